This is an optimization exercise on Yosys and OpenROAD, whose aim is small area, not a production implementation.
At most, simulation tests tie the RTL to the original design; equivalence was not proved.
Runs are listed by start time; runs that overlapped did not see each other's results, and the first one shown may already differ from the original design.
Not every run is shown, and edits may drop behaviour that the tests do not exercise.
Function not checked in run 9: the RTL went through the layout flow alone.
Power and IR drop assume default switching activity.

### flow/design.v
package skf_pkg;
    localparam int VALUE_W   = 32;
    localparam int COV_FRAC  = 30;
    localparam int COV_W     = COV_FRAC + 2;
    localparam int REG_W     = COV_W;
    localparam int CFG_IDX_W = 2;
    localparam int PASS_LAST = 32;
    localparam logic [CFG_IDX_W-1:0] REG_PROCESS_NOISE     = CFG_IDX_W'(0);
    localparam logic [CFG_IDX_W-1:0] REG_MEASUREMENT_NOISE = CFG_IDX_W'(1);
    localparam logic [REG_W-1:0]     Q_RESET   = REG_W'(1073742);
    localparam logic [REG_W-1:0]     R_RESET   = REG_W'(10737418);
    localparam logic [2:0] P_IDLE = 3'd0;   
    localparam logic [2:0] P_PRE  = 3'd1;   
    localparam logic [2:0] P_DIV  = 3'd2;   
    localparam logic [2:0] P_EMUL = 3'd3;   
    localparam logic [2:0] P_ECPY = 3'd4;   
    localparam logic [2:0] P_GAP  = 3'd5;   
    localparam logic [2:0] P_CMUL = 3'd6;   
    localparam logic [2:0] P_CCPY = 3'd7;   
endpackage
module skf_sadd (
    input  logic a,
    input  logic b,
    input  logic ci,
    output logic s,
    output logic co
);
    assign s  = a ^ b ^ ci;
    assign co = (a & b) | (ci & (a ^ b));
endmodule
import skf_pkg::*;
module scalar_kalman_filter_unit (
    input  logic                                 i_clk,
    input  logic                                 i_rst_n,
    input  logic                                 i_in_valid,
    output logic                                 o_in_stall,
    input  logic signed [skf_pkg::VALUE_W-1:0]   i_sample,
    output logic                                 o_out_valid,
    input  logic                                 i_out_stall,
    output logic signed [skf_pkg::VALUE_W-1:0]   o_estimate,
    input  logic                                 i_cfg_we,
    input  logic [skf_pkg::CFG_IDX_W-1:0]        i_cfg_index,
    input  logic [skf_pkg::REG_W-1:0]            i_cfg_data
);
    logic [5:0]  r_cyc;         
    logic [4:0]  r_pc;          
    logic [2:0]  r_ph;
    logic        r_out_valid;
    logic [REG_W-1:0]   r_q, r_r;
    logic [VALUE_W-1:0] r_est;
    logic [32:0]        r_cov;   
    logic [32:0]        r_rem;   
    logic [33:0]        r_g;     
    logic [32:0]        r_smp;   
    logic               r_qdef, r_rdef, r_covdef, r_estz;
    logic r_c1, r_c2, r_c3;      
    logic r_d;                   
    logic r_gcap;                
    logic r_seen;                
    logic r_rneg;                
    logic r_satp, r_satd;        
    logic r_rz, r_s1z, r_s1m;    
    logic [REG_W-1:0]   q_reset, r_reset;
    assign q_reset = Q_RESET;
    assign r_reset = R_RESET;
    logic j0, j32;
    logic [4:0] bi;
    logic ph_idle, ph_pre, ph_div, ph_emul, ph_ecpy, ph_gap, ph_cmul, ph_ccpy;
    logic q_bit, r_bit, s_bit, cov_bit, pred_bit, est_bit;
    logic g_bit, m_bit;
    logic gz, gm, gbit_w;
    logic a_x, a_y, a_ci, a_s, a_co;
    logic b_x, b_ci, b_s, b_co, den_bit;
    logic sub, acc_bit, m_x, m_y, m_ci, m_s, m_co;
    logic ring32, est_sh, est_in, cov_in, rem32_in, rem31_in, g31_in, g0_in;
    assign j32 = r_cyc[5];
    assign j0  = (r_cyc == 6'd0);
    assign bi  = r_cyc[4:0];
    assign ph_idle = (r_ph == P_IDLE);
    assign ph_pre  = (r_ph == P_PRE);
    assign ph_div  = (r_ph == P_DIV);
    assign ph_emul = (r_ph == P_EMUL);
    assign ph_ecpy = (r_ph == P_ECPY);
    assign ph_gap  = (r_ph == P_GAP);
    assign ph_cmul = (r_ph == P_CMUL);
    assign ph_ccpy = (r_ph == P_CCPY);
    assign q_bit    = !j32 && (r_qdef ? q_reset[bi] : r_q[bi]);
    assign r_bit    = !j32 && (r_rdef ? r_reset[bi] : r_r[bi]);
    assign s_bit    = i_sample[j32 ? 5'd31 : bi];
    assign cov_bit  = !j32 && (r_covdef ? (bi == 5'd30) : r_cov[0]);
    assign pred_bit = !j32 && (r_satp || r_cov[0]);
    assign est_bit  = !r_estz && (j32 ? r_est[VALUE_W-1] : r_est[0]);
    assign g_bit = j0 ? r_g[0] : r_gcap;
    assign m_bit = g_bit ^ r_seen;
    assign gz     = r_rz && r_s1z && !r_satp;
    assign gm     = !gz && (r_satp || r_s1m || r_rz);
    assign gbit_w = gm || (!gz && !m_s);
    assign a_x  = ph_pre ? cov_bit : (g_bit && r_smp[0]);
    assign a_y  = ph_pre ? q_bit : (m_bit && est_bit);
    assign a_ci = !j0 && r_c1;
    skf_sadd u_add_a (.a(a_x), .b(a_y), .ci(a_ci), .s(a_s), .co(a_co));
    assign b_x  = ph_pre ? (a_s && !j32) : pred_bit;
    assign b_ci = !j0 && r_c2;
    skf_sadd u_add_b (.a(b_x), .b(r_bit), .ci(b_ci), .s(b_s), .co(b_co));
    assign den_bit = !j32 && (r_satd || b_s);
    assign sub     = !r_rneg;
    assign acc_bit = (r_pc != 5'd0) && (j32 ? (ph_emul && r_d) : r_rem[0]);
    assign m_x     = ph_div ? (!j0 && r_d) : acc_bit;
    assign m_y     = ph_div ? (den_bit ^ sub) : (ph_emul ? a_s : (m_bit && pred_bit));
    assign m_ci    = j0 ? (ph_div && sub) : r_c3;
    skf_sadd u_add_m (.a(m_x), .b(m_y), .ci(m_ci), .s(m_s), .co(m_co));
    assign ring32   = ph_emul || ph_ecpy || ph_gap || ph_cmul;
    assign cov_in   = ph_pre  ? (a_s && !j32) :
                      ph_ccpy ? (!j32 && (r_seen ? r_rem[0] : r_cov[0])) : r_cov[0];
    assign rem32_in = ph_pre ? (a_s && !j32) : (ph_div ? m_s : r_rem[0]);
    assign rem31_in = (ph_emul || ph_cmul) ? m_s : r_rem[32];
    assign g31_in   = ring32 ? r_g[0] : r_g[32];
    assign g0_in    = (ph_div && j32) ? gbit_w : r_g[1];
    assign est_sh   = (ph_emul || ph_ecpy) && !j32;
    assign est_in   = ph_ecpy ? (r_seen ? r_rem[0] : (!r_estz && r_est[0])) : r_est[0];
    always_ff @(posedge i_clk) begin
        r_cov <= {cov_in, r_cov[32:1]};
        r_rem <= {rem32_in, rem31_in, r_rem[31:1]};
        r_g   <= {r_g[0], r_g[33], g31_in, r_g[31:2], g0_in};
        r_smp <= {ph_pre ? s_bit : r_smp[0], r_smp[32:1]};
        if (est_sh) r_est <= {est_in, r_est[VALUE_W-1:1]};
        r_c1 <= a_co;
        r_c2 <= b_co;
        r_c3 <= m_co;
        r_d  <= r_rem[0];
        if (j0) r_gcap <= r_g[0];
        if (ph_idle) begin
            r_rz  <= 1'b1;
            r_s1z <= 1'b1;
            r_s1m <= 1'b1;
        end else if (ph_pre && !j32) begin
            r_rz  <= r_rz && !r_bit;
            r_s1z <= r_s1z && !a_s;
            r_s1m <= r_s1m && a_s;
        end
        if (ph_pre && j32) begin
            r_satp <= a_s;
            r_satd <= b_s;
        end
        if (ph_pre) r_rneg <= 1'b0;
        else if (ph_div && j32) r_rneg <= m_s;
        if (j32) begin
            if (ph_emul || ph_cmul) r_seen <= r_seen || g_bit;
            else if (!ph_ecpy) r_seen <= 1'b0;
        end
        if (i_cfg_we && i_cfg_index == REG_PROCESS_NOISE) r_q <= i_cfg_data;
        if (i_cfg_we && i_cfg_index == REG_MEASUREMENT_NOISE) r_r <= i_cfg_data;
        if (!i_rst_n) begin
            r_cyc       <= '0;
            r_pc        <= '0;
            r_ph        <= P_IDLE;
            r_out_valid <= 1'b0;
            r_qdef      <= 1'b1;
            r_rdef      <= 1'b1;
            r_covdef    <= 1'b1;
            r_estz      <= 1'b1;
        end else begin
            r_cyc <= j32 ? 6'd0 : r_cyc + 6'd1;
            if (i_cfg_we && i_cfg_index == REG_PROCESS_NOISE) r_qdef <= 1'b0;
            if (i_cfg_we && i_cfg_index == REG_MEASUREMENT_NOISE) r_rdef <= 1'b0;
            if (ph_pre && j32) r_covdef <= 1'b0;
            if (ph_ecpy && j32) r_estz <= 1'b0;
            if (ph_ecpy && j32) begin
                r_out_valid <= 1'b1;
            end else if (!i_out_stall) begin
                r_out_valid <= 1'b0;
            end
            if (j32) begin
                r_pc <= ((ph_div || ph_emul || ph_cmul) && r_pc != 5'd29) ? r_pc + 5'd1 : 5'd0;
                case (r_ph)
                    P_IDLE: if (i_in_valid && (!r_out_valid || !i_out_stall)) r_ph <= P_PRE;
                    P_PRE:  r_ph <= P_DIV;
                    P_DIV:  if (r_pc == 5'd29) r_ph <= P_EMUL;
                    P_EMUL: if (r_pc == 5'd29) r_ph <= P_ECPY;
                    P_ECPY: r_ph <= P_GAP;
                    P_GAP:  r_ph <= P_CMUL;
                    P_CMUL: if (r_pc == 5'd29) r_ph <= P_CCPY;
                    default: r_ph <= P_IDLE;
                endcase
            end
        end
    end
    assign o_in_stall  = !(ph_pre && j32);
    assign o_out_valid = r_out_valid;
    assign o_estimate  = r_est;
endmodule
### flow/run.sh
#!/bin/bash
# synth_recipe.tcl (not shown) runs the flow's synth.tcl, then flattens the netlist and writes it again
# the make line also repeats each setting of config.mk as NAME=value (left out here)
make -C /OpenROAD-flow-scripts/flow DESIGN_CONFIG=/design/flow/config.mk WORK_HOME=/design/flow/orfs CLKGATE_MAP_FILE= SYNTH_SCRIPT=/design/flow/synth_recipe.tcl finish
### flow/config.mk
export PLATFORM = sky130hd
export DESIGN_NAME = scalar_kalman_filter_unit
export DESIGN_NICKNAME = scalar_kalman_filter_unit
export VERILOG_FILES = /design/flow/design.v
export SDC_FILE = /design/flow/constraint.sdc
export NUM_CORES = 4
export LEC_CHECK = 0
export CAP_MARGIN = 20
export CORE_MARGIN = 2
export CORE_UTILIZATION = 40
export SLEW_MARGIN = 20
### flow/constraint.sdc
create_clock -name core_clock -period 12.0 [get_ports {i_clk}]
set_input_delay 2.4000 -clock core_clock [delete_from_list [all_inputs] [get_ports {i_clk}]]
set_output_delay 2.4000 -clock core_clock [all_outputs]
set_load 0.01 [all_outputs]
==> results of run 1 <==
## worst register-to-register path, cell delays in order (launching register included)
cell      delay [ns]
dfxtp_1         0.88
inv_1           0.40
ha_1            0.30
nand2_1         0.20
mux2i_1         0.33
ha_1            0.30
nand4b_1        0.11
a21oi_1         0.10
fa_1            0.64
nand2_1         0.10
a21oi_1         0.22
fa_1            0.46
nor2_1          0.12
nor2_1          0.05
xor2_1          0.13
o21ai_0         0.15
a21oi_1         0.11
fa_1            0.58
nor2_1          0.06
a211oi_1        0.21
a21oi_1         0.07
## final timing paths
kind	from	endpoint	slack, ns	cells past startpoint
max reg2reg	r_cyc[1]	r_rem[32]	6.34	20
min reg2reg	r_smp[11]	r_smp[10]	0.32	0
min	r_smp[11]	r_smp[10]	0.32	0
max	r_cyc[1]	r_rem[32]	6.34	20
## sequential cells by signal, indices dropped and copies added (netlist names), 3 cells and up
signal  cells
r_est      32
r_cyc       6
r_q        32
r_g        34
r_r        32
r_pc        5
r_cov      33
r_smp      33
r_ph        3
r_rem      33
## synth_stat cells, types with 6 or more instances
library cell	count
ha_1	7
nor2_1	33
clkbuf_1	8
nor2b_1	9
nand3_1	7
nor3_1	13
edfxtp_1	99
inv_1	13
mux2i_1	12
o21ai_0	17
dfxtp_1	161
mux4_2	9
a21oi_1	24
nand2_1	28
buf_2	10
and2_1	6
xor2_1	8
## layer usage
metal / up-vias / track usage / wire length, µm
li1: 2230 / - / -
met1: 2204 / 0.191 / 6940
met2: 138 / 0.229 / 6940
met3: 35 / 0.0330 / 756
met4: 0 / 0.0490 / 424
met5: - / 0 / 0
## through the flow
stage | area (µm²) | std cells | power, mW | hold slack, ns
global route | 10300 | 954 | 1.84 | 0.330
global placement | 9520 | 909 | 1.03 | 0.310
CTS | 10300 | 954 | 1.79 | 0.326
finish | 10300 | 954 | 1.77 | 0.325
floorplan | 8240 | 555 | 0.990 | 0.310
detailed placement | 9520 | 909 | 1.03 | 0.312
## power by group
group | leakage [nW] | switching (mW) | internal [mW]
sequential | 2.09 | 0.00727 | 0.927
clock | 0.420 | 0.323 | 0.439
combinational | 1.15 | 0.0315 | 0.0404
total | 3.66 | 0.362 | 1.41
## cells by family (layout without fill, tap and decap cells)
| kind of cell | count (synthesis) | in the layout |
|---|---|---|
| and+or+nand+nor | 119 | 119 |
| adders and majority gates | 10 | 10 |
| DFF | 260 | 260 |
| buffers and inverters | 41 | 170 |
| AOI/OAI and AO/OA | 86 | 86 |
| xor gates and xnor gates | 11 | 11 |
| muxes | 28 | 28 |
## layout by cell type, fill, tap and decap left out, drive strengths merged, types with 4 or more instances in the layout
cell type        n
nand4            5
nor3            14
o21ai           18
ha               7
clkbuf          33
buf              6
nand3            7
clkdlybuf4s50  104
xor2             8
mux4            10
edfxtp          99
mux2i           12
mux2             6
nand2           28
nand2b           5
nor2            34
nor2b            9
and2             6
o311ai           4
dfxtp          161
a31oi            5
clkinv           5
a21oi           24
inv             21
## cell type report
cell class	count	area, µm²
inverters	15	56.3
well taps	270	338
clock inverters	12	93.8
fillers	1674	9890
clock buffers	33	737
repair buffers	110	1090
flip-flops and latches	260	6200
multi-input cells	254	1840
==> flow_metrics.py, run 1 <==
metrics = {
    "timing": {
        "hold_viol_final": 0,
        "rsz0062_at_grt": "no",
        "slew_headroom": 0.426,
        "setup_tns_ns": 0,
        "drv_slew": 0,
        "skew_ns": 0.0117,
        "finalSetupViolCount": 0,
        "finalCritPeriodShare": 0.472,
        "fmax_mhz": 177,
        "tightest_slew_ns": 0.861,
        "setup_ws_ns": 6.34,
        "period_needed_ns": 5.66,
    },
    "critical_path": {
        "crit_fanout": 21,
        "critPathBufInv": 1,
        "crit_chain": "inv_1 > ha_1 > nand2_1 > mux2i_1 > ha_1 > nand4b_1 > a21oi_1 > fa_1 > nand2_1 > a21oi_1 > fa_1 > nor2_1 > nor2_1 > xor2_1 > o21ai_0 > a21oi_1 > fa_1 > nor2_1 > a211oi_1 > a21oi_1",
        "crit_path_max_incr_delay_ns": 0.88,
        "critPathSlowestCell": "dfxtp_1",
        "critPathRequiredTime_ns": 12.39,
        "path_common_cell": "a21oi_1",
        "worstSetupEndpointType": "register",
        "path_class": "register to register",
        "critical_path.top_delay_family": "adder cells",
        "cp-start-kind": "register",
        "cp.arrival_ns": 6.05,
    },
    "pwr": {
        "p_per_area_nw_per_um2": 171,
        "irDropWorstVdd_mv": 0.0931,
        "p_leak_nw": 3.66,
    },
    "logic_synthesis": {
        "synth_compound_area_frac": 0.0708,
        "yosys.area.top_type": "dfxtp_1",
        "synthAdderAreaFrac": 0.0179,
        "syn_inst": 555,
        "syn_nets": 636,
        "synth-edff-count": 99,
        "synth_cell_type_count": 67,
        "ys.flop_type": "dfxtp_1",
        "synth_area_per_cell_um2": 14.8,
        "synth-xor-area-share": 0.0117,
        "async_flop_share": 0,
        "synthSimpleGateAreaFrac": 0.0710,
        "ys_seq_elements": 260,
        "yosysSeqAreaShare": 0.752,
        "netlist_top_cells_area": "dfxtp_1 39%, edfxtp_1 36%, mux4_2 2.5%",
        "ys_warn_count": 1,
        "synth_mux_area_frac": 0.0510,
        "synth_comb_area_leader": "simple AND/OR/NAND/NOR gates",
        "synth_top_area_frac": 0.391,
        "netlist_area_um2": 8240,
    },
    "global_route": {
        "grt_usage": 0.142,
        "grt_max_degree": 49,
        "first_global_vias": 4810,
        "overflow": 0,
        "grt_pass1_wl_mm": 24.9,
        "antenna_found_initial": 0,
    },
    "flow_run": {
        "cap_violations": 0,
    },
    "die": {
        "fp.dieW_um": 147,
        "rows": 52,
        "core_area_um2": 20200,
        "dieHeight_um": 147,
        "die_area_um2": 21800,
        "start_util": 0.407,
        "io_pins": 105,
    },
    "routing": {
        "finalWirelength_mm": 15.1,
        "first_iter_violations": 308,
        "vias_per_cell": 4.83,
        "drc": 0,
        "ant_nets": 0,
        "post_drt_wl_per_cell_um": 15.8,
        "vias": 4607,
        "drt-pass1-iter-count": 4,
    },
    "cts": {
        "cts.clk_slew.worst_paths_ns": 0.06,
        "cts_setup_buffers": 0,
        "clk_latency_ns": 0.52,
        "cts_tree": "built",
        "numCtsBuffers": 25,
        "cts_sinks": 260,
        "ctsResizeCount": 0,
        "postCtsHoldBufs": 0,
        "root_buffer": "clkbuf_16",
        "clk_path_buf_depth": 3,
        "h-tree-depth": 1,
    },
    "placed_design": {
        "port_buffers": 104,
        "dp_worst_setup_slack_ns": 6.35,
        "dp_hpwl_mm": 10.0,
        "gp_congestion": 0.815,
    },
    "final_layout": {
        "area_growth_pct": 25.6,
        "finalNetCount": 747,
        "post-route-util": 0.511,
        "antenna_cells": 0,
        "final_layout_size_suffix_gt1_frac": 0.108,
    },
    "outcome": {
        "outcome": "no timing/DRC/antenna violations",
    },
    "worst_hold_path": {
        "holdCritPathClass": "register to register",
    },
}
==> inputs of run 2 (changes only) <==
--- a/flow/config.mk
+++ b/flow/config.mk
@@ -6,6 +6,7 @@
 export NUM_CORES = 4
 export LEC_CHECK = 0
+export ABC_AREA = 1
 export CAP_MARGIN = 20
 export CORE_MARGIN = 2
-export CORE_UTILIZATION = 40
+export CORE_UTILIZATION = 70
 export SLEW_MARGIN = 20
==> flow_metrics.py, run 2 <==
metrics = {
    "routing": {
        "drc": 0,
        "vias_per_cell": 5.88,
        "first_iter_violations": 664,
        "ant_nets": 0,
        "finalWirelength_mm": 19.7,
        "drt-pass1-iter-count": 8,
        "vias": 5701,
        "post_drt_wl_per_cell_um": 20.3,
    },
    "die": {
        "die_area_um2": 12700,
        "dieHeight_um": 113,
        "io_pins": 105,
        "core_area_um2": 11500,
        "start_util": 0.720,
        "rows": 39,
        "fp.dieW_um": 113,
    },
    "final_layout": {
        "stdcell_area_um2": 10300,
        "num-fill-cells": 436,
        "finalNetCount": 889,
        "antenna_cells": 0,
        "final_layout_size_suffix_gt1_frac": 0.0666,
        "layout_commonest_cell": "dfxtp_1",
        "largest_reg_flops": 34,
        "regMostFlops": "r_g",
        "post-route-util": 0.895,
        "layout_common_cells": "161 x dfxtp_1, 118 x nand2_1, 104 x clkdlybuf4s50_1",
        "final_cells": 969,
        "area_growth_pct": 24.3,
    },
    "global_route": {
        "grt_usage": 0.315,
        "overflow": 0,
        "grt_max_degree": 36,
        "grt_pass1_wl_mm": 30.9,
        "first_global_vias": 5812,
        "antenna_found_initial": 0,
    },
    "logic_synthesis": {
        "ys_warn_count": 1,
        "synth_mux_area_frac": 0.00136,
        "synth_cell_type_count": 31,
        "synthTopCellsByCount": "161 x dfxtp_1, 118 x nand2_1, 99 x edfxtp_1",
        "yosys.area.top_type": "dfxtp_1",
        "synthAdderAreaFrac": 0.0179,
        "ys.flop_type": "dfxtp_1",
        "synth_comb_area_leader": "simple AND/OR/NAND/NOR gates",
        "ys_seq_elements": 260,
        "synth-xor-area-share": 0.00424,
        "netlist_area_um2": 8260,
        "synth_compound_area_frac": 0.0456,
        "synth_top_area_frac": 0.390,
        "netlist_top_cells_area": "dfxtp_1 39%, edfxtp_1 36%, nand2_1 5.4%",
        "synthSimpleGateAreaFrac": 0.138,
        "synth-edff-count": 99,
        "syn_inst": 692,
        "yosysSeqAreaShare": 0.750,
        "syn_nets": 773,
        "async_flop_share": 0,
        "yosys.cell_count.top_type": "dfxtp_1",
        "synth_area_per_cell_um2": 11.9,
    },
    "cts": {
        "root_buffer": "clkbuf_16",
        "clk_latency_ns": 0.51,
        "cts_sinks": 260,
        "numCtsBuffers": 24,
        "h-tree-depth": 1,
        "cts_tree": "built",
        "ctsResizeCount": 0,
        "postCtsHoldBufs": 0,
        "cts.clk_slew.worst_paths_ns": 0.07,
        "cts_setup_buffers": 0,
        "clk_path_buf_depth": 3,
    },
    "pwr": {
        "p_per_area_nw_per_um2": 178,
        "intPower_mw": 1.45,
        "power.share.sequential": 0.514,
        "power_mw": 1.83,
        "p_leak_nw": 4.10,
        "clkPwrFrac": 0.438,
        "combPwrFrac": 0.048,
        "switchingPower_mw": 0.385,
        "irDropWorstVdd_mv": 0.200,
        "swShare": 0.210,
    },
    "timing": {
        "hold_viol_final": 0,
        "setup_tns_ns": 0,
        "slew_headroom": 0.439,
        "period_needed_ns": 5.56,
        "holdWs_ns": 0.316,
        "tightest_slew_ns": 0.840,
        "setup_ws_ns": 6.44,
        "rsz0062_at_grt": "no",
        "fmax_mhz": 180,
        "skew_ns": 0.0148,
        "finalSetupViolCount": 0,
        "drv_slew": 0,
        "finalCritPeriodShare": 0.463,
    },
    "critical_path": {
        "worstSetupEndpointType": "register",
        "reg2regPathDepth": 18,
        "r2r_end": "r_g[0]",
        "cp-start-kind": "register",
        "crit_fanout": 23,
        "path_class": "register to register",
        "cp.arrival_ns": 5.94,
        "critPathRequiredTime_ns": 12.39,
        "reg2reg_slack_ns": 6.44,
        "r2r_start": "r_cyc[1]",
    },
    "placed_design": {
        "dp_worst_setup_slack_ns": 6.68,
        "gp_congestion": 0.878,
        "placed_area_um2": 9400,
        "dp.cells": 925,
        "dp_hpwl_mm": 11.4,
        "port_buffers": 104,
    },
    "worst_hold_path": {
        "hold_end": "r_smp[0]",
        "hp-start": "r_smp[1]",
        "holdCritPathClass": "register to register",
        "whs_path_depth": 0,
    },
    "outcome": {
        "outcome": "no timing/DRC/antenna violations",
    },
    "flow_run": {
        "cap_violations": 0,
    },
}
[run 2: changes by cell type in the layout (fill, tap and decap cells not counted), moves of 12 or more]
cell,delta
inv_1,+47
mux2i_1,-12
nand2_1,+90
nand3_1,+62
nor2_1,+22
o21ai_0,+28
[run 2: worst max-delay path by stage]
stage | start | end | slack, ns | depth (start not counted)
CTS | r_cyc[1] | r_g[0] | 6.49 | 18
detailed placement | r_cyc[1] | r_g[0] | 6.68 | 18
global route | r_cyc[1] | r_g[0] | 6.09 | 18
global placement | r_cyc[1] | r_g[0] | 6.87 | 18
finish | r_cyc[1] | r_g[0] | 6.44 | 18
floorplan | i_cfg_index[0] | r_q[0] | 6.82 | 1
[run 2: power groups by stage]
stage	sequential [mW]	combinational, mW	clock, mW
finish	0.940	0.0878	0.803
global route	0.941	0.0956	0.837
CTS	0.940	0.0863	0.804
detailed placement	0.958	0.0822	0
global placement	0.958	0.0785	0
floorplan	0.953	0.0496	0
[run 2: layout make-up]
type	instances	area, µm²	area share
Inverter	63	236	0.0230
Multi-Input combinational cell	351	1720	0.167
Sequential cell	260	6200	0.604
Timing Repair Buffer	108	1070	0.104
Clock inverter	8	81.3	0.00792
Tap cell	143	179	0.0174
Clock buffer	36	781	0.0761
[run 2: worst max-delay path, stage by stage, from the launching register on]
cell and delay (ns):
dfxtp_1 0.87, inv_1 0.55, ha_1 0.33, nand4_1 0.24, nand2_1 0.11, o21ai_2 0.11, ha_1 0.28, nand4_1 0.10
nand2_1 0.09, fa_1 0.52, nand2_1 0.15, nand2_1 0.09, fa_1 0.56, o21ai_0 0.10, xor2_1 0.17, o21ai_0 0.23
fa_1 0.52, o31ai_1 0.29, a21oi_1 0.12
[run 2: layer usage]
metal | part of all wire | global-route usage | wire [µm] | vias up
met4 | 0.056 | 0.158 | 1110 | 0
met2 | 0.51 | 0.556 | 9980 | 407
met5 | 0 | 0 | 0 | -
met1 | 0.35 | 0.371 | 6990 | 2635
li1 | - | - | - | 2550
met3 | 0.083 | 0.0556 | 1630 | 109
[run 2: logic make-up (layout without fill, tap and decap cells)]
logic type | after synthesis | after routing
simple gates | 265 | 265
xor+xnor | 4 | 4
compound gates | 71 | 71
buf+inv | 81 | 215
mux | 1 | 1
fa+ha+maj | 10 | 10
flops | 260 | 260
==> inputs of run 3 (changes only) <==
==> flow/flow/run.sh (new file) <==
#!/bin/bash
# Standard ORFS layout, with the smallest buffer on the ports and a clock tree
# of small buffers without dummy loads. Make's output goes to flow.log here;
# each ORFS step keeps its own log under orfs/logs.
set -euo pipefail
bash standard.sh \
  "BUFFER_PORTS_ARGS=-buffer_cell sky130_fd_sc_hd__buf_1" \
  "CTS_ARGS=-sink_clustering_enable -repair_clock_nets -buf_list sky130_fd_sc_hd__clkbuf_8 -sink_clustering_size 20 -sink_clustering_max_diameter 60 -dont_use_dummy_load" \
  finish > flow.log 2>&1
==> flow/standard.sh (new file) <==
#!/bin/bash
# synth_recipe.tcl (not shown) runs the flow's synth.tcl, then flattens the netlist and writes it again
# the make line also repeats each setting of config.mk as NAME=value (left out here)
make -C /OpenROAD-flow-scripts/flow DESIGN_CONFIG=/design/flow/config.mk WORK_HOME=/design/flow/orfs CLKGATE_MAP_FILE= SYNTH_SCRIPT=/design/flow/synth_recipe.tcl "${@:-finish}"
--- a/flow/config.mk
+++ b/flow/config.mk
@@ -6,7 +6,6 @@
 export NUM_CORES = 4
 export LEC_CHECK = 0
-export ABC_AREA = 1
 export CAP_MARGIN = 20
 export CORE_MARGIN = 2
-export CORE_UTILIZATION = 70
+export CORE_UTILIZATION = 40
 export SLEW_MARGIN = 20
removed: flow/run.sh
==> flow_metrics.py, run 3 <==
metrics = {
    "final_layout": {
        "finalNetCount": 740,
        "antenna_cells": 0,
        "layout_commonest_cell": "dfxtp_1",
        "largest_reg_flops": 34,
        "final_cells": 927,
        "regMostFlops": "r_g",
        "post-route-util": 0.450,
        "final_layout_size_suffix_gt1_frac": 0.0746,
        "num-fill-cells": 1809,
        "stdcell_area_um2": 9110,
        "area_growth_pct": 10.7,
        "layout_common_cells": "160 x dfxtp_1, 104 x buf_1, 99 x edfxtp_1",
    },
    "cts": {
        "numCtsBuffers": 18,
        "cts.clk_slew.worst_paths_ns": 0.11,
        "clk_latency_ns": 0.52,
        "h-tree-depth": 1,
        "postCtsHoldBufs": 0,
        "cts_setup_buffers": 0,
        "cts_sinks": 260,
        "cts_tree": "built",
        "ctsResizeCount": 0,
        "root_buffer": "clkbuf_8",
        "clk_path_buf_depth": 3,
    },
    "global_route": {
        "grt_max_degree": 49,
        "grt_pass1_wl_mm": 23.7,
        "grt_usage": 0.135,
        "overflow": 0,
        "first_global_vias": 4614,
        "antenna_found_initial": 0,
    },
    "die": {
        "start_util": 0.407,
        "fp.dieW_um": 147,
        "io_pins": 105,
        "die_area_um2": 21800,
        "dieHeight_um": 147,
        "rows": 52,
        "core_area_um2": 20200,
    },
    "routing": {
        "met1Wirelength_mm": 6.78,
        "met3_length_um": 833,
        "drt-pass1-iter-count": 6,
        "dr_wl_met2_mm": 6.71,
        "top_layer": "met4",
        "drc": 0,
        "ant_nets": 0,
        "finalWirelength_mm": 14.8,
        "post_drt_wl_per_cell_um": 16.0,
        "first_iter_violations": 343,
        "vias_per_cell": 4.93,
        "vias": 4569,
    },
    "logic_synthesis": {
        "synth-edff-count": 99,
        "yosys.cell_count.top_type": "dfxtp_1",
        "synth_cell_type_count": 67,
        "synthTopCellsByCount": "161 x dfxtp_1, 99 x edfxtp_1, 33 x nor2_1",
        "syn_inst": 555,
        "ys_warn_count": 1,
        "netlist_top_cells_area": "dfxtp_1 39%, edfxtp_1 36%, mux4_2 2.5%",
        "netlist_area_um2": 8240,
        "syn_nets": 636,
        "synth_top_area_frac": 0.391,
        "async_flop_share": 0,
        "ys.flop_type": "dfxtp_1",
        "yosysSeqAreaShare": 0.752,
        "yosys.area.top_type": "dfxtp_1",
        "synth_area_per_cell_um2": 14.8,
        "ys_seq_elements": 260,
    },
    "placed_design": {
        "port_buffers": 104,
        "dp.cells": 909,
        "dp_hpwl_mm": 9.90,
        "placed_area_um2": 8870,
        "gp_congestion": 0.862,
        "dp_worst_setup_slack_ns": 6.32,
    },
    "timing": {
        "rsz0062_at_grt": "no",
        "skew_ns": 0.0547,
        "finalSetupViolCount": 0,
        "setup_ws_ns": 6.33,
        "holdWs_ns": 0.302,
        "setup_tns_ns": 0,
        "hold_viol_final": 0,
        "tightest_slew_ns": 0.862,
        "slew_headroom": 0.425,
        "period_needed_ns": 5.67,
        "finalCritPeriodShare": 0.473,
        "fmax_mhz": 176,
        "drv_slew": 0,
    },
    "pwr": {
        "p_leak_nw": 3.07,
        "p_per_area_nw_per_um2": 150,
        "power_mw": 1.37,
        "irDropWorstVdd_mv": 0.0912,
    },
    "critical_path": {
        "cp-start-kind": "register",
        "path_class": "register to register",
        "cp.arrival_ns": 6.07,
        "crit_fanout": 21,
        "worstSetupEndpointType": "register",
        "critPathRequiredTime_ns": 12.39,
    },
    "worst_hold_path": {
        "holdCritPathClass": "register to register",
    },
    "outcome": {
        "outcome": "no timing/DRC/antenna violations",
    },
    "flow_run": {
        "cap_violations": 0,
    },
}
run 3: changes by cell type after synthesis, moves of 5 or more:
| cell | change |
|---|---|
| a21oi_1 | +9 |
| and2_1 | +6 |
| clkbuf_1 | +5 |
| inv_1 | -48 |
| mux2i_1 | +12 |
| mux4_2 | +9 |
| nand2_1 | -90 |
| nand2b_1 | +5 |
| nand3_1 | -62 |
| nand4_1 | -7 |
| nor2_1 | -23 |
| nor2b_1 | +9 |
| nor3_1 | +7 |
| o21ai_0 | -28 |
run 3: cell families (layout without fill, tap and decap cells):
group | Yosys count | count (layout) | synth area share
compound gates | 86 | 86 | 0.0708
simple gates | 119 | 119 | 0.0710
mux | 28 | 28 | 0.0510
xor+xnor | 11 | 11 | 0.0117
flops | 260 | 260 | 0.752
buf+inv | 41 | 143 | 0.0252
fa+ha+maj | 10 | 10 | 0.0179
run 3: path summary, 6_finish.rpt:
kind | start | to | slack (ns) | cells past startpoint
worst max-delay path | r_cyc[1] | r_rem[32] | 6.33 | 20
worst min-delay path | r_smp[4] | r_smp[3] | 0.30 | 0
worst max register to register | r_cyc[1] | r_rem[32] | 6.33 | 20
worst min register to register | r_smp[4] | r_smp[3] | 0.30 | 0
run 3: critical path, cell delays in order, from the launching register on:
cell and delay, ns:
dfxtp_1 0.90, inv_1 0.40, ha_1 0.30, nand2_1 0.19, mux2i_1 0.32, ha_1 0.30
nand4b_1 0.11, a21oi_1 0.12, fa_1 0.61, nand2_1 0.09, a21oi_1 0.23, fa_1 0.46
nor2_1 0.12, nor2_1 0.06, xor2_1 0.15, o21ai_0 0.16, a21oi_1 0.12, fa_1 0.59
nor2_1 0.06, a211oi_1 0.20, a21oi_1 0.06
run 3: cell type report:
| type | count | area (µm²) | share of cell area |
|---|---|---|---|
| tap | 270 | 338 | 0.0371 |
| sequential | 260 | 6200 | 0.680 |
| timing repair buffer | 110 | 435 | 0.0478 |
| clock buffer | 18 | 248 | 0.0272 |
| multi-input combinational | 254 | 1840 | 0.202 |
| inverter | 15 | 56.3 | 0.00618 |
run 3: power breakdown:
part	leakage (nW)	switching [mW]	internal [mW]	total (mW)
registers	2.09	0.00729	0.926	0.934
clock network	0.129	0.240	0.136	0.375
logic	0.849	0.0317	0.0256	0.0573
total	3.07	0.279	1.09	1.37
run 3: metal layers:
metal,vias up,GRT usage
met2,157,0.212
met5,-,0
li1,2183,-
met1,2189,0.186
met4,0,0.0510
met3,40,0.0284
==> inputs of run 4 (changes only) <==
==> flow/flow/run.sh (replaced) <==
#!/bin/bash
# Standard ORFS layout, with the smallest buffer on the ports and a clock tree
# of small buffers without dummy loads. Make's output goes to flow.log here;
# each ORFS step keeps its own log under orfs/logs.
set -euo pipefail
bash standard.sh \
  "BUFFER_PORTS_ARGS=-buffer_cell sky130_fd_sc_hd__buf_1" \
  "CTS_ARGS=-sink_clustering_enable -repair_clock_nets -buf_list sky130_fd_sc_hd__clkbuf_16 -sink_clustering_size 30 -sink_clustering_max_diameter 80 -dont_use_dummy_load" \
  finish > flow.log 2>&1
==> flow_metrics.py, run 4 <==
metrics = {
    "die": {
        "fp.dieW_um": 147,
        "start_util": 0.407,
        "dieHeight_um": 147,
        "io_pins": 105,
        "rows": 52,
        "die_area_um2": 21800,
        "core_area_um2": 20200,
    },
    "logic_synthesis": {
        "synthTopCellsByCount": "161 x dfxtp_1, 99 x edfxtp_1, 33 x nor2_1",
        "ys_warn_count": 1,
        "netlist_top_cells_area": "dfxtp_1 39%, edfxtp_1 36%, mux4_2 2.5%",
        "synth_area_per_cell_um2": 14.8,
        "netlist_area_um2": 8240,
        "synth_cell_type_count": 67,
        "syn_inst": 555,
        "synthAdderAreaFrac": 0.0179,
        "synth_top_area_frac": 0.391,
        "synth-edff-count": 99,
        "synth_mux_area_frac": 0.0510,
        "synthSimpleGateAreaFrac": 0.0710,
        "yosys.cell_count.top_type": "dfxtp_1",
        "synth_comb_area_leader": "simple AND/OR/NAND/NOR gates",
        "ys_seq_elements": 260,
        "synth-xor-area-share": 0.0117,
        "syn_nets": 636,
        "yosys.area.top_type": "dfxtp_1",
        "synth_compound_area_frac": 0.0708,
        "async_flop_share": 0,
        "yosysSeqAreaShare": 0.752,
        "ys.flop_type": "dfxtp_1",
    },
    "final_layout": {
        "antenna_cells": 0,
        "regMostFlops": "r_g",
        "regArea_um2": 6200,
        "finalNetCount": 735,
        "multi_input_area_um2": 1840,
        "layout_commonest_cell": "dfxtp_1",
        "largest_reg_flops": 34,
        "stdcell_area_um2": 9190,
        "area_growth_pct": 11.6,
        "layout_common_cells": "160 x dfxtp_1, 104 x buf_1, 99 x edfxtp_1",
        "num-fill-cells": 1797,
        "final_layout_size_suffix_gt1_frac": 0.0675,
    },
    "timing": {
        "slew_headroom": 0.434,
        "period_needed_ns": 5.59,
        "tightest_slew_ns": 0.848,
        "finalSetupViolCount": 0,
        "fmax_mhz": 179,
        "hold_viol_final": 0,
        "finalCritPeriodShare": 0.466,
        "skew_ns": 0.0671,
        "setup_tns_ns": 0,
        "rsz0062_at_grt": "no",
        "drv_slew": 0,
    },
    "pwr": {
        "irDropWorstVdd_mv": 0.0869,
        "clkPwrFrac": 0.307,
        "switchingPower_mw": 0.282,
        "power.share.sequential": 0.653,
        "p_per_area_nw_per_um2": 155,
        "intPower_mw": 1.15,
        "swShare": 0.197,
        "combPwrFrac": 0.040,
        "p_leak_nw": 3.10,
    },
    "placed_design": {
        "dp_hpwl_mm": 9.90,
        "port_buffers": 104,
        "gp_congestion": 0.862,
        "placed_area_um2": 8870,
    },
    "routing": {
        "drt-pass1-iter-count": 4,
        "vias": 4514,
        "finalWirelength_mm": 14.7,
        "drc": 0,
        "first_iter_violations": 375,
        "ant_nets": 0,
        "vias_per_cell": 4.90,
        "post_drt_wl_per_cell_um": 15.9,
    },
    "global_route": {
        "grt.busiest_layer": "met2",
        "antenna_found_initial": 0,
        "grt_usage": 0.133,
        "grt_use_met3": 0.0244,
        "met1_usage": 0.182,
        "overflow": 0,
        "use_met2": 0.217,
        "grt_max_degree": 49,
        "first_global_vias": 4600,
        "grt_pass1_wl_mm": 23.5,
    },
    "cts": {
        "clk_latency_ns": 0.49,
        "h-tree-depth": 1,
        "cts_setup_buffers": 0,
        "clk_path_buf_depth": 3,
        "numCtsBuffers": 13,
        "cts.clk_slew.worst_paths_ns": 0.11,
        "cts_sinks": 260,
        "root_buffer": "clkbuf_16",
        "postCtsHoldBufs": 0,
        "ctsResizeCount": 0,
        "cts_tree": "built",
    },
    "worst_hold_path": {
        "holdCritPathClass": "register to register",
        "hp-start": "r_smp[31]",
    },
    "critical_path": {
        "critPathSlowestCell": "dfxtp_1",
        "critical_path.top_delay_family": "adder cells",
        "critPathBufInv": 1,
        "path_class": "register to register",
        "worstSetupEndpointType": "register",
        "reg2reg_slack_ns": 6.41,
        "path_common_cell": "a21oi_1",
        "crit_chain": "inv_1 > ha_1 > nand2_1 > mux2i_1 > ha_1 > nand4b_1 > a21oi_1 > fa_1 > nand2_1 > a21oi_1 > fa_1 > nor2_1 > nor2_1 > xor2_1 > o21ai_0 > a21oi_1 > fa_1 > nor2_1 > a211oi_1 > a21oi_1",
        "crit_path_max_incr_delay_ns": 0.87,
        "crit_fanout": 21,
        "r2r_start": "r_cyc[1]",
        "crit_start": "r_cyc[1]",
        "cp.arrival_ns": 5.96,
        "cp-start-kind": "register",
        "critPathRequiredTime_ns": 12.38,
    },
    "flow_run": {
        "cap_violations": 0,
    },
    "outcome": {
        "outcome": "no timing/DRC/antenna violations",
    },
}
## run 4: cell count changes in the layout (fill, tap and decap cells not counted), sizes merged
cell    change
clkbuf      -5
## run 4: final cells by class
cell class	count	area share
Timing Repair Buffer	110	0.0474
Tap cell	270	0.0368
Multi-Input combinational cell	254	0.200
Sequential cell	260	0.674
Clock buffer	13	0.0354
Inverter	15	0.00613
## run 4: final timing paths
kind | end | cells past startpoint
worst max register to register | r_rem[32] | 20
worst min register to register | r_smp[30] | 0
worst max-delay path | r_rem[32] | 20
worst min-delay path | r_smp[30] | 0
## run 4: kinds of logic (layout without fill, tap and decap cells)
logic type	Yosys count	after routing
flip-flops	260	260
AND/OR/NAND/NOR	119	119
AO/OA/AOI/OAI	86	86
buffers and inverters	41	138
multiplexers	28	28
XOR/XNOR	11	11
adder cells (fa/ha/maj)	10	10
## run 4: layer usage
metal  up-vias  share of wire
li1       2181              -
met1      2169           0.46
met2       135           0.46
met3        29          0.050
met4         0          0.025
met5         -              0
## run 4: power by group through the flow
stage	sequential, mW	combinational, mW	clock, mW
after global routing	0.935	0.0632	0.483
after global placement	0.954	0.0562	0
after CTS	0.934	0.0578	0.454
after detailed placement	0.954	0.0575	0
final	0.934	0.0571	0.439
after floorplan	0.950	0.0408	0
## run 4: per-stage QoR
step / setup WS, ns / hold WS (ns) / util / power [mW] / std cells
global route: 5.89 / 0.308 / 0.454 / 1.48 / 922
floorplan: 6.69 / 0.310 / - / 0.990 / 555
detailed placement: 6.32 / 0.312 / 0.438 / 1.01 / 909
CTS: 6.40 / 0.295 / 0.454 / 1.45 / 922
finish: 6.41 / 0.296 / 0.454 / 1.43 / 922
global placement: 6.62 / 0.310 / 0.438 / 1.01 / 909
==> inputs of run 5 (changes only) <==
==> flow/flow/run.sh (replaced) <==
#!/bin/bash
# Standard ORFS layout, with the smallest buffer on the ports and a clock tree
# of small buffers without dummy loads. Make's output goes to flow.log here;
# each ORFS step keeps its own log under orfs/logs.
set -euo pipefail
bash standard.sh \
  "BUFFER_PORTS_ARGS=-buffer_cell sky130_fd_sc_hd__buf_1" \
  "CTS_ARGS=-sink_clustering_enable -repair_clock_nets -buf_list sky130_fd_sc_hd__clkbuf_4 -sink_clustering_size 12 -sink_clustering_max_diameter 30 -dont_use_dummy_load" \
  finish > flow.log 2>&1
--- a/flow/config.mk
+++ b/flow/config.mk
@@ -8,4 +8,4 @@
 export CAP_MARGIN = 20
 export CORE_MARGIN = 2
-export CORE_UTILIZATION = 40
+export CORE_UTILIZATION = 65
 export SLEW_MARGIN = 20
==> flow_metrics.py, run 5 <==
metrics = {
    "worst_hold_path": {
        "holdCritPathClass": "register to register",
        "hp-start": "r_rem[10]",
        "hold_end": "r_rem[9]",
        "whs_path_depth": 0,
    },
    "final_layout": {
        "regMostFlops": "r_g",
        "area_growth_pct": 10.1,
        "final_cells": 855,
        "final_layout_size_suffix_gt1_frac": 0.109,
        "largest_reg_flops": 34,
        "layout_commonest_cell": "dfxtp_1",
        "num-fill-cells": 877,
        "finalNetCount": 765,
        "layout_common_cells": "160 x dfxtp_1, 104 x buf_1, 99 x edfxtp_1",
        "post-route-util": 0.725,
    },
    "logic_synthesis": {
        "ys_warn_count": 1,
        "ys_seq_elements": 260,
        "netlist_top_cells_area": "dfxtp_1 39%, edfxtp_1 36%, mux4_2 2.5%",
        "ys.flop_type": "dfxtp_1",
        "synth_area_per_cell_um2": 14.8,
        "synthTopCellsByCount": "161 x dfxtp_1, 99 x edfxtp_1, 33 x nor2_1",
        "yosys.area.top_type": "dfxtp_1",
        "syn_inst": 555,
        "synth-edff-count": 99,
        "netlist_area_um2": 8240,
        "async_flop_share": 0,
        "yosysSeqAreaShare": 0.752,
        "synth_top_area_frac": 0.391,
        "yosys.cell_count.top_type": "dfxtp_1",
        "syn_nets": 636,
        "synth_cell_type_count": 67,
    },
    "cts": {
        "postCtsHoldBufs": 0,
        "ctsResizeCount": 0,
        "clk_path_buf_depth": 3,
        "clk_latency_ns": 0.62,
        "cts.clk_slew.worst_paths_ns": 0.10,
        "root_buffer": "clkbuf_4",
        "numCtsBuffers": 43,
        "cts_setup_buffers": 0,
        "cts_sinks": 260,
        "cts_tree": "built",
        "h-tree-depth": 2,
    },
    "die": {
        "die_area_um2": 13600,
        "rows": 41,
        "io_pins": 105,
        "core_area_um2": 12500,
        "dieHeight_um": 117,
        "fp.dieW_um": 117,
        "start_util": 0.658,
    },
    "timing": {
        "drv_slew": 0,
        "setup_ws_ns": 6.41,
        "hold_viol_final": 0,
        "tightest_slew_ns": 0.865,
        "slew_headroom": 0.423,
        "setup_tns_ns": 0,
        "finalCritPeriodShare": 0.466,
        "rsz0062_at_grt": "no",
        "holdWs_ns": 0.279,
        "finalSetupViolCount": 0,
        "skew_ns": 0.0616,
        "period_needed_ns": 5.59,
        "fmax_mhz": 179,
    },
    "critical_path": {
        "crit_fanout": 21,
        "cp.arrival_ns": 6.05,
        "r2r_end": "r_rem[32]",
        "path_class": "register to register",
        "r2r_start": "r_cyc[1]",
        "cp-start-kind": "register",
        "reg2regPathDepth": 20,
        "critPathRequiredTime_ns": 12.47,
        "worstSetupEndpointType": "register",
        "reg2reg_slack_ns": 6.41,
        "crit_start": "r_cyc[1]",
    },
    "global_route": {
        "grt_pass1_wl_mm": 22.4,
        "grt.busiest_layer": "met2",
        "grt_max_degree": 49,
        "use_met2": 0.321,
        "antenna_found_initial": 0,
        "overflow": 0,
        "met1_usage": 0.309,
        "grt_usage": 0.217,
        "grt_use_met3": 0.0514,
        "first_global_vias": 4609,
    },
    "outcome": {
        "outcome": "no timing/DRC/antenna violations",
    },
    "routing": {
        "post_drt_wl_per_cell_um": 16.5,
        "finalWirelength_mm": 14.1,
        "drc": 0,
        "first_iter_violations": 481,
        "drt-pass1-iter-count": 5,
        "ant_nets": 0,
        "vias": 4680,
        "vias_per_cell": 5.47,
    },
    "flow_run": {
        "cap_violations": 0,
    },
    "pwr": {
        "irDropWorstVdd_mv": 0.131,
        "p_leak_nw": 3.14,
        "p_per_area_nw_per_um2": 155,
    },
    "placed_design": {
        "dp_worst_setup_slack_ns": 6.40,
        "gp_congestion": 0.936,
        "port_buffers": 104,
        "dp.cells": 811,
        "dp_hpwl_mm": 9.20,
    },
}
[run 5: cell counts after synthesis]
Identical to the previous run, type by type.
[run 5: worst max-delay path by stage]
stage / to / slack, ns / depth (start not counted)
6_report: r_rem[32] / 6.41 / 20
5_1_grt: r_g[0] / 5.93 / 21
4_1_cts: r_rem[32] / 6.44 / 20
3_5_place_dp: r_rem[32] / 6.40 / 20
3_3_place_gp: r_rem[32] / 6.66 / 20
2_1_floorplan: r_q[0] / 6.69 / 1
[run 5: kinds of logic after synthesis]
kind of cell | synth area share
and+or+nand+nor | 0.0710
buffers and inverters | 0.0252
DFF | 0.752
muxes | 0.0510
AOI/OAI and AO/OA | 0.0708
xor gates and xnor gates | 0.0117
adders and majority gates | 0.0179
[run 5: worst max-delay path, cell delays in order (launching register included)]
cell and delay (ns):
dfxtp_1 0.88, inv_1 0.41, ha_1 0.30, nand2_1 0.19
mux2i_1 0.34, ha_1 0.30, nand4b_1 0.10, a21oi_1 0.10
fa_1 0.62, nand2_1 0.09, a21oi_1 0.21, fa_1 0.44
nor2_1 0.13, nor2_1 0.06, xor2_1 0.15, o21ai_0 0.16
a21oi_1 0.11, fa_1 0.59, nor2_1 0.06, a211oi_1 0.20
a21oi_1 0.07
[run 5: power by group]
group	leakage, nW	switching [mW]	internal, mW	total [mW]
logic	0.849	0.0303	0.0255	0.0557
clock network	0.198	0.252	0.164	0.416
registers	2.09	0.00772	0.927	0.934
total	3.14	0.290	1.12	1.41
[run 5: final cells by class]
class                           instances  area, µm²  share of cell area
Tap cell                              172        215              0.0237
Timing Repair Buffer                  110        435              0.0480
Antenna cell                            1       2.50            0.000276
Clock buffer                           43        323              0.0356
Sequential cell                       260       6200               0.683
Multi-Input combinational cell        254       1840               0.203
Inverter                               15       56.3             0.00621
[run 5: per-stage QoR]
stage               power (mW)  cell area (µm²)
finish                    1.41             9070
global route              1.47             9070
CTS                       1.42             9070
detailed placement        1.01             8740
global placement          1.01             8740
floorplan                0.990             8240
[run 5: metal layers]
layer  wire length, µm  share of wire  vias to the layer above
met5                 0              0                        -
met4               307          0.022                        0
met3              1010          0.072                       27
met2              6310           0.45                      190
met1              6460           0.46                     2216
li1                  -              -                     2247
==> inputs of run 6 (changes only) <==
==> flow/design.v (replaced) <==
package skf_pkg;
    localparam int VALUE_W   = 32;
    localparam int COV_FRAC  = 30;
    localparam int COV_W     = COV_FRAC + 2;
    localparam int REG_W     = COV_W;
    localparam int CFG_IDX_W = 2;
    localparam logic [CFG_IDX_W-1:0] REG_PROCESS_NOISE     = CFG_IDX_W'(0);
    localparam logic [CFG_IDX_W-1:0] REG_MEASUREMENT_NOISE = CFG_IDX_W'(1);
    localparam logic [REG_W-1:0]     Q_RESET   = REG_W'(1073742);
    localparam logic [REG_W-1:0]     R_RESET   = REG_W'(10737418);
    localparam logic [2:0] P_IDLE = 3'd0;   
    localparam logic [2:0] P_PRE  = 3'd1;   
    localparam logic [2:0] P_DIV  = 3'd2;   
    localparam logic [2:0] P_EMUL = 3'd3;   
    localparam logic [2:0] P_ECPY = 3'd4;   
    localparam logic [2:0] P_CMUL = 3'd5;   
    localparam logic [2:0] P_CCPY = 3'd6;   
endpackage
module skf_sadd (
    input  logic a,
    input  logic b,
    input  logic ci,
    output logic s,
    output logic co
);
    assign s  = a ^ b ^ ci;
    assign co = (a & b) | (ci & (a ^ b));
endmodule
import skf_pkg::*;
module scalar_kalman_filter_unit (
    input  logic                                 i_clk,
    input  logic                                 i_rst_n,
    input  logic                                 i_in_valid,
    output logic                                 o_in_stall,
    input  logic signed [skf_pkg::VALUE_W-1:0]   i_sample,
    output logic                                 o_out_valid,
    input  logic                                 i_out_stall,
    output logic signed [skf_pkg::VALUE_W-1:0]   o_estimate,
    input  logic                                 i_cfg_we,
    input  logic [skf_pkg::CFG_IDX_W-1:0]        i_cfg_index,
    input  logic [skf_pkg::REG_W-1:0]            i_cfg_data
);
    logic [4:0]  r_cyc;         
    logic [4:0]  r_pc;          
    logic [2:0]  r_ph;
    logic        r_out_valid;
    logic [REG_W-1:0]   r_q, r_r;
    logic [VALUE_W-1:0] r_est;
    logic [31:0]        r_cov;   
    logic [31:0]        r_rem;   
    logic [32:0]        r_g;     
    logic [31:0]        r_smp;   
    logic               r_qdef, r_rdef, r_covdef, r_estz;
    logic r_c1, r_c2, r_c3;      
    logic r_d;                   
    logic r_gcap;                
    logic r_seen;                
    logic r_rneg;                
    logic r_satp, r_satd;        
    logic r_rz, r_s1z, r_s1m;    
    logic [REG_W-1:0]   q_reset, r_reset;
    assign q_reset = Q_RESET;
    assign r_reset = R_RESET;
    logic j0, j31;
    logic ph_idle, ph_pre, ph_div, ph_emul, ph_ecpy, ph_cmul, ph_ccpy;
    logic q_bit, r_bit, s_bit, cov_bit, pred_bit, est_bit;
    logic g_bit, m_bit;
    logic gz, gm, div_sign, gbit_w;
    logic a_x, a_y, a_ci, a_s, a_co;
    logic b_x, b_ci, b_s, b_co, den_bit;
    logic sub, acc_bit, m_x, m_y, m_ci, m_s, m_co, m_hi;
    logic mul, est_sh, est_in, cov_in, rem31_in, rem30_in, g30_in, g0_in;
    assign j0  = (r_cyc == 5'd0);
    assign j31 = (r_cyc == 5'd31);
    assign ph_idle = (r_ph == P_IDLE);
    assign ph_pre  = (r_ph == P_PRE);
    assign ph_div  = (r_ph == P_DIV);
    assign ph_emul = (r_ph == P_EMUL);
    assign ph_ecpy = (r_ph == P_ECPY);
    assign ph_cmul = (r_ph == P_CMUL);
    assign ph_ccpy = (r_ph == P_CCPY);
    assign mul     = ph_emul || ph_cmul;
    assign q_bit    = r_qdef ? q_reset[r_cyc] : r_q[r_cyc];
    assign r_bit    = r_rdef ? r_reset[r_cyc] : r_r[r_cyc];
    assign s_bit    = i_sample[r_cyc];
    assign cov_bit  = r_covdef ? (r_cyc == 5'd30) : r_cov[0];
    assign pred_bit = r_satp || r_cov[0];
    assign est_bit  = !r_estz && r_est[0];
    assign g_bit = j0 ? r_g[0] : r_gcap;
    assign m_bit = g_bit ^ r_seen;
    assign a_x  = ph_pre ? cov_bit : (g_bit && r_smp[0]);
    assign a_y  = ph_pre ? q_bit : (m_bit && est_bit);
    assign a_ci = !j0 && r_c1;
    skf_sadd u_add_a (.a(a_x), .b(a_y), .ci(a_ci), .s(a_s), .co(a_co));
    assign b_x  = ph_pre ? a_s : pred_bit;
    assign b_ci = !j0 && r_c2;
    skf_sadd u_add_b (.a(b_x), .b(r_bit), .ci(b_ci), .s(b_s), .co(b_co));
    assign den_bit = r_satd || b_s;
    assign sub     = !r_rneg;
    assign acc_bit = (r_pc != 5'd0) && r_rem[0];
    assign m_x     = ph_div ? (!j0 && r_d) : acc_bit;
    assign m_y     = ph_div ? (den_bit ^ sub) : (ph_emul ? a_s : (m_bit && pred_bit));
    assign m_ci    = j0 ? (ph_div && sub) : r_c3;
    skf_sadd u_add_m (.a(m_x), .b(m_y), .ci(m_ci), .s(m_s), .co(m_co));
    assign div_sign = r_rem[0] ^ sub ^ m_co;
    assign m_hi     = ph_emul ? (m_x ^ a_x ^ a_y ^ a_co ^ m_co) : m_co;
    assign gz     = r_rz && r_s1z && !r_satp;
    assign gm     = !gz && (r_satp || r_s1m || r_rz);
    assign gbit_w = gm || (!gz && !div_sign);
    assign cov_in   = ph_pre  ? a_s :
                      ph_ccpy ? (r_seen ? r_rem[0] : r_cov[0]) : r_cov[0];
    assign rem31_in = ph_pre ? a_s : ph_div ? m_s : (mul && j31) ? m_hi : r_rem[0];
    assign rem30_in = (mul && !j0) ? m_s : r_rem[31];
    assign g30_in   = (mul || ph_ecpy) ? r_g[0] : r_g[31];
    assign g0_in    = (ph_div && j31) ? gbit_w : r_g[1];
    assign est_sh   = ph_emul || ph_ecpy;
    assign est_in   = ph_ecpy ? (r_seen ? r_rem[0] : (!r_estz && r_est[0])) : r_est[0];
    always_ff @(posedge i_clk) begin
        r_cov <= {cov_in, r_cov[31:1]};
        r_rem <= {rem31_in, rem30_in, r_rem[30:1]};
        r_g   <= {r_g[0], r_g[32], g30_in, r_g[30:2], g0_in};
        r_smp <= {ph_pre ? s_bit : r_smp[0], r_smp[31:1]};
        if (est_sh) r_est <= {est_in, r_est[VALUE_W-1:1]};
        r_c1 <= a_co;
        r_c2 <= b_co;
        r_c3 <= m_co;
        r_d  <= r_rem[0];
        if (j0) r_gcap <= r_g[0];
        if (ph_idle) begin
            r_rz  <= 1'b1;
            r_s1z <= 1'b1;
            r_s1m <= 1'b1;
        end else if (ph_pre) begin
            r_rz  <= r_rz && !r_bit;
            r_s1z <= r_s1z && !a_s;
            r_s1m <= r_s1m && a_s;
        end
        if (ph_pre && j31) begin
            r_satp <= a_co;
            r_satd <= b_co;
        end
        if (ph_pre) r_rneg <= 1'b0;
        else if (ph_div && j31) r_rneg <= div_sign;
        if (j31) begin
            r_seen <= mul && (r_seen || g_bit);
        end
        if (i_cfg_we && i_cfg_index == REG_PROCESS_NOISE) r_q <= i_cfg_data;
        if (i_cfg_we && i_cfg_index == REG_MEASUREMENT_NOISE) r_r <= i_cfg_data;
        if (!i_rst_n) begin
            r_cyc       <= '0;
            r_pc        <= '0;
            r_ph        <= P_IDLE;
            r_out_valid <= 1'b0;
            r_qdef      <= 1'b1;
            r_rdef      <= 1'b1;
            r_covdef    <= 1'b1;
            r_estz      <= 1'b1;
        end else begin
            r_cyc <= r_cyc + 5'd1;
            if (i_cfg_we && i_cfg_index == REG_PROCESS_NOISE) r_qdef <= 1'b0;
            if (i_cfg_we && i_cfg_index == REG_MEASUREMENT_NOISE) r_rdef <= 1'b0;
            if (ph_pre && j31) r_covdef <= 1'b0;
            if (ph_ecpy && j31) r_estz <= 1'b0;
            if (ph_ecpy && j31) begin
                r_out_valid <= 1'b1;
            end else if (!i_out_stall) begin
                r_out_valid <= 1'b0;
            end
            if (j31) begin
                r_pc <= ((ph_div || mul) && r_pc != 5'd29) ? r_pc + 5'd1 : 5'd0;
                case (r_ph)
                    P_IDLE: if (i_in_valid && (!r_out_valid || !i_out_stall)) r_ph <= P_PRE;
                    P_PRE:  r_ph <= P_DIV;
                    P_DIV:  if (r_pc == 5'd29) r_ph <= P_EMUL;
                    P_EMUL: if (r_pc == 5'd29) r_ph <= P_ECPY;
                    P_ECPY: r_ph <= P_CMUL;
                    P_CMUL: if (r_pc == 5'd29) r_ph <= P_CCPY;
                    default: r_ph <= P_IDLE;
                endcase
            end
        end
    end
    assign o_in_stall  = !(ph_pre && j31);
    assign o_out_valid = r_out_valid;
    assign o_estimate  = r_est;
endmodule
==> flow/flow/run.sh (replaced) <==
#!/bin/bash
# Standard ORFS layout, with the smallest buffer on the ports and a clock tree
# of small buffers without dummy loads. Make's output goes to flow.log here;
# each ORFS step keeps its own log under orfs/logs.
set -euo pipefail
bash standard.sh \
  "BUFFER_PORTS_ARGS=-buffer_cell sky130_fd_sc_hd__buf_1" \
  "CTS_ARGS=-sink_clustering_enable -repair_clock_nets -buf_list sky130_fd_sc_hd__clkbuf_8 -sink_clustering_size 20 -sink_clustering_max_diameter 60 -dont_use_dummy_load" \
  finish > flow.log 2>&1
--- a/flow/config.mk
+++ b/flow/config.mk
@@ -8,4 +8,4 @@
 export CAP_MARGIN = 20
 export CORE_MARGIN = 2
-export CORE_UTILIZATION = 65
+export CORE_UTILIZATION = 40
 export SLEW_MARGIN = 20
==> flow_metrics.py, run 6 <==
metrics = {
    "routing": {
        "post_drt_wl_per_cell_um": 15.3,
        "drc": 0,
        "vias_per_cell": 4.77,
        "first_iter_violations": 328,
        "drt-pass1-iter-count": 5,
        "vias": 4291,
        "finalWirelength_mm": 13.7,
        "ant_nets": 0,
    },
    "critical_path": {
        "cp-start-kind": "register",
        "crit_chain": "inv_1 > ha_1 > nor4b_4 > mux2i_1 > ha_1 > nand3b_1 > nor2_1 > a31o_2 > fa_1 > nor2_1 > a21oi_1 > fa_1 > nor2_1 > xnor2_1 > o21ai_0 > a22o_1 > fa_1 > xnor2_1 > xnor2_1 > nor3_1 > a21oi_1 > nor2_1 > a21oi_1",
        "worstSetupEndpointType": "register",
        "crit_fanout": 39,
        "r2r_end": "r_g[0]",
        "reg2reg_slack_ns": 6.06,
        "path_common_cell": "nor2_1",
        "critPathSlowestCell": "dfxtp_2",
        "critical_path.top_delay_family": "adder cells",
        "cp.arrival_ns": 6.36,
        "critPathRequiredTime_ns": 12.43,
        "path_class": "register to register",
        "crit_path_max_incr_delay_ns": 0.94,
        "reg2regPathDepth": 23,
        "critPathBufInv": 1,
        "r2r_start": "r_cyc[1]",
    },
    "die": {
        "io_pins": 105,
        "die_area_um2": 21400,
        "core_area_um2": 20000,
        "dieHeight_um": 146,
        "fp.dieW_um": 146,
        "start_util": 0.403,
        "rows": 52,
    },
    "pwr": {
        "clkPwrFrac": 0.273,
        "p_per_area_nw_per_um2": 149,
        "irDropWorstVdd_mv": 0.0850,
        "combPwrFrac": 0.042,
        "swShare": 0.205,
        "p_leak_nw": 3.06,
        "intPower_mw": 1.07,
        "switchingPower_mw": 0.276,
        "power.share.sequential": 0.685,
    },
    "worst_hold_path": {
        "hold_end": "r_rem[29]",
        "whs_path_depth": 0,
        "hp-start": "r_rem[30]",
        "holdCritPathClass": "register to register",
    },
    "final_layout": {
        "multi_input_area_um2": 1860,
        "antenna_cells": 0,
        "regArea_um2": 6100,
        "finalNetCount": 713,
        "num-fill-cells": 1820,
        "regMostFlops": "r_g",
        "largest_reg_flops": 33,
        "area_growth_pct": 11.4,
        "layout_commonest_cell": "dfxtp_1",
        "final_layout_size_suffix_gt1_frac": 0.0795,
        "layout_common_cells": "154 x dfxtp_1, 104 x buf_1, 99 x edfxtp_1",
    },
    "timing": {
        "period_needed_ns": 5.94,
        "setup_tns_ns": 0,
        "finalSetupViolCount": 0,
        "finalCritPeriodShare": 0.495,
        "rsz0062_at_grt": "no",
        "fmax_mhz": 168,
        "hold_viol_final": 0,
        "drv_slew": 0,
        "slew_headroom": 0.391,
        "tightest_slew_ns": 0.914,
        "skew_ns": 0.0266,
        "holdWs_ns": 0.313,
    },
    "global_route": {
        "overflow": 0,
        "antenna_found_initial": 0,
        "grt_usage": 0.129,
        "first_global_vias": 4315,
        "grt_max_degree": 40,
        "grt_pass1_wl_mm": 22.3,
    },
    "logic_synthesis": {
        "netlist_area_um2": 8080,
        "synthTopCellsByCount": "156 x dfxtp_1, 99 x edfxtp_1, 29 x nor2_1",
        "netlist_top_cells_area": "dfxtp_1 39%, edfxtp_1 37%, mux4_2 4.5%",
        "syn_nets": 604,
        "ys.flop_type": "dfxtp_1",
        "yosys.area.top_type": "dfxtp_1",
        "async_flop_share": 0,
        "yosys.cell_count.top_type": "dfxtp_1",
        "ys_warn_count": 1,
        "synth_area_per_cell_um2": 15.5,
        "ys_seq_elements": 255,
        "syn_inst": 522,
        "synth_cell_type_count": 62,
        "synth_top_area_frac": 0.386,
        "synth-edff-count": 99,
        "yosysSeqAreaShare": 0.754,
    },
    "cts": {
        "cts.clk_slew.worst_paths_ns": 0.11,
        "root_buffer": "clkbuf_8",
        "ctsResizeCount": 0,
        "h-tree-depth": 1,
        "postCtsHoldBufs": 0,
        "clk_path_buf_depth": 3,
        "cts_sinks": 255,
        "cts_tree": "built",
        "numCtsBuffers": 17,
        "cts_setup_buffers": 0,
        "clk_latency_ns": 0.52,
    },
    "outcome": {
        "outcome": "no timing/DRC/antenna violations",
    },
    "placed_design": {
        "dp_hpwl_mm": 9.31,
        "gp_congestion": 0.812,
        "port_buffers": 104,
    },
    "flow_run": {
        "cap_violations": 0,
    },
}
[run 6: cell types whose count changed after synthesis, moves of 4 or more]
cell | before | now
buf_2 | 10 | 3
buf_6 | 4 | 0
nor2_1 | 33 | 29
nand2_1 | 28 | 19
a21oi_1 | 24 | 18
nor3_1 | 13 | 6
mux4_2 | 9 | 16
inv_1 | 13 | 17
dfxtp_1 | 161 | 156
[run 6: cells by family after synthesis]
| group | after synthesis | synth area share |
|---|---|---|
| flip-flops | 255 | 0.754 |
| buffers and inverters | 35 | 0.0172 |
| AND/OR/NAND/NOR | 98 | 0.0647 |
| AO/OA/AOI/OAI | 76 | 0.0611 |
| adder cells (fa/ha/maj) | 11 | 0.0198 |
| XOR/XNOR | 13 | 0.0158 |
| multiplexers | 34 | 0.0673 |
[run 6: layer usage]
metal	global-route usage	share of wire	wire length (µm)
met4	0.0340	0.022	306
met3	0.0259	0.050	692
met1	0.180	0.47	6480
met2	0.208	0.46	6270
met5	0	0	0
[run 6: through the flow]
| step | std cells | total power, mW | area (µm²) | worst slack, ns | util |
|---|---|---|---|---|---|
| after detailed placement | 882 | 0.998 | 8770 | 6.02 | 0.438 |
| after CTS | 899 | 1.36 | 9000 | 6.00 | 0.449 |
| final | 899 | 1.34 | 9010 | 6.06 | 0.449 |
| after floorplan | 522 | 0.976 | 8080 | 6.69 | - |
| after global routing | 899 | 1.40 | 9010 | 5.53 | 0.449 |
| after global placement | 882 | 0.996 | 8770 | 6.24 | 0.438 |
[run 6: power by group through the flow]
stage                     Clock, mW  Combinational, mW  Sequential, mW
after floorplan                   0             0.0434           0.933
after detailed placement          0             0.0575           0.941
after global placement            0             0.0559           0.941
after global routing          0.418             0.0631           0.923
final                         0.367             0.0565           0.921
after CTS                     0.385             0.0577           0.921
[run 6: layout make-up]
| type | instances | area share |
|---|---|---|
| clock buffer | 17 | 0.0260 |
| inverter | 18 | 0.00750 |
| multi-input combinational | 232 | 0.206 |
| sequential | 255 | 0.677 |
| tap | 270 | 0.0375 |
| timing repair buffer | 107 | 0.0458 |
[run 6: how the worst max path moves through the flow]
| stage | start | to | slack (ns) | depth (start not counted) |
|---|---|---|---|---|
| after detailed placement | r_cyc[1] | r_rem[31] | 6.02 | 22 |
| final | r_cyc[1] | r_g[0] | 6.06 | 23 |
| after CTS | r_cyc[1] | r_rem[31] | 6.00 | 22 |
| after global routing | r_cyc[1] | r_rem[31] | 5.53 | 22 |
| after floorplan | i_cfg_index[0] | r_q[0] | 6.69 | 1 |
| after global placement | r_cyc[1] | r_rem[31] | 6.24 | 22 |
==> inputs of run 7 (changes only) <==
==> flow/flow/run.sh (replaced) <==
#!/bin/bash
# Standard ORFS layout, with the smallest buffer on the ports and a clock tree
# of small buffers without dummy loads. Make's output goes to flow.log here;
# each ORFS step keeps its own log under orfs/logs.
set -euo pipefail
bash standard.sh \
  "BUFFER_PORTS_ARGS=-buffer_cell sky130_fd_sc_hd__buf_1" \
  "CTS_ARGS=-sink_clustering_enable -repair_clock_nets -buf_list sky130_fd_sc_hd__clkbuf_8 -sink_clustering_size 20 -sink_clustering_max_diameter 45 -dont_use_dummy_load" \
  finish > flow.log 2>&1
--- a/flow/config.mk
+++ b/flow/config.mk
@@ -8,4 +8,4 @@
 export CAP_MARGIN = 20
 export CORE_MARGIN = 2
-export CORE_UTILIZATION = 40
+export CORE_UTILIZATION = 55
 export SLEW_MARGIN = 20
==> flow_metrics.py, run 7 <==
metrics = {
    "cts": {
        "root_buffer": "clkbuf_8",
        "clk_latency_ns": 0.53,
        "cts_tree": "built",
        "ctsResizeCount": 0,
        "h-tree-depth": 1,
        "cts_sinks": 255,
        "postCtsHoldBufs": 0,
        "numCtsBuffers": 25,
        "cts.clk_slew.worst_paths_ns": 0.07,
        "cts_setup_buffers": 0,
        "clk_path_buf_depth": 3,
    },
    "final_layout": {
        "layout_commonest_cell": "dfxtp_1",
        "area_growth_pct": 11.6,
        "final_layout_size_suffix_gt1_frac": 0.0908,
        "antenna_cells": 0,
        "largest_reg_flops": 33,
        "regMostFlops": "r_g",
        "num-fill-cells": 1100,
        "multi_input_area_um2": 1860,
        "layout_common_cells": "156 x dfxtp_1, 104 x buf_1, 99 x edfxtp_1",
        "finalNetCount": 723,
        "post-route-util": 0.625,
        "regArea_um2": 6100,
    },
    "placed_design": {
        "gp_congestion": 0.864,
        "dp_hpwl_mm": 9.15,
        "dp_worst_setup_slack_ns": 6.26,
        "port_buffers": 104,
    },
    "worst_hold_path": {
        "whs_path_depth": 0,
        "hp-start": "r_rem[29]",
        "holdCritPathClass": "register to register",
        "hold_end": "r_rem[28]",
    },
    "pwr": {
        "swShare": 0.198,
        "p_leak_nw": 3.12,
        "p_per_area_nw_per_um2": 156,
        "clkPwrFrac": 0.303,
        "combPwrFrac": 0.046,
        "switchingPower_mw": 0.278,
        "intPower_mw": 1.13,
        "irDropWorstVdd_mv": 0.105,
        "power.share.sequential": 0.651,
    },
    "logic_synthesis": {
        "ys_seq_elements": 255,
        "synth_cell_type_count": 62,
        "netlist_top_cells_area": "dfxtp_1 39%, edfxtp_1 37%, mux4_2 4.5%",
        "synthTopCellsByCount": "156 x dfxtp_1, 99 x edfxtp_1, 29 x nor2_1",
        "syn_nets": 604,
        "ys_warn_count": 1,
        "netlist_area_um2": 8080,
        "async_flop_share": 0,
        "ys.flop_type": "dfxtp_1",
        "yosys.area.top_type": "dfxtp_1",
        "synth_top_area_frac": 0.386,
        "synth-edff-count": 99,
        "yosys.cell_count.top_type": "dfxtp_1",
        "syn_inst": 522,
        "synth_area_per_cell_um2": 15.5,
        "yosysSeqAreaShare": 0.754,
    },
    "critical_path": {
        "cp.arrival_ns": 6.16,
        "worstSetupEndpointType": "register",
        "crit_fanout": 31,
        "critical_path.top_delay_family": "adder cells",
        "critPathRequiredTime_ns": 12.38,
        "r2r_start": "r_cyc[0]",
        "crit_start": "r_cyc[0]",
        "crit_path_max_incr_delay_ns": 0.56,
        "critPathBufInv": 2,
        "critPathSlowestCell": "fa_1",
        "r2r_end": "r_rem[31]",
        "cp-start-kind": "register",
        "reg2regPathDepth": 23,
        "path_class": "register to register",
        "reg2reg_slack_ns": 6.22,
        "crit_chain": "buf_4 > inv_1 > ha_1 > nor4b_4 > mux2i_1 > ha_1 > nand3b_1 > nor2_1 > a31o_2 > fa_1 > nor2_1 > a21oi_1 > fa_1 > nor2_1 > xnor2_1 > o21ai_0 > a22o_1 > fa_1 > o22a_1 > o221ai_1 > a31oi_1 > a21oi_1 > nand3_1",
    },
    "die": {
        "core_area_um2": 14400,
        "start_util": 0.560,
        "io_pins": 105,
        "fp.dieW_um": 125,
        "dieHeight_um": 125,
        "die_area_um2": 15700,
        "rows": 44,
    },
    "timing": {
        "period_needed_ns": 5.78,
        "fmax_mhz": 173,
        "hold_viol_final": 0,
        "skew_ns": 0.0576,
        "setup_tns_ns": 0,
        "finalCritPeriodShare": 0.481,
        "tightest_slew_ns": 0.693,
        "setup_ws_ns": 6.22,
        "drv_slew": 0,
        "slew_headroom": 0.538,
        "finalSetupViolCount": 0,
        "rsz0062_at_grt": "no",
    },
    "global_route": {
        "first_global_vias": 4373,
        "grt_usage": 0.175,
        "grt_max_degree": 40,
        "grt_pass1_wl_mm": 22.3,
        "antenna_found_initial": 0,
        "overflow": 0,
    },
    "routing": {
        "drc": 0,
        "first_iter_violations": 236,
        "finalWirelength_mm": 13.6,
        "drt-pass1-iter-count": 4,
        "vias": 4338,
        "ant_nets": 0,
        "vias_per_cell": 5.27,
        "post_drt_wl_per_cell_um": 16.5,
    },
    "outcome": {
        "outcome": "no timing/DRC/antenna violations",
    },
    "flow_run": {
        "cap_violations": 0,
    },
}
==> run 7: cell counts after synthesis <==
No cell type changed its count.
==> run 7: logic make-up after synthesis <==
logic type	count (synthesis)	share of synthesized area
flip-flops	255	0.754
adder cells (fa/ha/maj)	11	0.0198
buffers and inverters	35	0.0172
AND/OR/NAND/NOR	98	0.0647
AO/OA/AOI/OAI	76	0.0611
multiplexers	34	0.0673
XOR/XNOR	13	0.0158
==> run 7: cell type report <==
type                    count  share of cell area
multi-input cells         232               0.206
clock buffers              25              0.0381
inverters                  18             0.00749
repair buffers            109              0.0474
well taps                 184              0.0255
flip-flops and latches    255               0.676
==> run 7: worst max path at each step <==
stage / end / slack (ns) / cells after the start
after global placement: r_rem[31] / 6.43 / 23
after CTS: r_rem[31] / 6.23 / 23
after floorplan: r_q[0] / 6.69 / 1
after global routing: r_rem[31] / 5.71 / 23
after detailed placement: r_rem[31] / 6.26 / 23
final: r_rem[31] / 6.22 / 23
==> run 7: per-layer routing <==
layer | GRT usage | part of all wire | wire, µm | vias to the layer above
met5 | 0 | 0 | 0 | -
met4 | 0.0484 | 0.021 | 279 | 0
met3 | 0.0364 | 0.047 | 639 | 19
met2 | 0.293 | 0.49 | 6640 | 100
met1 | 0.236 | 0.44 | 6030 | 2112
li1 | - | - | - | 2107
==> run 7: stage by stage <==
stage	cell area, µm²	hold WS [ns]	power, mW	instances
global route	9020	0.315	1.46	823
global placement	8680	0.311	0.997	798
CTS	9020	0.316	1.42	823
finish	9020	0.313	1.40	823
floorplan	8080	0.310	0.976	522
detailed placement	8680	0.312	0.998	798
==> run 7: power by group through the flow <==
stage	Clock [mW]	Sequential [mW]	Combinational, mW
floorplan	0	0.933	0.0434
global placement	0	0.933	0.0639
detailed placement	0	0.934	0.0649
CTS	0.444	0.914	0.0651
global route	0.471	0.915	0.0710
finish	0.425	0.914	0.0642
==> inputs of run 8 (changes only) <==
==> flow/flow/run.sh (replaced) <==
#!/bin/bash
# Standard ORFS layout, with the smallest buffer on the ports and a clock tree
# of small buffers without dummy loads. Make's output goes to flow.log here;
# each ORFS step keeps its own log under orfs/logs.
set -euo pipefail
bash standard.sh \
  "BUFFER_PORTS_ARGS=-buffer_cell sky130_fd_sc_hd__buf_1" \
  "CTS_ARGS=-sink_clustering_enable -repair_clock_nets -buf_list sky130_fd_sc_hd__clkbuf_8 -sink_clustering_size 20 -sink_clustering_max_diameter 60 -root_buf sky130_fd_sc_hd__clkbuf_4 -tree_buf sky130_fd_sc_hd__clkbuf_4 -dont_use_dummy_load" \
  finish > flow.log 2>&1
--- a/flow/config.mk
+++ b/flow/config.mk
@@ -8,4 +8,4 @@
 export CAP_MARGIN = 20
 export CORE_MARGIN = 2
-export CORE_UTILIZATION = 55
+export CORE_UTILIZATION = 40
 export SLEW_MARGIN = 20
==> flow_metrics.py, run 8 <==
metrics = {
    "outcome": {
        "outcome": "no timing/DRC/antenna violations",
    },
    "final_layout": {
        "antenna_cells": 0,
        "num-fill-cells": 1824,
        "finalNetCount": 713,
        "final_layout_size_suffix_gt1_frac": 0.0795,
        "area_growth_pct": 11.2,
        "largest_reg_flops": 33,
        "layout_commonest_cell": "dfxtp_1",
        "post-route-util": 0.448,
        "stdcell_area_um2": 8990,
        "layout_common_cells": "154 x dfxtp_1, 104 x buf_1, 99 x edfxtp_1",
        "regMostFlops": "r_g",
    },
    "logic_synthesis": {
        "ys.flop_type": "dfxtp_1",
        "async_flop_share": 0,
        "synthAdderAreaFrac": 0.0198,
        "ys_warn_count": 1,
        "yosys.area.top_type": "dfxtp_1",
        "synth-xor-area-share": 0.0158,
        "netlist_area_um2": 8080,
        "syn_inst": 522,
        "yosysSeqAreaShare": 0.754,
        "synth_compound_area_frac": 0.0611,
        "synthTopCellsByCount": "156 x dfxtp_1, 99 x edfxtp_1, 29 x nor2_1",
        "synth_area_per_cell_um2": 15.5,
        "synth_mux_area_frac": 0.0673,
        "syn_nets": 604,
        "synth_cell_type_count": 62,
        "synth_top_area_frac": 0.386,
        "synth_comb_area_leader": "multiplexers",
        "netlist_top_cells_area": "dfxtp_1 39%, edfxtp_1 37%, mux4_2 4.5%",
        "ys_seq_elements": 255,
        "yosys.cell_count.top_type": "dfxtp_1",
        "synthSimpleGateAreaFrac": 0.0647,
        "synth-edff-count": 99,
    },
    "die": {
        "rows": 52,
        "io_pins": 105,
        "fp.dieW_um": 146,
        "start_util": 0.403,
        "core_area_um2": 20000,
        "dieHeight_um": 146,
        "die_area_um2": 21400,
    },
    "critical_path": {
        "crit_chain": "inv_1 > ha_1 > nor4b_4 > mux2i_1 > ha_1 > nand3b_1 > nor2_1 > a31o_2 > fa_1 > nor2_1 > a21oi_1 > fa_1 > nor2_1 > xnor2_1 > o21ai_0 > a22o_1 > fa_1 > o22a_1 > o221ai_1 > a31oi_1 > a21oi_1 > nand3_1",
        "crit_path_max_incr_delay_ns": 0.94,
        "path_class": "register to register",
        "cp-start-kind": "register",
        "critPathRequiredTime_ns": 12.49,
        "worstSetupEndpointType": "register",
        "critPathSlowestCell": "dfxtp_2",
        "cp.arrival_ns": 6.44,
        "critical_path.top_delay_family": "adder cells",
        "crit_fanout": 39,
        "critPathBufInv": 1,
    },
    "cts": {
        "cts_sinks": 255,
        "cts.clk_slew.worst_paths_ns": 0.11,
        "numCtsBuffers": 17,
        "clk_path_buf_depth": 3,
        "h-tree-depth": 1,
        "cts_setup_buffers": 0,
        "root_buffer": "clkbuf_4",
        "ctsResizeCount": 0,
        "clk_latency_ns": 0.61,
        "cts_tree": "built",
        "postCtsHoldBufs": 0,
    },
    "timing": {
        "period_needed_ns": 5.94,
        "finalSetupViolCount": 0,
        "drv_slew": 0,
        "fmax_mhz": 168,
        "skew_ns": 0.0237,
        "rsz0062_at_grt": "no",
        "hold_viol_final": 0,
        "finalCritPeriodShare": 0.495,
        "tightest_slew_ns": 0.914,
        "slew_headroom": 0.391,
        "setup_tns_ns": 0,
    },
    "global_route": {
        "grt_max_degree": 40,
        "use_met2": 0.208,
        "grt_pass1_wl_mm": 22.3,
        "overflow": 0,
        "grt.busiest_layer": "met2",
        "first_global_vias": 4318,
        "antenna_found_initial": 0,
        "grt_usage": 0.129,
        "grt_use_met3": 0.0272,
        "met1_usage": 0.180,
    },
    "placed_design": {
        "gp_congestion": 0.812,
        "placed_area_um2": 8770,
        "port_buffers": 104,
        "dp_hpwl_mm": 9.31,
    },
    "pwr": {
        "p_leak_nw": 3.05,
        "swShare": 0.206,
        "combPwrFrac": 0.043,
        "irDropWorstVdd_mv": 0.0845,
        "power.share.sequential": 0.692,
        "intPower_mw": 1.06,
        "clkPwrFrac": 0.265,
        "p_per_area_nw_per_um2": 148,
        "switchingPower_mw": 0.274,
    },
    "routing": {
        "ant_nets": 0,
        "post_drt_wl_per_cell_um": 15.4,
        "finalWirelength_mm": 13.8,
        "first_iter_violations": 325,
        "vias_per_cell": 4.76,
        "vias": 4276,
        "drt-pass1-iter-count": 4,
        "drc": 0,
    },
    "worst_hold_path": {
        "holdCritPathClass": "register to register",
    },
    "flow_run": {
        "cap_violations": 0,
    },
}
-- run 8: cells by family (layout without fill, tap and decap cells) --
| family | count (synthesis) | after routing |
|---|---|---|
| adders and majority gates | 11 | 11 |
| buffers and inverters | 35 | 142 |
| and+or+nand+nor | 98 | 98 |
| AOI/OAI and AO/OA | 76 | 76 |
| xor gates and xnor gates | 13 | 13 |
| DFF | 255 | 255 |
| muxes | 34 | 34 |
-- run 8: layer usage --
metal	routed length, µm	share of wire
met4	233	0.017
met1	6530	0.47
met5	0	0
met3	717	0.052
met2	6320	0.46
-- run 8: layout make-up --
class,count,area [µm²],share of cell area
sequential,255,6100,0.679
multi-input combinational,232,1860,0.206
timing repair buffer,107,413,0.0459
tap,270,338,0.0376
clock buffer,17,215,0.0239
inverter,18,67.6,0.00752
-- run 8: stage by stage --
stage	worst slack, ns	hold slack [ns]	instances	power, mW
after global routing	5.54	0.324	899	1.39
final	6.06	0.315	899	1.33
after floorplan	6.69	0.310	522	0.976
after CTS	6.00	0.314	899	1.35
after global placement	6.24	0.311	882	0.996
after detailed placement	6.02	0.312	882	0.998
-- run 8: power by group through the flow --
stage	Clock, mW	Sequential [mW]	Combinational, mW
floorplan	0	0.933	0.0434
global placement	0	0.941	0.0559
detailed placement	0	0.941	0.0575
CTS	0.371	0.921	0.0577
global route	0.404	0.923	0.0631
finish	0.352	0.921	0.0565
-- run 8: final timing paths --
path / depth (start not counted) / slack [ns] / to / start
hold / removal: 0 / 0.32 / r_rem[29] / r_rem[30]
setup / recovery: 22 / 6.06 / r_rem[31] / r_cyc[1]
setup reg to reg: 22 / 6.06 / r_rem[31] / r_cyc[1]
hold reg to reg: 0 / 0.32 / r_rem[29] / r_rem[30]
==> inputs of run 9 (changes only) <==
--- a/flow/design.v
+++ b/flow/design.v
@@ -51,5 +51,6 @@
     logic [32:0]        r_g;     
     logic [31:0]        r_smp;   
-    logic               r_qdef, r_rdef, r_covdef, r_estz;
+    logic               r_qdef, r_rdef;
+    logic               r_fresh;  
     logic r_c1, r_c2, r_c3;      
     logic r_d;                   
@@ -84,7 +85,7 @@
     assign r_bit    = r_rdef ? r_reset[r_cyc] : r_r[r_cyc];
     assign s_bit    = i_sample[r_cyc];
-    assign cov_bit  = r_covdef ? (r_cyc == 5'd30) : r_cov[0];
+    assign cov_bit  = r_fresh ? (r_cyc == 5'd30) : r_cov[0];
     assign pred_bit = r_satp || r_cov[0];
-    assign est_bit  = !r_estz && r_est[0];
+    assign est_bit  = !r_fresh && r_est[0];
     assign g_bit = j0 ? r_g[0] : r_gcap;
     assign m_bit = g_bit ^ r_seen;
@@ -115,5 +116,5 @@
     assign g0_in    = (ph_div && j31) ? gbit_w : r_g[1];
     assign est_sh   = ph_emul || ph_ecpy;
-    assign est_in   = ph_ecpy ? (r_seen ? r_rem[0] : (!r_estz && r_est[0])) : r_est[0];
+    assign est_in   = ph_ecpy ? (r_seen ? r_rem[0] : (!r_fresh && r_est[0])) : r_est[0];
     always_ff @(posedge i_clk) begin
         r_cov <= {cov_in, r_cov[31:1]};
@@ -154,12 +155,10 @@
             r_qdef      <= 1'b1;
             r_rdef      <= 1'b1;
-            r_covdef    <= 1'b1;
-            r_estz      <= 1'b1;
+            r_fresh     <= 1'b1;
         end else begin
             r_cyc <= r_cyc + 5'd1;
             if (i_cfg_we && i_cfg_index == REG_PROCESS_NOISE) r_qdef <= 1'b0;
             if (i_cfg_we && i_cfg_index == REG_MEASUREMENT_NOISE) r_rdef <= 1'b0;
-            if (ph_pre && j31) r_covdef <= 1'b0;
-            if (ph_ecpy && j31) r_estz <= 1'b0;
+            if (ph_ecpy && j31) r_fresh <= 1'b0;
             if (ph_ecpy && j31) begin
                 r_out_valid <= 1'b1;
==> flow_metrics.py, run 9 <==
metrics = {
    "outcome": {
        "outcome": "no timing/DRC/antenna violations",
    },
    "cts": {
        "numCtsBuffers": 18,
        "clk_path_buf_depth": 3,
        "clk_latency_ns": 0.65,
        "ctsResizeCount": 0,
        "cts_setup_buffers": 0,
        "cts_sinks": 254,
        "cts.clk_slew.worst_paths_ns": 0.11,
        "h-tree-depth": 1,
        "root_buffer": "clkbuf_4",
        "cts_tree": "built",
        "postCtsHoldBufs": 0,
    },
    "critical_path": {
        "crit_path_max_incr_delay_ns": 0.95,
        "crit_chain": "clkinv_1 > ha_1 > or4b_4 > mux2i_4 > ha_1 > nand2_1 > o21ai_0 > inv_1 > a41oi_1 > fa_1 > nor2_1 > a21oi_1 > fa_1 > nor2_1 > xnor2_1 > o21ai_0 > a22o_1 > fa_1 > xnor2_1 > xnor2_1 > nor3_1 > a21oi_1 > nor2_1 > a31oi_1",
        "cp-start-kind": "register",
        "critPathBufInv": 2,
        "critical_path.top_delay_family": "adder cells",
        "critPathSlowestCell": "dfxtp_2",
        "path_class": "register to register",
        "cp.arrival_ns": 6.94,
        "crit_fanout": 37,
        "critPathRequiredTime_ns": 12.50,
        "worstSetupEndpointType": "register",
    },
    "timing": {
        "hold_viol_final": 0,
        "skew_ns": 0.102,
        "setup_tns_ns": 0,
        "drv_slew": 0,
        "tightest_slew_ns": 0.925,
        "period_needed_ns": 6.43,
        "rsz0062_at_grt": "no",
        "slew_headroom": 0.383,
        "finalSetupViolCount": 0,
        "finalCritPeriodShare": 0.536,
        "fmax_mhz": 155,
    },
    "logic_synthesis": {
        "synth_compound_area_frac": 0.0592,
        "ys_warn_count": 1,
        "synthTopCellsByCount": "155 x dfxtp_1, 99 x edfxtp_1, 33 x nand2_1",
        "yosys.cell_count.top_type": "dfxtp_1",
        "synth_cell_type_count": 67,
        "netlist_area_um2": 8160,
        "synth_comb_area_leader": "simple AND/OR/NAND/NOR gates",
        "syn_nets": 618,
        "synthAdderAreaFrac": 0.0196,
        "ys_seq_elements": 254,
        "syn_inst": 536,
        "synthSimpleGateAreaFrac": 0.0758,
        "async_flop_share": 0,
        "netlist_top_cells_area": "dfxtp_1 38%, edfxtp_1 36%, mux4_2 4.1%",
        "ys.flop_type": "dfxtp_1",
        "synth_top_area_frac": 0.380,
        "synth_mux_area_frac": 0.0658,
        "yosysSeqAreaShare": 0.745,
        "yosys.area.top_type": "dfxtp_1",
        "synth-xor-area-share": 0.0152,
        "synth_area_per_cell_um2": 15.2,
        "synth-edff-count": 99,
    },
    "pwr": {
        "p_leak_nw": 3.09,
        "irDropWorstVdd_mv": 0.0896,
        "p_per_area_nw_per_um2": 147,
        "power_mw": 1.33,
    },
    "worst_hold_path": {
        "holdCritPathClass": "register to register",
    },
    "die": {
        "fp.dieW_um": 147,
        "core_area_um2": 20100,
        "dieHeight_um": 147,
        "die_area_um2": 21600,
        "rows": 52,
        "start_util": 0.406,
        "io_pins": 105,
    },
    "final_layout": {
        "largest_reg_flops": 33,
        "final_layout_size_suffix_gt1_frac": 0.0889,
        "layout_common_cells": "154 x dfxtp_1, 104 x buf_1, 99 x edfxtp_1",
        "regMostFlops": "r_g",
        "layout_commonest_cell": "dfxtp_1",
        "area_growth_pct": 11.0,
        "num-fill-cells": 1826,
        "finalNetCount": 725,
    },
    "global_route": {
        "grt_usage": 0.135,
        "antenna_found_initial": 1,
        "first_global_vias": 4544,
        "grt_pass1_wl_mm": 23.6,
        "overflow": 0,
        "grt_max_degree": 40,
    },
    "placed_design": {
        "port_buffers": 104,
        "gp_congestion": 0.842,
        "dp_hpwl_mm": 9.82,
    },
    "flow_run": {
        "cap_violations": 0,
    },
    "routing": {
        "vias_per_cell": 4.82,
        "first_iter_violations": 331,
        "finalWirelength_mm": 14.6,
        "post_drt_wl_per_cell_um": 16.0,
        "drt-pass1-iter-count": 4,
        "ant_nets": 0,
        "vias": 4400,
        "drc": 0,
    },
}
-- run 9: worst paths after layout --
kind	start	to	slack [ns]	cells past startpoint
hold reg to reg	r_g[25]	r_g[24]	0.27	0
setup / recovery	r_cyc[0]	r_g[0]	5.57	24
hold / removal	r_g[25]	r_g[24]	0.27	0
setup reg to reg	r_cyc[0]	r_g[0]	5.57	24
-- run 9: logic make-up after synthesis --
group,count (synthesis)
compound gates,74
xor+xnor,12
fa+ha+maj,11
buf+inv,36
flops,254
mux,33
simple gates,116
-- run 9: stage by stage --
stage | util | setup WS (ns) | instance area (µm²) | std cells | hold WS [ns]
final | 0.451 | 5.57 | 9060 | 912 | 0.269
after global routing | 0.451 | 4.95 | 9060 | 912 | 0.277
after CTS | 0.450 | 5.56 | 9050 | 911 | 0.257
after detailed placement | 0.439 | 5.59 | 8830 | 893 | 0.312
after global placement | 0.439 | 5.74 | 8830 | 893 | 0.312
after floorplan | - | 6.66 | 8160 | 536 | 0.310
-- run 9: routing by layer --
| metal | track usage | vias up | share of wire |
|---|---|---|---|
| li1 | - | 2128 | - |
| met1 | 0.187 | 2143 | 0.47 |
| met2 | 0.219 | 104 | 0.47 |
| met3 | 0.0239 | 25 | 0.040 |
| met4 | 0.0417 | 0 | 0.025 |
| met5 | 0 | - | 0 |
-- run 9: final cells by class --
class                   count  area [µm²]  share of cell area
flip-flops and latches    254        6080               0.671
multi-input cells         246        1930               0.213
repair buffers            109         428              0.0472
well taps                 270         338              0.0373
clock buffers              18         229              0.0253
inverters                  14        52.6             0.00580
diodes                      1        2.50            0.000276
-- run 9: report_power, final --
group          switching, mW  leakage (nW)  internal (mW)
Clock                  0.236         0.122          0.123
Sequential           0.00794          2.15          0.908
Combinational         0.0310         0.821         0.0290
Total                  0.275          3.09           1.06
-- run 9: worst reg2reg max path: cells and delay by family (launching register included) --
family	cells	cell delay [ns]
xor gates and xnor gates	3	0.48
buffers and inverters	2	0.65
DFF	1	0.95
adders and majority gates	5	1.98
and+or+nand+nor	6	0.86
AOI/OAI and AO/OA	7	1.05
muxes	1	0.30
==> inputs of run 10 (changes only) <==
--- a/flow/design.v
+++ b/flow/design.v
@@ -9,11 +9,13 @@
     localparam logic [REG_W-1:0]     Q_RESET   = REG_W'(1073742);
     localparam logic [REG_W-1:0]     R_RESET   = REG_W'(10737418);
-    localparam logic [2:0] P_IDLE = 3'd0;   
-    localparam logic [2:0] P_PRE  = 3'd1;   
-    localparam logic [2:0] P_DIV  = 3'd2;   
-    localparam logic [2:0] P_EMUL = 3'd3;   
-    localparam logic [2:0] P_ECPY = 3'd4;   
-    localparam logic [2:0] P_CMUL = 3'd5;   
-    localparam logic [2:0] P_CCPY = 3'd6;   
+    localparam logic [2:0] P_IDLE = 3'b000;   
+    localparam logic [2:0] P_PRE  = 3'b001;   
+    localparam logic [2:0] P_DIV  = 3'b010;   
+    localparam logic [2:0] P_CCPY = 3'b011;   
+    localparam logic [2:0] P_EMUL = 3'b100;   
+    localparam logic [2:0] P_CMUL = 3'b101;   
+    localparam logic [2:0] P_ECPY = 3'b110;   
+    localparam logic [4:0] PC_FIRST = 5'b00001;
+    localparam logic [4:0] PC_LAST  = 5'b01000;   
 endpackage
 module skf_sadd (
@@ -51,6 +53,5 @@
     logic [32:0]        r_g;     
     logic [31:0]        r_smp;   
-    logic               r_qdef, r_rdef;
-    logic               r_fresh;  
+    logic               r_qdef, r_rdef, r_covdef, r_estz;
     logic r_c1, r_c2, r_c3;      
     logic r_d;                   
@@ -78,14 +79,14 @@
     assign ph_div  = (r_ph == P_DIV);
     assign ph_emul = (r_ph == P_EMUL);
-    assign ph_ecpy = (r_ph == P_ECPY);
+    assign ph_ecpy = r_ph[2] && r_ph[1];
     assign ph_cmul = (r_ph == P_CMUL);
     assign ph_ccpy = (r_ph == P_CCPY);
-    assign mul     = ph_emul || ph_cmul;
+    assign mul     = r_ph[2] && !r_ph[1];
     assign q_bit    = r_qdef ? q_reset[r_cyc] : r_q[r_cyc];
     assign r_bit    = r_rdef ? r_reset[r_cyc] : r_r[r_cyc];
     assign s_bit    = i_sample[r_cyc];
-    assign cov_bit  = r_fresh ? (r_cyc == 5'd30) : r_cov[0];
+    assign cov_bit  = r_covdef ? (r_cyc == 5'd30) : r_cov[0];
     assign pred_bit = r_satp || r_cov[0];
-    assign est_bit  = !r_fresh && r_est[0];
+    assign est_bit  = !r_estz && r_est[0];
     assign g_bit = j0 ? r_g[0] : r_gcap;
     assign m_bit = g_bit ^ r_seen;
@@ -99,5 +100,5 @@
     assign den_bit = r_satd || b_s;
     assign sub     = !r_rneg;
-    assign acc_bit = (r_pc != 5'd0) && r_rem[0];
+    assign acc_bit = (r_pc != PC_FIRST) && r_rem[0];
     assign m_x     = ph_div ? (!j0 && r_d) : acc_bit;
     assign m_y     = ph_div ? (den_bit ^ sub) : (ph_emul ? a_s : (m_bit && pred_bit));
@@ -113,8 +114,8 @@
     assign rem31_in = ph_pre ? a_s : ph_div ? m_s : (mul && j31) ? m_hi : r_rem[0];
     assign rem30_in = (mul && !j0) ? m_s : r_rem[31];
-    assign g30_in   = (mul || ph_ecpy) ? r_g[0] : r_g[31];
+    assign g30_in   = r_ph[2] ? r_g[0] : r_g[31];
     assign g0_in    = (ph_div && j31) ? gbit_w : r_g[1];
-    assign est_sh   = ph_emul || ph_ecpy;
-    assign est_in   = ph_ecpy ? (r_seen ? r_rem[0] : (!r_fresh && r_est[0])) : r_est[0];
+    assign est_sh   = r_ph[2] && !r_ph[0];
+    assign est_in   = ph_ecpy ? (r_seen ? r_rem[0] : (!r_estz && r_est[0])) : r_est[0];
     always_ff @(posedge i_clk) begin
         r_cov <= {cov_in, r_cov[31:1]};
@@ -150,15 +151,17 @@
         if (!i_rst_n) begin
             r_cyc       <= '0;
-            r_pc        <= '0;
+            r_pc        <= PC_FIRST;
             r_ph        <= P_IDLE;
             r_out_valid <= 1'b0;
             r_qdef      <= 1'b1;
             r_rdef      <= 1'b1;
-            r_fresh     <= 1'b1;
+            r_covdef    <= 1'b1;
+            r_estz      <= 1'b1;
         end else begin
             r_cyc <= r_cyc + 5'd1;
             if (i_cfg_we && i_cfg_index == REG_PROCESS_NOISE) r_qdef <= 1'b0;
             if (i_cfg_we && i_cfg_index == REG_MEASUREMENT_NOISE) r_rdef <= 1'b0;
-            if (ph_ecpy && j31) r_fresh <= 1'b0;
+            if (ph_pre && j31) r_covdef <= 1'b0;
+            if (ph_ecpy && j31) r_estz <= 1'b0;
             if (ph_ecpy && j31) begin
                 r_out_valid <= 1'b1;
@@ -167,12 +170,12 @@
             end
             if (j31) begin
-                r_pc <= ((ph_div || mul) && r_pc != 5'd29) ? r_pc + 5'd1 : 5'd0;
+                r_pc <= ((ph_div || mul) && r_pc != PC_LAST) ? {r_pc[3:0], r_pc[4] ^ r_pc[2]} : PC_FIRST;
                 case (r_ph)
                     P_IDLE: if (i_in_valid && (!r_out_valid || !i_out_stall)) r_ph <= P_PRE;
                     P_PRE:  r_ph <= P_DIV;
-                    P_DIV:  if (r_pc == 5'd29) r_ph <= P_EMUL;
-                    P_EMUL: if (r_pc == 5'd29) r_ph <= P_ECPY;
+                    P_DIV:  if (r_pc == PC_LAST) r_ph <= P_EMUL;
+                    P_EMUL: if (r_pc == PC_LAST) r_ph <= P_ECPY;
                     P_ECPY: r_ph <= P_CMUL;
-                    P_CMUL: if (r_pc == 5'd29) r_ph <= P_CCPY;
+                    P_CMUL: if (r_pc == PC_LAST) r_ph <= P_CCPY;
                     default: r_ph <= P_IDLE;
                 endcase
==> flow_metrics.py, run 10 <==
metrics = {
    "logic_synthesis": {
        "async_flop_share": 0,
        "synth_top_area_frac": 0.384,
        "synthTopCellsByCount": "156 x dfxtp_1, 99 x edfxtp_1, 26 x nor2_1",
        "ys_warn_count": 1,
        "yosysSeqAreaShare": 0.750,
        "synth_area_per_cell_um2": 15.5,
        "syn_inst": 524,
        "ys_seq_elements": 255,
        "netlist_top_cells_area": "dfxtp_1 38%, edfxtp_1 37%, mux4_2 4.7%",
        "netlist_area_um2": 8130,
        "synth-edff-count": 99,
        "yosys.cell_count.top_type": "dfxtp_1",
        "syn_nets": 603,
        "synth_cell_type_count": 63,
        "yosys.area.top_type": "dfxtp_1",
        "ys.flop_type": "dfxtp_1",
    },
    "pwr": {
        "p_per_area_nw_per_um2": 147,
        "irDropWorstVdd_mv": 0.0936,
        "power.share.sequential": 0.696,
        "clkPwrFrac": 0.261,
        "p_leak_nw": 3.12,
        "combPwrFrac": 0.043,
        "intPower_mw": 1.06,
        "swShare": 0.202,
        "switchingPower_mw": 0.267,
    },
    "global_route": {
        "first_global_vias": 4300,
        "antenna_found_initial": 1,
        "overflow": 0,
        "grt_max_degree": 42,
        "grt_pass1_wl_mm": 22.4,
        "grt_usage": 0.128,
    },
    "die": {
        "die_area_um2": 21500,
        "fp.dieW_um": 147,
        "rows": 52,
        "start_util": 0.405,
        "core_area_um2": 20100,
        "io_pins": 105,
        "dieHeight_um": 147,
    },
    "cts": {
        "ctsResizeCount": 0,
        "cts_sinks": 255,
        "postCtsHoldBufs": 0,
        "clk_latency_ns": 0.60,
        "cts_tree": "built",
        "cts_setup_buffers": 0,
        "clk_path_buf_depth": 3,
        "root_buffer": "clkbuf_4",
        "cts.clk_slew.worst_paths_ns": 0.12,
        "numCtsBuffers": 17,
        "h-tree-depth": 1,
    },
    "routing": {
        "post_drt_wl_per_cell_um": 15.4,
        "first_iter_violations": 283,
        "ant_nets": 0,
        "drt-pass1-iter-count": 6,
        "finalWirelength_mm": 13.8,
        "vias": 4368,
        "drc": 0,
        "vias_per_cell": 4.88,
    },
    "critical_path": {
        "crit_fanout": 38,
        "cp.arrival_ns": 6.09,
        "cp-start-kind": "register",
        "crit_start": "r_cyc[1]",
        "r2r_start": "r_cyc[1]",
        "worstSetupEndpointType": "register",
        "critPathRequiredTime_ns": 12.46,
        "path_class": "register to register",
    },
    "final_layout": {
        "finalNetCount": 706,
        "largest_reg_flops": 33,
        "final_layout_size_suffix_gt1_frac": 0.0816,
        "layout_common_cells": "155 x dfxtp_1, 104 x buf_1, 99 x edfxtp_1",
        "layout_commonest_cell": "dfxtp_1",
        "area_growth_pct": 10.4,
        "regMostFlops": "r_g",
    },
    "placed_design": {
        "port_buffers": 104,
        "gp_congestion": 0.812,
        "dp_hpwl_mm": 9.17,
        "dp_worst_setup_slack_ns": 6.10,
    },
    "timing": {
        "finalSetupViolCount": 0,
        "period_needed_ns": 5.64,
        "hold_viol_final": 0,
        "tightest_slew_ns": 0.880,
        "setup_ws_ns": 6.36,
        "skew_ns": 0.0473,
        "drv_slew": 0,
        "fmax_mhz": 177,
        "rsz0062_at_grt": "no",
        "setup_tns_ns": 0,
        "finalCritPeriodShare": 0.470,
        "slew_headroom": 0.413,
    },
    "worst_hold_path": {
        "hp-start": "r_smp[30]",
        "holdCritPathClass": "register to register",
    },
    "outcome": {
        "outcome": "no timing/DRC/antenna violations",
    },
    "flow_run": {
        "cap_violations": 0,
    },
}
run 10: stage by stage:
stage / power [mW] / utilization / instances / instance area [µm²] / hold WS (ns)
floorplan: 0.978 / - / 524 / 8130 / 0.310
global placement: 0.996 / 0.436 / 878 / 8760 / 0.313
detailed placement: 0.997 / 0.436 / 878 / 8760 / 0.312
CTS: 1.34 / 0.446 / 895 / 8980 / 0.281
global route: 1.38 / 0.447 / 896 / 8980 / 0.267
finish: 1.32 / 0.447 / 896 / 8980 / 0.277
run 10: critical path: stages, from the launching register on:
cell	delay, ns
dfxtp_1	0.31
buf_4	0.26
inv_1	0.19
ha_1	0.19
or4b_4	0.54
mux2i_4	0.23
ha_1	0.30
nand2_1	0.05
o21ai_0	0.18
nand4_1	0.23
inv_1	0.14
fa_1	0.52
nor2_1	0.14
a21oi_1	0.08
fa_1	0.51
nor2_1	0.15
xnor2_1	0.13
a21oi_1	0.10
fa_1	0.52
xnor2_1	0.26
xnor2_1	0.09
nor3_1	0.14
a21oi_1	0.06
nor2_1	0.08
a31oi_1	0.08
run 10: power by group through the flow:
stage | registers, mW | clock network [mW] | logic (mW)
6_report | 0.920 | 0.346 | 0.0572
3_5_place_dp | 0.940 | 0 | 0.0571
4_1_cts | 0.920 | 0.365 | 0.0573
3_3_place_gp | 0.940 | 0 | 0.0561
2_1_floorplan | 0.933 | 0 | 0.0446
5_1_grt | 0.923 | 0.394 | 0.0627
run 10: worst paths after layout:
check	endpoint	cells after the start	slack (ns)
setup / recovery	r_g[0]	24	6.36
hold / removal	r_smp[29]	0	0.28
setup reg to reg	r_g[0]	24	6.36
hold reg to reg	r_smp[29]	0	0.28
run 10: kinds of logic after synthesis:
kind of cell,after synthesis,share of synthesized area
compound gates,70,0.0580
xor+xnor,8,0.00862
fa+ha+maj,8,0.0151
buf+inv,39,0.0240
flops,255,0.750
mux,37,0.0738
simple gates,107,0.0709
run 10: per-layer routing:
layer  GRT usage  part of all wire  vias to the layer above
met4      0.0393             0.030                        0
met3      0.0228             0.038                       26
li1            -                 -                     2098
met1       0.181              0.47                     2126
met2       0.204              0.46                      118
met5           0                 0                        -
run 10: area by class of cell:
class | count | area, µm²
fill | 1801 | 11100
sequential | 255 | 6100
multi-input combinational | 230 | 1850
timing repair buffer | 108 | 420
tap | 270 | 338
clock buffer | 17 | 215
inverter | 15 | 56.3
antenna | 1 | 2.50
==> inputs of run 11 (changes only) <==
--- a/flow/design.v
+++ b/flow/design.v
@@ -9,13 +9,11 @@
     localparam logic [REG_W-1:0]     Q_RESET   = REG_W'(1073742);
     localparam logic [REG_W-1:0]     R_RESET   = REG_W'(10737418);
-    localparam logic [2:0] P_IDLE = 3'b000;   
-    localparam logic [2:0] P_PRE  = 3'b001;   
-    localparam logic [2:0] P_DIV  = 3'b010;   
-    localparam logic [2:0] P_CCPY = 3'b011;   
-    localparam logic [2:0] P_EMUL = 3'b100;   
-    localparam logic [2:0] P_CMUL = 3'b101;   
-    localparam logic [2:0] P_ECPY = 3'b110;   
-    localparam logic [4:0] PC_FIRST = 5'b00001;
-    localparam logic [4:0] PC_LAST  = 5'b01000;   
+    localparam logic [2:0] P_IDLE = 3'd0;   
+    localparam logic [2:0] P_PRE  = 3'd1;   
+    localparam logic [2:0] P_DIV  = 3'd2;   
+    localparam logic [2:0] P_EMUL = 3'd3;   
+    localparam logic [2:0] P_ECPY = 3'd4;   
+    localparam logic [2:0] P_CMUL = 3'd5;   
+    localparam logic [2:0] P_CCPY = 3'd6;   
 endpackage
 module skf_sadd (
@@ -52,5 +50,4 @@
     logic [31:0]        r_rem;   
     logic [32:0]        r_g;     
-    logic [31:0]        r_smp;   
     logic               r_qdef, r_rdef, r_covdef, r_estz;
     logic r_c1, r_c2, r_c3;      
@@ -66,5 +63,5 @@
     logic j0, j31;
     logic ph_idle, ph_pre, ph_div, ph_emul, ph_ecpy, ph_cmul, ph_ccpy;
-    logic q_bit, r_bit, s_bit, cov_bit, pred_bit, est_bit;
+    logic q_bit, r_bit, s_bit, cov_bit, pred_bit, est_bit, smp_bit, take;
     logic g_bit, m_bit;
     logic gz, gm, div_sign, gbit_w;
@@ -79,8 +76,8 @@
     assign ph_div  = (r_ph == P_DIV);
     assign ph_emul = (r_ph == P_EMUL);
-    assign ph_ecpy = r_ph[2] && r_ph[1];
+    assign ph_ecpy = (r_ph == P_ECPY);
     assign ph_cmul = (r_ph == P_CMUL);
     assign ph_ccpy = (r_ph == P_CCPY);
-    assign mul     = r_ph[2] && !r_ph[1];
+    assign mul     = ph_emul || ph_cmul;
     assign q_bit    = r_qdef ? q_reset[r_cyc] : r_q[r_cyc];
     assign r_bit    = r_rdef ? r_reset[r_cyc] : r_r[r_cyc];
@@ -89,7 +86,8 @@
     assign pred_bit = r_satp || r_cov[0];
     assign est_bit  = !r_estz && r_est[0];
+    assign smp_bit  = r_estz ? r_est[0] : s_bit;
     assign g_bit = j0 ? r_g[0] : r_gcap;
     assign m_bit = g_bit ^ r_seen;
-    assign a_x  = ph_pre ? cov_bit : (g_bit && r_smp[0]);
+    assign a_x  = ph_pre ? cov_bit : (g_bit && smp_bit);
     assign a_y  = ph_pre ? q_bit : (m_bit && est_bit);
     assign a_ci = !j0 && r_c1;
@@ -100,5 +98,5 @@
     assign den_bit = r_satd || b_s;
     assign sub     = !r_rneg;
-    assign acc_bit = (r_pc != PC_FIRST) && r_rem[0];
+    assign acc_bit = (r_pc != 5'd0) && r_rem[0];
     assign m_x     = ph_div ? (!j0 && r_d) : acc_bit;
     assign m_y     = ph_div ? (den_bit ^ sub) : (ph_emul ? a_s : (m_bit && pred_bit));
@@ -114,13 +112,13 @@
     assign rem31_in = ph_pre ? a_s : ph_div ? m_s : (mul && j31) ? m_hi : r_rem[0];
     assign rem30_in = (mul && !j0) ? m_s : r_rem[31];
-    assign g30_in   = r_ph[2] ? r_g[0] : r_g[31];
+    assign g30_in   = (mul || ph_ecpy) ? r_g[0] : r_g[31];
     assign g0_in    = (ph_div && j31) ? gbit_w : r_g[1];
-    assign est_sh   = r_ph[2] && !r_ph[0];
-    assign est_in   = ph_ecpy ? (r_seen ? r_rem[0] : (!r_estz && r_est[0])) : r_est[0];
+    assign est_sh   = ph_emul || ph_ecpy || (ph_pre && r_estz);
+    assign est_in   = ph_pre  ? s_bit :
+                      ph_ecpy ? (r_seen ? r_rem[0] : (!r_estz && r_est[0])) : r_est[0];
     always_ff @(posedge i_clk) begin
         r_cov <= {cov_in, r_cov[31:1]};
         r_rem <= {rem31_in, rem30_in, r_rem[30:1]};
         r_g   <= {r_g[0], r_g[32], g30_in, r_g[30:2], g0_in};
-        r_smp <= {ph_pre ? s_bit : r_smp[0], r_smp[31:1]};
         if (est_sh) r_est <= {est_in, r_est[VALUE_W-1:1]};
         r_c1 <= a_co;
@@ -151,5 +149,5 @@
         if (!i_rst_n) begin
             r_cyc       <= '0;
-            r_pc        <= PC_FIRST;
+            r_pc        <= '0;
             r_ph        <= P_IDLE;
             r_out_valid <= 1'b0;
@@ -170,12 +168,12 @@
             end
             if (j31) begin
-                r_pc <= ((ph_div || mul) && r_pc != PC_LAST) ? {r_pc[3:0], r_pc[4] ^ r_pc[2]} : PC_FIRST;
+                r_pc <= ((ph_div || mul) && r_pc != 5'd29) ? r_pc + 5'd1 : 5'd0;
                 case (r_ph)
                     P_IDLE: if (i_in_valid && (!r_out_valid || !i_out_stall)) r_ph <= P_PRE;
                     P_PRE:  r_ph <= P_DIV;
-                    P_DIV:  if (r_pc == PC_LAST) r_ph <= P_EMUL;
-                    P_EMUL: if (r_pc == PC_LAST) r_ph <= P_ECPY;
+                    P_DIV:  if (r_pc == 5'd29) r_ph <= P_EMUL;
+                    P_EMUL: if (r_pc == 5'd29) r_ph <= P_ECPY;
                     P_ECPY: r_ph <= P_CMUL;
-                    P_CMUL: if (r_pc == PC_LAST) r_ph <= P_CCPY;
+                    P_CMUL: if (r_pc == 5'd29) r_ph <= P_CCPY;
                     default: r_ph <= P_IDLE;
                 endcase
@@ -183,5 +181,6 @@
         end
     end
-    assign o_in_stall  = !(ph_pre && j31);
+    assign take        = r_estz ? ph_pre : (ph_emul && r_pc == 5'd29);
+    assign o_in_stall  = !(take && j31);
     assign o_out_valid = r_out_valid;
     assign o_estimate  = r_est;
==> flow_metrics.py, run 11 <==
metrics = {
    "critical_path": {
        "reg2regPathDepth": 21,
        "crit_fanout": 6,
        "crit_end": "r_g[0]",
        "cp.arrival_ns": 6.60,
        "cp-start-kind": "input pin",
        "worstSetupEndpointType": "register",
        "reg2reg_slack_ns": 5.98,
        "r2r_end": "r_g[0]",
        "crit_start": "i_sample[23]",
        "r2r_start": "r_cyc[0]",
        "critPathRequiredTime_ns": 12.47,
        "path_class": "input pin to register",
    },
    "timing": {
        "period_needed_ns": 6.13,
        "slew_headroom": 0.338,
        "setup_tns_ns": 0,
        "skew_ns": 0.0554,
        "fmax_mhz": 163,
        "hold_viol_final": 0,
        "rsz0062_at_grt": "no",
        "finalCritPeriodShare": 0.511,
        "tightest_slew_ns": 0.991,
        "finalSetupViolCount": 0,
        "holdWs_ns": 0.289,
        "drv_slew": 0,
    },
    "cts": {
        "root_buffer": "clkbuf_4",
        "cts.clk_slew.worst_paths_ns": 0.11,
        "clk_latency_ns": 0.62,
        "cts_tree": "built",
        "numCtsBuffers": 16,
        "cts_sinks": 223,
        "postCtsHoldBufs": 0,
        "clk_path_buf_depth": 3,
        "h-tree-depth": 1,
        "cts_setup_buffers": 0,
        "ctsResizeCount": 0,
    },
    "logic_synthesis": {
        "yosys.area.top_type": "edfxtp_1",
        "synth_cell_type_count": 68,
        "yosysSeqAreaShare": 0.715,
        "ys.flop_type": "dfxtp_1",
        "synthTopCellsByCount": "124 x dfxtp_1, 99 x edfxtp_1, 28 x nand2_1",
        "ys_warn_count": 1,
        "netlist_area_um2": 7620,
        "netlist_top_cells_area": "edfxtp_1 39%, dfxtp_1 33%, mux4_2 4.1%",
        "syn_nets": 601,
        "ys_seq_elements": 223,
        "synth_top_area_frac": 0.390,
        "synth-edff-count": 99,
        "async_flop_share": 0,
        "syn_inst": 519,
        "synth_area_per_cell_um2": 14.7,
        "yosys.cell_count.top_type": "dfxtp_1",
    },
    "global_route": {
        "grt_pass1_wl_mm": 22.3,
        "first_global_vias": 4426,
        "grt_usage": 0.137,
        "overflow": 0,
        "grt_max_degree": 40,
        "antenna_found_initial": 1,
    },
    "final_layout": {
        "layout_common_cells": "123 x dfxtp_1, 104 x buf_1, 99 x edfxtp_1",
        "finalNetCount": 703,
        "area_growth_pct": 10.7,
        "layout_commonest_cell": "dfxtp_1",
        "num-fill-cells": 1637,
        "regMostFlops": "r_g",
        "post-route-util": 0.451,
        "largest_reg_flops": 33,
        "final_cells": 854,
        "final_layout_size_suffix_gt1_frac": 0.0872,
    },
    "die": {
        "core_area_um2": 18700,
        "die_area_um2": 20200,
        "start_util": 0.408,
        "rows": 50,
        "fp.dieW_um": 142,
        "dieHeight_um": 142,
        "io_pins": 105,
    },
    "routing": {
        "first_iter_violations": 266,
        "vias": 4355,
        "vias_per_cell": 5.10,
        "ant_nets": 0,
        "drt-pass1-iter-count": 4,
        "post_drt_wl_per_cell_um": 15.9,
        "finalWirelength_mm": 13.6,
        "drc": 0,
    },
    "pwr": {
        "p_per_area_nw_per_um2": 141,
        "irDropWorstVdd_mv": 0.0858,
        "power_mw": 1.19,
        "p_leak_nw": 2.86,
    },
    "placed_design": {
        "dp_hpwl_mm": 9.20,
        "dp.cells": 837,
        "port_buffers": 104,
        "gp_congestion": 0.887,
    },
    "worst_hold_path": {
        "holdCritPathClass": "register to register",
    },
    "outcome": {
        "outcome": "no timing/DRC/antenna violations",
    },
    "flow_run": {
        "cap_violations": 0,
    },
}
-- run 11: stage by stage --
| stage | setup WS (ns) | cell area (µm²) |
|---|---|---|
| global placement | 5.32 | 8230 |
| CTS | 5.89 | 8440 |
| detailed placement | 5.22 | 8230 |
| finish | 5.87 | 8440 |
| floorplan | 5.62 | 7620 |
| global route | 5.34 | 8440 |
-- run 11: how the worst min path moves through the flow --
stage	start	endpoint	slack, ns	cells after the start
final	r_g[11]	r_g[10]	0.29	0
after global routing	r_cov[4]	r_cov[3]	0.30	0
after CTS	r_g[11]	r_g[10]	0.29	0
after detailed placement	r_g[27]	r_g[26]	0.31	0
after global placement	r_cov[3]	r_cov[2]	0.31	0
after floorplan	r_cov[1]	r_cov[0]	0.31	0
-- run 11: area by class of cell --
cell class                 instances  area, µm²  area share
antenna                            1       2.50    0.000297
tap                              234        293      0.0347
multi-input combinational        258       2010       0.238
clock buffer                      16        201      0.0239
sequential                       223       5460       0.647
inverter                          13       48.8     0.00578
timing repair buffer             109        428      0.0507
-- run 11: logic make-up after synthesis --
| kind of cell | share of synthesized area |
|---|---|
| mux | 0.0665 |
| flops | 0.715 |
| xor+xnor | 0.0138 |
| simple gates | 0.0784 |
| fa+ha+maj | 0.0210 |
| compound gates | 0.0825 |
| buf+inv | 0.0223 |
-- run 11: power breakdown --
group	internal, mW	switching (mW)
Combinational	0.0283	0.0310
Clock	0.109	0.209
Sequential	0.805	0.00778
Total	0.942	0.247
-- run 11: routing by layer --
layer	track usage	wire length [µm]	up-vias
li1	-	-	2089
met1	0.182	6210	2115
met2	0.224	6300	122
met3	0.0296	734	29
met4	0.0447	358	0
met5	0	0	-
-- run 11: worst max-delay path, cell delays in order --
cell and delay (ns):
buf_1 0.07, mux4_2 0.46, a22o_1 0.25, a211o_1 0.29, nand2_1 0.09, o41a_1 0.20
fa_1 0.51, a21oi_1 0.23, fa_1 0.41, nor2_1 0.13, xor2_1 0.08, o211ai_1 0.15
o21ai_0 0.14, fa_1 0.48, xnor2_1 0.26, xnor2_1 0.09, nor3_1 0.14, a21oi_1 0.06
nor2_1 0.08, a31oi_1 0.08
==> inputs of run 12 (changes only) <==
==> flow/flow/run.sh (replaced) <==
#!/bin/bash
# Standard ORFS layout, with the smallest buffer on the ports and a clock tree
# of small buffers without dummy loads. Make's output goes to flow.log here;
# each ORFS step keeps its own log under orfs/logs.
set -euo pipefail
bash standard.sh \
  "BUFFER_PORTS_ARGS=-buffer_cell sky130_fd_sc_hd__buf_1" \
  "CTS_ARGS=-sink_clustering_enable -repair_clock_nets -buf_list sky130_fd_sc_hd__clkbuf_8 -sink_clustering_size 24 -sink_clustering_max_diameter 55 -root_buf sky130_fd_sc_hd__clkbuf_4 -tree_buf sky130_fd_sc_hd__clkbuf_4 -dont_use_dummy_load" \
  finish > flow.log 2>&1
==> flow_metrics.py, run 12 <==
metrics = {
    "outcome": {
        "outcome": "no timing/DRC/antenna violations",
    },
    "final_layout": {
        "area_growth_pct": 11.0,
        "layout_commonest_cell": "dfxtp_1",
        "post-route-util": 0.453,
        "largest_reg_flops": 33,
        "regMostFlops": "r_g",
        "final_layout_size_suffix_gt1_frac": 0.0902,
        "layout_common_cells": "123 x dfxtp_1, 104 x buf_1, 99 x edfxtp_1",
        "finalNetCount": 705,
        "num-fill-cells": 1638,
    },
    "timing": {
        "slew_headroom": 0.335,
        "finalCritPeriodShare": 0.519,
        "finalSetupViolCount": 0,
        "skew_ns": 0.0821,
        "fmax_mhz": 161,
        "tightest_slew_ns": 0.995,
        "hold_viol_final": 0,
        "holdWs_ns": 0.294,
        "period_needed_ns": 6.23,
        "drv_slew": 0,
        "rsz0062_at_grt": "no",
        "setup_tns_ns": 0,
    },
    "worst_hold_path": {
        "hp-start": "r_cov[17]",
        "holdCritPathClass": "register to register",
    },
    "critical_path": {
        "crit_path_max_incr_delay_ns": 0.58,
        "cp-start-kind": "input pin",
        "cp.depth": 19,
        "critical_path.top_delay_family": "compound AO/OA/AOI/OAI gates",
        "crit_chain": "buf_1 > mux4_2 > a22o_1 > a211o_1 > nand2_1 > o41a_1 > fa_1 > a21oi_1 > fa_1 > nor2_1 > xor2_1 > o211ai_1 > o21ai_0 > fa_1 > o22ai_1 > o21ai_0 > o21ai_0 > a31o_2 > o221ai_2",
        "reg2regPathDepth": 20,
        "critPathBufInv": 1,
        "worstSetupEndpointType": "register",
        "reg2reg_slack_ns": 5.81,
        "crit_fanout": 6,
        "crit_end": "r_rem[31]",
        "crit_start": "i_sample[23]",
        "r2r_start": "r_cyc[0]",
        "cp.arrival_ns": 6.73,
        "critPathRequiredTime_ns": 12.50,
        "path_class": "input pin to register",
        "critPathSlowestCell": "fa_1",
        "r2r_end": "r_rem[31]",
    },
    "logic_synthesis": {
        "ys_warn_count": 1,
        "synth_cell_type_count": 68,
        "yosys.area.top_type": "edfxtp_1",
        "ys_seq_elements": 223,
        "synth-edff-count": 99,
        "yosysSeqAreaShare": 0.715,
        "ys.flop_type": "dfxtp_1",
        "yosys.cell_count.top_type": "dfxtp_1",
        "syn_nets": 601,
        "synth_top_area_frac": 0.390,
        "synth_area_per_cell_um2": 14.7,
        "async_flop_share": 0,
        "netlist_top_cells_area": "edfxtp_1 39%, dfxtp_1 33%, mux4_2 4.1%",
        "syn_inst": 519,
        "netlist_area_um2": 7620,
        "synthTopCellsByCount": "124 x dfxtp_1, 99 x edfxtp_1, 28 x nand2_1",
    },
    "global_route": {
        "grt_max_degree": 40,
        "grt_usage": 0.138,
        "grt_pass1_wl_mm": 22.4,
        "overflow": 0,
        "antenna_found_initial": 1,
        "first_global_vias": 4445,
    },
    "cts": {
        "numCtsBuffers": 18,
        "ctsResizeCount": 0,
        "cts.clk_slew.worst_paths_ns": 0.12,
        "clk_path_buf_depth": 3,
        "postCtsHoldBufs": 0,
        "h-tree-depth": 1,
        "cts_sinks": 223,
        "cts_tree": "built",
        "root_buffer": "clkbuf_4",
        "clk_latency_ns": 0.64,
        "cts_setup_buffers": 0,
    },
    "die": {
        "die_area_um2": 20200,
        "core_area_um2": 18700,
        "dieHeight_um": 142,
        "start_util": 0.408,
        "fp.dieW_um": 142,
        "rows": 50,
        "io_pins": 105,
    },
    "routing": {
        "met1Wirelength_mm": 6.24,
        "drc": 0,
        "met3_length_um": 816,
        "drt-pass1-iter-count": 4,
        "finalWirelength_mm": 13.7,
        "vias": 4383,
        "first_iter_violations": 260,
        "top_layer": "met4",
        "post_drt_wl_per_cell_um": 16.0,
        "ant_nets": 0,
        "vias_per_cell": 5.12,
        "dr_wl_met2_mm": 6.36,
    },
    "pwr": {
        "power_mw": 1.21,
        "intPower_mw": 0.956,
        "swShare": 0.208,
        "irDropWorstVdd_mv": 0.0862,
        "combPwrFrac": 0.049,
        "switchingPower_mw": 0.252,
        "p_leak_nw": 2.88,
        "power.share.sequential": 0.673,
        "p_per_area_nw_per_um2": 143,
        "clkPwrFrac": 0.278,
    },
    "placed_design": {
        "gp_congestion": 0.887,
        "dp_hpwl_mm": 9.20,
        "port_buffers": 104,
    },
    "flow_run": {
        "cap_violations": 0,
    },
}
[run 12: cell families after synthesis]
kind of cell | count (synthesis) | synth area share
fa+ha+maj | 11 | 0.0210
simple gates | 112 | 0.0784
mux | 32 | 0.0665
flops | 223 | 0.715
compound gates | 91 | 0.0825
buf+inv | 38 | 0.0223
xor+xnor | 12 | 0.0138
[run 12: how the worst min path moves through the flow]
stage | end | slack [ns] | cells past startpoint
4_1_cts | r_cov[16] | 0.30 | 0
6_report | r_cov[16] | 0.29 | 0
3_5_place_dp | r_g[26] | 0.31 | 0
3_3_place_gp | r_cov[2] | 0.31 | 0
2_1_floorplan | r_cov[0] | 0.31 | 0
5_1_grt | r_cov[27] | 0.30 | 0
[run 12: worst register-to-register path, cell delays in order, from the launching register on]
cell      delay (ns)
dfxtp_2         0.96
inv_2           0.27
ha_1            0.27
or4b_4          0.27
mux2i_2         0.29
ha_1            0.29
a31oi_1         0.44
o21bai_1        0.23
fa_1            0.56
a21oi_1         0.23
fa_1            0.41
nor2_1          0.13
xor2_1          0.08
o211ai_1        0.16
o21ai_0         0.16
fa_1            0.58
o22ai_1         0.09
o21ai_0         0.15
o21ai_0         0.15
a31o_2          0.26
o221ai_2        0.05
[run 12: per-layer routing]
layer,global-route usage,vias to the layer above
met5,0,-
met4,0.0426,0
met3,0.0347,21
met2,0.225,118
met1,0.181,2150
li1,-,2094
[run 12: area by class of cell]
| type | instances | area (µm²) | area share |
|---|---|---|---|
| diodes | 1 | 2.50 | 0.000296 |
| inverters | 13 | 48.8 | 0.00576 |
| well taps | 234 | 293 | 0.0346 |
| flip-flops and latches | 223 | 5460 | 0.645 |
| multi-input cells | 258 | 2010 | 0.237 |
| repair buffers | 109 | 428 | 0.0505 |
| clock buffers | 18 | 229 | 0.0270 |
[run 12: stage by stage]
step / cell area [µm²] / cells / worst slack, ns
floorplan: 7620 / 519 / 5.62
global placement: 8230 / 837 / 5.32
detailed placement: 8230 / 837 / 5.22
CTS: 8460 / 855 / 5.82
global route: 8470 / 856 / 5.18
finish: 8470 / 856 / 5.77
[run 12: power by group through the flow]
stage	combinational, mW	sequential, mW	clock [mW]
global route	0.0656	0.815	0.380
floorplan	0.0440	0.825	0
detailed placement	0.0597	0.830	0
CTS	0.0599	0.813	0.352
finish	0.0594	0.813	0.336
global placement	0.0584	0.830	0
==> inputs of run 13 (changes only) <==
==> flow/flow/run.sh (replaced) <==
#!/bin/bash
# Standard ORFS layout, with the smallest buffer on the ports and a clock tree
# of small buffers without dummy loads. Make's output goes to flow.log here;
# each ORFS step keeps its own log under orfs/logs.
set -euo pipefail
bash standard.sh \
  "BUFFER_PORTS_ARGS=-buffer_cell sky130_fd_sc_hd__buf_1" \
  "CTS_ARGS=-sink_clustering_enable -repair_clock_nets -buf_list sky130_fd_sc_hd__clkbuf_8 -sink_clustering_size 20 -sink_clustering_max_diameter 60 -root_buf sky130_fd_sc_hd__clkbuf_4 -tree_buf sky130_fd_sc_hd__clkbuf_4 -dont_use_dummy_load" \
  finish > flow.log 2>&1
--- a/flow/config.mk
+++ b/flow/config.mk
@@ -8,4 +8,4 @@
 export CAP_MARGIN = 20
 export CORE_MARGIN = 2
-export CORE_UTILIZATION = 40
+export CORE_UTILIZATION = 50
 export SLEW_MARGIN = 20
==> flow_metrics.py, run 13 <==
metrics = {
    "routing": {
        "post_drt_wl_per_cell_um": 16.1,
        "drt-pass1-iter-count": 4,
        "finalWirelength_mm": 13.0,
        "vias": 4296,
        "top_layer": "met4",
        "ant_nets": 0,
        "met3_length_um": 677,
        "met1Wirelength_mm": 6.12,
        "drc": 0,
        "first_iter_violations": 180,
        "vias_per_cell": 5.32,
        "dr_wl_met2_mm": 5.96,
    },
    "cts": {
        "cts_setup_buffers": 0,
        "clk_latency_ns": 0.59,
        "root_buffer": "clkbuf_4",
        "cts.clk_slew.worst_paths_ns": 0.11,
        "cts_sinks": 223,
        "ctsResizeCount": 0,
        "postCtsHoldBufs": 0,
        "h-tree-depth": 1,
        "cts_tree": "built",
        "clk_path_buf_depth": 3,
        "numCtsBuffers": 15,
    },
    "logic_synthesis": {
        "synth_compound_area_frac": 0.0825,
        "netlist_top_cells_area": "edfxtp_1 39%, dfxtp_1 33%, mux4_2 4.1%",
        "ys.flop_type": "dfxtp_1",
        "ys_seq_elements": 223,
        "synthTopCellsByCount": "124 x dfxtp_1, 99 x edfxtp_1, 28 x nand2_1",
        "synth_mux_area_frac": 0.0665,
        "synth_top_area_frac": 0.390,
        "synth_cell_type_count": 68,
        "syn_inst": 519,
        "netlist_area_um2": 7620,
        "synth_comb_area_leader": "compound AO/OA/AOI/OAI gates",
        "synthAdderAreaFrac": 0.0210,
        "yosys.area.top_type": "edfxtp_1",
        "synthSimpleGateAreaFrac": 0.0784,
        "yosys.cell_count.top_type": "dfxtp_1",
        "synth-edff-count": 99,
        "synth_area_per_cell_um2": 14.7,
        "async_flop_share": 0,
        "synth-xor-area-share": 0.0138,
        "syn_nets": 601,
        "yosysSeqAreaShare": 0.715,
        "ys_warn_count": 1,
    },
    "final_layout": {
        "stdcell_area_um2": 8370,
        "area_growth_pct": 9.76,
        "largest_reg_flops": 33,
        "layout_common_cells": "123 x dfxtp_1, 104 x buf_1, 99 x edfxtp_1",
        "final_layout_size_suffix_gt1_frac": 0.0858,
        "final_cells": 808,
        "regMostFlops": "r_g",
        "finalNetCount": 702,
        "post-route-util": 0.557,
        "num-fill-cells": 1240,
        "layout_commonest_cell": "dfxtp_1",
    },
    "worst_hold_path": {
        "holdCritPathClass": "register to register",
        "hp-start": "r_cov[9]",
    },
    "timing": {
        "tightest_slew_ns": 1.03,
        "setup_ws_ns": 5.85,
        "setup_tns_ns": 0,
        "rsz0062_at_grt": "no",
        "finalSetupViolCount": 0,
        "finalCritPeriodShare": 0.512,
        "slew_headroom": 0.311,
        "hold_viol_final": 0,
        "fmax_mhz": 163,
        "period_needed_ns": 6.15,
        "holdWs_ns": 0.332,
        "skew_ns": 0.0333,
        "drv_slew": 0,
    },
    "die": {
        "fp.dieW_um": 127,
        "core_area_um2": 15000,
        "io_pins": 105,
        "rows": 45,
        "start_util": 0.507,
        "dieHeight_um": 127,
        "die_area_um2": 16300,
    },
    "critical_path": {
        "crit_fanout": 6,
        "worstSetupEndpointType": "register",
        "r2r_start": "r_cyc[2]",
        "crit_start": "i_sample[23]",
        "critPathRequiredTime_ns": 12.51,
        "cp-start-kind": "input pin",
        "path_class": "input pin to register",
        "cp.arrival_ns": 6.65,
    },
    "placed_design": {
        "dp.cells": 791,
        "placed_area_um2": 8180,
        "dp_hpwl_mm": 8.88,
        "port_buffers": 104,
        "gp_congestion": 0.813,
        "dp_worst_setup_slack_ns": 5.23,
    },
    "global_route": {
        "grt_pass1_wl_mm": 21.2,
        "first_global_vias": 4239,
        "overflow": 0,
        "grt_max_degree": 39,
        "antenna_found_initial": 1,
        "grt_usage": 0.164,
    },
    "flow_run": {
        "cap_violations": 0,
    },
    "pwr": {
        "power_mw": 1.18,
        "p_leak_nw": 2.86,
        "p_per_area_nw_per_um2": 141,
        "irDropWorstVdd_mv": 0.107,
    },
    "outcome": {
        "outcome": "no timing/DRC/antenna violations",
    },
}
==> run 13: cell counts after synthesis <==
Identical to the previous run, type by type.
==> run 13: layout make-up <==
cell class,count,area (µm²),share of cell area
timing repair buffer,109,428,0.0511
multi-input combinational,258,2010,0.240
sequential,223,5460,0.652
clock buffer,15,188,0.0224
inverter,13,48.8,0.00583
antenna,2,5.00,0.000598
tap,188,235,0.0281
==> run 13: logic make-up (layout without fill, tap and decap cells) <==
group	Yosys count	after routing
AOI/OAI and AO/OA	91	91
xor gates and xnor gates	12	12
adders and majority gates	11	11
buffers and inverters	38	137
DFF	223	223
muxes	32	32
other	0	2
and+or+nand+nor	112	112
==> run 13: path summary, 6_finish.rpt <==
check / end / slack (ns) / cells after the start
max: r_rem[31] / 5.85 / 19
min: r_cov[8] / 0.33 / 0
max reg2reg: r_rem[31] / 6.38 / 18
min reg2reg: r_cov[8] / 0.33 / 0
==> run 13: critical path, cell delays in order <==
cell and delay, ns:
buf_1 0.08, mux4_2 0.45, a22o_1 0.25, a211o_1 0.30
nand2_1 0.08, o41a_1 0.19, fa_1 0.52, a21oi_1 0.23
fa_1 0.41, nor2_1 0.13, xor2_1 0.07, o211ai_1 0.15
o21ai_0 0.14, fa_1 0.55, o22ai_1 0.08, o21ai_0 0.15
o21ai_0 0.15, a31o_2 0.26, o221ai_2 0.06
==> run 13: power breakdown <==
group | total (mW) | internal (mW) | switching [mW]
clock | 0.305 | 0.102 | 0.203
sequential | 0.810 | 0.805 | 0.00575
combinational | 0.0611 | 0.0283 | 0.0327
total | 1.18 | 0.935 | 0.241
==> run 13: metal layers <==
metal | track usage | vias to the layer above
li1 | - | 2080
met1 | 0.228 | 2075
met2 | 0.267 | 117
met3 | 0.0339 | 24
met4 | 0.0433 | 0
met5 | 0 | -
==> inputs of run 14 (changes only) <==
==> flow/flow/run.sh (replaced) <==
#!/bin/bash
# Standard ORFS layout, with the smallest buffer on the ports and a clock tree
# of small buffers without dummy loads. Make's output goes to flow.log here;
# each ORFS step keeps its own log under orfs/logs.
set -euo pipefail
bash standard.sh \
  "BUFFER_PORTS_ARGS=-buffer_cell sky130_fd_sc_hd__buf_1" \
  "CTS_ARGS=-sink_clustering_enable -repair_clock_nets -buf_list sky130_fd_sc_hd__clkbuf_8 -sink_clustering_size 20 -sink_clustering_max_diameter 60 -dont_use_dummy_load" \
  finish > flow.log 2>&1
--- a/flow/config.mk
+++ b/flow/config.mk
@@ -8,4 +8,4 @@
 export CAP_MARGIN = 20
 export CORE_MARGIN = 2
-export CORE_UTILIZATION = 50
+export CORE_UTILIZATION = 40
 export SLEW_MARGIN = 20
==> flow_metrics.py, run 14 <==
metrics = {
    "outcome": {
        "outcome": "no timing/DRC/antenna violations",
    },
    "timing": {
        "fmax_mhz": 160,
        "tightest_slew_ns": 1.02,
        "slew_headroom": 0.317,
        "skew_ns": 0.0342,
        "setup_tns_ns": 0,
        "period_needed_ns": 6.24,
        "finalSetupViolCount": 0,
        "finalCritPeriodShare": 0.520,
        "rsz0062_at_grt": "no",
        "hold_viol_final": 0,
        "drv_slew": 0,
    },
    "logic_synthesis": {
        "synth_top_area_frac": 0.390,
        "yosys.cell_count.top_type": "dfxtp_1",
        "netlist_top_cells_area": "edfxtp_1 39%, dfxtp_1 33%, mux4_2 4.1%",
        "synth_cell_type_count": 68,
        "netlist_area_um2": 7620,
        "yosysSeqAreaShare": 0.715,
        "ys.flop_type": "dfxtp_1",
        "synthTopCellsByCount": "124 x dfxtp_1, 99 x edfxtp_1, 28 x nand2_1",
        "async_flop_share": 0,
        "synth_area_per_cell_um2": 14.7,
        "ys_warn_count": 1,
        "syn_nets": 601,
        "syn_inst": 519,
        "ys_seq_elements": 223,
        "yosys.area.top_type": "edfxtp_1",
        "synth-edff-count": 99,
    },
    "pwr": {
        "p_per_area_nw_per_um2": 142,
        "irDropWorstVdd_mv": 0.0861,
        "p_leak_nw": 2.87,
        "power_mw": 1.20,
    },
    "placed_design": {
        "dp.cells": 837,
        "gp_congestion": 0.887,
        "port_buffers": 104,
        "dp_hpwl_mm": 9.20,
    },
    "critical_path": {
        "r2r_start": "r_cyc[0]",
        "crit_start": "i_sample[23]",
        "crit_fanout": 6,
        "path_class": "input pin to register",
        "critPathRequiredTime_ns": 12.36,
        "crit_path_max_incr_delay_ns": 0.52,
        "critPathSlowestCell": "fa_1",
        "cp-start-kind": "input pin",
        "worstSetupEndpointType": "register",
        "path_common_cell": "fa_1",
        "cp.arrival_ns": 6.61,
        "critical_path.top_delay_family": "compound AO/OA/AOI/OAI gates",
        "crit_chain": "buf_1 > mux4_2 > a22o_1 > a211o_1 > nand2_1 > o41a_1 > fa_1 > a21oi_1 > fa_1 > nor2_1 > xor2_1 > o211ai_1 > o21ai_0 > fa_1 > xnor2_1 > xnor2_1 > nor3_1 > a21oi_1 > nor2_1 > a31oi_1",
        "critPathBufInv": 1,
    },
    "final_layout": {
        "post-route-util": 0.452,
        "regArea_um2": 5460,
        "largest_reg_flops": 33,
        "layout_commonest_cell": "dfxtp_1",
        "layout_common_cells": "123 x dfxtp_1, 104 x buf_1, 99 x edfxtp_1",
        "finalNetCount": 703,
        "area_growth_pct": 10.9,
        "final_layout_size_suffix_gt1_frac": 0.0872,
        "multi_input_area_um2": 2010,
        "num-fill-cells": 1633,
        "antenna_cells": 0,
        "final_cells": 853,
        "regMostFlops": "r_g",
    },
    "routing": {
        "drt-pass1-iter-count": 5,
        "finalWirelength_mm": 13.6,
        "vias": 4367,
        "post_drt_wl_per_cell_um": 15.9,
        "ant_nets": 0,
        "drc": 0,
        "first_iter_violations": 249,
        "vias_per_cell": 5.12,
    },
    "die": {
        "core_area_um2": 18700,
        "io_pins": 105,
        "start_util": 0.408,
        "rows": 50,
        "dieHeight_um": 142,
        "fp.dieW_um": 142,
        "die_area_um2": 20200,
    },
    "global_route": {
        "first_global_vias": 4426,
        "grt_pass1_wl_mm": 22.3,
        "grt_max_degree": 40,
        "antenna_found_initial": 0,
        "overflow": 0,
        "grt_usage": 0.137,
    },
    "cts": {
        "cts.clk_slew.worst_paths_ns": 0.11,
        "cts_sinks": 223,
        "h-tree-depth": 1,
        "ctsResizeCount": 0,
        "postCtsHoldBufs": 0,
        "cts_setup_buffers": 0,
        "clk_path_buf_depth": 3,
        "root_buffer": "clkbuf_8",
        "cts_tree": "built",
        "clk_latency_ns": 0.51,
        "numCtsBuffers": 16,
    },
    "flow_run": {
        "cap_violations": 0,
    },
    "worst_hold_path": {
        "holdCritPathClass": "register to register",
        "hp-start": "r_g[11]",
    },
}
run 14: cell counts after synthesis:
Identical to the previous run, type by type.
run 14: worst paths after layout:
| path | to | cells past startpoint | slack (ns) |
|---|---|---|---|
| min reg2reg | r_g[10] | 0 | 0.31 |
| max | r_g[0] | 20 | 5.76 |
| min | r_g[10] | 0 | 0.31 |
| max reg2reg | r_g[0] | 21 | 5.96 |
run 14: worst reg2reg max path: stages (launching register included):
cell      delay [ns]
dfxtp_2         0.97
inv_2           0.27
ha_1            0.27
or4b_4          0.27
mux2i_2         0.29
ha_1            0.29
a31oi_1         0.43
o21bai_1        0.23
fa_1            0.56
a21oi_1         0.23
fa_1            0.41
nor2_1          0.13
xor2_1          0.08
o211ai_1        0.15
o21ai_0         0.15
fa_1            0.47
xnor2_1         0.26
xnor2_1         0.09
nor3_1          0.14
a21oi_1         0.06
nor2_1          0.08
a31oi_1         0.08
run 14: logic make-up (layout without fill, tap and decap cells):
logic type                 count (synthesis)  in the layout  synth area share
xor gates and xnor gates                  12             12            0.0138
and+or+nand+nor                          112            112            0.0784
buffers and inverters                     38            138            0.0223
muxes                                     32             32            0.0665
DFF                                      223            223             0.715
AOI/OAI and AO/OA                         91             91            0.0825
adders and majority gates                 11             11            0.0210
run 14: final cells by class:
class | instances | area share
repair buffers | 109 | 0.0506
inverters | 13 | 0.00577
well taps | 234 | 0.0346
multi-input cells | 258 | 0.238
flip-flops and latches | 223 | 0.645
clock buffers | 16 | 0.0260
run 14: layer usage:
layer / vias up / track usage / part of all wire
met2: 119 / 0.224 / 0.46
li1: 2092 / - / -
met3: 28 / 0.0296 / 0.052
met1: 2128 / 0.182 / 0.46
met4: 0 / 0.0463 / 0.027
met5: - / 0 / 0
run 14: power by group:
group / total, mW / switching (mW) / internal (mW) / leakage, nW
logic: 0.0594 / 0.0311 / 0.0283 / 0.850
registers: 0.813 / 0.00779 / 0.805 / 1.91
clock network: 0.330 / 0.209 / 0.121 / 0.115
run 14: per-stage QoR:
step                      cell area (µm²)  setup WS [ns]  hold WS [ns]
after floorplan                      7620           5.62         0.310
after CTS                            8450           5.78         0.311
final                                8450           5.76         0.310
after detailed placement             8230           5.22         0.312
after global routing                 8450           5.32         0.319
after global placement               8230           5.32         0.312
==> inputs of run 15 (changes only) <==
--- a/flow/design.v
+++ b/flow/design.v
@@ -50,5 +50,6 @@
     logic [31:0]        r_rem;   
     logic [32:0]        r_g;     
-    logic               r_qdef, r_rdef, r_covdef, r_estz;
+    logic               r_qdef, r_rdef;
+    logic               r_fresh;  
     logic r_c1, r_c2, r_c3;      
     logic r_d;                   
@@ -83,8 +84,8 @@
     assign r_bit    = r_rdef ? r_reset[r_cyc] : r_r[r_cyc];
     assign s_bit    = i_sample[r_cyc];
-    assign cov_bit  = r_covdef ? (r_cyc == 5'd30) : r_cov[0];
+    assign cov_bit  = r_fresh ? (r_cyc == 5'd30) : r_cov[0];
     assign pred_bit = r_satp || r_cov[0];
-    assign est_bit  = !r_estz && r_est[0];
-    assign smp_bit  = r_estz ? r_est[0] : s_bit;
+    assign est_bit  = !r_fresh && r_est[0];
+    assign smp_bit  = r_fresh ? r_est[0] : s_bit;
     assign g_bit = j0 ? r_g[0] : r_gcap;
     assign m_bit = g_bit ^ r_seen;
@@ -114,7 +115,7 @@
     assign g30_in   = (mul || ph_ecpy) ? r_g[0] : r_g[31];
     assign g0_in    = (ph_div && j31) ? gbit_w : r_g[1];
-    assign est_sh   = ph_emul || ph_ecpy || (ph_pre && r_estz);
+    assign est_sh   = ph_emul || ph_ecpy || (ph_pre && r_fresh);
     assign est_in   = ph_pre  ? s_bit :
-                      ph_ecpy ? (r_seen ? r_rem[0] : (!r_estz && r_est[0])) : r_est[0];
+                      ph_ecpy ? (r_seen ? r_rem[0] : (!r_fresh && r_est[0])) : r_est[0];
     always_ff @(posedge i_clk) begin
         r_cov <= {cov_in, r_cov[31:1]};
@@ -154,12 +155,10 @@
             r_qdef      <= 1'b1;
             r_rdef      <= 1'b1;
-            r_covdef    <= 1'b1;
-            r_estz      <= 1'b1;
+            r_fresh     <= 1'b1;
         end else begin
             r_cyc <= r_cyc + 5'd1;
             if (i_cfg_we && i_cfg_index == REG_PROCESS_NOISE) r_qdef <= 1'b0;
             if (i_cfg_we && i_cfg_index == REG_MEASUREMENT_NOISE) r_rdef <= 1'b0;
-            if (ph_pre && j31) r_covdef <= 1'b0;
-            if (ph_ecpy && j31) r_estz <= 1'b0;
+            if (ph_ecpy && j31) r_fresh <= 1'b0;
             if (ph_ecpy && j31) begin
                 r_out_valid <= 1'b1;
@@ -181,5 +180,5 @@
         end
     end
-    assign take        = r_estz ? ph_pre : (ph_emul && r_pc == 5'd29);
+    assign take        = r_fresh ? ph_pre : (ph_emul && r_pc == 5'd29);
     assign o_in_stall  = !(take && j31);
     assign o_out_valid = r_out_valid;
==> flow/flow/run.sh (replaced) <==
#!/bin/bash
# Standard ORFS layout, with the smallest buffer on the ports and a clock tree
# of small buffers without dummy loads. Make's output goes to flow.log here;
# each ORFS step keeps its own log under orfs/logs.
set -euo pipefail
bash standard.sh \
  "BUFFER_PORTS_ARGS=-buffer_cell sky130_fd_sc_hd__buf_1" \
  "CTS_ARGS=-sink_clustering_enable -repair_clock_nets -buf_list sky130_fd_sc_hd__clkbuf_8 -sink_clustering_size 20 -sink_clustering_max_diameter 60 -root_buf sky130_fd_sc_hd__clkbuf_4 -tree_buf sky130_fd_sc_hd__clkbuf_4 -dont_use_dummy_load" \
  finish > flow.log 2>&1
==> flow_metrics.py, run 15 <==
metrics = {
    "placed_design": {
        "port_buffers": 104,
        "gp_congestion": 0.851,
        "dp_hpwl_mm": 9.41,
    },
    "critical_path": {
        "crit_start": "i_sample[2]",
        "crit_path_max_incr_delay_ns": 0.48,
        "r2r_end": "r_g[0]",
        "critPathRequiredTime_ns": 12.53,
        "cp-start-kind": "input pin",
        "critPathSlowestCell": "fa_1",
        "r2r_start": "r_cyc[0]",
        "reg2reg_slack_ns": 6.29,
        "worstSetupEndpointType": "register",
        "crit_end": "r_g[0]",
        "cp.arrival_ns": 6.71,
        "reg2regPathDepth": 23,
        "crit_fanout": 6,
        "crit_chain": "buf_1 > mux4_2 > o2111ai_1 > o31ai_1 > nor4_1 > o31ai_1 > inv_1 > fa_1 > a21oi_1 > fa_1 > nor2_1 > xor2_1 > o211ai_1 > o21ai_0 > fa_1 > xnor2_1 > xnor2_1 > nor3_1 > a21oi_1 > nor2_1 > a21oi_1",
        "path_class": "input pin to register",
    },
    "routing": {
        "post_drt_wl_per_cell_um": 16.3,
        "vias": 4333,
        "drc": 0,
        "ant_nets": 0,
        "first_iter_violations": 286,
        "vias_per_cell": 5.09,
        "finalWirelength_mm": 13.9,
        "drt-pass1-iter-count": 5,
    },
    "pwr": {
        "intPower_mw": 0.935,
        "swShare": 0.210,
        "switchingPower_mw": 0.248,
        "power.share.sequential": 0.679,
        "combPwrFrac": 0.052,
        "p_per_area_nw_per_um2": 143,
        "p_leak_nw": 2.84,
        "irDropWorstVdd_mv": 0.0979,
        "clkPwrFrac": 0.269,
    },
    "cts": {
        "ctsResizeCount": 0,
        "cts_tree": "built",
        "h-tree-depth": 1,
        "clk_path_buf_depth": 3,
        "root_buffer": "clkbuf_4",
        "postCtsHoldBufs": 0,
        "clk_latency_ns": 0.59,
        "cts_sinks": 222,
        "cts.clk_slew.worst_paths_ns": 0.10,
        "numCtsBuffers": 16,
        "cts_setup_buffers": 0,
    },
    "timing": {
        "setup_tns_ns": 0,
        "drv_slew": 0,
        "rsz0062_at_grt": "no",
        "finalCritPeriodShare": 0.516,
        "tightest_slew_ns": 0.688,
        "fmax_mhz": 162,
        "skew_ns": 0.0383,
        "hold_viol_final": 0,
        "slew_headroom": 0.542,
        "period_needed_ns": 6.19,
        "finalSetupViolCount": 0,
    },
    "logic_synthesis": {
        "synth_area_per_cell_um2": 14.4,
        "yosysSeqAreaShare": 0.729,
        "yosys.cell_count.top_type": "dfxtp_1",
        "yosys.area.top_type": "edfxtp_1",
        "syn_nets": 599,
        "ys_warn_count": 1,
        "synth_cell_type_count": 57,
        "synthTopCellsByCount": "123 x dfxtp_1, 99 x edfxtp_1, 31 x nor2_1",
        "syn_inst": 517,
        "synth-edff-count": 99,
        "ys_seq_elements": 222,
        "ys.flop_type": "dfxtp_1",
        "synth_top_area_frac": 0.399,
        "netlist_area_um2": 7450,
        "async_flop_share": 0,
        "netlist_top_cells_area": "edfxtp_1 40%, dfxtp_1 33%, mux4_2 2.7%",
    },
    "flow_run": {
        "cap_violations": 0,
    },
    "global_route": {
        "first_global_vias": 4337,
        "antenna_found_initial": 1,
        "grt_max_degree": 40,
        "overflow": 0,
        "grt_usage": 0.143,
        "grt_pass1_wl_mm": 22.8,
    },
    "die": {
        "rows": 49,
        "io_pins": 105,
        "die_area_um2": 19700,
        "core_area_um2": 18100,
        "fp.dieW_um": 140,
        "dieHeight_um": 140,
        "start_util": 0.411,
    },
    "final_layout": {
        "layout_common_cells": "122 x dfxtp_1, 104 x buf_1, 99 x edfxtp_1",
        "layout_commonest_cell": "dfxtp_1",
        "regMostFlops": "r_g",
        "largest_reg_flops": 33,
        "num-fill-cells": 1648,
        "area_growth_pct": 11.2,
        "final_layout_size_suffix_gt1_frac": 0.0660,
        "finalNetCount": 705,
        "post-route-util": 0.456,
    },
    "worst_hold_path": {
        "holdCritPathClass": "register to register",
    },
    "outcome": {
        "outcome": "no timing/DRC/antenna violations",
    },
}
-- run 15: worst min-delay path by stage --
stage                    from        end  cells after the start
floorplan            r_cov[1]   r_cov[0]                      0
global placement      r_g[32]    r_g[31]                      0
detailed placement  r_cov[16]  r_cov[15]                      0
CTS                 r_rem[18]  r_rem[17]                      0
global route         r_cov[6]   r_cov[5]                      0
finish              r_rem[18]  r_rem[17]                      0
-- run 15: metrics by stage --
stage,cell area [µm²],power (mW),setup slack (ns),hold slack (ns),std cells
floorplan,7450,0.861,5.69,0.310,517
global placement,8080,0.882,5.26,0.312,834
detailed placement,8080,0.883,5.24,0.312,834
CTS,8280,1.20,5.87,0.325,850
global route,8280,1.24,5.47,0.331,851
finish,8280,1.18,5.81,0.322,851
-- run 15: layout make-up --
class | count | area (µm²) | share of cell area
Timing Repair Buffer | 109 | 428 | 0.0517
Tap cell | 229 | 287 | 0.0346
Clock buffer | 16 | 201 | 0.0243
Inverter | 18 | 67.6 | 0.00816
Antenna cell | 1 | 2.50 | 0.000302
Sequential cell | 222 | 5440 | 0.656
Multi-Input combinational cell | 256 | 1860 | 0.225
-- run 15: metal layers --
metal / GRT usage / vias to the layer above / routed length, µm
met5: 0 / - / 0
met4: 0.0416 / 0 / 296
met3: 0.0301 / 24 / 762
met2: 0.225 / 147 / 6330
met1: 0.201 / 2085 / 6490
li1: - / 2077 / -
-- run 15: power by group through the flow --
stage | logic, mW | clock network (mW) | registers [mW]
5_1_grt | 0.0689 | 0.363 | 0.805
4_1_cts | 0.0624 | 0.334 | 0.804
3_5_place_dp | 0.0621 | 0 | 0.821
6_report | 0.0615 | 0.318 | 0.804
3_3_place_gp | 0.0611 | 0 | 0.821
2_1_floorplan | 0.0414 | 0 | 0.820
-- run 15: critical path, delay by kind of cell --
kind,cells,cell delay [ns]
AOI/OAI and AO/OA,8,1.33
buffers and inverters,2,0.20
xor gates and xnor gates,3,0.48
and+or+nand+nor,4,0.46
adders and majority gates,3,1.38
muxes,1,0.47
-- run 15: cell families (layout without fill, tap and decap cells) --
group           after synthesis  in the layout  synth area share
buf+inv                      39            143            0.0217
other cells                   0              1                 0
flops                       222            222             0.729
xor+xnor                     14             14            0.0165
simple gates                113            113            0.0746
compound gates               83             83            0.0710
mux                          35             35            0.0653
fa+ha+maj                    11             11            0.0215
==> inputs of run 16 (changes only) <==
--- a/flow/config.mk
+++ b/flow/config.mk
@@ -8,4 +8,4 @@
 export CAP_MARGIN = 20
 export CORE_MARGIN = 2
-export CORE_UTILIZATION = 40
+export CORE_UTILIZATION = 50
 export SLEW_MARGIN = 20
==> flow_metrics.py, run 16 <==
metrics = {
    "pwr": {
        "irDropWorstVdd_mv": 0.0984,
        "power_mw": 1.18,
        "p_leak_nw": 2.84,
        "p_per_area_nw_per_um2": 143,
    },
    "critical_path": {
        "path_class": "input pin to register",
        "cp.arrival_ns": 6.76,
        "worstSetupEndpointType": "register",
        "cp-start-kind": "input pin",
        "critPathRequiredTime_ns": 12.49,
        "r2r_end": "r_g[0]",
        "reg2regPathDepth": 23,
        "reg2reg_slack_ns": 6.25,
        "crit_fanout": 6,
        "r2r_start": "r_cyc[0]",
    },
    "final_layout": {
        "area_growth_pct": 10.4,
        "finalNetCount": 705,
        "layout_commonest_cell": "dfxtp_1",
        "final_layout_size_suffix_gt1_frac": 0.0660,
        "regMostFlops": "r_g",
        "layout_common_cells": "122 x dfxtp_1, 104 x buf_1, 99 x edfxtp_1",
        "largest_reg_flops": 33,
    },
    "logic_synthesis": {
        "netlist_area_um2": 7450,
        "synth_area_per_cell_um2": 14.4,
        "yosys.cell_count.top_type": "dfxtp_1",
        "syn_inst": 517,
        "syn_nets": 599,
        "synth_cell_type_count": 57,
        "netlist_top_cells_area": "edfxtp_1 40%, dfxtp_1 33%, mux4_2 2.7%",
        "synthTopCellsByCount": "123 x dfxtp_1, 99 x edfxtp_1, 31 x nor2_1",
        "yosysSeqAreaShare": 0.729,
        "ys.flop_type": "dfxtp_1",
        "synth-edff-count": 99,
        "yosys.area.top_type": "edfxtp_1",
        "synth_top_area_frac": 0.399,
        "ys_warn_count": 1,
        "async_flop_share": 0,
        "ys_seq_elements": 222,
    },
    "cts": {
        "cts_sinks": 222,
        "ctsResizeCount": 0,
        "clk_latency_ns": 0.56,
        "h-tree-depth": 1,
        "clk_path_buf_depth": 3,
        "cts_setup_buffers": 0,
        "postCtsHoldBufs": 0,
        "root_buffer": "clkbuf_4",
        "numCtsBuffers": 16,
        "cts.clk_slew.worst_paths_ns": 0.11,
        "cts_tree": "built",
    },
    "timing": {
        "slew_headroom": 0.545,
        "drv_slew": 0,
        "finalCritPeriodShare": 0.523,
        "setup_tns_ns": 0,
        "period_needed_ns": 6.27,
        "holdWs_ns": 0.308,
        "rsz0062_at_grt": "no",
        "skew_ns": 0.0242,
        "fmax_mhz": 159,
        "finalSetupViolCount": 0,
        "hold_viol_final": 0,
        "tightest_slew_ns": 0.683,
    },
    "placed_design": {
        "dp_hpwl_mm": 8.62,
        "port_buffers": 104,
        "gp_congestion": 0.847,
    },
    "worst_hold_path": {
        "hold_end": "r_cov[17]",
        "holdCritPathClass": "register to register",
        "whs_path_depth": 0,
        "hp-start": "r_cov[18]",
    },
    "routing": {
        "drc": 0,
        "finalWirelength_mm": 12.9,
        "first_iter_violations": 274,
        "drt-pass1-iter-count": 4,
        "vias_per_cell": 5.32,
        "ant_nets": 0,
        "post_drt_wl_per_cell_um": 16.0,
        "vias": 4285,
    },
    "global_route": {
        "grt_max_degree": 40,
        "overflow": 0,
        "antenna_found_initial": 1,
        "grt_usage": 0.166,
        "grt_pass1_wl_mm": 21.6,
        "first_global_vias": 4360,
    },
    "flow_run": {
        "cap_violations": 0,
    },
    "die": {
        "start_util": 0.513,
        "core_area_um2": 14500,
        "io_pins": 105,
        "rows": 44,
        "fp.dieW_um": 126,
        "die_area_um2": 15900,
        "dieHeight_um": 126,
    },
    "outcome": {
        "outcome": "no timing/DRC/antenna violations",
    },
}
-- run 16: area by class of cell --
cell class	instances	area (µm²)
Multi-Input combinational cell	256	1860
Sequential cell	222	5440
Timing Repair Buffer	109	428
Fill cell	1219	6310
Inverter	18	67.6
Tap cell	184	230
Clock buffer	16	201
Antenna cell	1	2.50
-- run 16: per-layer routing --
metal | GRT usage | vias up | wire [µm] | part of all wire
li1 | - | 2078 | - | -
met1 | 0.229 | 2071 | 6010 | 0.47
met2 | 0.272 | 120 | 6100 | 0.47
met3 | 0.0297 | 16 | 609 | 0.047
met4 | 0.0511 | 0 | 187 | 0.014
met5 | 0 | - | 0 | 0
-- run 16: through the flow --
stage / cell area (µm²) / instances / setup WS [ns] / util
floorplan: 7450 / 517 / 5.69 / -
global placement: 8020 / 789 / 5.37 / 0.552
detailed placement: 8020 / 789 / 5.18 / 0.552
CTS: 8220 / 805 / 5.80 / 0.566
global route: 8230 / 806 / 5.36 / 0.566
finish: 8230 / 806 / 5.73 / 0.566
-- run 16: worst max path at each step --
stage / start / end / slack (ns)
2_1_floorplan: i_sample[13] / r_g[0] / 5.69
3_3_place_gp: i_sample[12] / r_g[0] / 5.37
3_5_place_dp: i_sample[12] / r_g[0] / 5.18
4_1_cts: i_sample[12] / r_g[0] / 5.80
5_1_grt: i_sample[12] / r_g[0] / 5.36
6_report: i_sample[12] / r_g[0] / 5.73
-- run 16: power breakdown --
part | switching, mW | internal [mW]
logic | 0.0337 | 0.0264
clock network | 0.205 | 0.109
registers | 0.00415 | 0.800
-- run 16: cell families (layout without fill, tap and decap cells) --
| family | after synthesis | count (layout) | synth area share |
|---|---|---|---|
| buf+inv | 39 | 143 | 0.0217 |
| simple gates | 113 | 113 | 0.0746 |
| other cells | 0 | 1 | 0 |
| mux | 35 | 35 | 0.0653 |
| xor+xnor | 14 | 14 | 0.0165 |
| flops | 222 | 222 | 0.729 |
| compound gates | 83 | 83 | 0.0710 |
| fa+ha+maj | 11 | 11 | 0.0215 |
-- run 16: critical path: stages --
cell      delay, ns
buf_1          0.10
mux4_2         0.23
mux2i_1        0.07
o31ai_1        0.31
nor4_1         0.10
o31ai_1        0.35
inv_1          0.11
fa_1           0.65
a21oi_1        0.13
fa_1           0.55
nor2_1         0.05
xor2_1         0.13
o211ai_1       0.15
o21ai_0        0.15
fa_1           0.49
xnor2_1        0.27
xnor2_1        0.15
nor3_1         0.06
a21oi_1        0.11
nor2_1         0.06
a21oi_1        0.14
==> inputs of run 17 (changes only) <==
--- a/flow/config.mk
+++ b/flow/config.mk
@@ -8,4 +8,4 @@
 export CAP_MARGIN = 20
 export CORE_MARGIN = 2
-export CORE_UTILIZATION = 50
+export CORE_UTILIZATION = 60
 export SLEW_MARGIN = 20
==> flow_metrics.py, run 17 <==
metrics = {
    "logic_synthesis": {
        "netlist_area_um2": 7450,
        "yosys.area.top_type": "edfxtp_1",
        "synthTopCellsByCount": "123 x dfxtp_1, 99 x edfxtp_1, 31 x nor2_1",
        "async_flop_share": 0,
        "syn_inst": 517,
        "ys_warn_count": 1,
        "synth_cell_type_count": 57,
        "synth_area_per_cell_um2": 14.4,
        "ys_seq_elements": 222,
        "yosys.cell_count.top_type": "dfxtp_1",
        "syn_nets": 599,
        "synth-edff-count": 99,
        "ys.flop_type": "dfxtp_1",
        "synth_top_area_frac": 0.399,
        "yosysSeqAreaShare": 0.729,
        "netlist_top_cells_area": "edfxtp_1 40%, dfxtp_1 33%, mux4_2 2.7%",
    },
    "routing": {
        "post_drt_wl_per_cell_um": 16.2,
        "finalWirelength_mm": 12.8,
        "drc": 0,
        "vias_per_cell": 5.35,
        "vias": 4218,
        "first_iter_violations": 361,
        "drt-pass1-iter-count": 4,
        "ant_nets": 0,
    },
    "pwr": {
        "p_per_area_nw_per_um2": 143,
        "swShare": 0.201,
        "combPwrFrac": 0.051,
        "clkPwrFrac": 0.262,
        "p_leak_nw": 2.84,
        "irDropWorstVdd_mv": 0.140,
        "power.share.sequential": 0.687,
        "switchingPower_mw": 0.235,
        "intPower_mw": 0.935,
    },
    "final_layout": {
        "layout_commonest_cell": "dfxtp_1",
        "final_cells": 789,
        "antenna_cells": 0,
        "post-route-util": 0.680,
        "finalNetCount": 705,
        "layout_common_cells": "122 x dfxtp_1, 104 x buf_1, 99 x edfxtp_1",
        "largest_reg_flops": 33,
        "regMostFlops": "r_g",
        "final_layout_size_suffix_gt1_frac": 0.0660,
        "area_growth_pct": 10.1,
    },
    "timing": {
        "finalSetupViolCount": 0,
        "period_needed_ns": 6.18,
        "drv_slew": 0,
        "slew_headroom": 0.528,
        "rsz0062_at_grt": "no",
        "finalCritPeriodShare": 0.515,
        "tightest_slew_ns": 0.708,
        "fmax_mhz": 162,
        "hold_viol_final": 0,
        "skew_ns": 0.0684,
        "setup_tns_ns": 0,
    },
    "outcome": {
        "outcome": "no timing/DRC/antenna violations",
    },
    "placed_design": {
        "gp_congestion": 0.891,
        "dp_hpwl_mm": 8.74,
        "dp.cells": 773,
        "port_buffers": 104,
    },
    "critical_path": {
        "critPathRequiredTime_ns": 12.46,
        "crit_fanout": 6,
        "cp.arrival_ns": 6.63,
        "path_class": "input pin to register",
        "cp-start-kind": "input pin",
        "worstSetupEndpointType": "register",
    },
    "cts": {
        "cts_tree": "built",
        "cts_sinks": 222,
        "numCtsBuffers": 16,
        "cts_setup_buffers": 0,
        "clk_latency_ns": 0.57,
        "h-tree-depth": 1,
        "postCtsHoldBufs": 0,
        "root_buffer": "clkbuf_4",
        "ctsResizeCount": 0,
        "cts.clk_slew.worst_paths_ns": 0.10,
        "clk_path_buf_depth": 3,
    },
    "global_route": {
        "first_global_vias": 4210,
        "grt_max_degree": 41,
        "grt_usage": 0.197,
        "overflow": 0,
        "grt_pass1_wl_mm": 20.8,
        "antenna_found_initial": 0,
    },
    "die": {
        "io_pins": 105,
        "start_util": 0.618,
        "dieHeight_um": 115,
        "rows": 40,
        "fp.dieW_um": 115,
        "die_area_um2": 13300,
        "core_area_um2": 12100,
    },
    "worst_hold_path": {
        "holdCritPathClass": "register to register",
    },
    "flow_run": {
        "cap_violations": 0,
    },
}
-- run 17: final timing paths --
check	startpoint	end	slack (ns)	cells past startpoint
hold / removal	r_cov[30]	r_cov[29]	0.30	0
setup / recovery	i_sample[15]	r_g[0]	5.82	21
setup reg to reg	r_cyc[1]	r_g[0]	6.20	23
hold reg to reg	r_cov[30]	r_cov[29]	0.30	0
-- run 17: final cells by class --
class | count | area, µm²
inverter | 18 | 67.6
tap | 168 | 210
multi-input combinational | 256 | 1860
clock buffer | 16 | 201
timing repair buffer | 109 | 428
sequential | 222 | 5440
fill | 906 | 3860
-- run 17: kinds of logic (layout without fill, tap and decap cells) --
kind of cell | count (synthesis) | in the layout | synth area share
AOI/OAI and AO/OA | 83 | 83 | 0.0710
xor gates and xnor gates | 14 | 14 | 0.0165
adders and majority gates | 11 | 11 | 0.0215
buffers and inverters | 39 | 143 | 0.0217
DFF | 222 | 222 | 0.729
muxes | 35 | 35 | 0.0653
and+or+nand+nor | 113 | 113 | 0.0746
-- run 17: through the flow --
step                      hold slack (ns)  setup slack (ns)  instance area [µm²]  power [mW]
after CTS                           0.304              5.84                 8200        1.18
final                               0.303              5.82                 8200        1.17
after global routing                0.308              5.37                 8200        1.22
after floorplan                     0.310              5.69                 7450       0.861
after detailed placement            0.312              5.26                 8000       0.881
after global placement              0.311              5.38                 8000       0.880
-- run 17: power groups by stage --
stage | Sequential, mW | Combinational, mW | Clock [mW]
after floorplan | 0.820 | 0.0414 | 0
after global placement | 0.821 | 0.0589 | 0
after detailed placement | 0.821 | 0.0599 | 0
after CTS | 0.804 | 0.0601 | 0.320
after global routing | 0.805 | 0.0659 | 0.348
final | 0.804 | 0.0595 | 0.307
-- run 17: critical path: stages --
cell	delay, ns
buf_1	0.08
mux4_2	0.23
mux2i_1	0.07
o31ai_1	0.27
nor4_1	0.09
o31ai_1	0.35
inv_1	0.11
fa_1	0.65
a21oi_1	0.12
fa_1	0.54
nor2_1	0.05
xor2_1	0.13
o211ai_1	0.15
o21ai_0	0.14
fa_1	0.48
xnor2_1	0.26
xnor2_1	0.15
nor3_1	0.06
a21oi_1	0.11
nor2_1	0.05
a21oi_1	0.13
-- run 17: metal layers --
| metal | GRT usage | vias to the layer above | share of wire |
|---|---|---|---|
| li1 | - | 2077 | - |
| met1 | 0.275 | 2022 | 0.45 |
| met2 | 0.331 | 102 | 0.50 |
| met3 | 0.0319 | 17 | 0.041 |
| met4 | 0.0474 | 0 | 0.016 |
| met5 | 0 | - | 0 |
==> inputs of run 18 (changes only) <==
==> flow/flow/run.sh (replaced) <==
#!/bin/bash
# Standard ORFS layout, with the smallest buffer on the ports and a clock tree
# of small buffers without dummy loads. Make's output goes to flow.log here;
# each ORFS step keeps its own log under orfs/logs.
set -euo pipefail
bash standard.sh \
  "BUFFER_PORTS_ARGS=-buffer_cell sky130_fd_sc_hd__buf_1" \
  "CTS_ARGS=-sink_clustering_enable -repair_clock_nets -buf_list sky130_fd_sc_hd__clkbuf_8 -sink_clustering_size 28 -sink_clustering_max_diameter 45 -root_buf sky130_fd_sc_hd__clkbuf_4 -tree_buf sky130_fd_sc_hd__clkbuf_4 -dont_use_dummy_load" \
  finish > flow.log 2>&1
--- a/flow/config.mk
+++ b/flow/config.mk
@@ -8,4 +8,4 @@
 export CAP_MARGIN = 20
 export CORE_MARGIN = 2
-export CORE_UTILIZATION = 60
+export CORE_UTILIZATION = 50
 export SLEW_MARGIN = 20
==> flow_metrics.py, run 18 <==
metrics = {
    "pwr": {
        "p_leak_nw": 2.88,
        "combPwrFrac": 0.049,
        "swShare": 0.206,
        "power.share.sequential": 0.654,
        "switchingPower_mw": 0.253,
        "p_per_area_nw_per_um2": 148,
        "irDropWorstVdd_mv": 0.0981,
        "intPower_mw": 0.977,
        "clkPwrFrac": 0.297,
    },
    "timing": {
        "tightest_slew_ns": 0.681,
        "setup_tns_ns": 0,
        "slew_headroom": 0.546,
        "finalSetupViolCount": 0,
        "fmax_mhz": 163,
        "finalCritPeriodShare": 0.512,
        "period_needed_ns": 6.15,
        "hold_viol_final": 0,
        "skew_ns": 0.0755,
        "holdWs_ns": 0.291,
        "rsz0062_at_grt": "no",
        "drv_slew": 0,
    },
    "die": {
        "io_pins": 105,
        "dieHeight_um": 126,
        "core_area_um2": 14500,
        "fp.dieW_um": 126,
        "die_area_um2": 15900,
        "rows": 44,
        "start_util": 0.513,
    },
    "global_route": {
        "grt_max_degree": 40,
        "grt_usage": 0.169,
        "overflow": 0,
        "grt_pass1_wl_mm": 21.7,
        "first_global_vias": 4418,
        "antenna_found_initial": 1,
    },
    "routing": {
        "finalWirelength_mm": 13.1,
        "post_drt_wl_per_cell_um": 16.1,
        "vias": 4338,
        "first_iter_violations": 251,
        "drt-pass1-iter-count": 4,
        "drc": 0,
        "vias_per_cell": 5.34,
        "ant_nets": 0,
    },
    "logic_synthesis": {
        "synthTopCellsByCount": "123 x dfxtp_1, 99 x edfxtp_1, 31 x nor2_1",
        "async_flop_share": 0,
        "yosys.cell_count.top_type": "dfxtp_1",
        "ys_seq_elements": 222,
        "netlist_top_cells_area": "edfxtp_1 40%, dfxtp_1 33%, mux4_2 2.7%",
        "syn_nets": 599,
        "yosysSeqAreaShare": 0.729,
        "synth-edff-count": 99,
        "ys_warn_count": 1,
        "synth_cell_type_count": 57,
        "synth_top_area_frac": 0.399,
        "netlist_area_um2": 7450,
        "syn_inst": 517,
        "yosys.area.top_type": "edfxtp_1",
        "ys.flop_type": "dfxtp_1",
        "synth_area_per_cell_um2": 14.4,
    },
    "final_layout": {
        "regMostFlops": "r_g",
        "finalNetCount": 711,
        "final_layout_size_suffix_gt1_frac": 0.0750,
        "area_growth_pct": 11.5,
        "layout_commonest_cell": "dfxtp_1",
        "layout_common_cells": "122 x dfxtp_1, 104 x buf_1, 99 x edfxtp_1",
        "largest_reg_flops": 33,
        "num-fill-cells": 1201,
    },
    "critical_path": {
        "cp.arrival_ns": 6.74,
        "critPathBufInv": 2,
        "critPathRequiredTime_ns": 12.59,
        "path_class": "input pin to register",
        "crit_path_max_incr_delay_ns": 0.65,
        "crit_fanout": 6,
        "crit_chain": "buf_1 > mux4_2 > mux2i_1 > o31ai_1 > nor4_1 > o31ai_1 > inv_1 > fa_1 > a21oi_1 > fa_1 > nor2_1 > xor2_1 > o211ai_1 > o21ai_0 > fa_1 > xnor2_1 > xnor2_1 > nor3_1 > a21oi_1 > nor2_1 > a21oi_1",
        "crit_start": "i_sample[12]",
        "r2r_start": "r_cyc[0]",
        "critPathSlowestCell": "fa_1",
        "worstSetupEndpointType": "register",
        "critical_path.top_delay_family": "adder cells",
        "cp-start-kind": "input pin",
    },
    "worst_hold_path": {
        "hp-start": "r_g[12]",
        "holdCritPathClass": "register to register",
    },
    "cts": {
        "root_buffer": "clkbuf_4",
        "cts.clk_slew.worst_paths_ns": 0.11,
        "ctsResizeCount": 0,
        "h-tree-depth": 1,
        "clk_path_buf_depth": 3,
        "postCtsHoldBufs": 0,
        "numCtsBuffers": 22,
        "cts_sinks": 222,
        "cts_setup_buffers": 0,
        "clk_latency_ns": 0.66,
        "cts_tree": "built",
    },
    "placed_design": {
        "gp_congestion": 0.847,
        "port_buffers": 104,
        "dp_hpwl_mm": 8.62,
    },
    "outcome": {
        "outcome": "no timing/DRC/antenna violations",
    },
    "flow_run": {
        "cap_violations": 0,
    },
}
[run 18: power groups by stage]
stage / Combinational (mW) / Clock (mW) / Sequential (mW)
floorplan: 0.0414 / 0 / 0.820
global placement: 0.0599 / 0 / 0.821
detailed placement: 0.0611 / 0 / 0.821
CTS: 0.0612 / 0.382 / 0.804
global route: 0.0675 / 0.413 / 0.805
finish: 0.0603 / 0.366 / 0.804
[run 18: cells by family (layout without fill, tap and decap cells)]
kind of cell               Yosys count  count (layout)  synth area share
other                                0               1                 0
AOI/OAI and AO/OA                   83              83            0.0710
muxes                               35              35            0.0653
adders and majority gates           11              11            0.0215
buffers and inverters               39             149            0.0217
DFF                                222             222             0.729
and+or+nand+nor                    113             113            0.0746
xor gates and xnor gates            14              14            0.0165
[run 18: cell type report]
type                    instances  area, µm²  share of cell area
flip-flops and latches        222       5440               0.654
inverters                      18       67.6             0.00813
clock buffers                  22        284              0.0342
repair buffers                109        428              0.0515
well taps                     184        230              0.0277
diodes                          1       2.50            0.000301
multi-input cells             256       1860               0.224
[run 18: routing by layer]
metal,GRT usage,share of wire,up-vias
met1,0.229,0.46,2086
met4,0.0595,0.027,0
li1,-,-,2088
met3,0.0382,0.054,30
met2,0.270,0.46,134
met5,0,0,-
[run 18: final timing paths]
kind	endpoint	slack, ns	cells past startpoint
max reg2reg	r_g[0]	6.26	23
max	r_g[0]	5.85	21
min	r_g[11]	0.29	0
min reg2reg	r_g[11]	0.29	0
[run 18: stage by stage]
stage / utilization / power, mW / cells / setup WS, ns / instance area [µm²]
floorplan: - / 0.861 / 517 / 5.69 / 7450
global placement: 0.552 / 0.881 / 789 / 5.37 / 8020
detailed placement: 0.552 / 0.882 / 789 / 5.18 / 8020
CTS: 0.571 / 1.25 / 811 / 5.91 / 8310
global route: 0.572 / 1.29 / 812 / 5.46 / 8310
finish: 0.572 / 1.23 / 812 / 5.85 / 8310
==> inputs of run 19 (changes only) <==
==> flow/flow/run.sh (replaced) <==
#!/bin/bash
# Standard ORFS layout (standard.sh) with three changes:
#  - synthesis is the standard flow's own, but abc maps with an area-oriented script
#    (flow/synth_area.tcl, flow/area.abc); registers are mapped as before;
#  - the port buffers are the smallest buffer, buf_1;
#  - the clock tree uses clkbuf_8 leaves, clkbuf_4 above them, no dummy loads.
# Make's output goes to flow.log here; each ORFS step keeps its own log under
# orfs/logs.
set -euo pipefail
here=$PWD
export FLOW_SYNTH_TCL=$here/synth_recipe.tcl
export AREA_ABC_SCRIPT=$here/flow/area.abc
bash standard.sh \
  "SYNTH_SCRIPT=$here/flow/synth_area.tcl" \
  "BUFFER_PORTS_ARGS=-buffer_cell sky130_fd_sc_hd__buf_1" \
  "CTS_ARGS=-sink_clustering_enable -repair_clock_nets -buf_list sky130_fd_sc_hd__clkbuf_8 -sink_clustering_size 20 -sink_clustering_max_diameter 60 -root_buf sky130_fd_sc_hd__clkbuf_4 -tree_buf sky130_fd_sc_hd__clkbuf_4 -dont_use_dummy_load" \
  finish > flow.log 2>&1
==> flow/flow/area.abc (new file) <==
strash
dch
map -a
==> flow/flow/synth_area.tcl (new file) <==
# The standard synthesis (synth_recipe.tcl, which sources ORFS synth.tcl),
# with one change: abc maps the logic with the area-oriented script in
# AREA_ABC_SCRIPT instead of ORFS's delay-oriented one. Every other abc
# argument (liberty, don't-use cells, constraints) is kept.
proc abc {args} {
  set out {}
  set i 0
  while {$i < [llength $args]} {
    set a [lindex $args $i]
    if {$a eq "-script"} {
      incr i
      lappend out -script $::env(AREA_ABC_SCRIPT)
    } else {
      lappend out $a
    }
    incr i
  }
  yosys abc {*}$out
}
source $::env(FLOW_SYNTH_TCL)
==> flow_metrics.py, run 19 <==
metrics = {
    "outcome": {
        "outcome": "no timing/DRC/antenna violations",
    },
    "global_route": {
        "grt_usage": 0.181,
        "antenna_found_initial": 1,
        "overflow": 0,
        "grt_max_degree": 40,
        "grt_pass1_wl_mm": 21.5,
        "first_global_vias": 4366,
    },
    "routing": {
        "vias_per_cell": 5.29,
        "post_drt_wl_per_cell_um": 15.8,
        "finalWirelength_mm": 13.5,
        "met1Wirelength_mm": 6.31,
        "vias": 4527,
        "drt-pass1-iter-count": 5,
        "top_layer": "met4",
        "drc": 0,
        "ant_nets": 0,
        "first_iter_violations": 323,
        "dr_wl_met2_mm": 6.11,
        "met3_length_um": 760,
    },
    "die": {
        "core_area_um2": 13900,
        "fp.dieW_um": 124,
        "io_pins": 105,
        "dieHeight_um": 124,
        "die_area_um2": 15300,
        "start_util": 0.515,
        "rows": 43,
    },
    "final_layout": {
        "finalNetCount": 758,
        "layout_common_cells": "123 x dfxtp_1, 104 x buf_1, 99 x edfxtp_1",
        "largest_reg_flops": 33,
        "post-route-util": 0.577,
        "layout_commonest_cell": "dfxtp_1",
        "area_growth_pct": 12.2,
        "final_layout_size_suffix_gt1_frac": 0.0386,
        "regMostFlops": "r_g",
    },
    "logic_synthesis": {
        "ys_seq_elements": 222,
        "async_flop_share": 0,
        "yosys.area.top_type": "edfxtp_1",
        "synth-edff-count": 99,
        "syn_nets": 630,
        "synth_cell_type_count": 31,
        "ys.flop_type": "dfxtp_1",
        "syn_inst": 548,
        "yosysSeqAreaShare": 0.758,
        "synth_top_area_frac": 0.414,
        "netlist_top_cells_area": "edfxtp_1 41%, dfxtp_1 34%, o21ai_0 4.2%",
        "yosys.cell_count.top_type": "dfxtp_1",
        "synthTopCellsByCount": "123 x dfxtp_1, 99 x edfxtp_1, 66 x nor2_1",
        "ys_warn_count": 1,
        "synth_area_per_cell_um2": 13.1,
        "netlist_area_um2": 7170,
    },
    "pwr": {
        "irDropWorstVdd_mv": 0.101,
        "combPwrFrac": 0.052,
        "p_leak_nw": 2.70,
        "clkPwrFrac": 0.264,
        "power_mw": 1.18,
        "p_per_area_nw_per_um2": 147,
        "power.share.sequential": 0.684,
        "swShare": 0.210,
        "switchingPower_mw": 0.248,
        "intPower_mw": 0.932,
    },
    "critical_path": {
        "cp.arrival_ns": 6.51,
        "crit_chain": "buf_4 > clkinv_1 > ha_1 > nand4_1 > nand2_1 > o21ai_0 > clkinv_1 > ha_1 > a31oi_1 > a31o_2 > fa_1 > clkinv_1 > nor2_1 > a21oi_1 > fa_1 > nor2_1 > xnor2_1 > o221ai_1 > fa_1 > xnor2_1 > xnor2_1 > o21bai_1 > a31oi_1",
        "crit_fanout": 28,
        "critPathRequiredTime_ns": 12.50,
        "critical_path.top_delay_family": "adder cells",
        "worstSetupEndpointType": "register",
        "path_class": "register to register",
        "cp-start-kind": "register",
        "crit_path_max_incr_delay_ns": 0.68,
        "critPathBufInv": 4,
        "critPathSlowestCell": "clkinv_1",
    },
    "placed_design": {
        "port_buffers": 104,
        "dp_hpwl_mm": 9.23,
        "gp_congestion": 0.906,
    },
    "cts": {
        "postCtsHoldBufs": 0,
        "cts_tree": "built",
        "clk_latency_ns": 0.60,
        "cts_sinks": 222,
        "cts_setup_buffers": 0,
        "ctsResizeCount": 0,
        "numCtsBuffers": 16,
        "cts.clk_slew.worst_paths_ns": 0.11,
        "clk_path_buf_depth": 3,
        "root_buffer": "clkbuf_4",
        "h-tree-depth": 1,
    },
    "timing": {
        "finalCritPeriodShare": 0.500,
        "rsz0062_at_grt": "no",
        "tightest_slew_ns": 0.785,
        "slew_headroom": 0.473,
        "hold_viol_final": 0,
        "period_needed_ns": 6.01,
        "drv_slew": 0,
        "setup_tns_ns": 0,
        "finalSetupViolCount": 0,
        "holdWs_ns": 0.305,
        "skew_ns": 0.0704,
        "fmax_mhz": 167,
    },
    "flow_run": {
        "cap_violations": 0,
    },
    "worst_hold_path": {
        "holdCritPathClass": "register to register",
    },
}
## run 19: changes by cell type in the layout (fill, tap and decap cells not counted), moves of 5 or more
cell      delta
nor2b_1     -10
o22ai_1      +7
inv_1       -16
mux2_2       -6
and2_1       -6
o221ai_1     +5
mux4_2       -9
nor2_1      +33
mux2i_1     -19
o21ai_0     +39
nand2_1     +18
clkinv_1    +36
a221oi_1     +5
clkbuf_8     -6
## run 19: path summary, 6_finish.rpt
| path | slack (ns) | end | cells after the start | start |
|---|---|---|---|---|
| hold / removal | 0.30 | r_g[7] | 0 | r_g[8] |
| setup / recovery | 5.99 | r_g[0] | 23 | r_cyc[1] |
| setup reg to reg | 5.99 | r_g[0] | 23 | r_cyc[1] |
| hold reg to reg | 0.30 | r_g[7] | 0 | r_g[8] |
## run 19: power by group through the flow
stage	Combinational (mW)	Clock [mW]	Sequential [mW]
global placement	0.0599	0	0.824
CTS	0.0612	0.327	0.807
detailed placement	0.0610	0	0.825
finish	0.0612	0.312	0.807
floorplan	0.0331	0	0.825
global route	0.0691	0.351	0.809
## run 19: cell families after synthesis
kind of cell / synth area share
AO/OA/AOI/OAI: 0.117
XOR/XNOR: 0.0110
adder cells (fa/ha/maj): 0.0223
buffers and inverters: 0.0194
flip-flops: 0.758
AND/OR/NAND/NOR: 0.0724
## run 19: layer usage
metal / vias up / GRT usage
met5: - / 0
met4: 0 / 0.0526
met3: 23 / 0.0339
met2: 144 / 0.296
met1: 2142 / 0.249
li1: 2218 / -
## run 19: final cells by class
| type | instances | area (µm²) |
|---|---|---|
| Antenna cell | 2 | 5.00 |
| Multi-Input combinational cell | 289 | 1600 |
| Timing Repair Buffer | 110 | 435 |
| Inverter | 37 | 139 |
| Clock buffer | 16 | 201 |
| Sequential cell | 222 | 5440 |
| Fill cell | 1211 | 5890 |
| Tap cell | 180 | 225 |
## run 19: stage by stage
step | setup slack [ns] | std cells | cell area [µm²]
final | 5.99 | 856 | 8050
after global routing | 5.41 | 856 | 8050
after detailed placement | 5.60 | 838 | 7840
after CTS | 6.00 | 854 | 8040
after floorplan | 6.01 | 548 | 7170
after global placement | 5.70 | 838 | 7840
==> inputs of run 20 (changes only) <==
==> flow/flow/area.abc (replaced) <==
strash
dch
amap
==> flow_metrics.py, run 20 <==
metrics = {
    "timing": {
        "drv_slew": 0,
        "period_needed_ns": 6.71,
        "setup_tns_ns": 0,
        "slew_headroom": 0.555,
        "hold_viol_final": 0,
        "fmax_mhz": 149,
        "skew_ns": 0.0648,
        "rsz0062_at_grt": "no",
        "finalSetupViolCount": 0,
        "finalCritPeriodShare": 0.559,
        "tightest_slew_ns": 0.665,
    },
    "critical_path": {
        "crit_fanout": 3,
        "crit_path_max_incr_delay_ns": 0.48,
        "cp.depth": 25,
        "path_class": "input pin to register",
        "r2r_end": "r_g[0]",
        "critPathRequiredTime_ns": 12.47,
        "reg2regPathDepth": 27,
        "critPathSlowestCell": "fa_1",
        "worstSetupEndpointType": "register",
        "crit_start": "i_sample[28]",
        "r2r_start": "r_cyc[0]",
        "critical_path.top_delay_family": "compound AO/OA/AOI/OAI gates",
        "reg2reg_slack_ns": 5.93,
        "cp-start-kind": "input pin",
        "crit_end": "r_g[0]",
        "cp.arrival_ns": 7.18,
        "critPathBufInv": 4,
    },
    "logic_synthesis": {
        "synth_area_per_cell_um2": 13.9,
        "ys.flop_type": "dfxtp_1",
        "synth_cell_type_count": 41,
        "ys_warn_count": 1,
        "netlist_top_cells_area": "edfxtp_1 42%, dfxtp_1 34%, nor2_1 2.5%",
        "yosysSeqAreaShare": 0.761,
        "async_flop_share": 0,
        "yosys.area.top_type": "edfxtp_1",
        "netlist_area_um2": 7150,
        "synthTopCellsByCount": "123 x dfxtp_1, 99 x edfxtp_1, 48 x nor2_1",
        "yosys.cell_count.top_type": "dfxtp_1",
        "syn_inst": 515,
        "synth_top_area_frac": 0.416,
        "syn_nets": 597,
        "synth-edff-count": 99,
        "ys_seq_elements": 222,
    },
    "die": {
        "die_area_um2": 15300,
        "core_area_um2": 13900,
        "fp.dieW_um": 124,
        "rows": 43,
        "start_util": 0.513,
        "io_pins": 105,
        "dieHeight_um": 124,
    },
    "routing": {
        "finalWirelength_mm": 13.9,
        "post_drt_wl_per_cell_um": 16.9,
        "vias": 4485,
        "vias_per_cell": 5.45,
        "drc": 0,
        "first_iter_violations": 377,
        "drt-pass1-iter-count": 5,
        "ant_nets": 0,
    },
    "pwr": {
        "power.share.sequential": 0.679,
        "combPwrFrac": 0.056,
        "swShare": 0.213,
        "p_per_area_nw_per_um2": 148,
        "irDropWorstVdd_mv": 0.0910,
        "p_leak_nw": 2.69,
        "switchingPower_mw": 0.253,
        "power_mw": 1.19,
        "intPower_mw": 0.934,
        "clkPwrFrac": 0.265,
    },
    "cts": {
        "ctsResizeCount": 0,
        "clk_path_buf_depth": 3,
        "clk_latency_ns": 0.58,
        "cts_sinks": 222,
        "root_buffer": "clkbuf_4",
        "postCtsHoldBufs": 0,
        "cts_setup_buffers": 0,
        "cts_tree": "built",
        "cts.clk_slew.worst_paths_ns": 0.10,
        "numCtsBuffers": 16,
        "h-tree-depth": 1,
    },
    "global_route": {
        "grt_max_degree": 44,
        "overflow": 0,
        "grt_pass1_wl_mm": 21.8,
        "antenna_found_initial": 1,
        "grt_usage": 0.185,
        "first_global_vias": 4175,
    },
    "outcome": {
        "outcome": "no timing/DRC/antenna violations",
    },
    "worst_hold_path": {
        "holdCritPathClass": "register to register",
    },
    "final_layout": {
        "final_layout_size_suffix_gt1_frac": 0.0389,
        "num-fill-cells": 1191,
        "post-route-util": 0.576,
        "regMostFlops": "r_g",
        "largest_reg_flops": 33,
        "layout_commonest_cell": "dfxtp_1",
        "layout_common_cells": "123 x dfxtp_1, 104 x buf_1, 99 x edfxtp_1",
        "area_growth_pct": 12.3,
        "finalNetCount": 726,
    },
    "placed_design": {
        "dp_hpwl_mm": 9.27,
        "port_buffers": 104,
        "gp_congestion": 0.862,
    },
    "flow_run": {
        "cap_violations": 0,
    },
}
-- run 20: worst min path at each step --
stage / start / to / cells past startpoint
floorplan: r_cov[1] / r_cov[0] / 0
global route: r_rem[5] / r_rem[4] / 0
global placement: r_rem[11] / r_rem[10] / 0
detailed placement: r_g[21] / r_g[20] / 0
finish: r_g[11] / r_g[10] / 0
CTS: r_rem[5] / r_rem[4] / 0
-- run 20: area by class of cell --
class	instances	area, µm²	area share
diodes	1	2.50	0.000312
clock buffers	16	201	0.0251
inverters	41	154	0.0192
multi-input cells	252	1560	0.195
flip-flops and latches	222	5440	0.677
well taps	180	225	0.0281
repair buffers	111	443	0.0552
-- run 20: power groups by stage --
stage / combinational [mW] / sequential, mW / clock, mW
3_3_place_gp: 0.0659 / 0.823 / 0
6_report: 0.0666 / 0.806 / 0.315
5_1_grt: 0.0750 / 0.808 / 0.356
3_5_place_dp: 0.0671 / 0.824 / 0
2_1_floorplan: 0.0344 / 0.826 / 0
4_1_cts: 0.0674 / 0.806 / 0.328
-- run 20: cells by family after synthesis --
family / share of synthesized area
buffers and inverters: 0.0215
adders and majority gates: 0.0224
and+or+nand+nor: 0.0590
DFF: 0.761
AOI/OAI and AO/OA: 0.136
-- run 20: layer usage --
metal | vias to the layer above | share of wire | track usage
li1 | 2181 | - | -
met1 | 2141 | 0.44 | 0.249
met2 | 143 | 0.48 | 0.309
met3 | 20 | 0.058 | 0.0374
met4 | 0 | 0.019 | 0.0426
met5 | - | 0 | 0
-- run 20: metrics by stage --
step                      cells  setup WS [ns]  hold WS, ns  area (µm²)
after floorplan             515           5.43        0.310        7150
after global placement      806           4.91        0.311        7820
after detailed placement    806           4.71        0.312        7820
after CTS                   822           5.33        0.329        8020
after global routing        823           4.94        0.325        8030
final                       823           5.29        0.328        8030
==> inputs of run 21 (changes only) <==
--- a/flow/flow/run.sh
+++ b/flow/flow/run.sh
@@ -14,4 +14,4 @@
   "SYNTH_SCRIPT=$here/flow/synth_area.tcl" \
   "BUFFER_PORTS_ARGS=-buffer_cell sky130_fd_sc_hd__buf_1" \
-  "CTS_ARGS=-sink_clustering_enable -repair_clock_nets -buf_list sky130_fd_sc_hd__clkbuf_8 -sink_clustering_size 20 -sink_clustering_max_diameter 60 -root_buf sky130_fd_sc_hd__clkbuf_4 -tree_buf sky130_fd_sc_hd__clkbuf_4 -dont_use_dummy_load" \
+  "CTS_ARGS=-sink_clustering_enable -repair_clock_nets -buf_list sky130_fd_sc_hd__clkbuf_8 -sink_clustering_size 20 -sink_clustering_max_diameter 45 -root_buf sky130_fd_sc_hd__clkbuf_4 -tree_buf sky130_fd_sc_hd__clkbuf_4 -dont_use_dummy_load" \
   finish > flow.log 2>&1
==> flow_metrics.py, run 21 <==
metrics = {
    "global_route": {
        "grt_max_degree": 44,
        "met1_usage": 0.253,
        "antenna_found_initial": 1,
        "grt_pass1_wl_mm": 22.0,
        "grt.busiest_layer": "met2",
        "grt_usage": 0.187,
        "first_global_vias": 4223,
        "overflow": 0,
        "grt_use_met3": 0.0374,
        "use_met2": 0.306,
    },
    "logic_synthesis": {
        "syn_inst": 515,
        "synth-xor-area-share": 0,
        "ys.flop_type": "dfxtp_1",
        "yosys.area.top_type": "edfxtp_1",
        "yosys.cell_count.top_type": "dfxtp_1",
        "async_flop_share": 0,
        "synthAdderAreaFrac": 0.0224,
        "ys_warn_count": 1,
        "netlist_top_cells_area": "edfxtp_1 42%, dfxtp_1 34%, nor2_1 2.5%",
        "syn_nets": 597,
        "synthSimpleGateAreaFrac": 0.0590,
        "synth_mux_area_frac": 0,
        "synth_cell_type_count": 41,
        "netlist_area_um2": 7150,
        "synthTopCellsByCount": "123 x dfxtp_1, 99 x edfxtp_1, 48 x nor2_1",
        "synth-edff-count": 99,
        "ys_seq_elements": 222,
        "synth_compound_area_frac": 0.136,
        "synth_top_area_frac": 0.416,
        "yosysSeqAreaShare": 0.761,
        "synth_comb_area_leader": "compound AO/OA/AOI/OAI gates",
        "synth_area_per_cell_um2": 13.9,
    },
    "pwr": {
        "power.share.sequential": 0.660,
        "combPwrFrac": 0.055,
        "switchingPower_mw": 0.260,
        "intPower_mw": 0.962,
        "p_per_area_nw_per_um2": 151,
        "clkPwrFrac": 0.286,
        "irDropWorstVdd_mv": 0.0943,
        "p_leak_nw": 2.72,
        "swShare": 0.213,
    },
    "routing": {
        "post_drt_wl_per_cell_um": 16.8,
        "ant_nets": 0,
        "first_iter_violations": 411,
        "finalWirelength_mm": 13.9,
        "drt-pass1-iter-count": 5,
        "vias_per_cell": 5.41,
        "drc": 0,
        "vias": 4478,
    },
    "cts": {
        "cts_tree": "built",
        "root_buffer": "clkbuf_4",
        "cts.clk_slew.worst_paths_ns": 0.08,
        "clk_path_buf_depth": 3,
        "numCtsBuffers": 20,
        "h-tree-depth": 1,
        "clk_latency_ns": 0.62,
        "postCtsHoldBufs": 0,
        "cts_sinks": 222,
        "ctsResizeCount": 0,
        "cts_setup_buffers": 0,
    },
    "timing": {
        "rsz0062_at_grt": "no",
        "setup_tns_ns": 0,
        "hold_viol_final": 0,
        "setup_ws_ns": 5.26,
        "finalSetupViolCount": 0,
        "period_needed_ns": 6.74,
        "finalCritPeriodShare": 0.562,
        "slew_headroom": 0.555,
        "drv_slew": 0,
        "skew_ns": 0.0517,
        "tightest_slew_ns": 0.666,
        "fmax_mhz": 148,
    },
    "outcome": {
        "outcome": "no timing/DRC/antenna violations",
    },
    "final_layout": {
        "layout_common_cells": "123 x dfxtp_1, 104 x buf_1, 99 x edfxtp_1",
        "layout_commonest_cell": "dfxtp_1",
        "final_layout_size_suffix_gt1_frac": 0.0449,
        "finalNetCount": 730,
        "regMostFlops": "r_g",
        "num-fill-cells": 1189,
        "area_growth_pct": 13.1,
        "largest_reg_flops": 33,
        "post-route-util": 0.580,
    },
    "die": {
        "io_pins": 105,
        "start_util": 0.513,
        "dieHeight_um": 124,
        "rows": 43,
        "fp.dieW_um": 124,
        "core_area_um2": 13900,
        "die_area_um2": 15300,
    },
    "critical_path": {
        "cp-start-kind": "input pin",
        "crit_fanout": 3,
        "critPathRequiredTime_ns": 12.48,
        "cp.arrival_ns": 7.22,
        "path_class": "input pin to register",
        "worstSetupEndpointType": "register",
    },
    "worst_hold_path": {
        "holdCritPathClass": "register to register",
    },
    "placed_design": {
        "dp_worst_setup_slack_ns": 4.71,
        "port_buffers": 104,
        "dp_hpwl_mm": 9.27,
        "gp_congestion": 0.862,
    },
    "flow_run": {
        "cap_violations": 0,
    },
}
[run 21: cell count changes in the layout (fill, tap and decap cells not counted), sizes merged]
cell	change
clkbuf	+4
[run 21: area by class of cell]
type	instances	area, µm²	area share
diodes	1	2.50	0.000310
clock buffers	20	256	0.0317
inverters	41	154	0.0190
multi-input cells	252	1560	0.194
flip-flops and latches	222	5440	0.673
well taps	180	225	0.0279
repair buffers	111	443	0.0548
[run 21: kinds of logic (layout without fill, tap and decap cells)]
logic type,Yosys count,in the layout
AO/OA/AOI/OAI,142,142
AND/OR/NAND/NOR,99,99
buffers and inverters,41,172
adder cells (fa/ha/maj),11,11
other,0,1
flip-flops,222,222
[run 21: through the flow]
| stage | power, mW | hold WS (ns) | area, µm² | instances |
|---|---|---|---|---|
| 2_1_floorplan | 0.860 | 0.310 | 7150 | 515 |
| 3_3_place_gp | 0.889 | 0.311 | 7820 | 806 |
| 3_5_place_dp | 0.891 | 0.312 | 7820 | 806 |
| 4_1_cts | 1.24 | 0.307 | 8080 | 826 |
| 5_1_grt | 1.28 | 0.305 | 8080 | 827 |
| 6_report | 1.22 | 0.300 | 8080 | 827 |
[run 21: critical path, cell delays in order]
cell      delay [ns]
buf_1           0.07
a22o_1          0.22
a222oi_1        0.44
o22ai_1         0.13
o32ai_1         0.41
o22ai_1         0.13
nand3_1         0.09
o21ai_0         0.13
clkinv_1        0.10
fa_1            0.41
nor2_1          0.22
clkinv_1        0.11
o21ai_0         0.13
fa_1            0.43
nor2_1          0.14
nor2_1          0.05
a21oi_1         0.11
a22oi_1         0.10
fa_1            0.48
clkinv_1        0.09
o22ai_1         0.09
o21ai_0         0.22
a21oi_1         0.10
a211o_1         0.23
o22a_1          0.20
[run 21: power groups by stage]
| stage | Sequential [mW] | Clock, mW | Combinational (mW) |
|---|---|---|---|
| after global routing | 0.808 | 0.396 | 0.0750 |
| after floorplan | 0.826 | 0 | 0.0344 |
| after global placement | 0.823 | 0 | 0.0659 |
| after CTS | 0.806 | 0.363 | 0.0674 |
| after detailed placement | 0.824 | 0 | 0.0671 |
| final | 0.806 | 0.349 | 0.0668 |
[run 21: worst paths after layout]
check / startpoint / to / slack, ns / cells after the start
hold / removal: r_cov[2] / r_cov[1] / 0.30 / 0
setup / recovery: i_sample[28] / r_g[0] / 5.26 / 25
setup reg to reg: r_cyc[0] / r_g[0] / 5.90 / 27
hold reg to reg: r_cov[2] / r_cov[1] / 0.30 / 0
[run 21: per-layer routing]
layer | wire length (µm) | part of all wire
met3 | 767 | 0.055
met2 | 6650 | 0.48
met1 | 6190 | 0.44
met4 | 306 | 0.022
met5 | 0 | 0
==> inputs of run 22 (changes only) <==
--- a/flow/flow/run.sh
+++ b/flow/flow/run.sh
@@ -14,4 +14,4 @@
   "SYNTH_SCRIPT=$here/flow/synth_area.tcl" \
   "BUFFER_PORTS_ARGS=-buffer_cell sky130_fd_sc_hd__buf_1" \
-  "CTS_ARGS=-sink_clustering_enable -repair_clock_nets -buf_list sky130_fd_sc_hd__clkbuf_8 -sink_clustering_size 20 -sink_clustering_max_diameter 45 -root_buf sky130_fd_sc_hd__clkbuf_4 -tree_buf sky130_fd_sc_hd__clkbuf_4 -dont_use_dummy_load" \
+  "CTS_ARGS=-sink_clustering_enable -repair_clock_nets -buf_list sky130_fd_sc_hd__clkbuf_8 -sink_clustering_size 16 -sink_clustering_max_diameter 50 -root_buf sky130_fd_sc_hd__clkbuf_4 -tree_buf sky130_fd_sc_hd__clkbuf_4 -dont_use_dummy_load" \
   finish > flow.log 2>&1
==> flow_metrics.py, run 22 <==
metrics = {
    "critical_path": {
        "critPathRequiredTime_ns": 12.49,
        "crit_end": "r_g[0]",
        "crit_fanout": 3,
        "r2r_start": "r_cyc[0]",
        "critPathSlowestCell": "fa_1",
        "r2r_end": "r_g[0]",
        "worstSetupEndpointType": "register",
        "crit_path_max_incr_delay_ns": 0.48,
        "path_class": "input pin to register",
        "cp.arrival_ns": 7.15,
        "cp-start-kind": "input pin",
        "reg2reg_slack_ns": 6.01,
        "reg2regPathDepth": 27,
        "crit_start": "i_sample[28]",
    },
    "timing": {
        "finalCritPeriodShare": 0.555,
        "skew_ns": 0.0666,
        "tightest_slew_ns": 0.642,
        "fmax_mhz": 150,
        "slew_headroom": 0.570,
        "drv_slew": 0,
        "setup_ws_ns": 5.34,
        "rsz0062_at_grt": "no",
        "hold_viol_final": 0,
        "period_needed_ns": 6.66,
        "setup_tns_ns": 0,
        "finalSetupViolCount": 0,
    },
    "final_layout": {
        "antenna_cells": 0,
        "largest_reg_flops": 33,
        "layout_commonest_cell": "dfxtp_1",
        "area_growth_pct": 12.9,
        "finalNetCount": 729,
        "post-route-util": 0.579,
        "regMostFlops": "r_g",
        "final_layout_size_suffix_gt1_frac": 0.0434,
        "layout_common_cells": "123 x dfxtp_1, 104 x buf_1, 99 x edfxtp_1",
        "num-fill-cells": 1192,
    },
    "routing": {
        "finalWirelength_mm": 14.0,
        "first_iter_violations": 458,
        "drt-pass1-iter-count": 5,
        "ant_nets": 0,
        "drc": 0,
        "vias": 4505,
        "post_drt_wl_per_cell_um": 17.0,
        "vias_per_cell": 5.46,
    },
    "pwr": {
        "p_leak_nw": 2.72,
        "power_mw": 1.22,
        "irDropWorstVdd_mv": 0.0933,
        "p_per_area_nw_per_um2": 151,
    },
    "logic_synthesis": {
        "syn_nets": 597,
        "yosys.area.top_type": "edfxtp_1",
        "synthTopCellsByCount": "123 x dfxtp_1, 99 x edfxtp_1, 48 x nor2_1",
        "synth_area_per_cell_um2": 13.9,
        "netlist_top_cells_area": "edfxtp_1 42%, dfxtp_1 34%, nor2_1 2.5%",
        "synth_top_area_frac": 0.416,
        "ys.flop_type": "dfxtp_1",
        "ys_seq_elements": 222,
        "yosys.cell_count.top_type": "dfxtp_1",
        "synth-edff-count": 99,
        "ys_warn_count": 1,
        "synth_cell_type_count": 41,
        "syn_inst": 515,
        "netlist_area_um2": 7150,
        "yosysSeqAreaShare": 0.761,
        "async_flop_share": 0,
    },
    "global_route": {
        "grt_usage": 0.186,
        "overflow": 0,
        "antenna_found_initial": 0,
        "first_global_vias": 4199,
        "grt_max_degree": 44,
        "grt_pass1_wl_mm": 21.9,
    },
    "die": {
        "fp.dieW_um": 124,
        "start_util": 0.513,
        "core_area_um2": 13900,
        "rows": 43,
        "dieHeight_um": 124,
        "io_pins": 105,
        "die_area_um2": 15300,
    },
    "cts": {
        "cts_setup_buffers": 0,
        "ctsResizeCount": 0,
        "clk_path_buf_depth": 3,
        "cts.clk_slew.worst_paths_ns": 0.09,
        "root_buffer": "clkbuf_4",
        "cts_tree": "built",
        "clk_latency_ns": 0.63,
        "h-tree-depth": 1,
        "numCtsBuffers": 19,
        "cts_sinks": 222,
        "postCtsHoldBufs": 0,
    },
    "flow_run": {
        "cap_violations": 0,
    },
    "placed_design": {
        "dp_hpwl_mm": 9.27,
        "gp_congestion": 0.862,
        "dp_worst_setup_slack_ns": 4.71,
        "port_buffers": 104,
    },
    "outcome": {
        "outcome": "no timing/DRC/antenna violations",
    },
    "worst_hold_path": {
        "holdCritPathClass": "register to register",
    },
}
run 22: cell types whose count changed in the layout (fill, tap and decap cells not counted):
cell / delta
clkbuf_8: -1
diode_2: -1
run 22: layout make-up:
cell class	count	area [µm²]	share of cell area
clock buffer	19	243	0.0301
inverter	41	154	0.0191
multi-input combinational	252	1560	0.194
sequential	222	5440	0.674
tap	180	225	0.0279
timing repair buffer	111	443	0.0549
run 22: cells by family after synthesis:
| family | after synthesis | share of synthesized area |
|---|---|---|
| AO/OA/AOI/OAI | 142 | 0.136 |
| adder cells (fa/ha/maj) | 11 | 0.0224 |
| buffers and inverters | 41 | 0.0215 |
| flip-flops | 222 | 0.761 |
| AND/OR/NAND/NOR | 99 | 0.0590 |
run 22: worst min path at each step:
stage / slack [ns] / cells past startpoint / startpoint / endpoint
after global routing: 0.29 / 0 / r_rem[29] / r_rem[28]
after global placement: 0.31 / 0 / r_rem[11] / r_rem[10]
after detailed placement: 0.31 / 0 / r_g[21] / r_g[20]
after floorplan: 0.31 / 0 / r_cov[1] / r_cov[0]
after CTS: 0.29 / 0 / r_rem[29] / r_rem[28]
final: 0.30 / 0 / r_rem[29] / r_rem[28]
run 22: critical path, delay by kind of cell:
kind / cells / cell delay, ns
AOI/OAI and AO/OA: 14 / 2.57
adders and majority gates: 3 / 1.32
buffers and inverters: 4 / 0.37
and+or+nand+nor: 4 / 0.50
run 22: power by group:
group / total [mW] / switching (mW) / leakage (nW) / internal, mW
registers: 0.806 / 0.00513 / 1.90 / 0.801
logic: 0.0665 / 0.0423 / 0.682 / 0.0241
clock network: 0.344 / 0.214 / 0.129 / 0.130
run 22: layer usage:
layer / track usage / up-vias / routed length [µm]
li1: - / 2189 / -
met1: 0.256 / 2161 / 6170
met2: 0.305 / 135 / 6700
met3: 0.0360 / 20 / 812
met4: 0.0476 / 0 / 317
met5: 0 / - / 0
run 22: through the flow:
stage	area [µm²]	instances	hold slack (ns)
floorplan	7150	515	0.310
global placement	7820	806	0.311
detailed placement	7820	806	0.312
CTS	8060	825	0.291
global route	8060	825	0.293
finish	8060	825	0.299
==> inputs of run 23 (changes only) <==
--- a/flow/design.v
+++ b/flow/design.v
@@ -9,11 +9,13 @@
     localparam logic [REG_W-1:0]     Q_RESET   = REG_W'(1073742);
     localparam logic [REG_W-1:0]     R_RESET   = REG_W'(10737418);
-    localparam logic [2:0] P_IDLE = 3'd0;   
-    localparam logic [2:0] P_PRE  = 3'd1;   
-    localparam logic [2:0] P_DIV  = 3'd2;   
-    localparam logic [2:0] P_EMUL = 3'd3;   
-    localparam logic [2:0] P_ECPY = 3'd4;   
-    localparam logic [2:0] P_CMUL = 3'd5;   
-    localparam logic [2:0] P_CCPY = 3'd6;   
+    localparam logic [2:0] P_IDLE = 3'b000;   
+    localparam logic [2:0] P_PRE  = 3'b001;   
+    localparam logic [2:0] P_DIV  = 3'b010;   
+    localparam logic [2:0] P_CCPY = 3'b011;   
+    localparam logic [2:0] P_EMUL = 3'b100;   
+    localparam logic [2:0] P_CMUL = 3'b101;   
+    localparam logic [2:0] P_ECPY = 3'b110;   
+    localparam logic [4:0] PC_FIRST = 5'b00001;
+    localparam logic [4:0] PC_LAST  = 5'b01000;   
 endpackage
 module skf_sadd (
@@ -58,5 +60,5 @@
     logic r_rneg;                
     logic r_satp, r_satd;        
-    logic r_rz, r_s1z, r_s1m;    
+    logic r_eq, r_dz;            
     logic [REG_W-1:0]   q_reset, r_reset;
     assign q_reset = Q_RESET;
@@ -66,5 +68,5 @@
     logic q_bit, r_bit, s_bit, cov_bit, pred_bit, est_bit, smp_bit, take;
     logic g_bit, m_bit;
-    logic gz, gm, div_sign, gbit_w;
+    logic eq_now, dz_now, div_sign, gbit_w;
     logic a_x, a_y, a_ci, a_s, a_co;
     logic b_x, b_ci, b_s, b_co, den_bit;
@@ -77,8 +79,8 @@
     assign ph_div  = (r_ph == P_DIV);
     assign ph_emul = (r_ph == P_EMUL);
-    assign ph_ecpy = (r_ph == P_ECPY);
+    assign ph_ecpy = r_ph[2] && r_ph[1];
     assign ph_cmul = (r_ph == P_CMUL);
     assign ph_ccpy = (r_ph == P_CCPY);
-    assign mul     = ph_emul || ph_cmul;
+    assign mul     = r_ph[2] && !r_ph[1];
     assign q_bit    = r_qdef ? q_reset[r_cyc] : r_q[r_cyc];
     assign r_bit    = r_rdef ? r_reset[r_cyc] : r_r[r_cyc];
@@ -99,5 +101,5 @@
     assign den_bit = r_satd || b_s;
     assign sub     = !r_rneg;
-    assign acc_bit = (r_pc != 5'd0) && r_rem[0];
+    assign acc_bit = (r_pc != PC_FIRST) && r_rem[0];
     assign m_x     = ph_div ? (!j0 && r_d) : acc_bit;
     assign m_y     = ph_div ? (den_bit ^ sub) : (ph_emul ? a_s : (m_bit && pred_bit));
@@ -106,12 +108,12 @@
     assign div_sign = r_rem[0] ^ sub ^ m_co;
     assign m_hi     = ph_emul ? (m_x ^ a_x ^ a_y ^ a_co ^ m_co) : m_co;
-    assign gz     = r_rz && r_s1z && !r_satp;
-    assign gm     = !gz && (r_satp || r_s1m || r_rz);
-    assign gbit_w = gm || (!gz && !div_sign);
+    assign eq_now = r_eq && (den_bit == pred_bit);
+    assign dz_now = r_dz && !den_bit;
+    assign gbit_w = !dz_now && (eq_now || !div_sign);
     assign cov_in   = ph_pre  ? a_s :
                       ph_ccpy ? (r_seen ? r_rem[0] : r_cov[0]) : r_cov[0];
     assign rem31_in = ph_pre ? a_s : ph_div ? m_s : (mul && j31) ? m_hi : r_rem[0];
     assign rem30_in = (mul && !j0) ? m_s : r_rem[31];
-    assign g30_in   = (mul || ph_ecpy) ? r_g[0] : r_g[31];
+    assign g30_in   = r_ph[2] ? r_g[0] : r_g[31];
     assign g0_in    = (ph_div && j31) ? gbit_w : r_g[1];
     assign est_sh   = ph_emul || ph_ecpy || (ph_pre && r_fresh);
@@ -128,16 +130,14 @@
         r_d  <= r_rem[0];
         if (j0) r_gcap <= r_g[0];
-        if (ph_idle) begin
-            r_rz  <= 1'b1;
-            r_s1z <= 1'b1;
-            r_s1m <= 1'b1;
-        end else if (ph_pre) begin
-            r_rz  <= r_rz && !r_bit;
-            r_s1z <= r_s1z && !a_s;
-            r_s1m <= r_s1m && a_s;
+        if (ph_pre) begin
+            r_eq <= 1'b1;
+            r_dz <= 1'b1;
+        end else if (ph_div) begin
+            r_eq <= eq_now;
+            r_dz <= dz_now;
         end
         if (ph_pre && j31) begin
             r_satp <= a_co;
-            r_satd <= b_co;
+            r_satd <= b_co || a_co;    
         end
         if (ph_pre) r_rneg <= 1'b0;
@@ -150,5 +150,5 @@
         if (!i_rst_n) begin
             r_cyc       <= '0;
-            r_pc        <= '0;
+            r_pc        <= PC_FIRST;
             r_ph        <= P_IDLE;
             r_out_valid <= 1'b0;
@@ -167,12 +167,12 @@
             end
             if (j31) begin
-                r_pc <= ((ph_div || mul) && r_pc != 5'd29) ? r_pc + 5'd1 : 5'd0;
+                r_pc <= ((ph_div || mul) && r_pc != PC_LAST) ? {r_pc[3:0], r_pc[4] ^ r_pc[2]} : PC_FIRST;
                 case (r_ph)
                     P_IDLE: if (i_in_valid && (!r_out_valid || !i_out_stall)) r_ph <= P_PRE;
                     P_PRE:  r_ph <= P_DIV;
-                    P_DIV:  if (r_pc == 5'd29) r_ph <= P_EMUL;
-                    P_EMUL: if (r_pc == 5'd29) r_ph <= P_ECPY;
+                    P_DIV:  if (r_pc == PC_LAST) r_ph <= P_EMUL;
+                    P_EMUL: if (r_pc == PC_LAST) r_ph <= P_ECPY;
                     P_ECPY: r_ph <= P_CMUL;
-                    P_CMUL: if (r_pc == 5'd29) r_ph <= P_CCPY;
+                    P_CMUL: if (r_pc == PC_LAST) r_ph <= P_CCPY;
                     default: r_ph <= P_IDLE;
                 endcase
@@ -180,5 +180,5 @@
         end
     end
-    assign take        = r_fresh ? ph_pre : (ph_emul && r_pc == 5'd29);
+    assign take        = r_fresh ? ph_pre : (ph_emul && r_pc == PC_LAST);
     assign o_in_stall  = !(take && j31);
     assign o_out_valid = r_out_valid;
==> flow_metrics.py, run 23 <==
metrics = {
    "logic_synthesis": {
        "netlist_top_cells_area": "edfxtp_1 42%, dfxtp_1 34%, nor2_1 3.5%",
        "yosys.area.top_type": "edfxtp_1",
        "ys_seq_elements": 221,
        "synth_cell_type_count": 37,
        "synth_top_area_frac": 0.419,
        "async_flop_share": 0,
        "yosys.cell_count.top_type": "dfxtp_1",
        "ys.flop_type": "dfxtp_1",
        "synth_area_per_cell_um2": 13.6,
        "synth-edff-count": 99,
        "synthTopCellsByCount": "122 x dfxtp_1, 99 x edfxtp_1, 67 x nor2_1",
        "syn_nets": 601,
        "ys_warn_count": 1,
        "syn_inst": 522,
        "netlist_area_um2": 7100,
        "yosysSeqAreaShare": 0.763,
    },
    "flow_run": {
        "cap_violations": 0,
    },
    "die": {
        "rows": 43,
        "fp.dieW_um": 123,
        "io_pins": 105,
        "start_util": 0.511,
        "die_area_um2": 15200,
        "dieHeight_um": 123,
        "core_area_um2": 13900,
    },
    "cts": {
        "numCtsBuffers": 21,
        "clk_path_buf_depth": 3,
        "clk_latency_ns": 0.61,
        "cts_sinks": 221,
        "h-tree-depth": 1,
        "cts_setup_buffers": 0,
        "ctsResizeCount": 0,
        "cts_tree": "built",
        "postCtsHoldBufs": 0,
        "root_buffer": "clkbuf_4",
        "cts.clk_slew.worst_paths_ns": 0.09,
    },
    "placed_design": {
        "gp_congestion": 0.850,
        "placed_area_um2": 7770,
        "port_buffers": 104,
        "dp_hpwl_mm": 9.24,
        "dp_worst_setup_slack_ns": 4.94,
    },
    "timing": {
        "tightest_slew_ns": 0.774,
        "setup_tns_ns": 0,
        "slew_headroom": 0.481,
        "fmax_mhz": 154,
        "finalSetupViolCount": 0,
        "finalCritPeriodShare": 0.543,
        "skew_ns": 0.0578,
        "period_needed_ns": 6.51,
        "drv_slew": 0,
        "setup_ws_ns": 5.49,
        "hold_viol_final": 0,
        "rsz0062_at_grt": "no",
    },
    "routing": {
        "finalWirelength_mm": 13.7,
        "ant_nets": 0,
        "drt-pass1-iter-count": 5,
        "drc": 0,
        "vias_per_cell": 5.42,
        "vias": 4519,
        "first_iter_violations": 355,
        "post_drt_wl_per_cell_um": 16.4,
    },
    "final_layout": {
        "stdcell_area_um2": 8050,
        "finalNetCount": 734,
        "layout_common_cells": "122 x dfxtp_1, 104 x buf_1, 99 x edfxtp_1",
        "layout_commonest_cell": "dfxtp_1",
        "area_growth_pct": 13.3,
        "final_layout_size_suffix_gt1_frac": 0.0459,
        "largest_reg_flops": 33,
        "regMostFlops": "r_g",
        "post-route-util": 0.580,
    },
    "pwr": {
        "p_per_area_nw_per_um2": 153,
        "irDropWorstVdd_mv": 0.0942,
        "p_leak_nw": 2.71,
    },
    "critical_path": {
        "crit_fanout": 4,
        "worstSetupEndpointType": "register",
        "cp-start-kind": "input pin",
        "critPathRequiredTime_ns": 12.52,
        "cp.arrival_ns": 7.04,
        "path_class": "input pin to register",
    },
    "global_route": {
        "grt_usage": 0.185,
        "first_global_vias": 4445,
        "grt_pass1_wl_mm": 22.0,
        "antenna_found_initial": 1,
        "overflow": 0,
        "grt_max_degree": 34,
    },
    "worst_hold_path": {
        "holdCritPathClass": "register to register",
    },
    "outcome": {
        "outcome": "no timing/DRC/antenna violations",
    },
}
==> run 23: changes by cell type in the layout (fill, tap and decap cells not counted), sizes merged, moves of 3 or more <==
cell / change
nor2: +19
a21oi: -8
nand3: -8
nand2: +7
o21ai: -7
clkinv: +5
nor3: +4
ha: -3
o22a: +3
o22ai: +3
==> run 23: cells by family after synthesis <==
kind of cell,share of synthesized area
flops,0.763
simple gates,0.0666
compound gates,0.128
xor+xnor,0.00123
buf+inv,0.0243
fa+ha+maj,0.0173
==> run 23: cell type report <==
| type | count | area, µm² |
|---|---|---|
| fill | 1158 | 5830 |
| sequential | 221 | 5420 |
| tap | 180 | 225 |
| inverter | 46 | 173 |
| multi-input combinational | 255 | 1530 |
| antenna | 1 | 2.50 |
| timing repair buffer | 110 | 435 |
| clock buffer | 21 | 270 |
==> run 23: stage by stage <==
| step | hold WS, ns | total power, mW | instances |
|---|---|---|---|
| floorplan | 0.310 | 0.861 | 522 |
| global placement | 0.311 | 0.888 | 812 |
| detailed placement | 0.312 | 0.890 | 812 |
| CTS | 0.313 | 1.24 | 833 |
| global route | 0.318 | 1.28 | 834 |
| finish | 0.308 | 1.23 | 834 |
==> run 23: path summary, 6_finish.rpt <==
check	start	endpoint	slack [ns]	cells after the start
max	i_sample[26]	r_g[0]	5.49	25
min	r_g[7]	r_g[6]	0.31	0
max reg2reg	r_cyc[1]	r_g[0]	5.96	24
min reg2reg	r_g[7]	r_g[6]	0.31	0
==> run 23: report_power, final <==
part / leakage (nW) / switching, mW / internal, mW
clock: 0.143 / 0.213 / 0.144
sequential: 1.87 / 0.00542 / 0.797
combinational: 0.696 / 0.0440 / 0.0267
==> run 23: routing by layer <==
layer | vias up | GRT usage | part of all wire
met1 | 2139 | 0.264 | 0.47
li1 | 2184 | - | -
met3 | 22 | 0.0392 | 0.072
met2 | 174 | 0.291 | 0.44
met4 | 0 | 0.0504 | 0.019
met5 | - | 0 | 0
==> run 23: critical path, stage by stage <==
cell and delay (ns):
buf_1 0.07, a22oi_1 0.18, o22ai_1 0.10, a222oi_1 0.38, o21ai_0 0.18, o32ai_1 0.20, o22ai_1 0.13, nand3_1 0.08
o21ai_0 0.12, clkinv_1 0.10, fa_1 0.41, or2_0 0.27, o21a_1 0.14, fa_1 0.47, nor2b_1 0.15, clkinv_1 0.08
nor2_1 0.04, o32ai_1 0.41, fa_1 0.30, clkinv_1 0.11, o22ai_1 0.20, nor2_1 0.06, a21oi_1 0.17, nor2_1 0.08
o31ai_1 0.21
==> inputs of run 24 (changes only) <==
--- a/flow/flow/run.sh
+++ b/flow/flow/run.sh
@@ -14,4 +14,4 @@
   "SYNTH_SCRIPT=$here/flow/synth_area.tcl" \
   "BUFFER_PORTS_ARGS=-buffer_cell sky130_fd_sc_hd__buf_1" \
-  "CTS_ARGS=-sink_clustering_enable -repair_clock_nets -buf_list sky130_fd_sc_hd__clkbuf_8 -sink_clustering_size 16 -sink_clustering_max_diameter 50 -root_buf sky130_fd_sc_hd__clkbuf_4 -tree_buf sky130_fd_sc_hd__clkbuf_4 -dont_use_dummy_load" \
+  "CTS_ARGS=-sink_clustering_enable -repair_clock_nets -buf_list sky130_fd_sc_hd__clkbuf_4 -sink_clustering_size 10 -sink_clustering_max_diameter 40 -root_buf sky130_fd_sc_hd__clkbuf_4 -tree_buf sky130_fd_sc_hd__clkbuf_4 -dont_use_dummy_load" \
   finish > flow.log 2>&1
==> flow_metrics.py, run 24 <==
metrics = {
    "timing": {
        "hold_viol_final": 0,
        "drv_slew": 0,
        "slew_headroom": 0.476,
        "setup_ws_ns": 5.53,
        "tightest_slew_ns": 0.782,
        "finalCritPeriodShare": 0.539,
        "skew_ns": 0.0519,
        "holdWs_ns": 0.309,
        "finalSetupViolCount": 0,
        "setup_tns_ns": 0,
        "rsz0062_at_grt": "no",
        "fmax_mhz": 155,
        "period_needed_ns": 6.47,
    },
    "cts": {
        "cts_sinks": 221,
        "clk_path_buf_depth": 3,
        "numCtsBuffers": 31,
        "cts.clk_slew.worst_paths_ns": 0.10,
        "cts_setup_buffers": 0,
        "ctsResizeCount": 0,
        "h-tree-depth": 1,
        "postCtsHoldBufs": 0,
        "clk_latency_ns": 0.63,
        "cts_tree": "built",
        "root_buffer": "clkbuf_4",
    },
    "routing": {
        "finalWirelength_mm": 13.8,
        "post_drt_wl_per_cell_um": 16.4,
        "drc": 0,
        "first_iter_violations": 288,
        "drt-pass1-iter-count": 5,
        "vias_per_cell": 5.37,
        "vias": 4535,
        "ant_nets": 0,
    },
    "final_layout": {
        "final_cells": 844,
        "regMostFlops": "r_g",
        "largest_reg_flops": 33,
        "layout_common_cells": "122 x dfxtp_1, 104 x buf_1, 99 x edfxtp_1",
        "num-fill-cells": 1169,
        "final_layout_size_suffix_gt1_frac": 0.0603,
        "area_growth_pct": 12.8,
        "post-route-util": 0.577,
        "layout_commonest_cell": "dfxtp_1",
        "finalNetCount": 744,
        "stdcell_area_um2": 8010,
    },
    "die": {
        "start_util": 0.511,
        "fp.dieW_um": 123,
        "io_pins": 105,
        "die_area_um2": 15200,
        "rows": 43,
        "core_area_um2": 13900,
        "dieHeight_um": 123,
    },
    "logic_synthesis": {
        "yosys.cell_count.top_type": "dfxtp_1",
        "async_flop_share": 0,
        "synth_area_per_cell_um2": 13.6,
        "synth_top_area_frac": 0.419,
        "ys.flop_type": "dfxtp_1",
        "ys_warn_count": 1,
        "netlist_top_cells_area": "edfxtp_1 42%, dfxtp_1 34%, nor2_1 3.5%",
        "ys_seq_elements": 221,
        "netlist_area_um2": 7100,
        "yosys.area.top_type": "edfxtp_1",
        "synth_cell_type_count": 37,
        "synthTopCellsByCount": "122 x dfxtp_1, 99 x edfxtp_1, 67 x nor2_1",
        "yosysSeqAreaShare": 0.763,
        "syn_nets": 601,
        "syn_inst": 522,
        "synth-edff-count": 99,
    },
    "global_route": {
        "grt_max_degree": 34,
        "use_met2": 0.292,
        "met1_usage": 0.262,
        "antenna_found_initial": 1,
        "grt.busiest_layer": "met2",
        "grt_usage": 0.187,
        "overflow": 0,
        "grt_use_met3": 0.0424,
        "grt_pass1_wl_mm": 22.2,
        "first_global_vias": 4521,
    },
    "pwr": {
        "power_mw": 1.20,
        "power.share.sequential": 0.666,
        "combPwrFrac": 0.059,
        "irDropWorstVdd_mv": 0.0799,
        "p_leak_nw": 2.71,
        "clkPwrFrac": 0.275,
        "intPower_mw": 0.942,
        "switchingPower_mw": 0.263,
        "swShare": 0.218,
        "p_per_area_nw_per_um2": 150,
    },
    "placed_design": {
        "port_buffers": 104,
        "dp_worst_setup_slack_ns": 4.94,
        "placed_area_um2": 7770,
        "gp_congestion": 0.850,
        "dp_hpwl_mm": 9.24,
        "dp.cells": 812,
    },
    "critical_path": {
        "path_class": "input pin to register",
        "reg2reg_slack_ns": 6.00,
        "cp.arrival_ns": 7.02,
        "r2r_end": "r_g[0]",
        "reg2regPathDepth": 24,
        "crit_end": "r_g[0]",
        "crit_fanout": 4,
        "worstSetupEndpointType": "register",
        "cp-start-kind": "input pin",
        "r2r_start": "r_cyc[1]",
        "critPathRequiredTime_ns": 12.55,
        "crit_start": "i_sample[26]",
    },
    "flow_run": {
        "cap_violations": 0,
    },
    "worst_hold_path": {
        "holdCritPathClass": "register to register",
    },
    "outcome": {
        "outcome": "no timing/DRC/antenna violations",
    },
}
## run 24: logic make-up after synthesis
group                    synth area share
flip-flops                          0.763
AO/OA/AOI/OAI                       0.128
AND/OR/NAND/NOR                    0.0666
XOR/XNOR                          0.00123
adder cells (fa/ha/maj)            0.0173
buffers and inverters              0.0243
## run 24: worst max-delay path, stage by stage
cell and delay [ns]:
buf_1 0.07, a22oi_1 0.18, o22ai_1 0.10, a222oi_1 0.38, o21ai_0 0.18, o32ai_1 0.20
o22ai_1 0.13, nand3_1 0.08, o21ai_0 0.12, clkinv_1 0.10, fa_1 0.41, or2_0 0.27
o21a_1 0.14, fa_1 0.47, nor2b_1 0.15, clkinv_1 0.08, nor2_1 0.05, o32ai_1 0.40
fa_1 0.30, clkinv_1 0.11, o22ai_1 0.20, nor2_1 0.06, a21oi_1 0.17, nor2_1 0.08
o31ai_1 0.21
## run 24: power groups by stage
stage | logic, mW | registers, mW | clock network (mW)
final | 0.0705 | 0.803 | 0.331
after global routing | 0.0788 | 0.804 | 0.378
after CTS | 0.0701 | 0.803 | 0.347
after detailed placement | 0.0697 | 0.820 | 0
after global placement | 0.0684 | 0.820 | 0
after floorplan | 0.0397 | 0.821 | 0
## run 24: worst min-delay path by stage
stage / start / to / slack, ns / depth (start not counted)
final: r_cov[31] / r_cov[30] / 0.31 / 0
after CTS: r_cov[31] / r_cov[30] / 0.31 / 0
after global placement: r_rem[2] / r_rem[1] / 0.31 / 0
after global routing: r_rem[28] / r_rem[27] / 0.32 / 0
after floorplan: r_cov[1] / r_cov[0] / 0.31 / 0
after detailed placement: r_g[25] / r_g[24] / 0.31 / 0
## run 24: metal layers
layer	part of all wire	wire, µm
met5	0	0
met4	0.018	244
met2	0.44	6030
met1	0.48	6630
met3	0.067	922
## run 24: area by class of cell
| cell class | instances | area, µm² | share of cell area |
|---|---|---|---|
| multi-input combinational | 255 | 1530 | 0.190 |
| tap | 180 | 225 | 0.0281 |
| inverter | 46 | 173 | 0.0216 |
| sequential | 221 | 5420 | 0.676 |
| antenna | 1 | 2.50 | 0.000312 |
| clock buffer | 31 | 233 | 0.0291 |
| timing repair buffer | 110 | 435 | 0.0544 |
==> inputs of run 25 (changes only) <==
==> flow/flow/area.abc (replaced) <==
strash
dch
amap -m -F 6 -A 30
==> flow_metrics.py, run 25 <==
metrics = {
    "final_layout": {
        "regMostFlops": "r_g",
        "largest_reg_flops": 33,
        "multi_input_area_um2": 1520,
        "num-fill-cells": 1157,
        "finalNetCount": 720,
        "final_layout_size_suffix_gt1_frac": 0.0595,
        "area_growth_pct": 12.6,
        "post-route-util": 0.576,
        "antenna_cells": 0,
        "layout_commonest_cell": "dfxtp_1",
        "layout_common_cells": "122 x dfxtp_1, 104 x buf_1, 99 x edfxtp_1",
        "regArea_um2": 5420,
    },
    "worst_hold_path": {
        "holdCritPathClass": "register to register",
        "hp-start": "r_g[8]",
        "whs_path_depth": 0,
        "hold_end": "r_g[7]",
    },
    "die": {
        "io_pins": 105,
        "rows": 43,
        "core_area_um2": 13800,
        "start_util": 0.511,
        "die_area_um2": 15100,
        "dieHeight_um": 123,
        "fp.dieW_um": 123,
    },
    "logic_synthesis": {
        "yosys.cell_count.top_type": "dfxtp_1",
        "synthTopCellsByCount": "122 x dfxtp_1, 99 x edfxtp_1, 38 x nor2_1",
        "syn_nets": 578,
        "synth_area_per_cell_um2": 14.2,
        "ys.flop_type": "dfxtp_1",
        "synth-edff-count": 99,
        "syn_inst": 499,
        "yosysSeqAreaShare": 0.766,
        "ys_seq_elements": 221,
        "async_flop_share": 0,
        "netlist_area_um2": 7070,
        "netlist_top_cells_area": "edfxtp_1 42%, dfxtp_1 35%, o21ai_0 2.3%",
        "ys_warn_count": 1,
        "synth_top_area_frac": 0.421,
        "synth_cell_type_count": 39,
        "yosys.area.top_type": "edfxtp_1",
    },
    "global_route": {
        "grt_pass1_wl_mm": 21.5,
        "overflow": 0,
        "antenna_found_initial": 0,
        "grt_max_degree": 47,
        "first_global_vias": 4346,
        "grt_usage": 0.182,
    },
    "critical_path": {
        "cp.arrival_ns": 7.00,
        "critPathSlowestCell": "clkinv_1",
        "path_class": "register to register",
        "cp-start-kind": "register",
        "critPathBufInv": 4,
        "path_common_cell": "a21oi_1",
        "crit_fanout": 28,
        "crit_path_max_incr_delay_ns": 0.72,
        "r2r_start": "r_cyc[1]",
        "reg2regPathDepth": 24,
        "r2r_end": "r_rem[31]",
        "critical_path.top_delay_family": "adder cells",
        "worstSetupEndpointType": "register",
        "critPathRequiredTime_ns": 12.52,
        "reg2reg_slack_ns": 5.52,
        "crit_chain": "buf_4 > clkinv_1 > ha_1 > nand3_1 > clkinv_1 > o22ai_1 > ha_1 > and3_1 > o21ai_0 > fa_1 > nor2_1 > a21oi_1 > fa_1 > nor2b_1 > clkinv_1 > o22ai_1 > a21oi_1 > fa_1 > nand2_1 > o21ai_0 > a21oi_1 > nor2_1 > a21oi_1 > o22ai_1",
    },
    "pwr": {
        "p_per_area_nw_per_um2": 151,
        "combPwrFrac": 0.058,
        "clkPwrFrac": 0.271,
        "swShare": 0.219,
        "switchingPower_mw": 0.263,
        "intPower_mw": 0.936,
        "p_leak_nw": 2.67,
        "irDropWorstVdd_mv": 0.0782,
        "power.share.sequential": 0.672,
    },
    "timing": {
        "slew_headroom": 0.431,
        "period_needed_ns": 6.48,
        "setup_ws_ns": 5.52,
        "tightest_slew_ns": 0.848,
        "skew_ns": 0.0498,
        "drv_slew": 0,
        "setup_tns_ns": 0,
        "finalCritPeriodShare": 0.540,
        "fmax_mhz": 154,
        "finalSetupViolCount": 0,
        "holdWs_ns": 0.324,
        "rsz0062_at_grt": "no",
        "hold_viol_final": 0,
    },
    "routing": {
        "ant_nets": 0,
        "vias": 4469,
        "drt-pass1-iter-count": 5,
        "drc": 0,
        "vias_per_cell": 5.46,
        "finalWirelength_mm": 13.4,
        "post_drt_wl_per_cell_um": 16.3,
        "first_iter_violations": 227,
    },
    "outcome": {
        "outcome": "no timing/DRC/antenna violations",
    },
    "cts": {
        "postCtsHoldBufs": 0,
        "cts_sinks": 221,
        "cts_setup_buffers": 0,
        "ctsResizeCount": 0,
        "clk_latency_ns": 0.64,
        "cts_tree": "built",
        "root_buffer": "clkbuf_4",
        "numCtsBuffers": 29,
        "h-tree-depth": 1,
        "cts.clk_slew.worst_paths_ns": 0.09,
        "clk_path_buf_depth": 3,
    },
    "flow_run": {
        "cap_violations": 0,
    },
    "placed_design": {
        "dp_hpwl_mm": 8.67,
        "port_buffers": 104,
        "dp_worst_setup_slack_ns": 5.06,
        "gp_congestion": 0.877,
    },
}
==> run 25: cell types whose count changed in the layout (fill, tap and decap cells not counted), sizes merged, moves of 6 or more <==
cell	change
o221ai	+10
o21ai	+6
nand2	-8
nand3	+9
clkinv	-10
a221oi	-7
nor2	-29
a21oi	+8
o22ai	-7
==> run 25: power by group through the flow <==
stage	registers [mW]	clock network, mW	logic [mW]
5_1_grt	0.806	0.371	0.0777
6_report	0.805	0.324	0.0692
2_1_floorplan	0.824	0	0.0384
3_3_place_gp	0.822	0	0.0675
3_5_place_dp	0.822	0	0.0691
4_1_cts	0.805	0.341	0.0696
==> run 25: cells by family after synthesis <==
| group | synth area share |
|---|---|
| buffers and inverters | 0.0191 |
| AND/OR/NAND/NOR | 0.0529 |
| AO/OA/AOI/OAI | 0.143 |
| flip-flops | 0.766 |
| adder cells (fa/ha/maj) | 0.0174 |
| XOR/XNOR | 0.00124 |
==> run 25: worst max-delay path by stage <==
stage	slack, ns	to	cells after the start	from
2_1_floorplan	5.44	r_rem[31]	23	i_sample[10]
3_3_place_gp	5.09	r_rem[31]	24	i_sample[10]
3_5_place_dp	5.06	r_rem[31]	24	i_sample[10]
4_1_cts	5.45	r_rem[31]	24	r_cyc[1]
5_1_grt	4.84	r_rem[31]	24	r_cyc[1]
6_report	5.52	r_rem[31]	24	r_cyc[1]
==> run 25: per-layer routing <==
layer,up-vias,track usage,part of all wire
li1,2183,-,-
met4,0,0.0575,0.026
met2,144,0.284,0.45
met5,-,0,0
met3,32,0.0390,0.058
met1,2110,0.256,0.47
==> run 25: stage by stage <==
stage / total power, mW / cells / instance area [µm²]
3_5_place_dp: 0.891 / 790 / 7740
4_1_cts: 1.22 / 819 / 7960
6_report: 1.20 / 819 / 7960
3_3_place_gp: 0.889 / 790 / 7740
5_1_grt: 1.26 / 819 / 7960
2_1_floorplan: 0.862 / 499 / 7070
==> run 25: cell type report <==
class / count / share of cell area
Clock buffer: 29 / 0.0273
Inverter: 36 / 0.0170
Multi-Input combinational cell: 242 / 0.191
Sequential cell: 221 / 0.680
Tap cell: 180 / 0.0283
Timing Repair Buffer: 111 / 0.0556
==> run 25: worst register-to-register path, delay by kind of cell (launching register included) <==
kind	cells	cell delay [ns]
adder cells (fa/ha/maj)	5	2.39
AO/OA/AOI/OAI	9	1.39
AND/OR/NAND/NOR	6	0.94
flip-flops	1	0.32
buffers and inverters	4	1.34
==> inputs of run 26 (changes only) <==
--- a/flow/flow/run.sh
+++ b/flow/flow/run.sh
@@ -4,5 +4,5 @@
 #    (flow/synth_area.tcl, flow/area.abc); registers are mapped as before;
 #  - the port buffers are the smallest buffer, buf_1;
-#  - the clock tree uses clkbuf_8 leaves, clkbuf_4 above them, no dummy loads.
+#  - the clock tree uses clkbuf_4 buffers and no dummy loads.
 # Make's output goes to flow.log here; each ORFS step keeps its own log under
 # orfs/logs.
==> flow_metrics.py, run 26 <==
metrics = {
    "pwr": {
        "irDropWorstVdd_mv": 0.0782,
        "p_per_area_nw_per_um2": 151,
        "p_leak_nw": 2.67,
    },
    "logic_synthesis": {
        "ys_seq_elements": 221,
        "yosys.area.top_type": "edfxtp_1",
        "async_flop_share": 0,
        "synth_area_per_cell_um2": 14.2,
        "synth_cell_type_count": 39,
        "netlist_top_cells_area": "edfxtp_1 42%, dfxtp_1 35%, o21ai_0 2.3%",
        "syn_nets": 578,
        "ys.flop_type": "dfxtp_1",
        "yosys.cell_count.top_type": "dfxtp_1",
        "synth_top_area_frac": 0.421,
        "synthTopCellsByCount": "122 x dfxtp_1, 99 x edfxtp_1, 38 x nor2_1",
        "syn_inst": 499,
        "netlist_area_um2": 7070,
        "ys_warn_count": 1,
        "yosysSeqAreaShare": 0.766,
        "synth-edff-count": 99,
    },
    "placed_design": {
        "dp_hpwl_mm": 8.67,
        "placed_area_um2": 7740,
        "port_buffers": 104,
        "gp_congestion": 0.877,
        "dp.cells": 790,
    },
    "flow_run": {
        "cap_violations": 0,
    },
    "timing": {
        "period_needed_ns": 6.48,
        "tightest_slew_ns": 0.848,
        "setup_tns_ns": 0,
        "finalCritPeriodShare": 0.540,
        "fmax_mhz": 154,
        "slew_headroom": 0.431,
        "hold_viol_final": 0,
        "drv_slew": 0,
        "rsz0062_at_grt": "no",
        "skew_ns": 0.0498,
        "finalSetupViolCount": 0,
    },
    "final_layout": {
        "final_layout_size_suffix_gt1_frac": 0.0595,
        "regMostFlops": "r_g",
        "stdcell_area_um2": 7960,
        "area_growth_pct": 12.6,
        "finalNetCount": 720,
        "layout_common_cells": "122 x dfxtp_1, 104 x buf_1, 99 x edfxtp_1",
        "largest_reg_flops": 33,
        "final_cells": 819,
        "layout_commonest_cell": "dfxtp_1",
        "antenna_cells": 0,
    },
    "routing": {
        "ant_nets": 0,
        "finalWirelength_mm": 13.4,
        "drc": 0,
        "first_iter_violations": 227,
        "vias": 4469,
        "drt-pass1-iter-count": 5,
        "vias_per_cell": 5.46,
        "post_drt_wl_per_cell_um": 16.3,
    },
    "global_route": {
        "first_global_vias": 4346,
        "overflow": 0,
        "grt_use_met3": 0.0390,
        "antenna_found_initial": 0,
        "grt_pass1_wl_mm": 21.5,
        "grt.busiest_layer": "met2",
        "grt_usage": 0.182,
        "met1_usage": 0.256,
        "use_met2": 0.284,
        "grt_max_degree": 47,
    },
    "critical_path": {
        "crit_start": "r_cyc[1]",
        "r2r_end": "r_rem[31]",
        "r2r_start": "r_cyc[1]",
        "crit_chain": "buf_4 > clkinv_1 > ha_1 > nand3_1 > clkinv_1 > o22ai_1 > ha_1 > and3_1 > o21ai_0 > fa_1 > nor2_1 > a21oi_1 > fa_1 > nor2b_1 > clkinv_1 > o22ai_1 > a21oi_1 > fa_1 > nand2_1 > o21ai_0 > a21oi_1 > nor2_1 > a21oi_1 > o22ai_1",
        "critPathSlowestCell": "clkinv_1",
        "cp-start-kind": "register",
        "reg2reg_slack_ns": 5.52,
        "worstSetupEndpointType": "register",
        "reg2regPathDepth": 24,
        "path_common_cell": "a21oi_1",
        "crit_path_max_incr_delay_ns": 0.72,
        "crit_end": "r_rem[31]",
        "critPathRequiredTime_ns": 12.52,
        "crit_fanout": 28,
        "cp.arrival_ns": 7.00,
        "path_class": "register to register",
    },
    "cts": {
        "clk_latency_ns": 0.64,
        "cts_tree": "built",
        "numCtsBuffers": 29,
        "h-tree-depth": 1,
        "ctsResizeCount": 0,
        "postCtsHoldBufs": 0,
        "root_buffer": "clkbuf_4",
        "cts_setup_buffers": 0,
        "cts.clk_slew.worst_paths_ns": 0.09,
        "clk_path_buf_depth": 3,
        "cts_sinks": 221,
    },
    "die": {
        "start_util": 0.511,
        "die_area_um2": 15100,
        "rows": 43,
        "dieHeight_um": 123,
        "fp.dieW_um": 123,
        "io_pins": 105,
        "core_area_um2": 13800,
    },
    "worst_hold_path": {
        "holdCritPathClass": "register to register",
        "hp-start": "r_g[8]",
    },
    "outcome": {
        "outcome": "no timing/DRC/antenna violations",
    },
}
-- run 26: cell counts after synthesis --
No cell type changed its count.
-- run 26: where the power goes --
group	switching [mW]	internal (mW)	total, mW
Clock	0.213	0.111	0.324
Combinational	0.0434	0.0259	0.0692
Sequential	0.00568	0.799	0.805
-- run 26: critical path: cells and delay by family, from the launching register on --
kind | cells | cell delay, ns
fa+ha+maj | 5 | 2.37
simple gates | 6 | 0.94
compound gates | 9 | 1.39
flops | 1 | 0.32
buf+inv | 4 | 1.34
-- run 26: worst min path at each step --
stage                      endpoint  slack [ns]  cells past startpoint
after CTS                    r_g[1]        0.33                      0
after global placement     r_rem[1]        0.31                      0
final                        r_g[7]        0.32                      0
after global routing      r_cov[30]        0.32                      0
after floorplan            r_cov[0]        0.31                      0
after detailed placement   r_cov[2]        0.31                      0
-- run 26: cells by family (layout without fill, tap and decap cells) --
| logic type | count (synthesis) | count (layout) | share of synthesized area |
|---|---|---|---|
| simple gates | 88 | 88 | 0.0529 |
| fa+ha+maj | 8 | 8 | 0.0174 |
| flops | 221 | 221 | 0.766 |
| xor+xnor | 1 | 1 | 0.00124 |
| compound gates | 145 | 145 | 0.143 |
| buf+inv | 36 | 176 | 0.0191 |
-- run 26: cell type report --
type,instances,area (µm²)
clock buffers,29,218
fillers,1157,5870
inverters,36,135
multi-input cells,242,1520
flip-flops and latches,221,5420
well taps,180,225
repair buffers,111,443
-- run 26: per-stage QoR --
stage	worst slack (ns)	power, mW	hold WS, ns	utilization
floorplan	5.44	0.862	0.310	-
global placement	5.09	0.889	0.310	0.560
detailed placement	5.06	0.891	0.312	0.560
CTS	5.45	1.22	0.328	0.576
global route	4.84	1.26	0.325	0.576
finish	5.52	1.20	0.324	0.576
-- run 26: per-layer routing --
metal / vias up / wire (µm)
met2: 144 / 5970
met4: 0 / 346
met5: - / 0
li1: 2183 / -
met3: 32 / 774
met1: 2110 / 6280
==> inputs of run 27 (changes only) <==
--- a/flow/flow/run.sh
+++ b/flow/flow/run.sh
@@ -14,4 +14,4 @@
   "SYNTH_SCRIPT=$here/flow/synth_area.tcl" \
   "BUFFER_PORTS_ARGS=-buffer_cell sky130_fd_sc_hd__buf_1" \
-  "CTS_ARGS=-sink_clustering_enable -repair_clock_nets -buf_list sky130_fd_sc_hd__clkbuf_4 -sink_clustering_size 10 -sink_clustering_max_diameter 40 -root_buf sky130_fd_sc_hd__clkbuf_4 -tree_buf sky130_fd_sc_hd__clkbuf_4 -dont_use_dummy_load" \
+  "CTS_ARGS=-sink_clustering_enable -repair_clock_nets -buf_list sky130_fd_sc_hd__clkbuf_4 -sink_clustering_size 13 -sink_clustering_max_diameter 45 -root_buf sky130_fd_sc_hd__clkbuf_4 -tree_buf sky130_fd_sc_hd__clkbuf_4 -dont_use_dummy_load" \
   finish > flow.log 2>&1
==> flow_metrics.py, run 27 <==
metrics = {
    "die": {
        "die_area_um2": 15100,
        "start_util": 0.511,
        "dieHeight_um": 123,
        "rows": 43,
        "io_pins": 105,
        "core_area_um2": 13800,
        "fp.dieW_um": 123,
    },
    "logic_synthesis": {
        "ys_warn_count": 1,
        "synth-edff-count": 99,
        "async_flop_share": 0,
        "synthTopCellsByCount": "122 x dfxtp_1, 99 x edfxtp_1, 38 x nor2_1",
        "synth_cell_type_count": 39,
        "ys.flop_type": "dfxtp_1",
        "netlist_top_cells_area": "edfxtp_1 42%, dfxtp_1 35%, o21ai_0 2.3%",
        "yosys.area.top_type": "edfxtp_1",
        "yosys.cell_count.top_type": "dfxtp_1",
        "syn_inst": 499,
        "synth_area_per_cell_um2": 14.2,
        "netlist_area_um2": 7070,
        "ys_seq_elements": 221,
        "synth_top_area_frac": 0.421,
        "syn_nets": 578,
        "yosysSeqAreaShare": 0.766,
    },
    "cts": {
        "ctsResizeCount": 0,
        "numCtsBuffers": 23,
        "postCtsHoldBufs": 0,
        "clk_latency_ns": 0.60,
        "root_buffer": "clkbuf_4",
        "cts.clk_slew.worst_paths_ns": 0.12,
        "h-tree-depth": 1,
        "clk_path_buf_depth": 3,
        "cts_sinks": 221,
        "cts_setup_buffers": 0,
        "cts_tree": "built",
    },
    "routing": {
        "vias": 4401,
        "drt-pass1-iter-count": 4,
        "ant_nets": 0,
        "drc": 0,
        "post_drt_wl_per_cell_um": 16.4,
        "first_iter_violations": 274,
        "finalWirelength_mm": 13.3,
        "vias_per_cell": 5.41,
    },
    "critical_path": {
        "reg2reg_slack_ns": 5.48,
        "r2r_end": "r_rem[31]",
        "critPathRequiredTime_ns": 12.47,
        "r2r_start": "r_cyc[1]",
        "worstSetupEndpointType": "register",
        "cp.arrival_ns": 6.98,
        "crit_fanout": 28,
        "reg2regPathDepth": 24,
        "cp-start-kind": "register",
        "path_class": "register to register",
    },
    "timing": {
        "setup_tns_ns": 0,
        "period_needed_ns": 6.52,
        "finalCritPeriodShare": 0.543,
        "tightest_slew_ns": 0.859,
        "finalSetupViolCount": 0,
        "hold_viol_final": 0,
        "drv_slew": 0,
        "fmax_mhz": 153,
        "rsz0062_at_grt": "no",
        "slew_headroom": 0.423,
        "setup_ws_ns": 5.48,
        "skew_ns": 0.0575,
    },
    "final_layout": {
        "layout_commonest_cell": "dfxtp_1",
        "antenna_cells": 0,
        "num-fill-cells": 1152,
        "regArea_um2": 5420,
        "final_layout_size_suffix_gt1_frac": 0.0506,
        "multi_input_area_um2": 1520,
        "layout_common_cells": "122 x dfxtp_1, 104 x buf_1, 99 x edfxtp_1",
        "finalNetCount": 714,
        "largest_reg_flops": 33,
        "regMostFlops": "r_g",
        "area_growth_pct": 12.0,
    },
    "placed_design": {
        "dp_hpwl_mm": 8.67,
        "gp_congestion": 0.877,
        "dp_worst_setup_slack_ns": 5.06,
        "port_buffers": 104,
    },
    "outcome": {
        "outcome": "no timing/DRC/antenna violations",
    },
    "worst_hold_path": {
        "hold_end": "r_rem[21]",
        "whs_path_depth": 0,
        "hp-start": "r_rem[22]",
        "holdCritPathClass": "register to register",
    },
    "global_route": {
        "grt_pass1_wl_mm": 21.3,
        "antenna_found_initial": 0,
        "grt_usage": 0.179,
        "overflow": 0,
        "first_global_vias": 4272,
        "grt_max_degree": 47,
    },
    "pwr": {
        "p_per_area_nw_per_um2": 148,
        "irDropWorstVdd_mv": 0.0880,
        "power_mw": 1.17,
        "p_leak_nw": 2.64,
    },
    "flow_run": {
        "cap_violations": 0,
    },
}
==> run 27: cell counts after synthesis <==
No cell type changed its count.
==> run 27: worst max-delay path by stage <==
stage,start,slack [ns],cells past startpoint,endpoint
2_1_floorplan,i_sample[10],5.44,23,r_rem[31]
3_3_place_gp,i_sample[10],5.09,24,r_rem[31]
3_5_place_dp,i_sample[10],5.06,24,r_rem[31]
4_1_cts,r_cyc[1],5.42,24,r_rem[31]
5_1_grt,r_cyc[1],4.79,24,r_rem[31]
6_report,r_cyc[1],5.48,24,r_rem[31]
==> run 27: power breakdown <==
group          leakage, nW  total [mW]  switching, mW  internal, mW
registers             1.89       0.805        0.00574         0.799
clock network        0.106       0.296          0.207        0.0888
logic                0.648      0.0692         0.0434        0.0258
total                 2.64        1.17          0.256         0.914
==> run 27: worst max-delay path, cell delays in order, from the launching register on <==
cell	delay (ns)
dfxtp_1	0.33
buf_4	0.31
clkinv_1	0.72
ha_1	0.48
nand3_1	0.25
clkinv_1	0.18
o22ai_1	0.34
ha_1	0.32
and3_1	0.19
o21ai_0	0.33
fa_1	0.53
nor2_1	0.12
a21oi_1	0.07
fa_1	0.53
nor2b_1	0.25
clkinv_1	0.13
o22ai_1	0.11
a21oi_1	0.11
fa_1	0.51
nand2_1	0.08
o21ai_0	0.07
a21oi_1	0.14
nor2_1	0.05
a21oi_1	0.14
o22ai_1	0.08
==> run 27: per-layer routing <==
layer / wire length, µm / vias to the layer above / GRT usage
met4: 267 / 0 / 0.0474
met2: 5860 / 131 / 0.280
met3: 728 / 25 / 0.0367
met5: 0 / - / 0
li1: - / 2167 / -
met1: 6440 / 2078 / 0.256
==> run 27: cell families after synthesis <==
family / synth area share
flops: 0.766
compound gates: 0.143
simple gates: 0.0529
buf+inv: 0.0191
fa+ha+maj: 0.0174
xor+xnor: 0.00124
==> run 27: final cells by class <==
| type | instances | share of cell area |
|---|---|---|
| inverter | 36 | 0.0171 |
| multi-input combinational | 242 | 0.193 |
| tap | 180 | 0.0285 |
| clock buffer | 23 | 0.0218 |
| timing repair buffer | 111 | 0.0560 |
| sequential | 221 | 0.684 |
==> run 27: through the flow <==
step                utilization  cell area [µm²]  std cells  hold WS (ns)
detailed placement        0.560             7740        790         0.312
finish                    0.572             7920        813         0.321
CTS                       0.572             7920        813         0.314
floorplan                     -             7070        499         0.310
global route              0.572             7920        813         0.313
global placement          0.560             7740        790         0.310
==> inputs of run 28 (changes only) <==
--- a/flow/flow/run.sh
+++ b/flow/flow/run.sh
@@ -14,4 +14,4 @@
   "SYNTH_SCRIPT=$here/flow/synth_area.tcl" \
   "BUFFER_PORTS_ARGS=-buffer_cell sky130_fd_sc_hd__buf_1" \
-  "CTS_ARGS=-sink_clustering_enable -repair_clock_nets -buf_list sky130_fd_sc_hd__clkbuf_4 -sink_clustering_size 13 -sink_clustering_max_diameter 45 -root_buf sky130_fd_sc_hd__clkbuf_4 -tree_buf sky130_fd_sc_hd__clkbuf_4 -dont_use_dummy_load" \
+  "CTS_ARGS=-sink_clustering_enable -repair_clock_nets -buf_list sky130_fd_sc_hd__clkbuf_4 -sink_clustering_size 12 -sink_clustering_max_diameter 40 -root_buf sky130_fd_sc_hd__clkbuf_4 -tree_buf sky130_fd_sc_hd__clkbuf_4 -dont_use_dummy_load" \
   finish > flow.log 2>&1
==> flow_metrics.py, run 28 <==
metrics = {
    "outcome": {
        "outcome": "no timing/DRC/antenna violations",
    },
    "cts": {
        "postCtsHoldBufs": 0,
        "root_buffer": "clkbuf_4",
        "h-tree-depth": 1,
        "cts.clk_slew.worst_paths_ns": 0.12,
        "clk_latency_ns": 0.64,
        "cts_sinks": 221,
        "ctsResizeCount": 0,
        "cts_setup_buffers": 0,
        "numCtsBuffers": 28,
        "clk_path_buf_depth": 3,
        "cts_tree": "built",
    },
    "timing": {
        "skew_ns": 0.0656,
        "setup_tns_ns": 0,
        "setup_ws_ns": 5.50,
        "finalSetupViolCount": 0,
        "finalCritPeriodShare": 0.542,
        "drv_slew": 0,
        "rsz0062_at_grt": "no",
        "hold_viol_final": 0,
        "slew_headroom": 0.422,
        "tightest_slew_ns": 0.861,
        "period_needed_ns": 6.50,
        "fmax_mhz": 154,
    },
    "global_route": {
        "grt_pass1_wl_mm": 21.5,
        "overflow": 0,
        "grt_max_degree": 47,
        "first_global_vias": 4327,
        "antenna_found_initial": 0,
        "grt_usage": 0.182,
    },
    "routing": {
        "vias_per_cell": 5.43,
        "drc": 0,
        "drt-pass1-iter-count": 5,
        "first_iter_violations": 219,
        "vias": 4439,
        "post_drt_wl_per_cell_um": 16.4,
        "ant_nets": 0,
        "finalWirelength_mm": 13.4,
    },
    "final_layout": {
        "stdcell_area_um2": 7950,
        "final_cells": 818,
        "layout_commonest_cell": "dfxtp_1",
        "finalNetCount": 719,
        "layout_common_cells": "122 x dfxtp_1, 104 x buf_1, 99 x edfxtp_1",
        "final_layout_size_suffix_gt1_frac": 0.0580,
        "area_growth_pct": 12.5,
        "antenna_cells": 0,
        "largest_reg_flops": 33,
        "regMostFlops": "r_g",
    },
    "critical_path": {
        "cp.arrival_ns": 7.01,
        "critPathRequiredTime_ns": 12.51,
        "reg2reg_slack_ns": 5.50,
        "worstSetupEndpointType": "register",
        "cp-start-kind": "register",
        "r2r_start": "r_cyc[1]",
        "crit_start": "r_cyc[1]",
        "crit_fanout": 28,
        "critPathSlowestCell": "clkinv_1",
        "path_common_cell": "a21oi_1",
        "path_class": "register to register",
        "crit_path_max_incr_delay_ns": 0.73,
        "crit_chain": "buf_4 > clkinv_1 > ha_1 > nand3_1 > clkinv_1 > o22ai_1 > ha_1 > and3_1 > o21ai_0 > fa_1 > nor2_1 > a21oi_1 > fa_1 > nor2b_1 > clkinv_1 > o22ai_1 > a21oi_1 > fa_1 > nand2_1 > o21ai_0 > a21oi_1 > nor2_1 > a21oi_1 > o22ai_1",
    },
    "die": {
        "rows": 43,
        "io_pins": 105,
        "die_area_um2": 15100,
        "dieHeight_um": 123,
        "start_util": 0.511,
        "core_area_um2": 13800,
        "fp.dieW_um": 123,
    },
    "pwr": {
        "power_mw": 1.19,
        "irDropWorstVdd_mv": 0.0854,
        "p_leak_nw": 2.66,
        "p_per_area_nw_per_um2": 150,
    },
    "placed_design": {
        "port_buffers": 104,
        "placed_area_um2": 7740,
        "gp_congestion": 0.877,
        "dp_hpwl_mm": 8.67,
        "dp_worst_setup_slack_ns": 5.06,
        "dp.cells": 790,
    },
    "logic_synthesis": {
        "yosysSeqAreaShare": 0.766,
        "yosys.area.top_type": "edfxtp_1",
        "ys_seq_elements": 221,
        "syn_nets": 578,
        "synthTopCellsByCount": "122 x dfxtp_1, 99 x edfxtp_1, 38 x nor2_1",
        "synth_cell_type_count": 39,
        "netlist_top_cells_area": "edfxtp_1 42%, dfxtp_1 35%, o21ai_0 2.3%",
        "syn_inst": 499,
        "synth_area_per_cell_um2": 14.2,
        "ys_warn_count": 1,
        "synth-edff-count": 99,
        "synth_top_area_frac": 0.421,
        "yosys.cell_count.top_type": "dfxtp_1",
        "ys.flop_type": "dfxtp_1",
        "async_flop_share": 0,
        "netlist_area_um2": 7070,
    },
    "flow_run": {
        "cap_violations": 0,
    },
    "worst_hold_path": {
        "hp-start": "r_cov[31]",
        "holdCritPathClass": "register to register",
    },
}
[run 28: cell types whose count changed in the layout (fill, tap and decap cells not counted), sizes merged]
cell / delta
clkbuf: +5
[run 28: kinds of logic after synthesis]
family,count (synthesis),synth area share
AOI/OAI and AO/OA,145,0.143
xor gates and xnor gates,1,0.00124
adders and majority gates,8,0.0174
buffers and inverters,36,0.0191
DFF,221,0.766
and+or+nand+nor,88,0.0529
[run 28: per-stage QoR]
step                utilization  hold WS [ns]
floorplan                     -         0.310
global placement          0.560         0.310
detailed placement        0.560         0.312
CTS                       0.575         0.318
global route              0.575         0.309
finish                    0.575         0.320
[run 28: area by class of cell]
cell class	count	area, µm²
well taps	180	225
fillers	1162	5870
inverters	36	135
repair buffers	111	443
clock buffers	28	210
flip-flops and latches	221	5420
multi-input cells	242	1520
[run 28: per-layer routing]
| metal | track usage | wire length [µm] |
|---|---|---|
| met1 | 0.256 | 6330 |
| met2 | 0.283 | 5990 |
| met3 | 0.0395 | 815 |
| met4 | 0.0539 | 260 |
| met5 | 0 | 0 |
[run 28: final timing paths]
kind,cells after the start,end
hold reg to reg,0,r_cov[30]
setup / recovery,24,r_rem[31]
hold / removal,0,r_cov[30]
setup reg to reg,24,r_rem[31]
[run 28: power breakdown]
group | leakage, nW | switching, mW | total, mW | internal (mW)
sequential | 1.89 | 0.00567 | 0.805 | 0.799
combinational | 0.648 | 0.0434 | 0.0693 | 0.0258
clock | 0.129 | 0.214 | 0.321 | 0.107
total | 2.66 | 0.263 | 1.19 | 0.932
[run 28: critical path, delay by kind of cell (launching register included)]
| family | cells | cell delay, ns |
|---|---|---|
| AO/OA/AOI/OAI | 9 | 1.39 |
| adder cells (fa/ha/maj) | 5 | 2.38 |
| buffers and inverters | 4 | 1.35 |
| flip-flops | 1 | 0.32 |
| AND/OR/NAND/NOR | 6 | 0.94 |

afterwards: timing with drivers on the ports:
How much do the figures lean on ideal ports? The routed layouts below were timed once more, with nothing changed but the port constraints. Step 1 sets driving cells, clkbuf_16 on the clock port and buf_2 on the other inputs (assumed; they add their load-dependent delay and slew). Step 2 times the ports against the registers' clock, not the clock port: input delays grow and output delays shrink by t, the midpoint of the rising clock arrivals with the driver on. Three values: ideal, step 1, step 2; two values: the first two.
| run | t, ns | slack for setup (ns) | worst slew at a driven data input, ns |
|---|---|---|---|
| run 1 | 0.559 | 6.340 / 6.340 / 6.340 | 0.05 |
| run 2 | 0.546 | 6.442 / 6.442 / 6.442 | 0.06 |
| run 3 | 0.535 | 6.329 / 6.329 / 6.329 | 0.05 |
| run 4 | 0.501 | 6.411 / 6.411 / 6.411 | 0.05 |
| run 5 | 0.629 | 6.413 / 6.413 / 6.413 | 0.05 |
| run 6 | 0.540 | 6.063 / 6.063 / 6.063 | 0.05 |
| run 7 | 0.546 | 6.223 / 6.223 / 6.223 | 0.04 |
| run 8 | 0.630 | 6.056 / 6.056 / 6.056 | 0.05 |
| run 9 | 0.640 | 5.566 / 5.566 / 5.566 | 0.05 |
| run 10 | 0.614 | 6.363 / 6.363 / 6.363 | 0.04 |
| run 11 | 0.628 | 5.871 / 5.885 / 5.257 | 0.06 |
| run 12 | 0.640 | 5.773 / 5.790 / 5.150 | 0.06 |
| run 13 | 0.607 | 5.853 / 5.847 / 5.240 | 0.06 |
| run 14 | 0.532 | 5.758 / 5.772 / 5.240 | 0.06 |
| run 15 | 0.609 | 5.811 / 5.799 / 5.189 | 0.06 |
| run 16 | 0.583 | 5.726 / 5.740 / 5.157 | 0.04 |
| run 17 | 0.566 | 5.822 / 5.818 / 5.253 | 0.05 |
| run 18 | 0.654 | 5.851 / 5.864 / 5.210 | 0.04 |
| run 19 | 0.602 | 5.995 / 5.995 / 5.585 | 0.06 |
| run 20 | 0.591 | 5.295 / 5.310 / 4.719 | 0.05 |
| run 21 | 0.628 | 5.258 / 5.273 / 4.645 | 0.05 |
| run 22 | 0.635 | 5.341 / 5.354 / 4.720 | 0.05 |
| run 23 | 0.621 | 5.488 / 5.502 / 4.881 | 0.05 |
| run 24 | 0.638 | 5.530 / 5.544 / 4.906 | 0.05 |
| run 25 | 0.643 | 5.516 / 5.516 / 5.049 | 0.05 |
| run 26 | 0.643 | 5.516 / 5.516 / 5.049 | 0.05 |
| run 27 | 0.610 | 5.484 / 5.484 / 5.029 | 0.05 |
| run 28 | 0.642 | 5.501 / 5.501 / 5.044 | 0.05 |
After both steps every run listed still meets setup and hold. For run 18, which loses most, drivers alone change the setup slack by +0.013 ns; drivers and shift together by -0.641 ns.
